What follows belongs to an exercise in optimizing a design on an open flow for small area, a short achievable clock period and few clock cycles per item; a production flow would make more cautious choices.
At most, simulation tests tie the RTL to the original design; equivalence was not proved.
Runs are listed by start time; runs that overlapped did not see each other's results, and the first one shown may already differ from the original design.
Some runs may be left out. An edit can pass the tests and still lose a function that they never use.
The RTL of runs 2, 3 and 5 was laid out without a check of its function.
Power is estimated from default activity; no workload was simulated.

$ cat design/flow/design.v
`timescale 1ns / 1ps
package epse_pkg;
    localparam int MOTOR_COUNT = 2;
    localparam int MIDX_W      = (MOTOR_COUNT > 1) ? $clog2(MOTOR_COUNT) : 1;
    localparam logic [1:0] KIND_POS   = 2'd0;
    localparam logic [1:0] KIND_SPEED = 2'd1;
    localparam logic [1:0] KIND_CLEAR = 2'd2;
    localparam logic [1:0] KIND_RSVD  = 2'd3;
    localparam int CFG_ADDR_W = 2;
    localparam int CFG_DATA_W = 17;
    localparam logic [CFG_ADDR_W-1:0] CFG_REVERSE_MASK = 2'd0;
    localparam logic [CFG_ADDR_W-1:0] CFG_COUNTS_PER_REV = 2'd1;
    localparam logic [CFG_ADDR_W-1:0] CFG_MIN_INTERVAL = 2'd2;
    localparam logic [CFG_ADDR_W-1:0] CFG_ALPHA = 2'd3;
    localparam logic [1:0]  RST_REVERSE_MASK   = 2'd1;
    localparam logic [15:0] RST_COUNTS_PER_REV = 16'd3960;
    localparam logic [15:0] RST_MIN_INTERVAL   = 16'd250;
    localparam logic [16:0] RST_ALPHA          = 17'd13107;
    localparam logic [16:0] ALPHA_ONE = 17'd65536;
    localparam logic [19:0] US_PER_S  = 20'd1000000;
    localparam logic signed [6:0] S_PER_MIN = 7'sd60;
    localparam int DIV_STEPS = 31;
    localparam int CNT_W     = $clog2(DIV_STEPS);
    localparam int S_TDATA_W = 56;
    localparam int M_USED_W  = 65;
    localparam int M_TDATA_W = 72;
    typedef enum logic [3:0] {
        S_IDLE,
        S_UPD,
        S_CHK,
        S_MUL,
        S_DCHK,
        S_DIV,
        S_EMA_MUL,
        S_EMA_ADD,
        S_SCALE,
        S_OUT
    } epse_state_t;
    typedef struct packed {
        logic load_in;
        logic upd;
        logic chk;
        logic mul;
        logic dchk;
        logic div_step;
        logic ema_mul;
        logic ema_add;
        logic scale;
        logic load_out;
    } epse_cmd_t;
    typedef struct packed {
        logic short_path;   
        logic no_update;    
        logic div_skip;     
        logic div_last;
    } epse_status_t;
endpackage
`timescale 1ns / 1ps
import epse_pkg::*;
module epse_ctrl (
    input  logic         aclk,
    input  logic         aresetn,
    input  logic         s_tvalid,
    output logic         s_tready,
    output logic         m_tvalid,
    input  logic         m_tready,
    input  epse_pkg::epse_status_t status,
    output epse_pkg::epse_cmd_t    cmd
);
    epse_pkg::epse_state_t state_reg, state_next;
    logic        m_tvalid_reg, m_tvalid_next;
    logic        out_free;
    assign out_free = !m_tvalid_reg || m_tready;
    always_comb begin
        state_next = state_reg;
        unique case (state_reg)
            S_IDLE:    if (s_tvalid) state_next = S_UPD;
            S_UPD:     state_next = status.short_path ? S_OUT : S_CHK;
            S_CHK:     state_next = status.no_update ? S_SCALE : S_MUL;
            S_MUL:     state_next = S_DCHK;
            S_DCHK:    state_next = status.div_skip ? S_EMA_MUL : S_DIV;
            S_DIV:     if (status.div_last) state_next = S_EMA_MUL;
            S_EMA_MUL: state_next = S_EMA_ADD;
            S_EMA_ADD: state_next = S_SCALE;
            S_SCALE:   state_next = S_OUT;
            S_OUT:     if (out_free) state_next = S_IDLE;
            default:   state_next = S_IDLE;
        endcase
    end
    always_comb begin
        cmd = '0;
        unique case (state_reg)
            S_IDLE:    cmd.load_in = s_tvalid;
            S_UPD:     cmd.upd = 1'b1;
            S_CHK:     cmd.chk = 1'b1;
            S_MUL:     cmd.mul = 1'b1;
            S_DCHK:    cmd.dchk = 1'b1;
            S_DIV:     cmd.div_step = 1'b1;
            S_EMA_MUL: cmd.ema_mul = 1'b1;
            S_EMA_ADD: cmd.ema_add = 1'b1;
            S_SCALE:   cmd.scale = 1'b1;
            S_OUT:     cmd.load_out = out_free;
            default:   cmd = '0;
        endcase
    end
    always_comb begin
        m_tvalid_next = m_tvalid_reg;
        if (cmd.load_out) begin
            m_tvalid_next = 1'b1;
        end else if (m_tready) begin
            m_tvalid_next = 1'b0;
        end
    end
    always_ff @(posedge aclk) begin
        if (!aresetn) begin
            state_reg    <= S_IDLE;
            m_tvalid_reg <= 1'b0;
        end else begin
            state_reg    <= state_next;
            m_tvalid_reg <= m_tvalid_next;
        end
    end
    assign s_tready = (state_reg == S_IDLE);
    assign m_tvalid = m_tvalid_reg;
endmodule
`timescale 1ns / 1ps
import epse_pkg::*;
module epse_dp (
    input  logic                  aclk,
    input  logic                  aresetn,
    input  logic [1:0]            in_kind,
    input  logic [1:0]            in_motor_number,
    input  logic [15:0]           in_raw_count,
    input  logic [31:0]           in_now_us,
    input  logic                  cfg_wr_en,
    input  logic [epse_pkg::CFG_ADDR_W-1:0] cfg_addr,
    input  logic [epse_pkg::CFG_DATA_W-1:0] cfg_wr_data,
    input  epse_pkg::epse_cmd_t             cmd,
    output epse_pkg::epse_status_t          status,
    output logic                  out_motor_ok,
    output logic [31:0]           out_position,
    output logic [31:0]           out_speed_rpm
);
    logic [1:0]  reverse_mask_reg;
    logic [15:0] cpr_reg;
    logic [15:0] min_interval_reg;
    logic [16:0] alpha_reg;
    logic [15:0] last_raw_reg   [MOTOR_COUNT];
    logic [31:0] pos_reg        [MOTOR_COUNT];
    logic [31:0] base_cnt_reg   [MOTOR_COUNT];
    logic [31:0] base_time_reg  [MOTOR_COUNT];
    logic [31:0] rps_reg        [MOTOR_COUNT];
    logic        primed_reg     [MOTOR_COUNT];
    logic [1:0]  kind_reg;
    logic [1:0]  motor_reg;
    logic [15:0] raw_reg;
    logic [31:0] now_reg;
    logic        neg_reg;
    logic [31:0] mag_reg;
    logic [31:0] dt_reg;
    logic [51:0] num_reg;
    logic [47:0] den_reg;
    logic [47:0] rem_reg;
    logic [30:0] low_reg;
    logic [30:0] quo_reg;
    logic [CNT_W-1:0] cnt_reg;
    logic signed [50:0] prod_reg;
    logic        res_ok_reg;
    logic [31:0] res_pos_reg;
    logic [31:0] res_rpm_reg;
    logic        out_ok_reg;
    logic [31:0] out_pos_reg;
    logic [31:0] out_rpm_reg;
    logic [1:0]        idx_full;
    logic [MIDX_W-1:0] idx;
    logic              item_valid;
    logic              reversed;
    logic [15:0]       raw_diff;
    logic [31:0]       delta_ext;
    logic [31:0]       delta_dir;
    logic [31:0]       new_pos;
    logic [31:0]       dt;
    logic [31:0]       dd;
    logic [31:0]       dd_mag;
    logic [36:0]       div_hi;
    logic [48:0]       trial;
    logic              fits;
    logic [48:0]       rem_after;
    logic [32:0]       quo_ext;
    logic signed [32:0] n_s;
    logic signed [32:0] s_s;
    logic signed [32:0] diff_s;
    logic [16:0]       alpha_eff;
    logic signed [17:0] alpha_s;
    logic [34:0]       step;
    logic [31:0]       rps_new;
    logic signed [37:0] scaled;
    logic [31:0]       rpm_sat;
    assign idx_full   = motor_reg - 2'd1;
    assign idx        = idx_full[MIDX_W-1:0];
    assign item_valid = (motor_reg != 2'd0) && (int'(motor_reg) <= MOTOR_COUNT)
                        && (kind_reg != KIND_RSVD);
    assign reversed   = !idx_full[1] && reverse_mask_reg[idx_full[0]];
    assign raw_diff  = raw_reg - last_raw_reg[idx];
    assign delta_ext = {{16{raw_diff[15]}}, raw_diff};
    assign delta_dir = reversed ? (32'd0 - delta_ext) : delta_ext;
    assign new_pos   = pos_reg[idx] + delta_dir;
    assign dt     = now_reg - base_time_reg[idx];
    assign dd     = pos_reg[idx] - base_cnt_reg[idx];
    assign dd_mag = dd[31] ? (32'd0 - dd) : dd;
    assign div_hi    = num_reg[51:15];
    assign trial     = {rem_reg, low_reg[30]};
    assign fits      = trial >= {1'b0, den_reg};
    assign rem_after = fits ? (trial - {1'b0, den_reg}) : trial;
    assign quo_ext   = {2'b00, quo_reg};
    assign n_s       = neg_reg ? $signed(33'd0 - quo_ext) : $signed(quo_ext);
    assign s_s       = $signed({rps_reg[idx][31], rps_reg[idx]});
    assign diff_s    = n_s - s_s;
    assign alpha_eff = (alpha_reg > ALPHA_ONE) ? ALPHA_ONE : alpha_reg;
    assign alpha_s   = $signed({1'b0, alpha_eff});
    assign step    = prod_reg[50:16];
    assign rps_new = rps_reg[idx] + step[31:0];
    assign scaled  = 38'(s_s) * 38'(S_PER_MIN);
    always_comb begin
        if (scaled[37:31] == 7'h00 || scaled[37:31] == 7'h7F) begin
            rpm_sat = scaled[31:0];
        end else if (scaled[37]) begin
            rpm_sat = 32'h8000_0000;
        end else begin
            rpm_sat = 32'h7FFF_FFFF;
        end
    end
    assign status.short_path = !item_valid || (kind_reg != KIND_SPEED) || !primed_reg[idx];
    assign status.no_update  = (dt < {16'd0, min_interval_reg}) || (dd == 32'd0);
    assign status.div_skip   = (cpr_reg == 16'd0) || (dt_reg == 32'd0)
                               || ({11'd0, div_hi} >= den_reg);
    assign status.div_last   = (cnt_reg == '0);
    always_ff @(posedge aclk) begin
        if (!aresetn) begin
            reverse_mask_reg <= RST_REVERSE_MASK;
            cpr_reg          <= RST_COUNTS_PER_REV;
            min_interval_reg <= RST_MIN_INTERVAL;
            alpha_reg        <= RST_ALPHA;
            for (int i = 0; i < MOTOR_COUNT; i++) begin
                last_raw_reg[i]  <= '0;
                pos_reg[i]       <= '0;
                base_cnt_reg[i]  <= '0;
                base_time_reg[i] <= '0;
                rps_reg[i]       <= '0;
                primed_reg[i]    <= 1'b0;
            end
        end else begin
            if (cfg_wr_en) begin
                unique case (cfg_addr)
                    CFG_REVERSE_MASK:   reverse_mask_reg <= cfg_wr_data[1:0];
                    CFG_COUNTS_PER_REV: cpr_reg          <= cfg_wr_data[15:0];
                    CFG_MIN_INTERVAL:   min_interval_reg <= cfg_wr_data[15:0];
                    CFG_ALPHA:          alpha_reg        <= cfg_wr_data;
                    default: ;
                endcase
            end
            if (cmd.upd && item_valid) begin
                last_raw_reg[idx] <= raw_reg;
                if (kind_reg == KIND_CLEAR) begin
                    pos_reg[idx]       <= '0;
                    base_cnt_reg[idx]  <= '0;
                    base_time_reg[idx] <= '0;
                    rps_reg[idx]       <= '0;
                    primed_reg[idx]    <= 1'b0;
                end else begin
                    pos_reg[idx] <= new_pos;
                    if (kind_reg == KIND_SPEED && !primed_reg[idx]) begin
                        primed_reg[idx]    <= 1'b1;
                        base_time_reg[idx] <= now_reg;
                        base_cnt_reg[idx]  <= new_pos;
                        rps_reg[idx]       <= '0;
                    end
                end
            end
            if (cmd.chk && !status.no_update) begin
                base_cnt_reg[idx]  <= pos_reg[idx];
                base_time_reg[idx] <= now_reg;
            end
            if (cmd.ema_add) begin
                rps_reg[idx] <= rps_new;
            end
        end
    end
    always_ff @(posedge aclk) begin
        if (cmd.load_in) begin
            kind_reg  <= in_kind;
            motor_reg <= in_motor_number;
            raw_reg   <= in_raw_count;
            now_reg   <= in_now_us;
        end
        if (cmd.upd) begin
            res_ok_reg  <= item_valid;
            res_pos_reg <= (item_valid && kind_reg != KIND_CLEAR) ? new_pos : 32'd0;
            res_rpm_reg <= 32'd0;
        end
        if (cmd.chk) begin
            neg_reg <= dd[31];
            mag_reg <= dd_mag;
            dt_reg  <= dt;
        end
        if (cmd.mul) begin
            num_reg <= 52'(mag_reg) * 52'(US_PER_S);
            den_reg <= 48'(dt_reg) * 48'(cpr_reg);
        end
        if (cmd.dchk) begin
            rem_reg <= {11'd0, div_hi};
            low_reg <= {num_reg[14:0], 16'd0};
            cnt_reg <= CNT_W'(DIV_STEPS - 1);
            if (cpr_reg == 16'd0) begin
                quo_reg <= '0;
            end else if (status.div_skip) begin
                quo_reg <= '1;
            end else begin
                quo_reg <= '0;
            end
        end
        if (cmd.div_step) begin
            rem_reg <= rem_after[47:0];
            low_reg <= {low_reg[29:0], 1'b0};
            quo_reg <= {quo_reg[29:0], fits};
            cnt_reg <= cnt_reg - CNT_W'(1);
        end
        if (cmd.ema_mul) begin
            prod_reg <= 51'(diff_s) * 51'(alpha_s);
        end
        if (cmd.scale) begin
            res_rpm_reg <= rpm_sat;
        end
        if (cmd.load_out) begin
            out_ok_reg  <= res_ok_reg;
            out_pos_reg <= res_pos_reg;
            out_rpm_reg <= res_rpm_reg;
        end
    end
    assign out_motor_ok  = out_ok_reg;
    assign out_position  = out_pos_reg;
    assign out_speed_rpm = out_rpm_reg;
endmodule
`timescale 1ns / 1ps
import epse_pkg::*;
module encoder_position_speed_estimator (
    input  logic                  aclk,
    input  logic                  aresetn,
    input  logic                  s_tvalid,
    output logic                  s_tready,
    input  logic [epse_pkg::S_TDATA_W-1:0]  s_tdata,
    output logic                  m_tvalid,
    input  logic                  m_tready,
    output logic [epse_pkg::M_TDATA_W-1:0]  m_tdata,
    input  logic                  cfg_wr_en,
    input  logic [epse_pkg::CFG_ADDR_W-1:0] cfg_addr,
    input  logic [epse_pkg::CFG_DATA_W-1:0] cfg_wr_data
);
    epse_pkg::epse_cmd_t    cmd;
    epse_pkg::epse_status_t status;
    logic         out_motor_ok;
    logic [31:0]  out_position;
    logic [31:0]  out_speed_rpm;
    epse_ctrl u_ctrl (
        .aclk     (aclk),
        .aresetn  (aresetn),
        .s_tvalid (s_tvalid),
        .s_tready (s_tready),
        .m_tvalid (m_tvalid),
        .m_tready (m_tready),
        .status   (status),
        .cmd      (cmd)
    );
    epse_dp u_dp (
        .aclk            (aclk),
        .aresetn         (aresetn),
        .in_kind         (s_tdata[1:0]),
        .in_motor_number (s_tdata[3:2]),
        .in_raw_count    (s_tdata[19:4]),
        .in_now_us       (s_tdata[51:20]),
        .cfg_wr_en       (cfg_wr_en),
        .cfg_addr        (cfg_addr),
        .cfg_wr_data     (cfg_wr_data),
        .cmd             (cmd),
        .status          (status),
        .out_motor_ok    (out_motor_ok),
        .out_position    (out_position),
        .out_speed_rpm   (out_speed_rpm)
    );
    assign m_tdata = {{(M_TDATA_W - M_USED_W){1'b0}}, out_speed_rpm, out_position,
                      out_motor_ok};
endmodule
$ cat design/flow/run.sh
#!/bin/bash
# synth_recipe.tcl (not shown) runs the flow's synth.tcl, then flattens the netlist and writes it again
# the make line also repeats each setting of config.mk as NAME=value (left out here)
make -C /OpenROAD-flow-scripts/flow DESIGN_CONFIG=/design/flow/config.mk WORK_HOME=/design/flow/orfs CLKGATE_MAP_FILE= SYNTH_SCRIPT=/design/flow/synth_recipe.tcl finish
$ cat design/flow/config.mk
export PLATFORM = sky130hd
export DESIGN_NAME = encoder_position_speed_estimator
export DESIGN_NICKNAME = encoder_position_speed_estimator
export VERILOG_FILES = /design/flow/design.v
export SDC_FILE = /design/flow/constraint.sdc
export NUM_CORES = 4
export LEC_CHECK = 0
export CAP_MARGIN = 20
export CORE_MARGIN = 2
export CORE_UTILIZATION = 40
export SLEW_MARGIN = 20
$ cat design/flow/constraint.sdc
create_clock -name core_clock -period 12.0 [get_ports {aclk}]
set_input_delay 2.4000 -clock core_clock [delete_from_list [all_inputs] [get_ports {aclk}]]
set_output_delay 2.4000 -clock core_clock [all_outputs]
set_load 0.01 [all_outputs]
==> results.txt, run 1 <==
* Number of hold-slack violations in the final timing report at 0
* Floorplan die height at 477 um
* Peak per-stage delay on the critical path at 0.59 ns
* Max Fclk at about 0.088 GHz
* Critical Path Start Type: flip-flop
* Proportion of power drawn by flip-flops and latches at 0.171
* Iteration-0 DRC Markers at 4528
* Share of post-route cells with drive strength above 1 at 0.0427
* Half-perimeter wire length of the detailed placement result at 185000 um
* Post-synth EDFFs at 752
* Number of placed I/O pins at 154
* Standard cell with the maximum stage delay on the critical path: or4_1
* Final #Nets at 11200
* Final setup slack of the worst path at 0.689 ns
* Final estimated routing congestion in global placement at 0.921
* Relative contribution of the clock network to total power at 0.127
* Register area at 0.0237 mm^2
* Top cells by area in the synthesized netlist: fa_1 (25%), edfxtp_1 (25%), ha_1 (10%)
* YS warnings at 2
* Worst IR drop on VDD at 0.617 mV
* Post-Synthesis Mean Instance Area at 9.63 um^2
* Multi-input logic area at 0.0585 mm^2
* Total of max-cap violations at 0
* Leading post-synthesis cells by instance count: inv_1 (1596), nand2_1 (1140), fa_1 (1130)
* Crit path arrival time at 11.77 ns
* Number of buffers created by CTS at 94
* Design Area, Final at 0.0978 mm^2
* Buffer type at the clock tree root: clkbuf_16
* Internal Power at 12.8 mW
* Via count normalized by instance count at 5.27
* Proportion of synthesized flip-flops having asynchronous set or reset at 0
* Number of distinct library cells after synthesis at 90
* Number of sinks handled by clock tree synthesis at 810
* Leakage power figure at 44.8 nW
* Category of the critical setup timing path: reg2reg
* Overall fraction of global-route tracks in use at 0.208
* Count of final setup violators at 0
* Share of power burned in combinational logic at 0.702
* Data required time at the worst endpoint at 12.46 ns
* Reg clk slew, reported paths at 0.06 ns
* Maximum number of pins on one net before global-route repair at 70
* DRT antenna net count at 0
* Top cell type by total area after synthesis: fa_1
* Total vias in the final route at 65100
* Sort of element at the end of the critical path: flip-flop
* Leading cell type by number of instances after synthesis: inv_1
* Area of the core at 0.222 mm^2
* Result of the run: no timing/DRC/antenna violations
* Number of I/O port buffers at 142
* Initial Utilization at 0.403
* Type of the tightest min-delay check: reg2reg
* DP Worst Slack at 0.417 ns
* Count of fill cells added during filler insertion at 21300
* Synth-to-Final Area Change at 9.24%
* Post-synth top area share at 0.253
* Grt total ovfl at 0
* Count of standard-cell rows at 173
* Register area share after synthesis at 0.265
* First-pass GRT wire length at 377000 um
* Max Slew Vio Count at 0
* Ys flop type: edfxtp_1
* Maximum level of the CTS H-tree at 3
* Placed cell areas at 0.0944 mm^2
* Period utilization at 0.943
* Maximum fanout count along the critical path at 5
* Post-Synthesis Cell Area at 0.0895 mm^2
* Vias in the first global route at between 60000 and 70000
* Number of buffers between clock root and the deepest sink at 3
* CP most frequent cell: fa_1
* Antenna violations before repair at 5
* Switching Power at ~11 mW
* Die outline area at 0.228 mm^2
* Synthesized instance count at 9291
* DRC violations left at 0
* Setup slack on the worst flop-to-flop path at 0.69 ns
* Minimum period implied by the final worst setup slack at around 11 ns
* Clock tree skew after final layout at slightly below 0.07 ns
* Slew margin rel. at 0.206
* TritonCTS clock tree: done
* Switching share of power at 0.469
* Per-cell routed wire length at 19.2 um
* Total power per unit cell area at ~250 mW/mm^2
* Slew of the pin with the lowest slew margin at around 1.2 ns
* Total routed wirelength at 237000 um
* Number of detailed-routing iterations run before antenna repair at 5
* Register bit total from synthesis at 810
* Die width at 477 um
* Fin Setup TNS at 0 ns
* Clock Latency Late Sink at 0.75 ns
## metal layers
metal	GRT usage	vias to the layer above	wire length [um]
li1	-	30200	-
met1	0.276	32700	103000
met2	0.347	1710	112000
met3	0.0227	409	11400
met4	0.0848	2	10400
met5	0	-	10
## metrics by stage
step / util / hold slack [ns] / power [mW] / instances
floorplan: - / 0.400 / 16.5 / 9297
global placement: 0.425 / 0.404 / 21.0 / 12200
detailed placement: 0.425 / 0.405 / 21.1 / 12200
CTS: 0.439 / 0.386 / 24.3 / 12400
global route: 0.440 / 0.403 / 26.5 / 12400
finish: 0.440 / 0.379 / 24.1 / 12400
## layout make-up
class                      instances  share of cell area
clock inverter                    64             0.00816
clock buffer                     111              0.0256
multi-input combinational       6519               0.598
sequential                       810               0.243
timing repair buffer             285              0.0257
tap                             2975              0.0381
antenna                            2           0.0000512
inverter                        1596              0.0613
## layout by cell type, fill, tap and decap left out, types with 14 or more instances in the layout
cell type and instances:
xor2_1 115, o21bai_1 36, xnor2_1 314, inv_1 1595, nor4_1 32, o31ai_1 33
a21boi_0 40, a211oi_1 36, dfxtp_1 53, nor2_1 654, buf_4 141, and2_1 233
clkinv_2 15, a31oi_1 25, o41ai_1 14, nor2b_1 62, o21a_1 72, nand4_1 44
mux2i_1 158, nand2b_1 107, nor3_1 76, nand3_1 103, or3_1 34, nor3b_1 44
o31a_1 16, clkdlybuf4s50_1 141, edfxtp_1 752, or2_2 27, a21o_1 229, o211ai_1 35
ha_1 725, o22ai_1 55, o21ai_0 249, a21oi_1 384, fa_1 1130, and3_1 57
nand2_1 1137, clkbuf_16 96, a211o_1 15
## worst max-delay path: cells and delay by family, from the launching register on
family | cells | cell delay, ns
fa+ha+maj | 8 | 3.67
compound gates | 14 | 3.03
simple gates | 10 | 2.78
buf+inv | 6 | 0.56
xor+xnor | 3 | 0.54
flops | 1 | 0.44
## path summary, 6_finish.rpt
path	startpoint	cells after the start	to
max reg2reg	u_dp.quo_reg[3]	41	u_dp.prod_reg[47]
min reg2reg	u_dp.res_pos_reg[29]	0	u_dp.out_pos_reg[29]
min	u_dp.res_pos_reg[29]	0	u_dp.out_pos_reg[29]
max	u_dp.quo_reg[3]	41	u_dp.prod_reg[47]
## what timing repair did
item | in CTS | in global routing
hold buffers | 0 | 0
gates resized for setup | 0 | 6
setup endpoints to repair | 0 | 3
hold endpoints to repair | 0 | 0
setup buffers | 0 | 2
## power by group through the flow
stage / clock [mW] / sequential, mW / combinational, mW
2_1_floorplan: 0 / 4.15 / 12.3
3_3_place_gp: 0 / 4.17 / 16.8
3_5_place_dp: 0 / 4.17 / 17.0
4_1_cts: 3.13 / 4.12 / 17.1
5_1_grt: 3.23 / 4.13 / 19.1
6_report: 3.06 / 4.12 / 16.9
## cells by family (layout without fill, tap and decap cells)
logic type / Yosys count / in the layout / synth area share
simple gates: 2683 / 2683 / 0.136
fa+ha+maj: 1855 / 1855 / 0.354
other cells: 1 / 9 / 0.0000419
mux: 165 / 165 / 0.0185
compound gates: 1378 / 1378 / 0.100
flops: 810 / 810 / 0.265
buf+inv: 1968 / 2056 / 0.0835
xor+xnor: 431 / 431 / 0.0422
Testbench counts, summed over its fixed seeds: cycles 99,516, items 4,000.
==> run 2: changes to the inputs <==
==> design/flow/design.v (replaced) <==
`timescale 1ns / 1ps
package epse_pkg;
    localparam logic [1:0] KIND_POS   = 2'd0;
    localparam logic [1:0] KIND_SPEED = 2'd1;
    localparam logic [1:0] KIND_CLEAR = 2'd2;
    localparam logic [1:0] KIND_RSVD  = 2'd3;
    localparam int CFG_ADDR_W = 2;
    localparam int CFG_DATA_W = 17;
    localparam logic [CFG_ADDR_W-1:0] CFG_REVERSE_MASK   = 2'd0;
    localparam logic [CFG_ADDR_W-1:0] CFG_COUNTS_PER_REV = 2'd1;
    localparam logic [CFG_ADDR_W-1:0] CFG_MIN_INTERVAL   = 2'd2;
    localparam logic [CFG_ADDR_W-1:0] CFG_ALPHA          = 2'd3;
    localparam logic [1:0]  RST_REVERSE_MASK   = 2'd1;
    localparam logic [15:0] RST_COUNTS_PER_REV = 16'd3960;
    localparam logic [15:0] RST_MIN_INTERVAL   = 16'd250;
    localparam logic [16:0] RST_ALPHA          = 17'd13107;
    localparam logic [13:0] US_ODD = 14'd15625;
    localparam int S_TDATA_W = 56;
    localparam int M_TDATA_W = 72;
    localparam logic [1:0] J_NONE = 2'd0;   
    localparam logic [1:0] J_ZERO = 2'd1;   
    localparam logic [1:0] J_READ = 2'd2;   
    localparam logic [1:0] J_UPD  = 2'd3;   
endpackage
`timescale 1ns / 1ps
module epse_div_step (
    input  logic [47:0] rem,
    input  logic [1:0]  nbits,
    input  logic [47:0] den,
    input  logic [49:0] den3,
    output logic [1:0]  digit,
    output logic [47:0] rem_next,
    output logic [47:0] rem_sub1,  
    output logic        ge1,       
    output logic        ge2        
);
    logic [49:0] t;
    logic [50:0] s1, s2, s3;
    assign t  = {rem, nbits};
    assign s1 = {1'b0, t} - {3'b0, den};
    assign s2 = {1'b0, t} - {2'b0, den, 1'b0};
    assign s3 = {1'b0, t} - {1'b0, den3};
    assign ge1 = !s1[50];
    assign rem_sub1 = s1[47:0];
    assign ge2 = !s2[50];
    always_comb begin
        if (!s3[50]) begin
            digit = 2'd3; rem_next = s3[47:0];
        end else if (!s2[50]) begin
            digit = 2'd2; rem_next = s2[47:0];
        end else if (!s1[50]) begin
            digit = 2'd1; rem_next = s1[47:0];
        end else begin
            digit = 2'd0; rem_next = t[47:0];
        end
    end
endmodule
`timescale 1ns / 1ps
module epse_rpm (
    input  logic [31:0] rps,
    output logic [31:0] rpm
);
    logic signed [37:0] scaled;
    assign scaled = ($signed({{6{rps[31]}}, rps}) <<< 6) - ($signed({{6{rps[31]}}, rps}) <<< 2);
    always_comb begin
        if (scaled[37:31] == 7'h00 || scaled[37:31] == 7'h7F) rpm = scaled[31:0];
        else if (scaled[37]) rpm = 32'h8000_0000;
        else rpm = 32'h7FFF_FFFF;
    end
endmodule
`timescale 1ns / 1ps
import epse_pkg::*;
module encoder_position_speed_estimator (
    input  logic                  aclk,
    input  logic                  aresetn,
    input  logic                  s_tvalid,
    output logic                  s_tready,
    input  logic [epse_pkg::S_TDATA_W-1:0]  s_tdata,
    output logic                  m_tvalid,
    input  logic                  m_tready,
    output logic [epse_pkg::M_TDATA_W-1:0]  m_tdata,
    input  logic                  cfg_wr_en,
    input  logic [epse_pkg::CFG_ADDR_W-1:0] cfg_addr,
    input  logic [epse_pkg::CFG_DATA_W-1:0] cfg_wr_data
);
    logic [1:0]  rev_mask;
    logic [15:0] cpr;
    logic [15:0] min_gap;
    logic [16:0] alpha_eff;    
    always_ff @(posedge aclk) begin
        if (!aresetn) begin
            rev_mask  <= RST_REVERSE_MASK;
            cpr       <= RST_COUNTS_PER_REV;
            min_gap   <= RST_MIN_INTERVAL;
            alpha_eff <= RST_ALPHA;
        end else if (cfg_wr_en) begin
            unique case (cfg_addr)
                CFG_REVERSE_MASK:   rev_mask  <= cfg_wr_data[1:0];
                CFG_COUNTS_PER_REV: cpr       <= cfg_wr_data[15:0];
                CFG_MIN_INTERVAL:   min_gap   <= cfg_wr_data[15:0];
                CFG_ALPHA:          alpha_eff <= cfg_wr_data[16] ? 17'h10000 : cfg_wr_data;
                default: ;
            endcase
        end
    end
    logic [15:0] last_raw  [2];
    logic [31:0] pos       [2];
    logic [31:0] dpos      [2];
    logic [31:0] base_time [2];
    logic        primed    [2];
    logic [31:0] rps       [2];
    logic v0, v1, vd, v4, v5, vo;
    logic out_free, j5_adv, j5_free, j4_adv, j4_free_c;
    logic dv_done, dv_adv, dv_free, j1_adv, j1_free, fe_adv, s0_free;
    logic [1:0]  kind0;
    logic [1:0]  mot0;
    logic [15:0] raw0;
    logic [31:0] now0;
    assign s_tready = s0_free;
    always_ff @(posedge aclk) begin
        if (s_tvalid && s0_free) begin
            kind0 <= s_tdata[1:0];
            mot0  <= s_tdata[3:2];
            raw0  <= s_tdata[19:4];
            now0  <= s_tdata[51:20];
        end
    end
    logic        ok0, idx0, rev0, is_clr0, is_spd0, upd0;
    logic [15:0] x0;
    logic [31:0] dext0, delta0, np0, dd0, dt0;
    logic [1:0]  jt0;
    assign ok0     = (mot0 == 2'd1 || mot0 == 2'd2) && kind0 != KIND_RSVD;
    assign idx0    = mot0[1];
    assign rev0    = rev_mask[idx0];
    assign is_clr0 = kind0 == KIND_CLEAR;
    assign is_spd0 = kind0 == KIND_SPEED;
    assign x0      = raw0 - last_raw[idx0];
    assign dext0   = {{16{x0[15]}}, x0};
    assign delta0  = rev0 ? (32'd0 - dext0) : dext0;
    assign np0     = pos[idx0] + delta0;
    assign dd0     = dpos[idx0] + delta0;
    assign dt0     = now0 - base_time[idx0];
    assign upd0    = is_spd0 && primed[idx0] && (dt0 >= {16'd0, min_gap}) && (dd0 != 32'd0);
    always_comb begin
        if (!ok0 || kind0 == KIND_POS)            jt0 = J_NONE;
        else if (is_clr0 || !primed[idx0])        jt0 = J_ZERO;
        else if (upd0)                            jt0 = J_UPD;
        else                                      jt0 = J_READ;
    end
    always_ff @(posedge aclk) begin
        if (!aresetn) begin
            for (int i = 0; i < 2; i++) begin
                last_raw[i]  <= '0;
                pos[i]       <= '0;
                dpos[i]      <= '0;
                base_time[i] <= '0;
                primed[i]    <= 1'b0;
            end
        end else if (fe_adv && ok0) begin
            last_raw[idx0] <= raw0;
            if (is_clr0) begin
                pos[idx0]       <= '0;
                dpos[idx0]      <= '0;
                base_time[idx0] <= '0;
                primed[idx0]    <= 1'b0;
            end else begin
                pos[idx0] <= np0;
                if (is_spd0 && !primed[idx0]) begin
                    primed[idx0]    <= 1'b1;
                    base_time[idx0] <= now0;
                    dpos[idx0]      <= '0;
                end else if (upd0) begin
                    base_time[idx0] <= now0;
                    dpos[idx0]      <= '0;
                end else begin
                    dpos[idx0] <= dd0;
                end
            end
        end
    end
    logic [1:0]  jt1;
    logic        idx1, ok1;
    logic [31:0] pos1, dd1, dt1;
    always_ff @(posedge aclk) begin
        if (fe_adv) begin
            jt1  <= jt0;
            idx1 <= idx0;
            ok1  <= ok0;
            pos1 <= (ok0 && !is_clr0) ? np0 : 32'd0;
            dd1  <= dd0;
            dt1  <= dt0;
        end
    end
    logic [31:0] mag1;
    logic [45:0] num1;
    logic [47:0] den1;
    assign mag1 = dd1[31] ? (32'd0 - dd1) : dd1;
    assign num1 = mag1 * US_ODD;
    assign den1 = dt1 * cpr;
    logic [1:0]  jt4;
    logic        idx4, ok4;
    logic [31:0] pos4;
    logic [32:0] diff4;
    localparam logic [1:0] P_FIRST = 2'd0;
    localparam logic [1:0] P_STEP  = 2'd1;
    localparam logic [1:0] P_FIN   = 2'd2;
    logic [1:0]  jtd, phd;
    logic        idxd, okd, negd;
    logic [31:0] posd;
    logic [47:0] remd, dend;
    logic [49:0] den3d;
    logic [9:0]  nbd;
    logic [30:0] qd;
    logic [3:0]  cntd;
    logic [1:0]  dig;
    logic [47:0] rem_nx, rem_s1;
    logic        ge1, ge2;
    epse_div_step u_step (
        .rem      (remd),
        .nbits    (nbd[9:8]),
        .den      (dend),
        .den3     (den3d),
        .digit    (dig),
        .rem_next (rem_nx),
        .rem_sub1 (rem_s1),
        .ge1      (ge1),
        .ge2      (ge2)
    );
    logic        hazard;
    logic [31:0] rps_d;
    logic [32:0] nsd, diffd;
    assign rps_d  = rps[idxd];
    assign nsd    = negd ? (33'd0 - {2'b0, qd}) : {2'b0, qd};
    assign diffd  = (jtd == J_UPD) ? (nsd - {rps_d[31], rps_d}) : 33'd0;
    assign hazard = (jtd == J_UPD) && v4 && (idx4 == idxd) && (jt4 == J_UPD || jt4 == J_ZERO);
    assign dv_done = vd && (phd == P_FIN) && !hazard;
    always_ff @(posedge aclk) begin
        if (j1_adv) begin
            jtd  <= jt1;
            idxd <= idx1;
            okd  <= ok1;
            posd <= pos1;
            negd <= dd1[31];
            remd <= {12'd0, num1[45:10]};
            nbd  <= num1[9:0];
            dend <= den1;
            qd   <= '0;
            cntd <= 4'd14;
            phd  <= (jt1 == J_UPD && cpr != 16'd0) ? P_FIRST : P_FIN;
        end else if (vd) begin
            unique case (phd)
                P_FIRST: begin
                    den3d <= {2'b0, dend} + {1'b0, dend, 1'b0};
                    if (ge2) begin
                        qd  <= 31'h7FFF_FFFF;
                        phd <= P_FIN;
                    end else begin
                        qd   <= {30'd0, ge1};
                        remd <= ge1 ? rem_s1 : {remd[45:0], nbd[9:8]};
                        nbd  <= {nbd[7:0], 2'b00};
                        phd  <= P_STEP;
                    end
                end
                P_STEP: begin
                    qd   <= {qd[28:0], dig};
                    remd <= rem_nx;
                    nbd  <= {nbd[7:0], 2'b00};
                    cntd <= cntd - 4'd1;
                    if (cntd == 4'd0) phd <= P_FIN;
                end
                default: ;
            endcase
        end
    end
    always_ff @(posedge aclk) begin
        if (dv_adv) begin
            jt4   <= jtd;
            idx4  <= idxd;
            ok4   <= okd;
            pos4  <= posd;
            diff4 <= diffd;
        end
    end
    logic [31:0] rps_4;
    logic signed [50:0] acc4;
    logic [31:0] rps_new4;
    assign rps_4    = rps[idx4];
    assign acc4     = $signed({{18{diff4[32]}}, diff4}) * $signed({34'd0, alpha_eff})
                      + $signed({{3{rps_4[31]}}, rps_4, 16'd0});
    assign rps_new4 = (jt4 == J_ZERO) ? 32'd0 : acc4[47:16];
    always_ff @(posedge aclk) begin
        if (!aresetn) begin
            rps[0] <= '0;
            rps[1] <= '0;
        end else if (j4_adv && (jt4 == J_UPD || jt4 == J_ZERO)) begin
            rps[idx4] <= rps_new4;
        end
    end
    logic        ok5, spd5;
    logic [31:0] pos5, rps5, rpm5;
    always_ff @(posedge aclk) begin
        if (j4_adv) begin
            ok5  <= ok4;
            spd5 <= jt4[1];
            pos5 <= pos4;
            rps5 <= rps_new4;
        end
    end
    epse_rpm u_rpm (.rps(rps5), .rpm(rpm5));
    logic        oko;
    logic [31:0] poso, spdo;
    always_ff @(posedge aclk) begin
        if (j5_adv) begin
            oko  <= ok5;
            poso <= pos5;
            spdo <= spd5 ? rpm5 : 32'd0;
        end
    end
    assign m_tvalid = vo;
    assign m_tdata  = {7'd0, spdo, poso, oko};
    assign out_free  = !vo || m_tready;
    assign j5_adv    = v5 && out_free;
    assign j5_free   = !v5 || out_free;
    assign j4_adv    = v4 && j5_free;
    assign j4_free_c = !v4 || !v5 || !vo;
    assign dv_adv    = dv_done && j4_free_c;
    assign dv_free   = !vd || dv_adv;
    assign j1_adv    = v1 && dv_free;
    assign j1_free   = !v1 || dv_free;
    assign fe_adv    = v0 && j1_free;
    assign s0_free   = !v0 || j1_free;
    always_ff @(posedge aclk) begin
        if (!aresetn) begin
            v0 <= 1'b0;
            v1 <= 1'b0;
            vd <= 1'b0;
            v4 <= 1'b0;
            v5 <= 1'b0;
            vo <= 1'b0;
        end else begin
            v0 <= (s_tvalid && s0_free) || (v0 && !fe_adv);
            v1 <= fe_adv || (v1 && !j1_adv);
            vd <= j1_adv || (vd && !dv_adv);
            v4 <= dv_adv || (v4 && !j4_adv);
            v5 <= j4_adv || (v5 && !j5_adv);
            vo <= j5_adv || (vo && !m_tready);
        end
    end
endmodule
==> run 2 against run 1 <==
Still clean on timing, DRC and antenna. Fmax grew 22%. Critical path depth shrank 15. First-iteration DRC count down 4.6%. Register-to-register slack better by 2.0 ns. Cell area rose by 7.0%. Clock skew rose by 0.042 ns. Clock-buffer cell count up 18. Synthesized cell count rose by 5.0%. Cell count up 5.2%. Die area up 7.1%. Wire length increased by 3.0%. Setup slack improved by 2.0 ns. Highest routed layer unchanged.
==> results.txt, run 2 <==
* Data required time at the worst endpoint at 12.46 ns (about the same)
* Leading post-synthesis cells by instance count: inv_1 (1476), nand2_1 (1130), fa_1 (1107) (was inv_1 (1596), nand2_1 (1140), fa_1 (1130))
* Period utilization at 0.775 (was 0.943)
* Post-Synthesis Cell Area at 0.0960 mm^2 (was 0.0895 mm^2)
* Slew margin rel. at 0.288 (was 0.206)
* Per-cell routed wire length at 18.8 um (was 19.2 um)
* Final estimated routing congestion in global placement at 0.916 (was 0.921)
* Clock tree skew after final layout at 0.110 ns (was 0.0680 ns)
* Number of cells in the finished layout apart from fillers at 13000 (was 12400)
* TritonCTS clock tree: done (unchanged)
* Synth-to-Final Area Change at 9.06% (was 9.24%)
* Commonest non-fill, non-tap cell in the layout: inv_1 (unchanged)
* Total vias in the final route at 68500 (was 65100)
* Share of post-route cells with drive strength above 1 at 0.0479 (was 0.0427)
* Post-Synthesis Mean Instance Area at 9.84 um^2 (was 9.63 um^2)
* Max Fclk at 0.108 GHz (was 0.0884 GHz)
* Category of the critical setup timing path: reg2reg (unchanged)
* Sort of element at the end of the critical path: flip-flop (unchanged)
* Type of the tightest min-delay check: reg2reg (unchanged)
* Reg clk slew, reported paths at 0.06 ns (about the same)
* Post-cts repair resize count at 0 (unchanged)
* Setup slack on the worst flop-to-flop path at 2.70 ns (was 0.69 ns)
* Initial Utilization at 0.403 (about the same)
* Proportion of synthesized flip-flops having asynchronous set or reset at 0 (unchanged)
* Critical Path Start Type: flip-flop (unchanged)
* DRC violations left at 0 (unchanged)
* Placed cell areas at 0.101 mm^2 (was 0.0944 mm^2)
* Count of final setup violators at 0 (unchanged)
* Leading cell type by number of instances after synthesis: inv_1 (unchanged)
* Result of the run: no timing/DRC/antenna violations (unchanged)
* Top cell type by total area after synthesis: edfxtp_1 (was fa_1)
* Most frequent cells in the layout: inv_1 (1474), nand2_1 (1127), fa_1 (1107) (was inv_1 (1595), nand2_1 (1137), fa_1 (1130))
* Timing endpoint of the critical path: base_time[1][28] (was u_dp.prod_reg[47])
* Design Area, Final at 0.105 mm^2 (was 0.0978 mm^2)
* Fin Setup TNS at 0 ns (unchanged)
* Floorplan die height at 494 um (was 477 um)
* Area of the core at 0.238 mm^2 (was 0.222 mm^2)
* RSZ-0062 raised after global routing: false
* Number of placed I/O pins at 154 (unchanged)
* Slew of the pin with the lowest slew margin at 1.07 ns (was 1.19 ns)
* Iteration-0 DRC Markers at 4320 (was 4528)
* Critical R2R Capture: base_time[1][28] (was u_dp.prod_reg[47])
* Number of hold-slack violations in the final timing report at 0 (unchanged)
* Buffer type at the clock tree root: clkbuf_16 (unchanged)
* Multiplexer share of the synthesized area at 0.0235 (was 0.0185)
* Max Slew Vio Count at 0 (unchanged)
* Depth of the worst register-to-register path at 26 (was 41)
* Number of setup buffers added after CTS at 0 (unchanged)
* Maximum number of pins on one net before global-route repair at 67 (was 70)
* Die width at 494 um (was 477 um)
* Antenna violations before repair at 5 (unchanged)
* Area share of xor/xnor cells in the synthesized design at 0.0478 (was 0.0422)
* YS warnings at 3 (was 2)
* Top cells by area in the synthesized netlist: edfxtp_1 (26%), fa_1 (23%), ha_1 (9.9%) (was fa_1 (25%), edfxtp_1 (25%), ha_1 (10%))
* Count of standard-cell rows at 179 (was 173)
* Via count normalized by instance count at 5.26 (was 5.27)
* Ys flop type: edfxtp_1 (unchanged)
* Post-synth EDFFs at 822 (was 752)
* Standard cell with the maximum stage delay on the critical path: dfxtp_4 (was or4_1)
* Vias in the first global route at 72200 (was 67600)
* Minimum period implied by the final worst setup slack at 9.30 ns (was 11.31 ns)
* Fraction of the mapped netlist area in simple logic gates at 0.146 (was 0.136)
* Maximum fanout count along the critical path at 36 (was 5)
* Number of sinks handled by clock tree synthesis at 931 (was 810)
* Half-perimeter wire length of the detailed placement result at 189000 um (was 185000 um)
* Maximum level of the CTS H-tree at 3 (unchanged)
* First-pass GRT wire length at 392000 um (was 377000 um)
* Number of buffers between clock root and the deepest sink at 3 (unchanged)
* Register bit total from synthesis at 931 (was 810)
* Crit path arrival time at 9.75 ns (was 11.77 ns)
* DRT antenna net count at 0 (unchanged)
* Die outline area at 0.244 mm^2 (was 0.228 mm^2)
* Grt total ovfl at 0 (unchanged)
* Total of max-cap violations at 0 (unchanged)
* Area fraction in compound gates after synthesis at 0.0990 (was 0.100)
* Post-synth top area share at 0.257 (was 0.253)
* Number of I/O port buffers at 142 (unchanged)
* Arithmetic-cell share of the synthesized area counting full adders, half adders and majority gates at 0.331 (was 0.354)
* Peak per-stage delay on the critical path at 0.74 ns (was 0.59 ns)
* Number of distinct library cells after synthesis at 107 (was 90)
* Number of buffers inserted by hold repair at cts at 0 (unchanged)
* Register area share after synthesis at 0.280 (was 0.265)
* Overall fraction of global-route tracks in use at 0.202 (was 0.208)
* Total routed wirelength at 244000 um (was 237000 um)
* Clock Latency Late Sink at 0.82 ns (was 0.75 ns)
* Dominant combinational cell family by area after synthesis: adder cells (unchanged)
* Final #Nets at 11700 (was 11200)
* Number of buffers created by CTS at 108 (was 94)
* Post-placement cell count at 12800 (was 12200)
* Synthesized instance count at 9756 (was 9291)
* Number of detailed-routing iterations run before antenna repair at 6 (was 5)
## run 2: changes by cell type after synthesis, moves of 39 or more
| cell | previous run | this run |
|---|---|---|
| nor2b_1 | 68 | 149 |
| mux2_2 | 7 | 72 |
| and2_1 | 238 | 389 |
| nor2_1 | 659 | 483 |
| o22ai_1 | 55 | 16 |
| nor3_1 | 81 | 150 |
| xnor2_1 | 315 | 359 |
| a21oi_1 | 385 | 442 |
| inv_1 | 1596 | 1476 |
| dfxtp_1 | 58 | 109 |
| edfxtp_1 | 752 | 822 |
| o21ai_0 | 252 | 306 |
## run 2: per-layer routing
layer  track usage  vias to the layer above  part of all wire
met1         0.271                    34000              0.44
li1              -                    32200                 -
met4        0.0586                        2             0.028
met3        0.0310                      361             0.064
met2         0.336                     1917              0.47
met5             0                        -          0.000053
## run 2: cell type report
| type | instances | area [um^2] |
|---|---|---|
| Timing Repair Buffer | 241 | 2160 |
| Multi-Input combinational cell | 6980 | 62200 |
| Antenna cell | 2 | 5.00 |
| Inverter | 1477 | 5550 |
| Clock buffer | 129 | 2840 |
| Tap cell | 3167 | 3960 |
| Sequential cell | 931 | 26900 |
| Fill cell | 22600 | 134000 |
| Clock inverter | 77 | 1020 |
## run 2: how the worst min path moves through the flow
stage / from / end / slack, ns / cells past startpoint
final: pos4[10] / pos5[10] / 0.41 / 0
after global routing: pos4[10] / pos5[10] / 0.41 / 0
after CTS: pos4[10] / pos5[10] / 0.41 / 0
after detailed placement: posd[24] / pos4[24] / 0.40 / 0
after global placement: pos4[23] / pos5[23] / 0.40 / 0
after floorplan: okd / ok4 / 0.40 / 0
## run 2: worst max-delay path, delay by kind of cell (launching register included)
family | cells | cell delay, ns
and+or+nand+nor | 8 | 2.17
buffers and inverters | 4 | 1.09
xor gates and xnor gates | 1 | 0.33
adders and majority gates | 3 | 1.07
AOI/OAI and AO/OA | 9 | 3.18
DFF | 1 | 0.74
muxes | 1 | 0.29
## run 2: cell families after synthesis
group                    Yosys count
AO/OA/AOI/OAI                   1479
XOR/XNOR                         517
adder cells (fa/ha/maj)         1873
buffers and inverters           1851
flip-flops                       931
multiplexers                     216
other                              1
AND/OR/NAND/NOR                 2888
## run 2: stage by stage
step | hold WS (ns) | worst slack [ns] | util
floorplan | 0.400 | 1.08 | -
detailed placement | 0.405 | 2.77 | 0.423
CTS | 0.408 | 2.74 | 0.439
finish | 0.406 | 2.70 | 0.439
global route | 0.411 | 2.13 | 0.439
global placement | 0.402 | 2.83 | 0.423
Power of run 2 is not shown: default switching activity piles up to over one toggle a cycle in this logic, so the estimate is an artifact.
==> run 3: changes to the inputs <==
--- a/design/flow/design.v
+++ b/design/flow/design.v
@@ -109,8 +109,8 @@
     logic [31:0] base_time [2];
     logic        primed    [2];
     logic [31:0] rps       [2];
-    logic v0, v1, vd, v4, v5, vo;
-    logic out_free, j5_adv, j5_free, j4_adv, j4_free_c;
+    logic v0, v1, vd, v5, vo;
+    logic out_free, j5_adv, j5_free, j5_free_c;
     logic dv_done, dv_adv, dv_free, j1_adv, j1_free, fe_adv, s0_free;
     logic [1:0]  kind0;
     logic [1:0]  mot0;
@@ -178,40 +178,55 @@
             end
         end
     end
-    logic [1:0]  jt1;
-    logic        idx1, ok1;
-    logic [31:0] pos1, dd1, dt1;
+    logic [1:0]  jt1, c1;
+    logic        idx1, ok1, neg1;
+    logic [31:0] pos1, dt1, dx1;
+    logic [47:0] accd1;
+    logic [45:0] accm1;
+    logic [3:0]  cdig1, kdig1;
+    logic [47:0] den1;
+    logic [45:0] num1;
+    logic        j1_ready;
+    always_comb begin
+        unique case (c1)
+            2'd0: begin cdig1 = cpr[15:12]; kdig1 = US_ODD[13:12]; end
+            2'd1: begin cdig1 = cpr[11:8];  kdig1 = US_ODD[11:8];  end
+            2'd2: begin cdig1 = cpr[7:4];   kdig1 = US_ODD[7:4];   end
+            default: begin cdig1 = cpr[3:0]; kdig1 = US_ODD[3:0];  end
+        endcase
+    end
+    assign den1 = {accd1[43:0], 4'd0} + 48'(dt1 * cdig1);
+    assign num1 = {accm1[41:0], 4'd0} + 46'(dx1 * kdig1) + 46'(neg1 ? kdig1 : 4'd0);
+    assign j1_ready = (jt1 != J_UPD) || (c1 == 2'd3);
     always_ff @(posedge aclk) begin
         if (fe_adv) begin
-            jt1  <= jt0;
-            idx1 <= idx0;
-            ok1  <= ok0;
-            pos1 <= (ok0 && !is_clr0) ? np0 : 32'd0;
-            dd1  <= dd0;
-            dt1  <= dt0;
+            jt1   <= jt0;
+            idx1  <= idx0;
+            ok1   <= ok0;
+            pos1  <= (ok0 && !is_clr0) ? np0 : 32'd0;
+            neg1  <= dd0[31];
+            dx1   <= dd0[31] ? ~dd0 : dd0;
+            dt1   <= dt0;
+            accd1 <= '0;
+            accm1 <= '0;
+            c1    <= 2'd0;
+        end else if (v1 && !j1_ready) begin
+            accd1 <= den1;
+            accm1 <= num1;
+            c1    <= c1 + 2'd1;
         end
     end
-    logic [31:0] mag1;
-    logic [45:0] num1;
-    logic [47:0] den1;
-    assign mag1 = dd1[31] ? (32'd0 - dd1) : dd1;
-    assign num1 = mag1 * US_ODD;
-    assign den1 = dt1 * cpr;
-    logic [1:0]  jt4;
-    logic        idx4, ok4;
-    logic [31:0] pos4;
-    logic [32:0] diff4;
     localparam logic [1:0] P_FIRST = 2'd0;
     localparam logic [1:0] P_STEP  = 2'd1;
     localparam logic [1:0] P_FIN   = 2'd2;
-    logic [1:0]  jtd, phd;
-    logic        idxd, okd, negd;
+    logic [1:0]  jtd, phd, qdl;
+    logic        idxd, okd, negd, satd;
     logic [31:0] posd;
     logic [47:0] remd, dend;
     logic [49:0] den3d;
     logic [9:0]  nbd;
-    logic [30:0] qd;
-    logic [3:0]  cntd;
+    logic [3:0]  cntd;           
+    logic signed [51:0] accd;
     logic [1:0]  dig;
     logic [47:0] rem_nx, rem_s1;
     logic        ge1, ge2;
@@ -226,84 +241,94 @@
         .ge1      (ge1),
         .ge2      (ge2)
     );
-    logic        hazard;
+    logic [16:0] a1;
+    logic [17:0] a3;
+    logic [18:0] a5;
+    assign a1 = alpha_eff;
+    assign a3 = {1'b0, alpha_eff} + {alpha_eff, 1'b0};
+    assign a5 = {2'b0, alpha_eff} + {alpha_eff, 2'b0};
     logic [31:0] rps_d;
-    logic [32:0] nsd, diffd;
-    assign rps_d  = rps[idxd];
-    assign nsd    = negd ? (33'd0 - {2'b0, qd}) : {2'b0, qd};
-    assign diffd  = (jtd == J_UPD) ? (nsd - {rps_d[31], rps_d}) : 33'd0;
-    assign hazard = (jtd == J_UPD) && v4 && (idx4 == idxd) && (jt4 == J_UPD || jt4 == J_ZERO);
-    assign dv_done = vd && (phd == P_FIN) && !hazard;
+    logic [1:0]  rdig;
+    logic signed [3:0] qs, rs, e;
+    logic [2:0]  emag;
+    logic [19:0] ema;
+    logic signed [51:0] eterm, acc_nx, sum_fin;
+    logic [31:0] rps_new;
+    assign rps_d = rps[idxd];
+    assign rdig  = rps_d[2*cntd +: 2];
+    assign qs    = negd ? -$signed({2'b00, qdl}) : $signed({2'b00, qdl});
+    assign rs    = (cntd == 4'd15) ? $signed({{2{rdig[1]}}, rdig}) : $signed({2'b00, rdig});
+    assign e     = (jtd == J_UPD) ? (qs - rs) : 4'sd0;
+    assign emag  = e[3] ? 3'(-e) : e[2:0];
+    always_comb begin
+        unique case (emag)
+            3'd0: ema = 20'd0;
+            3'd1: ema = {3'd0, a1};
+            3'd2: ema = {2'd0, a1, 1'b0};
+            3'd3: ema = {2'd0, a3};
+            3'd4: ema = {1'd0, a1, 2'b0};
+            3'd5: ema = {1'd0, a5};
+            default: ema = {1'd0, a3, 1'b0};
+        endcase
+    end
+    assign eterm   = e[3] ? -$signed({32'd0, ema}) : $signed({32'd0, ema});
+    assign acc_nx  = (accd <<< 2) + eterm;
+    assign sum_fin = acc_nx + $signed({{4{rps_d[31]}}, rps_d, 16'd0});
+    assign rps_new = (jtd == J_ZERO) ? 32'd0 : sum_fin[47:16];
+    assign dv_done = vd && (phd == P_FIN);
     always_ff @(posedge aclk) begin
         if (j1_adv) begin
             jtd  <= jt1;
             idxd <= idx1;
             okd  <= ok1;
             posd <= pos1;
-            negd <= dd1[31];
+            negd <= neg1;
             remd <= {12'd0, num1[45:10]};
             nbd  <= num1[9:0];
             dend <= den1;
-            qd   <= '0;
-            cntd <= 4'd14;
-            phd  <= (jt1 == J_UPD && cpr != 16'd0) ? P_FIRST : P_FIN;
+            cntd <= 4'd15;
+            accd <= '0;
+            qdl  <= 2'd0;
+            satd <= 1'b0;
+            phd  <= (jt1 == J_UPD) ? P_FIRST : P_FIN;
         end else if (vd) begin
             unique case (phd)
                 P_FIRST: begin
                     den3d <= {2'b0, dend} + {1'b0, dend, 1'b0};
-                    if (ge2) begin
-                        qd  <= 31'h7FFF_FFFF;
-                        phd <= P_FIN;
-                    end else begin
-                        qd   <= {30'd0, ge1};
-                        remd <= ge1 ? rem_s1 : {remd[45:0], nbd[9:8]};
-                        nbd  <= {nbd[7:0], 2'b00};
-                        phd  <= P_STEP;
-                    end
+                    satd  <= ge2;
+                    qdl   <= (cpr == 16'd0) ? 2'd0 : ge2 ? 2'd1 : {1'b0, ge1};
+                    remd  <= ge1 ? rem_s1 : {remd[45:0], nbd[9:8]};
+                    nbd   <= {nbd[7:0], 2'b00};
+                    phd   <= P_STEP;
                 end
                 P_STEP: begin
-                    qd   <= {qd[28:0], dig};
+                    accd <= acc_nx;
+                    qdl  <= (cpr == 16'd0) ? 2'd0 : satd ? 2'd3 : dig;
                     remd <= rem_nx;
                     nbd  <= {nbd[7:0], 2'b00};
                     cntd <= cntd - 4'd1;
-                    if (cntd == 4'd0) phd <= P_FIN;
+                    if (cntd == 4'd1) phd <= P_FIN;
                 end
                 default: ;
             endcase
         end
     end
     always_ff @(posedge aclk) begin
-        if (dv_adv) begin
-            jt4   <= jtd;
-            idx4  <= idxd;
-            ok4   <= okd;
-            pos4  <= posd;
-            diff4 <= diffd;
-        end
-    end
-    logic [31:0] rps_4;
-    logic signed [50:0] acc4;
-    logic [31:0] rps_new4;
-    assign rps_4    = rps[idx4];
-    assign acc4     = $signed({{18{diff4[32]}}, diff4}) * $signed({34'd0, alpha_eff})
-                      + $signed({{3{rps_4[31]}}, rps_4, 16'd0});
-    assign rps_new4 = (jt4 == J_ZERO) ? 32'd0 : acc4[47:16];
-    always_ff @(posedge aclk) begin
         if (!aresetn) begin
             rps[0] <= '0;
             rps[1] <= '0;
-        end else if (j4_adv && (jt4 == J_UPD || jt4 == J_ZERO)) begin
-            rps[idx4] <= rps_new4;
+        end else if (dv_adv && (jtd == J_UPD || jtd == J_ZERO)) begin
+            rps[idxd] <= rps_new;
         end
     end
     logic        ok5, spd5;
     logic [31:0] pos5, rps5, rpm5;
     always_ff @(posedge aclk) begin
-        if (j4_adv) begin
-            ok5  <= ok4;
-            spd5 <= jt4[1];
-            pos5 <= pos4;
-            rps5 <= rps_new4;
+        if (dv_adv) begin
+            ok5  <= okd;
+            spd5 <= jtd[1];
+            pos5 <= posd;
+            rps5 <= rps_new;
         end
     end
     epse_rpm u_rpm (.rps(rps5), .rpm(rpm5));
@@ -321,12 +346,11 @@
     assign out_free  = !vo || m_tready;
     assign j5_adv    = v5 && out_free;
     assign j5_free   = !v5 || out_free;
-    assign j4_adv    = v4 && j5_free;
-    assign j4_free_c = !v4 || !v5 || !vo;
-    assign dv_adv    = dv_done && j4_free_c;
+    assign j5_free_c = !v5 || !vo;
+    assign dv_adv    = dv_done && j5_free_c;
     assign dv_free   = !vd || dv_adv;
-    assign j1_adv    = v1 && dv_free;
-    assign j1_free   = !v1 || dv_free;
+    assign j1_adv    = v1 && j1_ready && dv_free;
+    assign j1_free   = !v1 || (j1_ready && dv_free);
     assign fe_adv    = v0 && j1_free;
     assign s0_free   = !v0 || j1_free;
     always_ff @(posedge aclk) begin
@@ -334,15 +358,13 @@
             v0 <= 1'b0;
             v1 <= 1'b0;
             vd <= 1'b0;
-            v4 <= 1'b0;
             v5 <= 1'b0;
             vo <= 1'b0;
         end else begin
             v0 <= (s_tvalid && s0_free) || (v0 && !fe_adv);
             v1 <= fe_adv || (v1 && !j1_adv);
             vd <= j1_adv || (vd && !dv_adv);
-            v4 <= dv_adv || (v4 && !j4_adv);
-            v5 <= j4_adv || (v5 && !j5_adv);
+            v5 <= dv_adv || (v5 && !j5_adv);
             vo <= j5_adv || (vo && !m_tready);
         end
     end
==> run 3 against run 2 <==
Area after synthesis decreased by 28%. Flip-flop and latch count increased by 36. Clock-buffer cell count increased by 2. Register-to-register slack got worse by 2.0 ns. Core utilization increased by 1.4 points. Fmax decreased by 18%. Synthesized cell count decreased by 26%. Setup slack got worse by 2.0 ns. Sequential share of layout area increased by 8.9 points. Die area decreased by 28%. Clock skew decreased by 0.044 ns.
==> results.txt, run 3 <==
* Switching Power at 5.62 mW
* Number of buffers inserted by hold repair at cts at 0 (unchanged)
* Top cell type by total area after synthesis: edfxtp_1 (unchanged)
* Area of the core at 0.172 mm^2 (was 0.238 mm^2)
* Buffer type at the clock tree root: clkbuf_16 (unchanged)
* First-pass GRT wire length at 284000 um (was 392000 um)
* Standard cell with the maximum stage delay on the critical path: fa_1 (was dfxtp_4)
* Via count normalized by instance count at 5.41 (was 5.26)
* Register area at 0.0269 mm^2 (about the same)
* Number of hold-slack violations in the final timing report at 0 (unchanged)
* Floorplan die height at 420 um (was 494 um)
* Beginning of the worst hold path: pos5[31] (was pos4[10])
* Number of buffer and inverter instances along the worst setup path at 7 (was 4)
* Antenna violations before repair at 2 (was 5)
* Clock tree skew after final layout at 0.0659 ns (was 0.110 ns)
* Overall power after layout at 14.5 mW
* Setup slack on the worst flop-to-flop path at 0.66 ns (was 2.70 ns)
* Max Slew Vio Count at 0 (unchanged)
* Reg clk slew, reported paths at 0.06 ns (about the same)
* Number of detailed-routing iterations run before antenna repair at 5 (was 6)
* Number of buffers created by CTS at 111 (was 108)
* Maximum level of the CTS H-tree at 3 (unchanged)
* Total vias in the final route at 52600 (was 68500)
* Post-Synthesis Mean Instance Area at 9.64 um^2 (was 9.84 um^2)
* Final #Nets at 8154 (was 11700)
* Commonest non-fill, non-tap cell in the layout: nand2_1 (was inv_1)
* Multi-input logic area at 0.0396 mm^2 (was 0.0622 mm^2)
* Count of standard-cell rows at 152 (was 179)
* Leading cell type by number of instances after synthesis: nand2_1 (was inv_1)
* Die width at 420 um (was 494 um)
* TritonCTS clock tree: done (unchanged)
* Total of max-cap violations at 0 (unchanged)
* CP most frequent cell: nor2_1
* Synth-to-Final Area Change at 12.5% (was 9.06%)
* Critical Path Start Type: flip-flop (unchanged)
* Iteration-0 DRC Markers at 3192 (was 4320)
* Slew of the pin with the lowest slew margin at 1.09 ns (was 1.07 ns)
* Number of I/O port buffers at 142 (unchanged)
* Result of the run: no timing/DRC/antenna violations (unchanged)
* DP Worst Slack at 0.324 ns (was 2.77 ns)
* Final estimated routing congestion in global placement at 0.909 (was 0.916)
* Minimum period implied by the final worst setup slack at 11.34 ns (was 9.30 ns)
* Count of final setup violators at 0 (unchanged)
* Register bit total from synthesis at 967 (was 931)
* Per-cell routed wire length at 18.5 um (was 18.8 um)
* Final setup slack of the worst path at 0.665 ns (was 2.70 ns)
* Total power per unit cell area at 186 mW/mm^2
* YS warnings at 3 (unchanged)
* Grt total ovfl at 0 (unchanged)
* Vias in the first global route at 52000 (was 72200)
* Peak per-stage delay on the critical path at 0.59 ns (was 0.74 ns)
* Crit path arrival time at 11.82 ns (was 9.75 ns)
* Post-placement cell count at 9505 (was 12800)
* Die outline area at 0.176 mm^2 (was 0.244 mm^2)
* Dominant delay contributor by cell family on the critical path: compound AO/OA/AOI/OAI gates (unchanged)
* Half-perimeter wire length of the detailed placement result at 134000 um (was 189000 um)
* Most frequent cells in the layout: nand2_1 (799), edfxtp_1 (754), ha_1 (564) (was inv_1 (1474), nand2_1 (1127), fa_1 (1107))
* Post-synth top area share at 0.327 (was 0.257)
* Relative contribution of the clock network to total power at 0.256
* Share of post-route cells with drive strength above 1 at 0.0715 (was 0.0479)
* Maximum number of pins on one net before global-route repair at 183 (was 67)
* Type of the tightest min-delay check: reg2reg (unchanged)
* Ys flop type: edfxtp_1 (unchanged)
* Hold-critical path endpoint: poso[31] (was pos5[10])
* Number of cells in the finished layout apart from fillers at 9723 (was 13000)
* Initial Utilization at 0.403 (about the same)
* Post-synth EDFFs at 754 (was 822)
* Util after Layout at 0.453 (was 0.439)
* Synthesized instance count at 7175 (was 9756)
* Leading post-synthesis cells by instance count: nand2_1 (805), edfxtp_1 (754), ha_1 (565) (was inv_1 (1476), nand2_1 (1130), fa_1 (1107))
* DRT antenna net count at 0 (unchanged)
* Total routed wirelength at 180000 um (was 244000 um)
* Leakage power figure at 32.9 nW
* Slew margin rel. at 0.271 (was 0.288)
* Data required time at the worst endpoint at 12.48 ns (was 12.46 ns)
* Number of cells on the worst hold path at 0 (unchanged)
* DRC violations left at 0 (unchanged)
* Max Fclk at 0.0882 GHz (was 0.108 GHz)
* Share of power burned in combinational logic at 0.454
* Count of fill cells added during filler insertion at 16400 (was 22600)
* Clock Latency Late Sink at 0.78 ns (was 0.82 ns)
* Post-Synthesis Cell Area at 0.0691 mm^2 (was 0.0960 mm^2)
* Top cells by area in the synthesized netlist: edfxtp_1 (33%), ha_1 (10%), dfxtp_1 (6.2%) (was edfxtp_1 (26%), fa_1 (23%), ha_1 (9.9%))
* Category of the critical setup timing path: reg2reg (unchanged)
* Number of distinct library cells after synthesis at 105 (was 107)
* Number of placed I/O pins at 154 (unchanged)
* Register area share after synthesis at 0.389 (was 0.280)
* Number of sinks handled by clock tree synthesis at 967 (was 931)
* Worst IR drop on VDD at 0.153 mV
* Number of buffers between clock root and the deepest sink at 3 (unchanged)
* Switching share of power at 0.388
* Proportion of synthesized flip-flops having asynchronous set or reset at 0 (unchanged)
* Proportion of power drawn by flip-flops and latches at 0.291
* Critical R2R Capture: rps5[31] (was base_time[1][28])
* Internal Power at 8.86 mW
* Depth of the worst register-to-register path at 57 (was 26)
* Maximum fanout count along the critical path at 12 (was 36)
* Period utilization at 0.945 (was 0.775)
* Sort of element at the end of the critical path: flip-flop (unchanged)
* Overall fraction of global-route tracks in use at 0.202 (about the same)
run 3: cell count changes in the layout (fill, tap and decap cells not counted), sizes merged, moves of 68 or more:
cell	delta
mux2i	-72
a21oi	+94
edfxtp	-68
ha	-192
nand2	-324
inv	-949
nor2	+78
fa	-910
dfxtp	+104
and2	-231
run 3: repair_timing:
| action | in CTS | in global routing |
|---|---|---|
| endpoints found under the hold margin | 0 | 0 |
| setup buffers | 0 | 2 |
| resized for setup | 0 | 32 |
| setup endpoints to repair | 0 | 26 |
run 3: per-layer routing:
layer  global-route usage  share of wire
met1                0.268           0.45
met2                0.344           0.48
met3               0.0240          0.041
met4               0.0624          0.029
met5                    0              0
run 3: metrics by stage:
| step | hold WS (ns) | setup TNS, ns | instance area (um^2) |
|---|---|---|---|
| 2_1_floorplan | 0.400 | 0 | 69200 |
| 3_3_place_gp | 0.405 | 0 | 73600 |
| 3_5_place_dp | 0.405 | 0 | 73600 |
| 4_1_cts | 0.382 | 0 | 77600 |
| 5_1_grt | 0.399 | -0.0319 | 77800 |
| 6_report | 0.391 | 0 | 77800 |
run 3: how the worst max path moves through the flow:
stage                    from  cells past startpoint               to
CTS                 flip-flop                     53       rps[1][31]
finish              flip-flop                     57         rps5[31]
floorplan           flip-flop                     44  base_time[0][0]
global placement    flip-flop                     55         rps5[31]
detailed placement  flip-flop                     55         rps5[31]
global route        flip-flop                     57         rps5[31]
run 3: cell families after synthesis:
family          count (synthesis)  share of synthesized area
buf+inv                       772                     0.0429
compound gates               1762                      0.166
flops                         967                      0.389
simple gates                 2226                      0.150
fa+ha+maj                     763                      0.159
xor+xnor                      507                     0.0644
other cells                     1                  0.0000542
mux                           177                     0.0282
run 3: power by group through the flow:
stage          logic (mW)  clock network, mW  registers [mW]
6_report             6.57               3.70            4.20
5_1_grt              7.35               3.91            4.23
4_1_cts              6.53               3.80            4.20
3_5_place_dp         6.48                  0            4.27
3_3_place_gp         6.36                  0            4.27
2_1_floorplan        4.86                  0            4.19
run 3: area by class of cell:
type                    instances  area share
inverters                     528      0.0255
diodes                          2   0.0000643
flip-flops and latches        967       0.346
clock inverters                81      0.0135
multi-input cells            5443       0.509
clock buffers                 131      0.0379
repair buffers                261      0.0304
well taps                    2310      0.0372
==> run 4: changes to the inputs <==
--- a/design/flow/design.v
+++ b/design/flow/design.v
@@ -116,31 +116,43 @@
     logic [1:0]  mot0;
     logic [15:0] raw0;
     logic [31:0] now0;
+    logic [16:0] dl0, ndl0;
+    logic        ok0, idx0, is_clr0, is_spd0, upd0, dtge0, ddz0;
+    logic        idx_in, rev_in;
+    logic [15:0] raw_in, lr_in, p_in, m_in;
+    logic [16:0] sp_in, sm_in;
+    assign idx_in = s_tdata[3];
+    assign raw_in = s_tdata[19:4];
+    assign rev_in = rev_mask[idx_in];
+    assign lr_in  = (v0 && ok0 && idx0 == idx_in) ? raw0 : last_raw[idx_in];
+    assign p_in   = raw_in - lr_in;
+    assign m_in   = lr_in - raw_in;
+    assign sp_in  = {p_in[15], p_in};
+    assign sm_in  = {m_in[15] && (m_in != 16'h8000), m_in};
     assign s_tready = s0_free;
     always_ff @(posedge aclk) begin
         if (s_tvalid && s0_free) begin
             kind0 <= s_tdata[1:0];
             mot0  <= s_tdata[3:2];
-            raw0  <= s_tdata[19:4];
+            raw0  <= raw_in;
             now0  <= s_tdata[51:20];
+            dl0   <= rev_in ? sm_in : sp_in;
+            ndl0  <= rev_in ? sp_in : sm_in;
         end
     end
-    logic        ok0, idx0, rev0, is_clr0, is_spd0, upd0;
-    logic [15:0] x0;
-    logic [31:0] dext0, delta0, np0, dd0, dt0;
+    logic [31:0] delta0, np0, dd0, dt0;
     logic [1:0]  jt0;
     assign ok0     = (mot0 == 2'd1 || mot0 == 2'd2) && kind0 != KIND_RSVD;
     assign idx0    = mot0[1];
-    assign rev0    = rev_mask[idx0];
     assign is_clr0 = kind0 == KIND_CLEAR;
     assign is_spd0 = kind0 == KIND_SPEED;
-    assign x0      = raw0 - last_raw[idx0];
-    assign dext0   = {{16{x0[15]}}, x0};
-    assign delta0  = rev0 ? (32'd0 - dext0) : dext0;
+    assign delta0  = {{15{dl0[16]}}, dl0};
     assign np0     = pos[idx0] + delta0;
     assign dd0     = dpos[idx0] + delta0;
+    assign ddz0    = dpos[idx0] == {{15{ndl0[16]}}, ndl0};
     assign dt0     = now0 - base_time[idx0];
-    assign upd0    = is_spd0 && primed[idx0] && (dt0 >= {16'd0, min_gap}) && (dd0 != 32'd0);
+    assign dtge0   = dt0 >= {16'd0, min_gap};
+    assign upd0    = is_spd0 && primed[idx0] && dtge0 && !ddz0;
     always_comb begin
         if (!ok0 || kind0 == KIND_POS)            jt0 = J_NONE;
         else if (is_clr0 || !primed[idx0])        jt0 = J_ZERO;
@@ -219,7 +231,7 @@
     localparam logic [1:0] P_FIRST = 2'd0;
     localparam logic [1:0] P_STEP  = 2'd1;
     localparam logic [1:0] P_FIN   = 2'd2;
-    logic [1:0]  jtd, phd, qdl;
+    logic [1:0]  jtd, phd, qdl, rdl;
     logic        idxd, okd, negd, satd;
     logic [31:0] posd;
     logic [47:0] remd, dend;
@@ -252,12 +264,12 @@
     logic signed [3:0] qs, rs, e;
     logic [2:0]  emag;
     logic [19:0] ema;
-    logic signed [51:0] eterm, acc_nx, sum_fin;
+    logic signed [51:0] eterm, acc_nx;
     logic [31:0] rps_new;
     assign rps_d = rps[idxd];
-    assign rdig  = rps_d[2*cntd +: 2];
+    assign rdig  = rps_d[2*(phd == P_FIRST ? 4'd15 : cntd - 4'd1) +: 2];
     assign qs    = negd ? -$signed({2'b00, qdl}) : $signed({2'b00, qdl});
-    assign rs    = (cntd == 4'd15) ? $signed({{2{rdig[1]}}, rdig}) : $signed({2'b00, rdig});
+    assign rs    = (cntd == 4'd15) ? $signed({{2{rdl[1]}}, rdl}) : $signed({2'b00, rdl});
     assign e     = (jtd == J_UPD) ? (qs - rs) : 4'sd0;
     assign emag  = e[3] ? 3'(-e) : e[2:0];
     always_comb begin
@@ -271,10 +283,10 @@
             default: ema = {1'd0, a3, 1'b0};
         endcase
     end
-    assign eterm   = e[3] ? -$signed({32'd0, ema}) : $signed({32'd0, ema});
-    assign acc_nx  = (accd <<< 2) + eterm;
-    assign sum_fin = acc_nx + $signed({{4{rps_d[31]}}, rps_d, 16'd0});
-    assign rps_new = (jtd == J_ZERO) ? 32'd0 : sum_fin[47:16];
+    assign eterm   = e[3] ? ~{32'd0, ema} : {32'd0, ema};
+    assign acc_nx  = {accd[49:0], 1'b0, e[3]} + eterm
+                     + ((cntd == 4'd8) ? {{20{rps_d[31]}}, rps_d} : 52'd0);
+    assign rps_new = (jtd == J_ZERO) ? 32'd0 : (jtd == J_UPD) ? acc_nx[47:16] : rps_d;
     assign dv_done = vd && (phd == P_FIN);
     always_ff @(posedge aclk) begin
         if (j1_adv) begin
@@ -296,6 +308,7 @@
                 P_FIRST: begin
                     den3d <= {2'b0, dend} + {1'b0, dend, 1'b0};
                     satd  <= ge2;
+                    rdl   <= rdig;
                     qdl   <= (cpr == 16'd0) ? 2'd0 : ge2 ? 2'd1 : {1'b0, ge1};
                     remd  <= ge1 ? rem_s1 : {remd[45:0], nbd[9:8]};
                     nbd   <= {nbd[7:0], 2'b00};
@@ -303,6 +316,7 @@
                 end
                 P_STEP: begin
                     accd <= acc_nx;
+                    rdl  <= rdig;
                     qdl  <= (cpr == 16'd0) ? 2'd0 : satd ? 2'd3 : dig;
                     remd <= rem_nx;
                     nbd  <= {nbd[7:0], 2'b00};
--- a/design/flow/config.mk
+++ b/design/flow/config.mk
@@ -5,6 +5,7 @@
 export SDC_FILE = /design/flow/constraint.sdc
 export NUM_CORES = 4
 export LEC_CHECK = 0
+export ABC_CLOCK_PERIOD_IN_PS = 5000
 export CAP_MARGIN = 20
 export CORE_MARGIN = 2
 export CORE_UTILIZATION = 40
==> run 4 against run 3 <==
Register-to-register slack better by 1.7 ns. Still clean on timing, DRC and antenna. Critical endpoint is now rps[1][31]. Worst hold slack improved by 0.022 ns. Fmax is 18% higher. Synthesized cell count increased by 6.5%. Core utilization decreased by 0.77 points. Wire length increased by 8.9%. Sequential power rose by 4%. Largest power group unchanged.
==> results.txt, run 4 <==
* Critical R2R Capture: rps[1][31] (was rps5[31])
* Data required time at the worst endpoint at 12.60 ns (was 12.48 ns)
* Die outline area at 0.185 mm^2 (was 0.176 mm^2)
* Number of distinct library cells after synthesis at 86 (was 105)
* Leading cell type by number of instances after synthesis: nand2_1 (unchanged)
* Post-synth EDFFs at 789 (was 754)
* Number of sinks handled by clock tree synthesis at 1002 (was 967)
* Post-Synthesis Mean Instance Area at 9.53 um^2 (was 9.64 um^2)
* Overall power after layout at 13.6 mW (was 14.5 mW)
* Number of placed I/O pins at 154 (unchanged)
* Final #Nets at 8547 (was 8154)
* Type of the tightest min-delay check: reg2reg (unchanged)
* Number of buffers created by CTS at 116 (was 111)
* Number of buffer and inverter instances along the worst setup path at 5 (was 7)
* Number of hold-slack violations in the final timing report at 0 (unchanged)
* Top cells by area in the synthesized netlist: edfxtp_1 (33%), ha_1 (9.5%), fa_1 (6.7%) (was edfxtp_1 (33%), ha_1 (10%), dfxtp_1 (6.2%))
* Vias in the first global route at 55500 (was 52000)
* Synthesized instance count at 7642 (was 7175)
* Overall fraction of global-route tracks in use at 0.208 (was 0.202)
* Via count normalized by instance count at 5.53 (was 5.41)
* Number of setup buffers added after CTS at 0 (unchanged)
* Sort of element at the end of the critical path: flip-flop (unchanged)
* Count of final setup violators at 0 (unchanged)
* Result of the run: no timing/DRC/antenna violations (unchanged)
* Period utilization at 0.801 (was 0.945)
* Maximum fanout count along the critical path at 36 (was 12)
* Slew margin rel. at 0.257 (was 0.271)
* Max Slew Vio Count at 0 (unchanged)
* Post-synth top area share at 0.325 (was 0.327)
* Worst setup path startpoint: jtd[0]
* First-pass GRT wire length at 310000 um (was 284000 um)
* Number of cells on the critical path at 28 (was 57)
* Category of the critical setup timing path: reg2reg (unchanged)
* Clock Latency Late Sink at 0.78 ns (about the same)
* Die width at 431 um (was 420 um)
* Standard cell with the maximum stage delay on the critical path: and2_1 (was fa_1)
* Synth-to-Final Area Change at 10.6% (was 12.5%)
* Number of buffers inserted by hold repair at cts at 0 (unchanged)
* Commonest non-fill, non-tap cell in the layout: nand2_1 (unchanged)
* Iteration-0 DRC Markers at 3890 (was 3192)
* Reg clk slew, reported paths at 0.06 ns (about the same)
* Fin Setup TNS at 0 ns (unchanged)
* Most frequent cells in the layout: nand2_1 (862), edfxtp_1 (789), a21oi_1 (643) (was nand2_1 (799), edfxtp_1 (754), ha_1 (564))
* Half-perimeter wire length of the detailed placement result at 147000 um (was 134000 um)
* Register area share after synthesis at 0.384 (was 0.389)
* Count of standard-cell rows at 156 (was 152)
* Maximum number of pins on one net before global-route repair at 99 (was 183)
* Total vias in the final route at 56100 (was 52600)
* Area of the core at 0.181 mm^2 (was 0.172 mm^2)
* RSZ-0062 raised after global routing: false
* Top cell type by total area after synthesis: edfxtp_1 (unchanged)
* Total of max-cap violations at 0 (unchanged)
* Leakage power figure at 34.0 nW (was 32.9 nW)
* Total power per unit cell area at 169 mW/mm^2 (was 186 mW/mm^2)
* Maximum level of the CTS H-tree at 3 (unchanged)
* TritonCTS clock tree: done (unchanged)
* Clock tree skew after final layout at 0.0517 ns (was 0.0659 ns)
* Peak per-stage delay on the critical path at 0.74 ns (was 0.59 ns)
* Depth of the worst register-to-register path at 28 (was 57)
* Share of post-route cells with drive strength above 1 at 0.0517 (was 0.0715)
* DRC violations left at 0 (unchanged)
* Antenna violations before repair at 5 (was 2)
* Antenna Diode Count at 0 (was 2)
* Post-Synthesis Cell Area at 0.0728 mm^2 (was 0.0691 mm^2)
* Dominant delay contributor by cell family on the critical path: compound AO/OA/AOI/OAI gates (unchanged)
* DRT antenna net count at 0 (unchanged)
* YS warnings at 3 (unchanged)
* Total routed wirelength at 196000 um (was 180000 um)
* Timing endpoint of the critical path: rps[1][31] (was rps5[31])
* Initial Utilization at 0.403 (about the same)
* Number of detailed-routing iterations run before antenna repair at 6 (was 5)
* Leading post-synthesis cells by instance count: nand2_1 (868), edfxtp_1 (789), a21oi_1 (643) (was nand2_1 (805), edfxtp_1 (754), ha_1 (565))
* Number of cells in the finished layout apart from fillers at 10100 (was 9723)
* Setup slack on the worst flop-to-flop path at 2.39 ns (was 0.66 ns)
* CP most frequent cell: buf_4 (was nor2_1)
* Critical Path Start Type: flip-flop (unchanged)
* Worst reg2reg path startpoint: jtd[0]
* Slew of the pin with the lowest slew margin at 1.09 ns (about the same)
* Post-cts repair resize count at 0 (unchanged)
* Per-cell routed wire length at 19.3 um (was 18.5 um)
* Max Fclk at 0.104 GHz (was 0.0882 GHz)
* Grt total ovfl at 0 (unchanged)
* Floorplan die height at 431 um (was 420 um)
* Worst IR drop on VDD at 0.144 mV (was 0.153 mV)
* Final estimated routing congestion in global placement at 0.933 (was 0.909)
* Buffer type at the clock tree root: clkbuf_16 (unchanged)
* Number of I/O port buffers at 142 (unchanged)
* Ys flop type: edfxtp_1 (unchanged)
* Proportion of synthesized flip-flops having asynchronous set or reset at 0 (unchanged)
* Post-placement cell count at 9927 (was 9505)
* Register bit total from synthesis at 1002 (was 967)
* Crit path arrival time at 10.22 ns (was 11.82 ns)
* Minimum period implied by the final worst setup slack at 9.61 ns (was 11.34 ns)
* Number of buffers between clock root and the deepest sink at 3 (unchanged)
## run 4: worst register-to-register path, delay by kind of cell (launching register included)
| kind | cells | cell delay (ns) |
|---|---|---|
| adders and majority gates | 3 | 1.40 |
| and+or+nand+nor | 6 | 2.23 |
| AOI/OAI and AO/OA | 12 | 3.70 |
| buffers and inverters | 5 | 1.55 |
| xor gates and xnor gates | 2 | 0.28 |
| DFF | 1 | 0.32 |
## run 4: per-stage QoR
stage | utilization | setup WS, ns | hold WS [ns] | instance area, um^2
after floorplan | - | 1.54 | 0.400 | 72800
after global placement | 0.424 | 2.54 | 0.403 | 76700
after detailed placement | 0.424 | 2.51 | 0.405 | 76700
after CTS | 0.445 | 2.43 | 0.412 | 80500
after global routing | 0.445 | 1.68 | 0.419 | 80500
final | 0.445 | 2.39 | 0.413 | 80500
## run 4: cell families (layout without fill, tap and decap cells)
| logic type | count (synthesis) | after routing | synth area share |
|---|---|---|---|
| buffers and inverters | 846 | 970 | 0.0442 |
| flip-flops | 1002 | 1002 | 0.384 |
| AO/OA/AOI/OAI | 1917 | 1917 | 0.167 |
| multiplexers | 208 | 208 | 0.0316 |
| adder cells (fa/ha/maj) | 792 | 792 | 0.161 |
| other | 1 | 8 | 0.0000515 |
| XOR/XNOR | 540 | 540 | 0.0650 |
| AND/OR/NAND/NOR | 2336 | 2336 | 0.147 |
## run 4: how the worst min path moves through the flow
stage / startpoint / endpoint / slack [ns] / cells after the start
2_1_floorplan: okd / ok5 / 0.40 / 0
3_3_place_gp: posd[6] / pos5[6] / 0.40 / 0
3_5_place_dp: posd[18] / pos5[18] / 0.40 / 0
6_report: pos5[22] / poso[22] / 0.41 / 0
5_1_grt: pos5[22] / poso[22] / 0.42 / 0
4_1_cts: pos5[22] / poso[22] / 0.41 / 0
## run 4: metal layers
metal	GRT usage	vias up	share of wire	wire length [um]
li1	-	27200	-	-
met1	0.276	27200	0.45	87700
met2	0.350	1383	0.47	92700
met3	0.0286	290	0.051	9920
met4	0.0664	10	0.030	5820
met5	0	-	0.00034	66
## run 4: report_power, final
part	leakage (nW)	switching (mW)	internal (mW)	total, mW
clock network	1.82	1.53	1.98	3.51
registers	9.37	0.256	4.12	4.38
logic	22.8	3.47	2.25	5.72
total	34.0	5.26	8.36	13.6
## run 4: area by class of cell
| cell class | count | area [um^2] |
|---|---|---|
| Fill cell | 17400 | 100000 |
| Clock buffer | 150 | 3140 |
| Sequential cell | 1002 | 28000 |
| Timing Repair Buffer | 213 | 1950 |
| Inverter | 541 | 2040 |
| Tap cell | 2370 | 2970 |
| Clock inverter | 66 | 609 |
| Multi-Input combinational cell | 5801 | 41800 |
Testbench counts for the RTL of run 4, summed over its fixed seeds: cycles 44,789, items 4,000.
==> run 5: changes to the inputs <==
--- a/design/flow/design.v
+++ b/design/flow/design.v
@@ -199,12 +199,15 @@
     logic [47:0] den1;
     logic [45:0] num1;
     logic        j1_ready;
+    logic [3:0] cdig_nx, kdig_nx;
+    logic [1:0] c_nx;
+    assign c_nx = fe_adv ? 2'd0 : c1 + 2'd1;
     always_comb begin
-        unique case (c1)
-            2'd0: begin cdig1 = cpr[15:12]; kdig1 = US_ODD[13:12]; end
-            2'd1: begin cdig1 = cpr[11:8];  kdig1 = US_ODD[11:8];  end
-            2'd2: begin cdig1 = cpr[7:4];   kdig1 = US_ODD[7:4];   end
-            default: begin cdig1 = cpr[3:0]; kdig1 = US_ODD[3:0];  end
+        unique case (c_nx)
+            2'd0: begin cdig_nx = cpr[15:12]; kdig_nx = 4'(US_ODD[13:12]); end
+            2'd1: begin cdig_nx = cpr[11:8];  kdig_nx = US_ODD[11:8];      end
+            2'd2: begin cdig_nx = cpr[7:4];   kdig_nx = US_ODD[7:4];       end
+            default: begin cdig_nx = cpr[3:0]; kdig_nx = US_ODD[3:0];      end
         endcase
     end
     assign den1 = {accd1[43:0], 4'd0} + 48'(dt1 * cdig1);
@@ -222,23 +225,27 @@
             accd1 <= '0;
             accm1 <= '0;
             c1    <= 2'd0;
+            cdig1 <= cdig_nx;
+            kdig1 <= kdig_nx;
         end else if (v1 && !j1_ready) begin
             accd1 <= den1;
             accm1 <= num1;
             c1    <= c1 + 2'd1;
+            cdig1 <= cdig_nx;
+            kdig1 <= kdig_nx;
         end
     end
     localparam logic [1:0] P_FIRST = 2'd0;
     localparam logic [1:0] P_STEP  = 2'd1;
     localparam logic [1:0] P_FIN   = 2'd2;
-    logic [1:0]  jtd, phd, qdl, rdl;
-    logic        idxd, okd, negd, satd;
+    logic [1:0]  jtd, phd, qdl, rml;
+    logic        idxd, okd, negd, satd, rnl, addr, wrd;
     logic [31:0] posd;
     logic [47:0] remd, dend;
     logic [49:0] den3d;
     logic [9:0]  nbd;
     logic [3:0]  cntd;           
-    logic signed [51:0] accd;
+    logic [51:0] accd;
     logic [1:0]  dig;
     logic [47:0] rem_nx, rem_s1;
     logic        ge1, ge2;
@@ -253,40 +260,29 @@
         .ge1      (ge1),
         .ge2      (ge2)
     );
-    logic [16:0] a1;
-    logic [17:0] a3;
-    logic [18:0] a5;
-    assign a1 = alpha_eff;
-    assign a3 = {1'b0, alpha_eff} + {alpha_eff, 1'b0};
-    assign a5 = {2'b0, alpha_eff} + {alpha_eff, 2'b0};
+    logic [17:0] am [4];
+    assign am[0] = 18'd0;
+    assign am[1] = {1'b0, alpha_eff};
+    assign am[2] = {alpha_eff, 1'b0};
+    assign am[3] = {1'b0, alpha_eff} + {alpha_eff, 1'b0};
     logic [31:0] rps_d;
-    logic [1:0]  rdig;
-    logic signed [3:0] qs, rs, e;
-    logic [2:0]  emag;
-    logic [19:0] ema;
-    logic signed [51:0] eterm, acc_nx;
-    logic [31:0] rps_new;
-    assign rps_d = rps[idxd];
-    assign rdig  = rps_d[2*(phd == P_FIRST ? 4'd15 : cntd - 4'd1) +: 2];
-    assign qs    = negd ? -$signed({2'b00, qdl}) : $signed({2'b00, qdl});
-    assign rs    = (cntd == 4'd15) ? $signed({{2{rdl[1]}}, rdl}) : $signed({2'b00, rdl});
-    assign e     = (jtd == J_UPD) ? (qs - rs) : 4'sd0;
-    assign emag  = e[3] ? 3'(-e) : e[2:0];
-    always_comb begin
-        unique case (emag)
-            3'd0: ema = 20'd0;
-            3'd1: ema = {3'd0, a1};
-            3'd2: ema = {2'd0, a1, 1'b0};
-            3'd3: ema = {2'd0, a3};
-            3'd4: ema = {1'd0, a1, 2'b0};
-            3'd5: ema = {1'd0, a5};
-            default: ema = {1'd0, a3, 1'b0};
-        endcase
-    end
-    assign eterm   = e[3] ? ~{32'd0, ema} : {32'd0, ema};
-    assign acc_nx  = {accd[49:0], 1'b0, e[3]} + eterm
-                     + ((cntd == 4'd8) ? {{20{rps_d[31]}}, rps_d} : 52'd0);
-    assign rps_new = (jtd == J_ZERO) ? 32'd0 : (jtd == J_UPD) ? acc_nx[47:16] : rps_d;
+    logic [3:0]  rpos;
+    logic [1:0]  rdig, rmag_nx;
+    logic        rneg_nx;
+    logic [17:0] mq, mr;
+    logic [51:0] t1, t2, t3, t0, acc_nx;
+    assign rps_d   = rps[idxd];
+    assign rpos    = (phd == P_FIRST) ? 4'd15 : cntd - 4'd1;
+    assign rdig    = rps_d[2*rpos +: 2];
+    assign rneg_nx = (rpos == 4'd15) && rdig[1];
+    assign rmag_nx = rneg_nx ? 2'(-rdig) : rdig;
+    assign mq = am[qdl];
+    assign mr = am[rml];
+    assign t0 = {accd[49:0], negd && !rnl, negd ^ !rnl};
+    assign t1 = negd ? ~{34'd0, mq} : {34'd0, mq};
+    assign t2 = rnl ? {34'd0, mr} : ~{34'd0, mr};
+    assign t3 = addr ? {{20{rps_d[31]}}, rps_d} : 52'd0;
+    assign acc_nx = t0 + t1 + t2 + t3;
     assign dv_done = vd && (phd == P_FIN);
     always_ff @(posedge aclk) begin
         if (j1_adv) begin
@@ -294,13 +290,17 @@
             idxd <= idx1;
             okd  <= ok1;
             posd <= pos1;
-            negd <= neg1;
+            negd <= neg1 && (jt1 == J_UPD);
+            wrd  <= (jt1 == J_UPD) || (jt1 == J_ZERO);
             remd <= {12'd0, num1[45:10]};
             nbd  <= num1[9:0];
             dend <= den1;
             cntd <= 4'd15;
             accd <= '0;
             qdl  <= 2'd0;
+            rml  <= 2'd0;
+            rnl  <= 1'b0;
+            addr <= 1'b0;
             satd <= 1'b0;
             phd  <= (jt1 == J_UPD) ? P_FIRST : P_FIN;
         end else if (vd) begin
@@ -308,7 +308,8 @@
                 P_FIRST: begin
                     den3d <= {2'b0, dend} + {1'b0, dend, 1'b0};
                     satd  <= ge2;
-                    rdl   <= rdig;
+                    rml   <= rmag_nx;
+                    rnl   <= rneg_nx;
                     qdl   <= (cpr == 16'd0) ? 2'd0 : ge2 ? 2'd1 : {1'b0, ge1};
                     remd  <= ge1 ? rem_s1 : {remd[45:0], nbd[9:8]};
                     nbd   <= {nbd[7:0], 2'b00};
@@ -316,7 +317,9 @@
                 end
                 P_STEP: begin
                     accd <= acc_nx;
-                    rdl  <= rdig;
+                    rml  <= rmag_nx;
+                    rnl  <= rneg_nx;
+                    addr <= (cntd == 4'd9);
                     qdl  <= (cpr == 16'd0) ? 2'd0 : satd ? 2'd3 : dig;
                     remd <= rem_nx;
                     nbd  <= {nbd[7:0], 2'b00};
@@ -331,21 +334,24 @@
         if (!aresetn) begin
             rps[0] <= '0;
             rps[1] <= '0;
-        end else if (dv_adv && (jtd == J_UPD || jtd == J_ZERO)) begin
-            rps[idxd] <= rps_new;
+        end else if (dv_adv && wrd) begin
+            rps[idxd] <= acc_nx[47:16];
         end
     end
-    logic        ok5, spd5;
-    logic [31:0] pos5, rps5, rpm5;
+    logic        ok5, spd5, rd5, idx5;
+    logic [31:0] pos5, rps5, rpsv5, rpm5;
     always_ff @(posedge aclk) begin
         if (dv_adv) begin
             ok5  <= okd;
             spd5 <= jtd[1];
+            rd5  <= jtd == J_READ;
+            idx5 <= idxd;
             pos5 <= posd;
-            rps5 <= rps_new;
+            rps5 <= acc_nx[47:16];
         end
     end
-    epse_rpm u_rpm (.rps(rps5), .rpm(rpm5));
+    assign rpsv5 = rd5 ? rps[idx5] : rps5;
+    epse_rpm u_rpm (.rps(rpsv5), .rpm(rpm5));
     logic        oko;
     logic [31:0] poso, spdo;
     always_ff @(posedge aclk) begin
--- a/design/flow/config.mk
+++ b/design/flow/config.mk
@@ -9,4 +9,5 @@
 export CAP_MARGIN = 20
 export CORE_MARGIN = 2
 export CORE_UTILIZATION = 40
+export SETUP_SLACK_MARGIN = 5
 export SLEW_MARGIN = 20
==> run 5 against run 4 <==
Clock-buffer cell count shrank 11. Largest power group unchanged. Flip-flop and latch count rose by 14. Die area rose by 2.0%. Critical path depth rose by 5.
==> results.txt, run 5 <==
* Number of hold-slack violations in the final timing report at 0 (unchanged)
* Proportion of synthesized flip-flops having asynchronous set or reset at 0 (unchanged)
* Multiplexer share of the synthesized area at 0.0376 (was 0.0316)
* Fraction of the mapped netlist area in simple logic gates at 0.135 (was 0.147)
* Via count normalized by instance count at 5.47 (was 5.53)
* DRC violations left at 0 (unchanged)
* Type of the tightest min-delay check: reg2reg (unchanged)
* Slew margin rel. at 0.268 (was 0.257)
* Sort of element at the end of the critical path: flip-flop (unchanged)
* Ys flop type: edfxtp_1 (unchanged)
* Most frequent cells in the layout: nand2_1 (806), edfxtp_1 (798), inv_1 (659) (was nand2_1 (862), edfxtp_1 (789), a21oi_1 (643))
* Clock tree skew after final layout at 0.0777 ns (was 0.0517 ns)
* Critical Path Start Type: flip-flop (unchanged)
* Standard cell with the maximum stage delay on the critical path: fa_2 (was and2_1)
* Leading post-synthesis cells by instance count: nand2_1 (812), edfxtp_1 (798), inv_1 (666) (was nand2_1 (868), edfxtp_1 (789), a21oi_1 (643))
* Area share of xor/xnor cells in the synthesized design at 0.0634 (was 0.0650)
* DP Worst Slack at 3.90 ns (was 2.51 ns)
* Dominant combinational cell family by area after synthesis: adder cells (was compound AO/OA/AOI/OAI gates)
* Slew of the pin with the lowest slew margin at 1.09 ns (about the same)
* Number of sinks handled by clock tree synthesis at 1016 (was 1002)
* Data required time at the worst endpoint at 12.53 ns (was 12.60 ns)
* Top cell type by total area after synthesis: edfxtp_1 (unchanged)
* Grt total ovfl at 0 (unchanged)
* Setup slack on the worst flop-to-flop path at 5.04 ns (was 2.39 ns)
* Top cells by area in the synthesized netlist: edfxtp_1 (32%), ha_1 (8.8%), fa_1 (7.8%) (was edfxtp_1 (33%), ha_1 (9.5%), fa_1 (6.7%))
* Synthesized instance count at 7668 (was 7642)
* Final setup slack of the worst path at 5.04 ns (was 2.39 ns)
* Total vias in the final route at 56300 (was 56100)
* Antenna violations before repair at 2 (was 5)
* Worst reg2reg path startpoint: alpha_eff[1] (was jtd[0])
* Area fraction in compound gates after synthesis at 0.165 (was 0.167)
* Initial Utilization at 0.401 (was 0.403)
* Post-Synthesis Cell Area at 0.0743 mm^2 (was 0.0728 mm^2)
* Overall fraction of global-route tracks in use at 0.209 (was 0.208)
* Clock Latency Late Sink at 0.81 ns (was 0.78 ns)
* Number of placed I/O pins at 154 (unchanged)
* Minimum period implied by the final worst setup slack at 6.96 ns (was 9.61 ns)
* Leakage power figure at 35.4 nW (was 34.0 nW)
* RSZ-0062 raised after global routing: true (was false)
* Area of the core at 0.185 mm^2 (was 0.181 mm^2)
* Maximum number of pins on one net before global-route repair at 87 (was 99)
* Count of final setup violators at 0 (unchanged)
* Vias in the first global route at 56200 (was 55500)
* Iteration-0 DRC Markers at 3918 (was 3890)
* Number of distinct library cells after synthesis at 97 (was 86)
* Per-cell routed wire length at 19.6 um (was 19.3 um)
* Total of max-cap violations at 0 (unchanged)
* Floorplan die height at 435 um (was 431 um)
* Max Slew Vio Count at 0 (unchanged)
* Timing endpoint of the critical path: rps[1][31] (unchanged)
* Register area share after synthesis at 0.381 (was 0.384)
* Category of the critical setup timing path: reg2reg (unchanged)
* Number of buffers created by CTS at 115 (was 116)
* Die outline area at 0.189 mm^2 (was 0.185 mm^2)
* Count of standard-cell rows at 158 (was 156)
* Count of fill cells added during filler insertion at 17800 (was 17400)
* Synth-to-Final Area Change at 11.9% (was 10.6%)
* Final estimated routing congestion in global placement at 0.925 (was 0.933)
* Period utilization at 0.580 (was 0.801)
* Depth of the worst register-to-register path at 33 (was 28)
* Commonest non-fill, non-tap cell in the layout: nand2_1 (unchanged)
* Post-synth top area share at 0.323 (was 0.325)
* Maximum fanout count along the critical path at 5 (was 36)
* Result of the run: no timing/DRC/antenna violations (unchanged)
* Number of I/O port buffers at 142 (unchanged)
* Worst IR drop on VDD at 0.162 mV (was 0.144 mV)
* Max Fclk at 0.144 GHz (was 0.104 GHz)
* Post-Synthesis Mean Instance Area at 9.69 um^2 (was 9.53 um^2)
* Post-synth EDFFs at 798 (was 789)
* First-pass GRT wire length at 317000 um (was 310000 um)
* Leading cell type by number of instances after synthesis: nand2_1 (unchanged)
* Total power per unit cell area at 231 mW/mm^2 (was 169 mW/mm^2)
* Number of detailed-routing iterations run before antenna repair at 5 (was 6)
* Arithmetic-cell share of the synthesized area counting full adders, half adders and majority gates at 0.166 (was 0.161)
* DRT antenna net count at 0 (unchanged)
* Worst setup path startpoint: alpha_eff[1] (was jtd[0])
* TritonCTS clock tree: done (unchanged)
* Design Area, Final at 0.0831 mm^2 (was 0.0805 mm^2)
* Reg clk slew, reported paths at 0.06 ns (about the same)
* Share of post-route cells with drive strength above 1 at 0.0699 (was 0.0517)
* Peak per-stage delay on the critical path at 0.55 ns (was 0.74 ns)
* Fin Setup TNS at 0 ns (unchanged)
* Placed cell areas at 0.0783 mm^2 (was 0.0767 mm^2)
* Number of buffers between clock root and the deepest sink at 3 (unchanged)
* YS warnings at 4 (was 3)
* Overall power after layout at 19.2 mW (was 13.6 mW)
* Final #Nets at 8618 (was 8547)
* Total routed wirelength at 202000 um (was 196000 um)
* Crit path arrival time at 7.49 ns (was 10.22 ns)
* Die width at 435 um (was 431 um)
* Register bit total from synthesis at 1016 (was 1002)
* Critical R2R Capture: rps[1][31] (unchanged)
* Buffer type at the clock tree root: clkbuf_16 (unchanged)
* Maximum level of the CTS H-tree at 3 (unchanged)
* Half-perimeter wire length of the detailed placement result at 150000 um (was 147000 um)
==> run 5: critical path, delay by kind of cell (launching register included) <==
kind	cells	cell delay (ns)
buf+inv	4	0.33
xor+xnor	3	0.54
flops	1	0.37
fa+ha+maj	5	1.68
compound gates	15	2.99
simple gates	6	0.78
==> run 5: cells by family (layout without fill, tap and decap cells) <==
kind of cell	count (synthesis)	after routing
other	1	10
buffers and inverters	978	1130
AND/OR/NAND/NOR	2181	2181
multiplexers	248	248
XOR/XNOR	538	538
AO/OA/AOI/OAI	1894	1894
flip-flops	1016	1016
adder cells (fa/ha/maj)	812	812
==> run 5: per-stage QoR <==
stage | hold slack [ns] | instances | util
after global routing | 0.420 | 10300 | 0.449
after CTS | 0.413 | 10300 | 0.447
after floorplan | 0.400 | 7675 | -
final | 0.414 | 10300 | 0.449
after global placement | 0.403 | 10100 | 0.423
after detailed placement | 0.405 | 10100 | 0.423
==> run 5: how the worst min path moves through the flow <==
| stage | end | slack [ns] | from | depth (start not counted) |
|---|---|---|---|---|
| final | pos5[28] | 0.41 | posd[28] | 0 |
| after global routing | poso[23] | 0.42 | pos5[23] | 0 |
| after CTS | posd[9] | 0.41 | pos1[9] | 0 |
| after detailed placement | poso[22] | 0.41 | pos5[22] | 0 |
| after global placement | ok5 | 0.40 | okd | 0 |
| after floorplan | ok5 | 0.40 | okd | 0 |
==> run 5: area by class of cell <==
| class | count | area, um^2 | share of cell area |
|---|---|---|---|
| Antenna cell | 2 | 5.00 | 0.0000602 |
| Clock buffer | 139 | 3040 | 0.0366 |
| Clock inverter | 79 | 1030 | 0.0124 |
| Inverter | 669 | 2520 | 0.0303 |
| Multi-Input combinational cell | 5681 | 42800 | 0.515 |
| Sequential cell | 1016 | 28300 | 0.341 |
| Tap cell | 2480 | 3100 | 0.0373 |
| Timing Repair Buffer | 243 | 2290 | 0.0276 |
==> run 5: metal layers <==
metal  wire length [um]  up-vias  share of wire  GRT usage
met2              96800     1276           0.48      0.360
met3               8810      277          0.044     0.0260
met4               5190        0          0.026     0.0545
met1              90800    27600           0.45      0.276
li1                   -    27200              -          -
met5                  0        -              0          0
==> run 5: where the power goes <==
group | switching [mW] | leakage (nW) | internal (mW)
registers | 0.339 | 9.49 | 4.43
clock network | 1.58 | 1.96 | 2.17
logic | 6.44 | 23.9 | 4.26
total | 8.36 | 35.4 | 10.9
==> run 5: timing repair <==
item                                    4_1_cts  5_1_grt
hold endpoints to repair                      0        0
resized for setup                            62       36
pin swaps                                    35       33
hold buffers                                  0        0
setup buffers                                13       10
endpoints found under the setup margin      128      124
==> run 6: changes to the inputs <==
==> design/flow/design.v: back to that of run 4 <==
==> run 6 against run 5 <==
Clock-buffer cell count increased by 7. Sequential power decreased by 8.2%. First-iteration DRC count increased by 2.8%. Area after synthesis decreased by 2.0%. Core utilization increased by 0.19 points. Worst hold slack improved by 0.0039 ns. Critical path depth decreased by 2. Fmax increased by 3.3%. Synthesized cell count decreased by 0.34%. Global-route usage about the same. Largest cell class unchanged.
==> results.txt, run 6 <==
* Post-Synthesis Cell Area at 0.0728 mm^2 (was 0.0743 mm^2)
* Worst setup path startpoint: alpha_eff[1] (unchanged)
* Internal Power at 8.53 mW (was 10.9 mW)
* Via count normalized by instance count at 5.49 (was 5.47)
* Number of buffers between clock root and the deepest sink at 3 (unchanged)
* Category of the critical setup timing path: reg2reg (unchanged)
* Register area share after synthesis at 0.384 (was 0.381)
* Relative contribution of the clock network to total power at 0.263 (was 0.195)
* Max Fclk at 0.148 GHz (was 0.144 GHz)
* Number of buffers inserted by hold repair at cts at 0 (unchanged)
* Synthesized instance count at 7642 (was 7668)
* Initial Utilization at 0.403 (was 0.401)
* Total routed wirelength at 197000 um (was 202000 um)
* Die width at 431 um (was 435 um)
* Crit path arrival time at 7.24 ns (was 7.49 ns)
* Buffer type at the clock tree root: clkbuf_16 (unchanged)
* YS warnings at 3 (was 4)
* Post-synth EDFFs at 789 (was 798)
* Iteration-0 DRC Markers at 4027 (was 3918)
* Post-Synthesis Mean Instance Area at 9.53 um^2 (was 9.69 um^2)
* Met1 wire length at 88900 um (was 90800 um)
* DRT antenna net count at 0 (unchanged)
* Antenna Diode Count at 0 (was 2)
* Max Slew Vio Count at 0 (unchanged)
* Number of I/O port buffers at 142 (unchanged)
* Most frequent cells in the layout: nand2_1 (860), edfxtp_1 (789), a21oi_1 (634) (was nand2_1 (806), edfxtp_1 (798), inv_1 (659))
* Grt total ovfl at 0 (unchanged)
* Share of post-route cells with drive strength above 1 at 0.0673 (was 0.0699)
* Leading cell type by number of instances after synthesis: nand2_1 (unchanged)
* DP Worst Slack at 2.80 ns (was 3.90 ns)
* Util after Layout at 0.451 (was 0.449)
* Multi-input logic area at 0.0424 mm^2 (was 0.0428 mm^2)
* DRC violations left at 0 (unchanged)
* Number of sinks handled by clock tree synthesis at 1002 (was 1016)
* Total of max-cap violations at 0 (unchanged)
* Final #Nets at 8580 (was 8618)
* Beginning of the worst hold path: posd[3] (was posd[28])
* Floorplan die height at 431 um (was 435 um)
* Clock Latency Late Sink at 0.79 ns (was 0.81 ns)
* Proportion of synthesized flip-flops having asynchronous set or reset at 0 (unchanged)
* RSZ-0062 raised after global routing: true (unchanged)
* Top layer in use: met5 (was met4)
* Count of fill cells added during filler insertion at 17300 (was 17800)
* Ys flop type: edfxtp_1 (unchanged)
* First-pass GRT wire length at 310000 um (was 317000 um)
* Clock tree skew after final layout at 0.0581 ns (was 0.0777 ns)
* Top cells by area in the synthesized netlist: edfxtp_1 (33%), ha_1 (9.5%), fa_1 (6.7%) (was edfxtp_1 (32%), ha_1 (8.8%), fa_1 (7.8%))
* Number of hold-slack violations in the final timing report at 0 (unchanged)
* Maximum number of pins on one net before global-route repair at 100 (was 87)
* Register bit total from synthesis at 1002 (was 1016)
* Worst IR drop on VDD at 0.123 mV (was 0.162 mV)
* Count of final setup violators at 0 (unchanged)
* Switching share of power at 0.385 (was 0.435)
* Fin Setup TNS at 0 ns (unchanged)
* Overall fraction of global-route tracks in use at 0.208 (was 0.209)
* Count of standard-cell rows at 156 (was 158)
* Reg clk slew, reported paths at 0.07 ns (was 0.06 ns)
* Period utilization at 0.561 (was 0.580)
* Result of the run: no timing/DRC/antenna violations (unchanged)
* Number of placed I/O pins at 154 (unchanged)
* Die outline area at 0.185 mm^2 (was 0.189 mm^2)
* Leakage power figure at 34.3 nW (was 35.4 nW)
* Post-synth top area share at 0.325 (was 0.323)
* Vias in the first global route at 55600 (was 56200)
* Synth-to-Final Area Change at 12.0% (was 11.9%)
* Sort of element at the end of the critical path: flip-flop (unchanged)
* Worst reg2reg path startpoint: alpha_eff[1] (unchanged)
* Data required time at the worst endpoint at 12.50 ns (was 12.53 ns)
* Total vias in the final route at 55900 (was 56300)
* Minimum period implied by the final worst setup slack at 6.73 ns (was 6.96 ns)
* Total power per unit cell area at 170 mW/mm^2 (was 231 mW/mm^2)
* Slew of the pin with the lowest slew margin at 1.19 ns (was 1.09 ns)
* Standard cell with the maximum stage delay on the critical path: fa_1 (was fa_2)
* Per-cell routed wire length at 19.3 um (was 19.6 um)
* Critical Path Start Type: flip-flop (unchanged)
* Share of power burned in combinational logic at 0.422 (was 0.557)
* Final estimated routing congestion in global placement at 0.935 (was 0.925)
* Met3 wirelength from detailed routing at 9350 um (was 8810 um)
* Leading post-synthesis cells by instance count: nand2_1 (868), edfxtp_1 (789), a21oi_1 (643) (was nand2_1 (812), edfxtp_1 (798), inv_1 (666))
* Type of the tightest min-delay check: reg2reg (unchanged)
* Number of buffers created by CTS at 116 (was 115)
* Number of detailed-routing iterations run before antenna repair at 6 (was 5)
* Top cell type by total area after synthesis: edfxtp_1 (unchanged)
* Switching Power at 5.34 mW (was 8.36 mW)
* Antenna violations before repair at 4 (was 2)
* Maximum level of the CTS H-tree at 3 (unchanged)
* Register area at 0.0280 mm^2 (was 0.0283 mm^2)
* Peak per-stage delay on the critical path at 0.49 ns (was 0.55 ns)
* Area of the core at 0.181 mm^2 (was 0.185 mm^2)
* Slew margin rel. at 0.204 (was 0.268)
* Number of distinct library cells after synthesis at 86 (was 97)
* Proportion of power drawn by flip-flops and latches at 0.316 (was 0.248)
* Final setup slack of the worst path at 5.27 ns (was 5.04 ns)
* Amount of wire on met2 after detailed routing at 92500 um (was 96800 um)
* Maximum fanout count along the critical path at 9 (was 5)
* Commonest non-fill, non-tap cell in the layout: nand2_1 (unchanged)
* Half-perimeter wire length of the detailed placement result at 146000 um (was 150000 um)
* Final hold slack at 0.418 ns (was 0.414 ns)
* TritonCTS clock tree: done (unchanged)
run 6: cell count changes in the layout (fill, tap and decap cells not counted), sizes merged, moves of 14 or more:
cell,before,now
o21bai,54,71
nor2,581,639
or3,20,34
o21ai,357,343
and2,196,172
nand2,812,868
a22o,24,5
fa,288,242
ha,524,550
o22ai,65,44
a21oi,521,644
inv,674,548
mux2,88,65
a21o,336,263
run 6: through the flow:
stage,cell area [um^2],power (mW),std cells
6_report,81500,13.9,10200
5_1_grt,81500,14.8,10200
4_1_cts,81100,13.8,10200
3_5_place_dp,76700,10.1,9925
3_3_place_gp,76700,10.0,9925
2_1_floorplan,72800,8.65,7649
run 6: final cells by class:
cell class	count	share of cell area
multi-input cells	5804	0.520
flip-flops and latches	1002	0.343
clock buffers	146	0.0385
clock inverters	75	0.00949
well taps	2370	0.0364
inverters	541	0.0250
repair buffers	243	0.0272
run 6: worst paths after layout:
check	end	slack [ns]	cells after the start
hold / removal	pos5[3]	0.42	0
hold reg to reg	pos5[3]	0.42	0
setup / recovery	rps5[27]	5.27	31
setup reg to reg	rps5[27]	5.27	31
run 6: power groups by stage:
stage	logic [mW]	clock network, mW	registers [mW]
after floorplan	4.31	0	4.34
after global placement	5.59	0	4.44
after detailed placement	5.65	0	4.45
after CTS	5.74	3.73	4.38
after global routing	6.49	3.85	4.41
final	5.85	3.64	4.38
run 6: timing repair:
action | in CTS | in global routing
pin swaps | 11 | 31
endpoints found under the hold margin | 0 | 0
endpoints found under the setup margin | 173 | 164
cloned | 2 | 1
setup buffers | 22 | 10
resized for setup | 54 | 69
run 6: worst max-delay path, delay by kind of cell (launching register included):
family	cells	cell delay, ns
flip-flops	1	0.38
adder cells (fa/ha/maj)	4	1.53
XOR/XNOR	2	0.45
AO/OA/AOI/OAI	18	3.22
buffers and inverters	3	0.44
AND/OR/NAND/NOR	4	0.44
run 6: cell families (layout without fill, tap and decap cells):
logic type	after synthesis	after routing	share of synthesized area
AND/OR/NAND/NOR	2336	2339	0.147
AO/OA/AOI/OAI	1917	1917	0.167
XOR/XNOR	540	540	0.0650
adder cells (fa/ha/maj)	792	792	0.161
multiplexers	208	208	0.0316
other	1	8	0.0000515
flip-flops	1002	1002	0.384
buffers and inverters	846	1005	0.0442
run 6: metal layers:
layer / up-vias / GRT usage
met5: - / 0
met4: 4 / 0.0659
met3: 275 / 0.0254
met2: 1317 / 0.350
met1: 27000 / 0.279
li1: 27300 / -
Testbench counts for the RTL of run 6, summed over its fixed seeds: cycles 44,789, items 4,000.
==> run 7: changes to the inputs <==
==> design/flow/design.v (replaced) <==
`timescale 1ns / 1ps
package epse_pkg;
    localparam logic [1:0] KIND_POS   = 2'd0;
    localparam logic [1:0] KIND_SPEED = 2'd1;
    localparam logic [1:0] KIND_CLEAR = 2'd2;
    localparam logic [1:0] KIND_RSVD  = 2'd3;
    localparam int CFG_ADDR_W = 2;
    localparam int CFG_DATA_W = 17;
    localparam logic [CFG_ADDR_W-1:0] CFG_REVERSE_MASK   = 2'd0;
    localparam logic [CFG_ADDR_W-1:0] CFG_COUNTS_PER_REV = 2'd1;
    localparam logic [CFG_ADDR_W-1:0] CFG_MIN_INTERVAL   = 2'd2;
    localparam logic [CFG_ADDR_W-1:0] CFG_ALPHA          = 2'd3;
    localparam logic [1:0]  RST_REVERSE_MASK   = 2'd1;
    localparam logic [15:0] RST_COUNTS_PER_REV = 16'd3960;
    localparam logic [15:0] RST_MIN_INTERVAL   = 16'd250;
    localparam logic [16:0] RST_ALPHA          = 17'd13107;
    localparam logic [13:0] US_ODD = 14'd15625;
    localparam int S_TDATA_W = 56;
    localparam int M_TDATA_W = 72;
    localparam logic [1:0] J_NONE = 2'd0;   
    localparam logic [1:0] J_ZERO = 2'd1;   
    localparam logic [1:0] J_READ = 2'd2;   
    localparam logic [1:0] J_UPD  = 2'd3;   
endpackage
`timescale 1ns / 1ps
module epse_div_step (
    input  logic [47:0] rem,
    input  logic [1:0]  nbits,
    input  logic [47:0] den,
    output logic [1:0]  digit,
    output logic [47:0] rem_next,
    output logic [47:0] rem_sub1,  
    output logic        ge1,
    output logic        ge2
);
    logic [49:0] t;
    logic [50:0] s1, s2, s3;
    logic c1, c2, c3;
    assign t  = {rem, nbits};
    logic [50:0] x, y, a1, a2;
    assign a1 = ~{3'b0, den};
    assign a2 = ~{2'b0, den, 1'b0};
    assign x = {1'b0, t} ^ a1 ^ a2;
    assign y = {(({1'b0, t} & a1) | ({1'b0, t} & a2) | (a1 & a2)), 1'b1} ;
    epse_add #(51) u1 (.a({1'b0, t}), .b(~{3'b0, den}), .cin(1'b1), .s(s1), .cout(c1));
    epse_add #(51) u2 (.a({1'b0, t}), .b(~{2'b0, den, 1'b0}), .cin(1'b1), .s(s2), .cout(c2));
    epse_add #(51) u3 (.a(x), .b(y[50:0]), .cin(1'b1), .s(s3), .cout(c3));
    assign ge1 = !s1[50];
    assign ge2 = !s2[50];
    assign rem_sub1 = s1[47:0];
    always_comb begin
        if (!s3[50]) begin digit = 2'd3; rem_next = s3[47:0]; end
        else if (!s2[50]) begin digit = 2'd2; rem_next = s2[47:0]; end
        else if (!s1[50]) begin digit = 2'd1; rem_next = s1[47:0]; end
        else begin digit = 2'd0; rem_next = t[47:0]; end
    end
endmodule
`timescale 1ns / 1ps
module epse_rpm (
    input  logic [31:0] rps,
    output logic [31:0] rpm
);
    logic signed [37:0] scaled;
    assign scaled = ($signed({{6{rps[31]}}, rps}) <<< 6) - ($signed({{6{rps[31]}}, rps}) <<< 2);
    always_comb begin
        if (scaled[37:31] == 7'h00 || scaled[37:31] == 7'h7F) rpm = scaled[31:0];
        else if (scaled[37]) rpm = 32'h8000_0000;
        else rpm = 32'h7FFF_FFFF;
    end
endmodule
module epse_add #(parameter int W = 52) (input logic [W-1:0] a, input logic [W-1:0] b, input logic cin, output logic [W-1:0] s, output logic cout);
    localparam int L = $clog2(W);
    logic [W-1:0] g [L+1];
    logic [W-1:0] p [L+1];
    logic [W-1:0] p0;
    assign p0 = a ^ b;
    always_comb begin
        g[0] = a & b;
        p[0] = p0;
        g[0][0] = (a[0] & b[0]) | (p0[0] & cin);
        for (int l = 0; l < L; l++) begin
            for (int i = 0; i < W; i++) begin
                if ((i >> l) & 1) begin
                    g[l+1][i] = g[l][i] | (p[l][i] & g[l][((i >> l) << l) - 1]);
                    p[l+1][i] = p[l][i] & p[l][((i >> l) << l) - 1];
                end else begin
                    g[l+1][i] = g[l][i];
                    p[l+1][i] = p[l][i];
                end
            end
        end
    end
    assign s = p0 ^ {g[L][W-2:0], cin};
    assign cout = g[L][W-1];
endmodule
`timescale 1ns / 1ps
import epse_pkg::*;
module encoder_position_speed_estimator (
    input  logic                  aclk,
    input  logic                  aresetn,
    input  logic                  s_tvalid,
    output logic                  s_tready,
    input  logic [epse_pkg::S_TDATA_W-1:0]  s_tdata,
    output logic                  m_tvalid,
    input  logic                  m_tready,
    output logic [epse_pkg::M_TDATA_W-1:0]  m_tdata,
    input  logic                  cfg_wr_en,
    input  logic [epse_pkg::CFG_ADDR_W-1:0] cfg_addr,
    input  logic [epse_pkg::CFG_DATA_W-1:0] cfg_wr_data
);
    logic [1:0]  rev_mask;
    logic [15:0] cpr;
    logic [15:0] min_gap;
    logic [16:0] alpha_eff;    
    logic [17:0] alpha3;       
    logic [16:0] alpha_wr;
    assign alpha_wr = cfg_wr_data[16] ? 17'h10000 : cfg_wr_data;
    always_ff @(posedge aclk) begin
        if (!aresetn) begin
            rev_mask  <= RST_REVERSE_MASK;
            cpr       <= RST_COUNTS_PER_REV;
            min_gap   <= RST_MIN_INTERVAL;
            alpha_eff <= RST_ALPHA;
            alpha3    <= 18'(3 * RST_ALPHA);
        end else if (cfg_wr_en) begin
            unique case (cfg_addr)
                CFG_REVERSE_MASK:   rev_mask  <= cfg_wr_data[1:0];
                CFG_COUNTS_PER_REV: cpr       <= cfg_wr_data[15:0];
                CFG_MIN_INTERVAL:   min_gap   <= cfg_wr_data[15:0];
                CFG_ALPHA: begin
                    alpha_eff <= alpha_wr;
                    alpha3    <= {1'b0, alpha_wr} + {alpha_wr, 1'b0};
                end
                default: ;
            endcase
        end
    end
    logic [15:0] last_raw  [2];
    logic [31:0] pos       [2];
    logic [31:0] dpos      [2];
    logic [31:0] base_time [2];
    logic        primed    [2];
    logic [31:0] rps       [2];
    logic v0, v1, vd, vo;
    logic out_free;
    logic dv_adv, dv_free, j1_adv, j1_free, fe_adv, s0_free;
    logic [1:0]  kind0;
    logic [1:0]  mot0;
    logic [15:0] raw0;
    logic [31:0] now0;
    logic [16:0] dl0, ndl0;
    logic        ok0, idx0, is_clr0, is_spd0, upd0, dtge0, ddz0;
    logic        idx_in, rev_in;
    logic [15:0] raw_in, lr_in, p_in, m_in;
    logic [16:0] sp_in, sm_in;
    assign idx_in = s_tdata[3];
    assign raw_in = s_tdata[19:4];
    assign rev_in = rev_mask[idx_in];
    assign lr_in  = (v0 && ok0 && idx0 == idx_in) ? raw0 : last_raw[idx_in];
    assign p_in   = raw_in - lr_in;
    assign m_in   = lr_in - raw_in;
    assign sp_in  = {p_in[15], p_in};
    assign sm_in  = {m_in[15] && (m_in != 16'h8000), m_in};
    always_ff @(posedge aclk) begin
        if (s_tvalid && s_tready) begin
            kind0 <= s_tdata[1:0];
            mot0  <= s_tdata[3:2];
            raw0  <= raw_in;
            now0  <= s_tdata[51:20];
            dl0   <= rev_in ? sm_in : sp_in;
            ndl0  <= rev_in ? sp_in : sm_in;
        end
    end
    logic [31:0] delta0, np0, dd0, dt0;
    logic [1:0]  jt0;
    assign ok0     = (mot0 == 2'd1 || mot0 == 2'd2) && kind0 != KIND_RSVD;
    assign idx0    = mot0[1];
    assign is_clr0 = kind0 == KIND_CLEAR;
    assign is_spd0 = kind0 == KIND_SPEED;
    assign delta0  = {{15{dl0[16]}}, dl0};
    assign np0     = pos[idx0] + delta0;
    assign dd0     = dpos[idx0] + delta0;
    assign ddz0    = dpos[idx0] == {{15{ndl0[16]}}, ndl0};
    assign dt0     = now0 - base_time[idx0];
    logic        w0;
    logic [33:0] dg0;
    assign w0    = now0 < base_time[idx0];
    assign dg0   = {2'b00, now0} + {2'b11, ~base_time[idx0]} + {18'h3FFFF, ~min_gap} + 34'd2;
    assign dtge0 = w0 ? dg0[32] : !dg0[33];
    assign upd0    = is_spd0 && primed[idx0] && dtge0 && !ddz0;
    always_comb begin
        if (!ok0 || kind0 == KIND_POS)            jt0 = J_NONE;
        else if (is_clr0 || !primed[idx0])        jt0 = J_ZERO;
        else if (upd0)                            jt0 = J_UPD;
        else                                      jt0 = J_READ;
    end
    always_ff @(posedge aclk) begin
        if (!aresetn) begin
            for (int i = 0; i < 2; i++) begin
                last_raw[i]  <= '0;
                pos[i]       <= '0;
                dpos[i]      <= '0;
                base_time[i] <= '0;
                primed[i]    <= 1'b0;
            end
        end else if (fe_adv && ok0) begin
            last_raw[idx0] <= raw0;
            if (is_clr0) begin
                pos[idx0]       <= '0;
                dpos[idx0]      <= '0;
                base_time[idx0] <= '0;
                primed[idx0]    <= 1'b0;
            end else begin
                pos[idx0] <= np0;
                if (is_spd0 && !primed[idx0]) begin
                    primed[idx0]    <= 1'b1;
                    base_time[idx0] <= now0;
                    dpos[idx0]      <= '0;
                end else if (upd0) begin
                    base_time[idx0] <= now0;
                    dpos[idx0]      <= '0;
                end else begin
                    dpos[idx0] <= dd0;
                end
            end
        end
    end
    logic [1:0]  jt1;
    logic        c1;
    logic        idx1, ok1, neg1;
    logic [31:0] pos1, dt1, dx1;
    logic [47:0] accd1;
    logic [45:0] accm1;
    logic [47:0] den1;
    logic [45:0] num1;
    logic        j1_ready;
    logic [7:0]  cbyte1;
    assign cbyte1 = c1 ? cpr[7:0] : cpr[15:8];
    assign den1   = {accd1[39:0], 8'd0} + 48'(dt1 * cbyte1);
    logic [45:0] hA, hB, hC;
    always_comb begin
        if (!c1) begin
            hA = {8'd0, dx1, neg1 ? 6'd62 : 6'd1};
            hB = ~{12'd0, dx1, 2'b00};
            hC = {14'd0, dx1};
        end else begin
            hA = {accm1[37:0], neg1 ? 8'd9 : 8'd0};
            hB = {11'd0, dx1, 3'b000};
            hC = {14'd0, dx1};
        end
    end
    assign num1 = hA + hB + hC;
    assign j1_ready = (jt1 != J_UPD) || c1;
    always_ff @(posedge aclk) begin
        if (fe_adv) begin
            jt1   <= jt0;
            idx1  <= idx0;
            ok1   <= ok0;
            pos1  <= (ok0 && !is_clr0) ? np0 : 32'd0;
            neg1  <= dd0[31];
            dx1   <= dd0[31] ? ~dd0 : dd0;
            dt1   <= dt0;
            accd1 <= '0;
            accm1 <= '0;
            c1    <= 1'b0;
        end else if (v1 && !j1_ready) begin
            accd1 <= den1;
            accm1 <= num1;
            c1    <= 1'b1;
        end
    end
    localparam logic [1:0] P_FIRST = 2'd0;
    localparam logic [1:0] P_STEP  = 2'd1;
    localparam logic [1:0] P_PASS  = 2'd2;
    logic [1:0]  jtd, phd;
    logic        idxd, okd, negd, satd, wrd;
    logic [31:0] posd;
    logic [47:0] remd, dend;
    logic [9:0]  nbd;
    logic [2:0]  cntd;           
    logic [51:0] accd;
    logic [1:0]  qdh, qdl, rmh, rml;
    logic        rnh, addr, nega;
    logic        va;
    logic [1:0]  jta;
    logic        idxa, oka, wra;
    logic [31:0] posa;
    logic        ac_adv, ac_free, ac_free_c;
    logic [1:0]  digA, digB;
    logic [47:0] remA, remB, remA_s1, remB_s1;
    logic        geA1, geA2, geB1, geB2;
    epse_div_step u_stepA (
        .rem      (remd),
        .nbits    (nbd[9:8]),
        .den      (dend),
        .digit    (digA),
        .rem_next (remA),
        .rem_sub1 (remA_s1),
        .ge1      (geA1),
        .ge2      (geA2)
    );
    epse_div_step u_stepB (
        .rem      (remA),
        .nbits    (nbd[7:6]),
        .den      (dend),
        .digit    (digB),
        .rem_next (remB),
        .rem_sub1 (remB_s1),
        .ge1      (geB1),
        .ge2      (geB2)
    );
    logic [17:0] am [4];
    assign am[0] = 18'd0;
    assign am[1] = {1'b0, alpha_eff};
    assign am[2] = {alpha_eff, 1'b0};
    assign am[3] = alpha3;
    logic [31:0] rps_d, rps_f, est_a;
    logic [2:0]  rpos;
    logic [3:0]  rdig;
    logic [1:0]  rmh_nx;
    logic        rnh_nx;
    logic [17:0] mqh, mql, mrh, mrl;
    logic [51:0] t0, t1, t2, t3, t4, t5, acc_nx;
    logic [3:0]  cin;
    assign mqh = am[qdh];
    assign mql = am[qdl];
    assign mrh = am[rmh];
    assign mrl = am[rml];
    assign cin = 4'(nega) + 4'(nega) + 4'(!rnh) + 4'd1;
    assign t0 = {accd[47:0], cin};
    assign t1 = nega ? ~{32'd0, mqh, 2'b00} : {32'd0, mqh, 2'b00};
    assign t2 = nega ? ~{34'd0, mql} : {34'd0, mql};
    assign t3 = rnh ? {32'd0, mrh, 2'b00} : ~{32'd0, mrh, 2'b00};
    assign t4 = ~{34'd0, mrl};
    assign t5 = addr ? {{20{rps_d[31]}}, rps_d} : 52'd0;
    assign acc_nx = t0 + t1 + t2 + t3 + t4 + t5;
    assign est_a  = acc_nx[47:16];
    assign rps_d  = rps[idxd];
    assign rps_f  = (va && wra && idxa == idxd) ? est_a : rps_d;
    assign rpos   = (phd == P_FIRST) ? 3'd7 : cntd - 3'd1;
    assign rdig   = rps_f[4*rpos +: 4];
    assign rnh_nx = (rpos == 3'd7) && rdig[3];
    assign rmh_nx = rnh_nx ? 2'(-rdig[3:2]) : rdig[3:2];
    logic first_ok, last_step;
    assign first_ok  = vd && (phd != P_STEP) && ac_free;
    assign last_step = vd && (phd == P_STEP) && (cntd == 3'd1);
    assign dv_adv    = (first_ok && phd == P_PASS) || last_step;
    always_ff @(posedge aclk) begin
        if (j1_adv) begin
            jtd  <= jt1;
            idxd <= idx1;
            okd  <= ok1;
            posd <= pos1;
            negd <= neg1 && (jt1 == J_UPD);
            wrd  <= (jt1 == J_UPD) || (jt1 == J_ZERO);
            remd <= {12'd0, num1[45:10]};
            nbd  <= num1[9:0];
            dend <= den1;
            cntd <= 3'd7;
            satd <= 1'b0;
            phd  <= (jt1 == J_UPD) ? P_FIRST : P_PASS;
        end else if ((first_ok && phd == P_FIRST) || (vd && phd == P_STEP)) begin
            if (phd == P_STEP) begin
                cntd <= cntd - 3'd1;
            end else begin
                satd <= geA2;
                phd  <= P_STEP;
            end
            remd <= remB;
            nbd  <= {nbd[5:0], 4'b0000};
        end
    end
    always_ff @(posedge aclk) begin
        if (first_ok) begin
            accd <= '0;
            nega <= negd;
            addr <= 1'b0;
        end else if (vd && phd == P_STEP) begin
            accd <= acc_nx;
            addr <= (cntd == 3'd5);
        end
        if (first_ok || (vd && phd == P_STEP)) begin
            if (phd == P_PASS) begin
                rmh <= 2'd0;
                rnh <= 1'b0;
                rml <= 2'd0;
            end else begin
                rmh <= rmh_nx;
                rnh <= rnh_nx;
                rml <= rdig[1:0];
            end
            if (phd == P_PASS || cpr == 16'd0) begin
                qdh <= 2'd0;
                qdl <= 2'd0;
            end else if (phd == P_FIRST ? geA2 : satd) begin
                qdh <= (phd == P_FIRST) ? 2'd1 : 2'd3;
                qdl <= 2'd3;
            end else begin
                qdh <= digA;
                qdl <= digB;
            end
        end
    end
    always_ff @(posedge aclk) begin
        if (dv_adv) begin
            jta  <= jtd;
            idxa <= idxd;
            oka  <= okd;
            posa <= posd;
            wra  <= wrd;
        end
    end
    always_ff @(posedge aclk) begin
        if (!aresetn) begin
            rps[0] <= '0;
            rps[1] <= '0;
        end else if (ac_adv && wra) begin
            rps[idxa] <= est_a;
        end
    end
    logic        oko, spdo;
    logic [31:0] poso, rpso, rpmo;
    always_ff @(posedge aclk) begin
        if (ac_adv) begin
            oko  <= oka;
            spdo <= jta[1];
            poso <= posa;
            rpso <= (jta == J_READ) ? rps[idxa] : est_a;
        end
    end
    epse_rpm u_rpm (.rps(rpso), .rpm(rpmo));
    assign m_tvalid = vo;
    assign m_tdata  = {7'd0, spdo ? rpmo : 32'd0, poso, oko};
    logic dv_adv_c, dv_free_c, j1_free_c;
    assign out_free  = !vo || m_tready;
    assign ac_adv    = va && out_free;
    assign ac_free   = !va || out_free;
    assign ac_free_c = !va || !vo;
    assign dv_free   = !vd || dv_adv;
    assign j1_adv    = v1 && j1_ready && dv_free;
    assign j1_free   = !v1 || (j1_ready && dv_free);
    assign fe_adv    = v0 && j1_free;
    assign s0_free   = !v0 || j1_free;
    assign dv_adv_c  = (vd && phd == P_PASS && ac_free_c) || last_step;
    assign dv_free_c = !vd || dv_adv_c;
    assign j1_free_c = !v1 || (j1_ready && dv_free_c);
    assign s_tready  = !v0 || j1_free_c;
    always_ff @(posedge aclk) begin
        if (!aresetn) begin
            v0 <= 1'b0;
            v1 <= 1'b0;
            vd <= 1'b0;
            va <= 1'b0;
            vo <= 1'b0;
        end else begin
            v0 <= (s_tvalid && s_tready) || (v0 && !fe_adv);
            v1 <= fe_adv || (v1 && !j1_adv);
            vd <= j1_adv || (vd && !dv_adv);
            va <= dv_adv || (va && !ac_adv);
            vo <= ac_adv || (vo && !m_tready);
        end
    end
endmodule
==> run 7 against run 6 <==
Critical path depth up 1. Register-to-register slack worse by 1.1 ns. Die area up 17%. Clock skew up 0.0017 ns. Sequential share of layout area down 8.1 points. Setup slack worse by 1.1 ns. Clock-buffer cell count down 12. Cell area up 22%. Core utilization up 1.9 points. Cell count up 21%.
==> results.txt, run 7 <==
* Register area share after synthesis at 0.306 (was 0.384)
* Overall fraction of global-route tracks in use at 0.228 (was 0.208)
* Final #Nets at 10700 (was 8580)
* Via count normalized by instance count at 5.56 (was 5.49)
* Type of the tightest min-delay check: reg2reg (unchanged)
* Post-Synthesis Mean Instance Area at 9.37 um^2 (was 9.53 um^2)
* Buffer type at the clock tree root: clkbuf_16 (unchanged)
* Die outline area at 0.216 mm^2 (was 0.185 mm^2)
* Result of the run: no timing/DRC/antenna violations (unchanged)
* Total vias in the final route at 68400 (was 55900)
* Slew margin rel. at 0.174 (was 0.204)
* Top cells by area in the synthesized netlist: edfxtp_1 (25%), fa_1 (12%), ha_1 (10%) (was edfxtp_1 (33%), ha_1 (9.5%), fa_1 (6.7%))
* Proportion of synthesized flip-flops having asynchronous set or reset at 0 (unchanged)
* Maximum number of pins on one net before global-route repair at 88 (was 100)
* Clock Latency Late Sink at 0.81 ns (was 0.79 ns)
* Synthesized instance count at 9067 (was 7642)
* DRC violations left at 0 (unchanged)
* Top cell type by total area after synthesis: edfxtp_1 (unchanged)
* Number of buffers inserted by hold repair at cts at 0 (unchanged)
* Number of I/O port buffers at 142 (unchanged)
* Sort of element at the end of the critical path: flip-flop (unchanged)
* Maximum level of the CTS H-tree at 3 (unchanged)
* Grt total ovfl at 0 (unchanged)
* DRT antenna net count at 0 (unchanged)
* Area of the core at 0.212 mm^2 (was 0.181 mm^2)
* Commonest non-fill, non-tap cell in the layout: inv_1 (was nand2_1)
* Ys flop type: edfxtp_1 (unchanged)
* Die width at 465 um (was 431 um)
* RSZ-0062 raised after global routing: true (unchanged)
* Post-Synthesis Cell Area at 0.0849 mm^2 (was 0.0728 mm^2)
* Design Area, Final at 0.0995 mm^2 (was 0.0815 mm^2)
* Leading cell type by number of instances after synthesis: inv_1 (was nand2_1)
* First-pass GRT wire length at 391000 um (was 310000 um)
* Final estimated routing congestion in global placement at 0.937 (was 0.935)
* Antenna violations before repair at 8 (was 4)
* Vias in the first global route at 68600 (was 55600)
* Floorplan die height at 465 um (was 431 um)
* Number of sinks handled by clock tree synthesis at 939 (was 1002)
* Number of buffer and inverter instances along the worst setup path at 10 (was 3)
* Leading post-synthesis cells by instance count: inv_1 (1075), nand2_1 (941), edfxtp_1 (721) (was nand2_1 (868), edfxtp_1 (789), a21oi_1 (643))
* Slew of the pin with the lowest slew margin at 1.23 ns (was 1.19 ns)
* Number of detailed-routing iterations run before antenna repair at 12 (was 6)
* Dominant delay contributor by cell family on the critical path: compound AO/OA/AOI/OAI gates (unchanged)
* Period utilization at 0.650 (was 0.561)
* Minimum period implied by the final worst setup slack at 7.80 ns (was 6.73 ns)
* Clock tree skew after final layout at 0.0598 ns (was 0.0581 ns)
* Critical Path Start Type: flip-flop (unchanged)
* Fin Setup TNS at 0 ns (unchanged)
* Register bit total from synthesis at 939 (was 1002)
* Data required time at the worst endpoint at 12.53 ns (was 12.50 ns)
* Per-cell routed wire length at 20.7 um (was 19.3 um)
* Number of distinct library cells after synthesis at 96 (was 86)
* CP most frequent cell: buf_6
* Max Fclk at 0.128 GHz (was 0.148 GHz)
* Max Slew Vio Count at 0 (unchanged)
* Synth-to-Final Area Change at 17.1% (was 12.0%)
* Number of placed I/O pins at 154 (unchanged)
* Placed cell areas at 0.0895 mm^2 (was 0.0767 mm^2)
* TritonCTS clock tree: done (unchanged)
* Category of the critical setup timing path: reg2reg (unchanged)
* Peak per-stage delay on the critical path at 0.56 ns (was 0.49 ns)
* Standard cell with the maximum stage delay on the critical path: fa_1 (unchanged)
* YS warnings at 7 (was 3)
* Iteration-0 DRC Markers at 5556 (was 4027)
* Number of hold-slack violations in the final timing report at 0 (unchanged)
* Total routed wirelength at 254000 um (was 197000 um)
* Count of standard-cell rows at 169 (was 156)
* Most frequent cells in the layout: inv_1 (1010), nand2_1 (925), edfxtp_1 (721) (was nand2_1 (860), edfxtp_1 (789), a21oi_1 (634))
* Maximum fanout count along the critical path at 7 (was 9)
* Number of buffers between clock root and the deepest sink at 3 (unchanged)
* Post-synth top area share at 0.255 (was 0.325)
* Share of post-route cells with drive strength above 1 at 0.142 (was 0.0673)
* Count of final setup violators at 0 (unchanged)
* Initial Utilization at 0.401 (was 0.403)
* Reg clk slew, reported paths at 0.06 ns (was 0.07 ns)
* Total of max-cap violations at 0 (unchanged)
* Post-synth EDFFs at 721 (was 789)
* Crit path arrival time at 8.32 ns (was 7.24 ns)
* Half-perimeter wire length of the detailed placement result at 184000 um (was 146000 um)
* Number of buffers created by CTS at 105 (was 116)
[run 7: changes by cell type after synthesis, sizes merged, moves of 73 or more]
cell / before / now
inv: 539 / 1077
fa: 242 / 530
ha: 550 / 702
mux2: 65 / 179
nor2b: 109 / 212
and2: 171 / 81
nor2: 638 / 549
mux2i: 132 / 206
nand2: 868 / 941
[run 7: cell type report]
class | count | area [um^2]
repair buffers | 581 | 5510
fillers | 19600 | 112000
clock buffers | 134 | 2880
multi-input cells | 6687 | 56600
clock inverters | 61 | 779
diodes | 2 | 5.00
inverters | 1078 | 4150
well taps | 2821 | 3530
flip-flops and latches | 939 | 26000
[run 7: logic make-up (layout without fill, tap and decap cells)]
family,Yosys count,count (layout),synth area share
mux,399,401,0.0520
simple gates,2495,2497,0.138
buf+inv,1454,1854,0.0653
other cells,1,10,0.0000442
xor+xnor,588,588,0.0606
flops,939,939,0.306
compound gates,1959,1961,0.149
fa+ha+maj,1232,1232,0.228
[run 7: what timing repair did]
| item | 4_1_cts | 5_1_grt |
|---|---|---|
| setup buffers | 228 | 103 |
| pin swaps | 86 | 94 |
| endpoints found under the setup margin | 118 | 96 |
| cloned | 15 | 2 |
| endpoints found under the hold margin | 0 | 0 |
| resized for setup | 529 | 281 |
[run 7: through the flow]
step / hold WS, ns / instances / utilization / worst slack (ns)
3_5_place_dp: 0.405 / 11800 / 0.423 / 1.97
2_1_floorplan: 0.400 / 9074 / - / 4.92
6_report: 0.406 / 12300 / 0.470 / 4.20
3_3_place_gp: 0.402 / 11800 / 0.423 / 2.02
4_1_cts: 0.410 / 12200 / 0.462 / 4.31
5_1_grt: 0.419 / 12300 / 0.470 / 4.14
[run 7: path summary, 6_finish.rpt]
kind / from / end / slack [ns] / cells past startpoint
min reg2reg: pos1[22] / posd[22] / 0.41 / 0
max: dend[17] / remd[19] / 4.20 / 32
min: pos1[22] / posd[22] / 0.41 / 0
max reg2reg: dend[17] / remd[19] / 4.20 / 32
[run 7: metal layers]
metal / wire, um / up-vias / track usage
met2: 120000 / 2163 / 0.381
li1: - / 32200 / -
met5: 47 / - / 0
met4: 10100 / 8 / 0.0873
met3: 15200 / 460 / 0.0309
met1: 109000 / 33500 / 0.300
Testbench counts for the RTL of run 7, summed over its fixed seeds: cycles 21,528, items 4,000.
Power of run 7 is left out: the tool's default activity adds up to more than one toggle a clock period on the data nets, which glitch-free logic cannot reach.
==> run 8: changes to the inputs <==
--- a/design/flow/config.mk
+++ b/design/flow/config.mk
@@ -5,7 +5,7 @@
 export SDC_FILE = /design/flow/constraint.sdc
 export NUM_CORES = 4
 export LEC_CHECK = 0
-export ABC_CLOCK_PERIOD_IN_PS = 5000
+export ABC_AREA = 1
 export CAP_MARGIN = 20
 export CORE_MARGIN = 2
 export CORE_UTILIZATION = 40
==> run 8 against run 7 <==
Still clean. Wire length grew 4.0%. Die area is 2.6% higher. Worst hold slack improved by 0.010 ns. Setup slack better by 1.0 ns. Cell area decreased by 2.1%. Via count rose by 8.4%. Clock skew up 0.013 ns. Critical path depth is 8 lower. First-iteration DRC count up 5.3%. Non-clock buffer count decreased by 233. Flip-flop and latch count is the same. Synthesized cell count grew 22%.
==> results.txt, run 8 <==
* Result of the run: no timing/DRC/antenna violations (unchanged)
* Count of fill cells added during filler insertion at 21400 (was 19600)
* Post-synth top area share at 0.249 (was 0.255)
* Die outline area at 0.222 mm^2 (was 0.216 mm^2)
* Maximum number of pins on one net before global-route repair at 81 (was 88)
* Initial Utilization at 0.402 (was 0.401)
* Standard cell with the maximum stage delay on the critical path: xor2_1 (was fa_1)
* CP most frequent cell: nand2_1 (was buf_6)
* Total of max-cap violations at 0 (unchanged)
* Via count normalized by instance count at 5.23 (was 5.56)
* Post-synth EDFFs at 721 (unchanged)
* Global routing usage on met2 at 0.389 (was 0.381)
* Share of post-route cells with drive strength above 1 at 0.0668 (was 0.142)
* Final #Nets at 12500 (was 10700)
* Slew margin rel. at 0.257 (was 0.174)
* Met1 track demand over resource in global routing at 0.312 (was 0.300)
* Type of the tightest min-delay check: reg2reg (unchanged)
* Number of distinct library cells after synthesis at 67 (was 96)
* Vias in the first global route at 73300 (was 68600)
* Final estimated routing congestion in global placement at 0.949 (was 0.937)
* Number of buffers created by CTS at 109 (was 105)
* Number of detailed-routing iterations run before antenna repair at 7 (was 12)
* Total routed wirelength at 265000 um (was 254000 um)
* Register area at 0.0260 mm^2 (about the same)
* RSZ-0062 raised after global routing: true (unchanged)
* Leading cell type by number of instances after synthesis: nand2_1 (was inv_1)
* Synth-to-Final Area Change at 11.8% (was 17.1%)
* Most Crowded Layer GR: met2 (unchanged)
* Crit path arrival time at 7.31 ns (was 8.32 ns)
* Number of sinks handled by clock tree synthesis at 939 (unchanged)
* Top cell type by total area after synthesis: edfxtp_1 (unchanged)
* Per-cell routed wire length at 18.7 um (was 20.7 um)
* Fin Setup TNS at 0 ns (unchanged)
* Proportion of synthesized flip-flops having asynchronous set or reset at 0 (unchanged)
* YS warnings at 7 (unchanged)
* Antenna violations before repair at 5 (was 8)
* Number of buffer and inverter instances along the worst setup path at 3 (was 10)
* Clock tree skew after final layout at 0.0724 ns (was 0.0598 ns)
* Number of hold-slack violations in the final timing report at 0 (unchanged)
* Post-Synthesis Cell Area at 0.0871 mm^2 (was 0.0849 mm^2)
* Count of final setup violators at 0 (unchanged)
* Post-Synthesis Mean Instance Area at 7.88 um^2 (was 9.37 um^2)
* Peak per-stage delay on the critical path at 0.62 ns (was 0.56 ns)
* Iteration-0 DRC Markers at 5852 (was 5556)
* Reg clk slew, reported paths at 0.07 ns (was 0.06 ns)
* Half-perimeter wire length of the detailed placement result at 203000 um (was 184000 um)
* Area of the core at 0.217 mm^2 (was 0.212 mm^2)
* Critical Path Start Type: flip-flop (unchanged)
* DRT antenna net count at 0 (unchanged)
* Crit-path cells: nand2_1, inv_1, a221oi_1, fa_1, fa_1, inv_1, fa_1, inv_1, ha_1, nand3_1, nand2_1, nand2_1, nand2_1, nand2_1, nand2_1, a21boi_1, o31ai_1, xor2_1, nand2_1, nand2_1, nand3_1, nand3_1, a21oi_1, nor2_1
* Period utilization at 0.567 (was 0.650)
* Sort of element at the end of the critical path: flip-flop (unchanged)
* Minimum period implied by the final worst setup slack at 6.80 ns (was 7.80 ns)
* First-pass GRT wire length at 410000 um (was 391000 um)
* Most frequent cells in the layout: nand2_1 (2047), inv_1 (1944), nor2_1 (1070) (was inv_1 (1010), nand2_1 (925), edfxtp_1 (721))
* Number of I/O port buffers at 142 (unchanged)
* Maximum fanout count along the critical path at 14 (was 7)
* Maximum level of the CTS H-tree at 3 (unchanged)
* Leading post-synthesis cells by instance count: nand2_1 (2070), inv_1 (1996), nor2_1 (1084) (was inv_1 (1075), nand2_1 (941), edfxtp_1 (721))
* Ys flop type: edfxtp_1 (unchanged)
* Overall fraction of global-route tracks in use at 0.233 (was 0.228)
* Grt total ovfl at 0 (unchanged)
* Max Slew Vio Count at 0 (unchanged)
* Slew of the pin with the lowest slew margin at 1.11 ns (was 1.23 ns)
* Number of buffers between clock root and the deepest sink at 3 (unchanged)
* Number of placed I/O pins at 154 (unchanged)
* TritonCTS clock tree: done (unchanged)
* Floorplan die height at 471 um (was 465 um)
* Total vias in the final route at 74100 (was 68400)
* Max Fclk at 0.147 GHz (was 0.128 GHz)
* Top cells by area in the synthesized netlist: edfxtp_1 (25%), fa_1 (12%), ha_1 (10%) (unchanged)
* Clock Latency Late Sink at 0.80 ns (was 0.81 ns)
* Register area share after synthesis at 0.299 (was 0.306)
* DRC violations left at 0 (unchanged)
* Multi-input logic area at 0.0527 mm^2 (was 0.0566 mm^2)
* Register bit total from synthesis at 939 (unchanged)
* Commonest non-fill, non-tap cell in the layout: nand2_1 (was inv_1)
* Category of the critical setup timing path: reg2reg (unchanged)
* Buffer type at the clock tree root: clkbuf_16 (unchanged)
* Die width at 471 um (was 465 um)
* Synthesized instance count at 11100 (was 9067)
* Count of standard-cell rows at 171 (was 169)
* Data required time at the worst endpoint at 12.51 ns (was 12.53 ns)
* Met3 track utilization from global routing at 0.0278 (was 0.0309)
* Dominant delay contributor by cell family on the critical path: simple AND/OR/NAND/NOR gates (was compound AO/OA/AOI/OAI gates)
run 8: cell types whose count changed in the layout (fill, tap and decap cells not counted), sizes merged, moves of 256 or more:
cell,change
buf,-256
inv,+923
nand2,+1143
nand3,+264
nor2,+544
o21ai,+383
run 8: worst paths after layout:
check           from      end  slack [ns]  cells past startpoint
max           rml[0]   rmh[1]        5.20                     24
min          posd[4]  posa[4]        0.42                      0
max reg2reg   rml[0]   rmh[1]        5.20                     24
min reg2reg  posd[4]  posa[4]        0.42                      0
run 8: worst reg2reg max path, cell delays in order (launching register included):
cell,delay [ns]
edfxtp_1,0.47
nand2_1,0.48
inv_1,0.23
a221oi_1,0.50
fa_1,0.54
fa_1,0.56
inv_1,0.05
fa_1,0.48
inv_1,0.04
ha_1,0.36
nand3_1,0.09
nand2_1,0.18
nand2_1,0.08
nand2_1,0.17
nand2_1,0.07
nand2_1,0.18
a21boi_1,0.18
o31ai_1,0.38
xor2_1,0.62
nand2_1,0.10
nand2_1,0.08
nand3_1,0.07
nand3_1,0.17
a21oi_1,0.09
nor2_1,0.35
run 8: area by class of cell:
cell class	count	area share
Antenna cell	2	0.0000514
Tap cell	2854	0.0367
Timing Repair Buffer	348	0.0353
Clock buffer	130	0.0297
Multi-Input combinational cell	7794	0.542
Clock inverter	77	0.0103
Inverter	2015	0.0791
Timing Repair inverter	1	0.0000771
Sequential cell	939	0.267
run 8: routing by layer:
layer | share of wire | wire length (um)
met1 | 0.45 | 118000
met2 | 0.47 | 123000
met5 | 0.000087 | 23
met3 | 0.052 | 13900
met4 | 0.034 | 8880
run 8: cells by family (layout without fill, tap and decap cells):
family,count (synthesis),count (layout),synth area share
other cells,1,10,0.0000430
mux,2,2,0.000230
buf+inv,2334,2571,0.104
xor+xnor,488,488,0.0491
compound gates,2091,2091,0.135
simple gates,3972,3973,0.190
flops,939,939,0.299
fa+ha+maj,1232,1232,0.223
run 8: what timing repair did:
action                     4_1_cts  5_1_grt
gates cloned                     2        8
setup endpoints to repair      195      236
hold buffers                     0        0
resized for setup               94      155
setup buffers                   40       78
pin swaps                        8       13
run 8: metrics by stage:
stage | worst slack, ns | hold slack, ns | std cells | utilization | instance area (um^2)
2_1_floorplan | 5.32 | 0.400 | 11100 | - | 87100
3_3_place_gp | 3.25 | 0.401 | 13800 | 0.422 | 91400
3_5_place_dp | 3.02 | 0.405 | 13800 | 0.422 | 91400
4_1_cts | 5.00 | 0.417 | 14100 | 0.443 | 95900
5_1_grt | 4.97 | 0.420 | 14200 | 0.449 | 97400
6_report | 5.20 | 0.416 | 14200 | 0.449 | 97400
Power of run 8 is left out for the same reason.
==> run 9: changes to the inputs <==
--- a/design/flow/config.mk
+++ b/design/flow/config.mk
@@ -8,6 +8,6 @@
 export ABC_AREA = 1
 export CAP_MARGIN = 20
 export CORE_MARGIN = 2
-export CORE_UTILIZATION = 40
+export CORE_UTILIZATION = 60
 export SETUP_SLACK_MARGIN = 5
 export SLEW_MARGIN = 20
==> run 9 against run 8 <==
Still clean. Clock-buffer cell count shrank 1. Synthesized cell count stayed put. Core utilization grew 22 points. Area after synthesis unchanged. Non-clock buffer count increased by 6. Cell count fell by 6.7%. Global-route usage increased by 11 points. Critical path type unchanged. Largest cell class unchanged. Highest routed layer unchanged.
==> results.txt, run 9 <==
* Result of the run: no timing/DRC/antenna violations (unchanged)
* Die outline area at 0.148 mm^2 (was 0.222 mm^2)
* Iteration-0 DRC Markers at 6720 (was 5852)
* Count of final setup violators at 0 (unchanged)
* Maximum number of pins on one net before global-route repair at 78 (was 81)
* Overall fraction of global-route tracks in use at 0.346 (was 0.233)
* Number of buffers inserted by hold repair at cts at 0 (unchanged)
* Leading post-synthesis cells by instance count: nand2_1 (2070), inv_1 (1996), nor2_1 (1084) (unchanged)
* TritonCTS clock tree: done (unchanged)
* Design Area, Final at 0.0959 mm^2 (was 0.0974 mm^2)
* Count of standard-cell rows at 139 (was 171)
* Per-cell routed wire length at 19.8 um (was 18.7 um)
* Max Fclk at 0.144 GHz (was 0.147 GHz)
* Crit path arrival time at 7.43 ns (was 7.31 ns)
* Number of buffers between clock root and the deepest sink at 3 (unchanged)
* RSZ-0062 raised after global routing: true (unchanged)
* Floorplan die height at 385 um (was 471 um)
* Synthesized instance count at 11100 (unchanged)
* Number of placed I/O pins at 154 (unchanged)
* Vias in the first global route at 73200 (was 73300)
* Critical Path Start Type: flip-flop (unchanged)
* Final #Nets at 12500 (about the same)
* CP most frequent cell: nand2_1 (unchanged)
* Sort of element at the end of the critical path: flip-flop (unchanged)
* Top cells by area in the synthesized netlist: edfxtp_1 (25%), fa_1 (12%), ha_1 (10%) (unchanged)
* Total vias in the final route at 76100 (was 74100)
* Depth of the worst register-to-register path at 33 (was 24)
* Number of I/O port buffers at 142 (unchanged)
* Buffer type at the clock tree root: clkbuf_16 (unchanged)
* Peak per-stage delay on the critical path at 0.56 ns (was 0.62 ns)
* DRT antenna net count at 0 (unchanged)
* Placed cell areas at 0.0902 mm^2 (was 0.0914 mm^2)
* Top cell type by total area after synthesis: edfxtp_1 (unchanged)
* Maximum fanout count along the critical path at 56 (was 14)
* Type of the tightest min-delay check: reg2reg (unchanged)
* Ys flop type: edfxtp_1 (unchanged)
* DRC violations left at 0 (unchanged)
* Final hold slack at 0.411 ns (was 0.416 ns)
* Minimum period implied by the final worst setup slack at 6.95 ns (was 6.80 ns)
* Fin Setup TNS at 0 ns (unchanged)
* Multi-input logic area at 0.0528 mm^2 (was 0.0527 mm^2)
* Via count normalized by instance count at 5.76 (was 5.23)
* Number of detailed-routing iterations run before antenna repair at 8 (was 7)
* Register area share after synthesis at 0.299 (unchanged)
* First-pass GRT wire length at 403000 um (was 410000 um)
* Grt total ovfl at 0 (unchanged)
* Slew margin rel. at 0.220 (was 0.257)
* Number of cells on the worst hold path at 0 (unchanged)
* Total routed wirelength at 262000 um (was 265000 um)
* Antenna violations before repair at 10 (was 5)
* Synth-to-Final Area Change at 10.0% (was 11.8%)
* Maximum level of the CTS H-tree at 3 (unchanged)
* Reg clk slew, reported paths at 0.06 ns (was 0.07 ns)
* Clock tree skew after final layout at 0.0295 ns (was 0.0724 ns)
* Count of fill cells added during filler insertion at 12200 (was 21400)
* Area of the core at 0.144 mm^2 (was 0.217 mm^2)
* Data required time at the worst endpoint at 12.48 ns (was 12.51 ns)
* Standard cell with the maximum stage delay on the critical path: edfxtp_1 (was xor2_1)
* Share of post-route cells with drive strength above 1 at 0.0667 (was 0.0668)
* Slew of the pin with the lowest slew margin at 1.16 ns (was 1.11 ns)
* Max Slew Vio Count at 0 (unchanged)
* Final estimated routing congestion in global placement at 1.01 (was 0.949)
* Number of hold-slack violations in the final timing report at 0 (unchanged)
* Clock Latency Late Sink at 0.75 ns (was 0.80 ns)
* Leading cell type by number of instances after synthesis: nand2_1 (unchanged)
* Die width at 385 um (was 471 um)
* Post-synth top area share at 0.249 (unchanged)
* Initial Utilization at 0.606 (was 0.402)
* Post-synth EDFFs at 721 (unchanged)
* Period utilization at 0.579 (was 0.567)
* Commonest non-fill, non-tap cell in the layout: nand2_1 (unchanged)
* Util after Layout at 0.667 (was 0.449)
* Register bit total from synthesis at 939 (unchanged)
* Number of buffers created by CTS at 105 (was 109)
* Category of the critical setup timing path: reg2reg (unchanged)
* Number of distinct library cells after synthesis at 67 (unchanged)
* Post-Synthesis Cell Area at 0.0871 mm^2 (unchanged)
* Number of sinks handled by clock tree synthesis at 939 (unchanged)
* Post-Synthesis Mean Instance Area at 7.88 um^2 (unchanged)
* Proportion of synthesized flip-flops having asynchronous set or reset at 0 (unchanged)
* Register area at 0.0260 mm^2 (unchanged)
* Total of max-cap violations at 0 (unchanged)
* Half-perimeter wire length of the detailed placement result at 196000 um (was 203000 um)
* Most frequent cells in the layout: nand2_1 (2042), inv_1 (1946), nor2_1 (1071) (was nand2_1 (2047), inv_1 (1944), nor2_1 (1070))
* YS warnings at 7 (unchanged)
==> run 9: area by class of cell <==
cell class / count / share of cell area
Sequential cell: 939 / 0.271
Multi-Input combinational cell: 7796 / 0.550
Clock inverter: 68 / 0.00780
Timing Repair Buffer: 354 / 0.0357
Tap cell: 1903 / 0.0248
Timing Repair inverter: 5 / 0.000378
Clock buffer: 129 / 0.0290
Inverter: 2015 / 0.0802
Antenna cell: 6 / 0.000157
==> run 9: worst paths after layout <==
| check | start | end | slack, ns |
|---|---|---|---|
| worst min-delay path | posd[9] | posa[9] | 0.41 |
| worst max register to register | dend[1] | qdl[0] | 5.05 |
| worst min register to register | posd[9] | posa[9] | 0.41 |
| worst max-delay path | dend[1] | qdl[0] | 5.05 |
==> run 9: per-layer routing <==
layer	global-route usage	wire length (um)	vias to the layer above
met4	0.135	10500	6
met1	0.467	110000	36400
met5	0	69	-
met3	0.0464	19900	600
met2	0.565	122000	2943
li1	-	-	36200
==> run 9: cell families (layout without fill, tap and decap cells) <==
logic type	Yosys count	in the layout	synth area share
XOR/XNOR	488	488	0.0491
buffers and inverters	2334	2571	0.104
flip-flops	939	939	0.299
multiplexers	2	2	0.000230
AO/OA/AOI/OAI	2091	2092	0.135
AND/OR/NAND/NOR	3972	3974	0.190
other	1	14	0.0000430
adder cells (fa/ha/maj)	1232	1232	0.223
==> run 9: worst max-delay path, delay by kind of cell, from the launching register on <==
family          cells  cell delay, ns
compound gates      8            1.64
fa+ha+maj           2            0.61
buf+inv             9            1.57
flops               1            0.56
simple gates       14            2.22
==> run 9: stage by stage <==
step | cells | setup slack [ns]
2_1_floorplan | 11100 | 5.32
3_3_place_gp | 12900 | 2.62
3_5_place_dp | 12900 | 2.45
4_1_cts | 13100 | 5.00
5_1_grt | 13200 | 4.93
6_report | 13200 | 5.05
==> run 9: what timing repair did <==
item | CTS | global route
resized for setup | 99 | 156
gates cloned | 7 | 11
pin swaps | 9 | 18
endpoints found under the hold margin | 0 | 0
setup endpoints to repair | 86 | 104
setup buffers | 36 | 89
Power of run 9 is left out for the same reason.
==> run 10: changes to the inputs <==
--- a/design/flow/config.mk
+++ b/design/flow/config.mk
@@ -6,8 +6,8 @@
 export NUM_CORES = 4
 export LEC_CHECK = 0
 export ABC_AREA = 1
-export CAP_MARGIN = 20
+export CAP_MARGIN = 5
 export CORE_MARGIN = 2
-export CORE_UTILIZATION = 60
+export CORE_UTILIZATION = 40
 export SETUP_SLACK_MARGIN = 5
-export SLEW_MARGIN = 20
+export SLEW_MARGIN = 5
==> run 10 against run 9 <==
Non-clock buffer count up 13. Setup slack better by 0.16 ns. Via count down 2.3%. Core utilization down 22 points. Critical endpoint is now remd[21].
==> results.txt, run 10 <==
* Result of the run: no timing/DRC/antenna violations (unchanged)
* Initial Utilization at 0.402 (was 0.606)
* Total of max-cap violations at 0 (unchanged)
* Vias in the first global route at 73200 (about the same)
* Iteration-0 DRC Markers at 5675 (was 6720)
* Clock Latency Late Sink at 0.79 ns (was 0.75 ns)
* Critical Path Start Type: flip-flop (unchanged)
* Met3 track utilization from global routing at 0.0249 (was 0.0464)
* Fin Setup TNS at 0 ns (unchanged)
* Number of distinct library cells after synthesis at 67 (unchanged)
* Maximum number of pins on one net before global-route repair at 81 (was 78)
* Number of buffer and inverter instances along the worst setup path at 11 (was 9)
* Number of I/O port buffers at 142 (unchanged)
* Number of hold-slack violations in the final timing report at 0 (unchanged)
* First-pass GRT wire length at 410000 um (was 403000 um)
* Proportion of synthesized flip-flops having asynchronous set or reset at 0 (unchanged)
* Sort of element at the end of the critical path: flip-flop (unchanged)
* Post-synth EDFFs at 721 (unchanged)
* TritonCTS clock tree: done (unchanged)
* Max Slew Vio Count at 0 (unchanged)
* Global routing usage on met2 at 0.388 (was 0.565)
* Grt total ovfl at 0 (unchanged)
* Overall fraction of global-route tracks in use at 0.232 (was 0.346)
* DRT antenna net count at 0 (unchanged)
* Dominant delay contributor by cell family on the critical path: simple AND/OR/NAND/NOR gates (unchanged)
* Top cell type by total area after synthesis: edfxtp_1 (unchanged)
* Slew margin rel. at 0.146 (was 0.220)
* Data required time at the worst endpoint at 12.54 ns (was 12.48 ns)
* Leading cell type by number of instances after synthesis: nand2_1 (unchanged)
* Maximum level of the CTS H-tree at 3 (unchanged)
* Final hold slack at 0.419 ns (was 0.411 ns)
* Die width at 471 um (was 385 um)
* Number of buffers created by CTS at 107 (was 105)
* Floorplan die height at 471 um (was 385 um)
* Number of sinks handled by clock tree synthesis at 939 (unchanged)
* RSZ-0062 raised after global routing: true (unchanged)
* Half-perimeter wire length of the detailed placement result at 203000 um (was 196000 um)
* Post-synth top area share at 0.249 (unchanged)
* Met1 track demand over resource in global routing at 0.313 (was 0.467)
* Post-Synthesis Mean Instance Area at 7.88 um^2 (unchanged)
* Post-Synthesis Cell Area at 0.0871 mm^2 (unchanged)
* Count of standard-cell rows at 171 (was 139)
* DRC violations left at 0 (unchanged)
* Slew of the pin with the lowest slew margin at 1.28 ns (was 1.16 ns)
* Number of buffers between clock root and the deepest sink at 3 (unchanged)
* Area of the core at 0.217 mm^2 (was 0.144 mm^2)
* Leading post-synthesis cells by instance count: nand2_1 (2070), inv_1 (1996), nor2_1 (1084) (unchanged)
* Maximum fanout count along the critical path at 13 (was 56)
* Per-cell routed wire length at 18.7 um (was 19.8 um)
* Number of buffers inserted by hold repair at cts at 0 (unchanged)
* Share of post-route cells with drive strength above 1 at 0.0681 (was 0.0667)
* Commonest non-fill, non-tap cell in the layout: nand2_1 (unchanged)
* Crit path arrival time at 7.34 ns (was 7.43 ns)
* Type of the tightest min-delay check: reg2reg (unchanged)
* YS warnings at 7 (unchanged)
* Standard cell with the maximum stage delay on the critical path: fa_1 (was edfxtp_1)
* CP most frequent cell: nand2_1 (unchanged)
* Via count normalized by instance count at 5.25 (was 5.76)
* Most frequent cells in the layout: nand2_1 (2048), inv_1 (1942), nor2_1 (1071) (was nand2_1 (2042), inv_1 (1946), nor2_1 (1071))
* Buffer type at the clock tree root: clkbuf_16 (unchanged)
* Category of the critical setup timing path: reg2reg (unchanged)
* Die outline area at 0.222 mm^2 (was 0.148 mm^2)
* Final estimated routing congestion in global placement at 0.949 (was 1.01)
* Number of detailed-routing iterations run before antenna repair at 8 (unchanged)
* Total vias in the final route at 74300 (was 76100)
* Final setup slack of the worst path at 5.21 ns (was 5.05 ns)
* Reg clk slew, reported paths at 0.06 ns (about the same)
* Top cells by area in the synthesized netlist: edfxtp_1 (25%), fa_1 (12%), ha_1 (10%) (unchanged)
* Count of fill cells added during filler insertion at 21400 (was 12200)
* Final #Nets at 12500 (about the same)
* Total routed wirelength at 265000 um (was 262000 um)
* Synth-to-Final Area Change at 11.6% (was 10.0%)
* Antenna violations before repair at 8 (was 10)
* Register bit total from synthesis at 939 (unchanged)
* Minimum period implied by the final worst setup slack at 6.79 ns (was 6.95 ns)
* Period utilization at 0.566 (was 0.579)
* Register area share after synthesis at 0.299 (unchanged)
* Number of placed I/O pins at 154 (unchanged)
* Peak per-stage delay on the critical path at 0.53 ns (was 0.56 ns)
* Most Crowded Layer GR: met2 (unchanged)
* Clock tree skew after final layout at 0.0545 ns (was 0.0295 ns)
* Max Fclk at 0.147 GHz (was 0.144 GHz)
* DP Worst Slack at 3.09 ns (was 2.45 ns)
* Count of final setup violators at 0 (unchanged)
* Synthesized instance count at 11100 (unchanged)
* Ys flop type: edfxtp_1 (unchanged)
[run 10: changes by cell type in the layout (fill, tap and decap cells not counted), moves of 5 or more]
cell,previous run,this run
inv_4,5,18
clkbuf_16,111,119
a21oi_1,829,822
buf_4,175,185
nand2_1,2042,2048
clkinvlp_4,28,36
inv_6,14,3
inv_2,32,24
a21oi_2,14,20
diode_2,6,1
nand2_2,25,19
[run 10: kinds of logic (layout without fill, tap and decap cells)]
family,after synthesis,after routing,synth area share
adder cells (fa/ha/maj),1232,1232,0.223
multiplexers,2,2,0.000230
AO/OA/AOI/OAI,2091,2091,0.135
other,1,9,0.0000430
AND/OR/NAND/NOR,3972,3974,0.190
buffers and inverters,2334,2585,0.104
flip-flops,939,939,0.299
XOR/XNOR,488,488,0.0491
[run 10: cell type report]
type | count | area [um^2] | area share
repair buffers | 367 | 3510 | 0.0361
clock buffers | 136 | 2980 | 0.0307
diodes | 1 | 2.50 | 0.0000257
clock inverters | 65 | 721 | 0.00741
multi-input cells | 7795 | 52700 | 0.542
repair inverters | 2 | 15.0 | 0.000154
well taps | 2854 | 3570 | 0.0367
inverters | 2015 | 7710 | 0.0793
flip-flops and latches | 939 | 26000 | 0.268
[run 10: layer usage]
layer  up-vias  wire length (um)
met5         -                29
met2      2030            123000
met3       408             13600
met4         4              9350
met1     35700            119000
li1      36200                 -
[run 10: repair_timing]
action | in CTS | in global routing
gates resized for setup | 98 | 162
endpoints found under the setup margin | 196 | 240
setup buffers | 43 | 97
gates cloned | 2 | 10
hold endpoints to repair | 0 | 0
pin swaps | 6 | 19
[run 10: worst reg2reg max path: cells and delay by family (launching register included)]
family	cells	cell delay, ns
flip-flops	1	0.42
AND/OR/NAND/NOR	19	2.25
buffers and inverters	11	1.42
AO/OA/AOI/OAI	6	0.85
adder cells (fa/ha/maj)	4	1.60
[run 10: final timing paths]
kind         endpoint  slack [ns]  cells past startpoint     start
max reg2reg  remd[21]        5.21                     40  dend[19]
min          poso[30]        0.42                      0  posa[30]
max          remd[21]        5.21                     40  dend[19]
min reg2reg  poso[30]        0.42                      0  posa[30]
[run 10: through the flow]
step / cell area [um^2] / utilization / instances
floorplan: 87100 / - / 11100
global placement: 91400 / 0.422 / 13800
finish: 97200 / 0.449 / 14200
detailed placement: 91400 / 0.422 / 13800
global route: 97200 / 0.449 / 14200
CTS: 95700 / 0.442 / 14100
Power of run 10 is left out for the same reason.
==> run 11: changes to the inputs <==
--- a/design/flow/design.v
+++ b/design/flow/design.v
@@ -148,46 +148,36 @@
     logic [1:0]  mot0;
     logic [15:0] raw0;
     logic [31:0] now0;
-    logic [16:0] dl0, ndl0;
-    logic        ok0, idx0, is_clr0, is_spd0, upd0, dtge0, ddz0;
-    logic        idx_in, rev_in;
-    logic [15:0] raw_in, lr_in, p_in, m_in;
-    logic [16:0] sp_in, sm_in;
-    assign idx_in = s_tdata[3];
-    assign raw_in = s_tdata[19:4];
-    assign rev_in = rev_mask[idx_in];
-    assign lr_in  = (v0 && ok0 && idx0 == idx_in) ? raw0 : last_raw[idx_in];
-    assign p_in   = raw_in - lr_in;
-    assign m_in   = lr_in - raw_in;
-    assign sp_in  = {p_in[15], p_in};
-    assign sm_in  = {m_in[15] && (m_in != 16'h8000), m_in};
+    logic        ok0, idx0, is_clr0, is_spd0, upd0, dtge0;
     always_ff @(posedge aclk) begin
         if (s_tvalid && s_tready) begin
             kind0 <= s_tdata[1:0];
             mot0  <= s_tdata[3:2];
-            raw0  <= raw_in;
+            raw0  <= s_tdata[19:4];
             now0  <= s_tdata[51:20];
-            dl0   <= rev_in ? sm_in : sp_in;
-            ndl0  <= rev_in ? sp_in : sm_in;
         end
     end
+    logic [15:0] p0, m0;
+    logic [16:0] dl0;
     logic [31:0] delta0, np0, dd0, dt0;
     logic [1:0]  jt0;
     assign ok0     = (mot0 == 2'd1 || mot0 == 2'd2) && kind0 != KIND_RSVD;
     assign idx0    = mot0[1];
     assign is_clr0 = kind0 == KIND_CLEAR;
     assign is_spd0 = kind0 == KIND_SPEED;
+    assign p0      = raw0 - last_raw[idx0];
+    assign m0      = last_raw[idx0] - raw0;
+    assign dl0     = rev_mask[idx0] ? {m0[15] && (m0 != 16'h8000), m0} : {p0[15], p0};
     assign delta0  = {{15{dl0[16]}}, dl0};
     assign np0     = pos[idx0] + delta0;
     assign dd0     = dpos[idx0] + delta0;
-    assign ddz0    = dpos[idx0] == {{15{ndl0[16]}}, ndl0};
     assign dt0     = now0 - base_time[idx0];
     logic        w0;
     logic [33:0] dg0;
     assign w0    = now0 < base_time[idx0];
     assign dg0   = {2'b00, now0} + {2'b11, ~base_time[idx0]} + {18'h3FFFF, ~min_gap} + 34'd2;
     assign dtge0 = w0 ? dg0[32] : !dg0[33];
-    assign upd0    = is_spd0 && primed[idx0] && dtge0 && !ddz0;
+    assign upd0    = is_spd0 && primed[idx0] && dtge0 && (dd0 != 32'd0);
     always_comb begin
         if (!ok0 || kind0 == KIND_POS)            jt0 = J_NONE;
         else if (is_clr0 || !primed[idx0])        jt0 = J_ZERO;
--- a/design/flow/config.mk
+++ b/design/flow/config.mk
@@ -6,8 +6,8 @@
 export NUM_CORES = 4
 export LEC_CHECK = 0
 export ABC_AREA = 1
-export CAP_MARGIN = 5
+export CAP_MARGIN = 20
 export CORE_MARGIN = 2
 export CORE_UTILIZATION = 40
 export SETUP_SLACK_MARGIN = 5
-export SLEW_MARGIN = 5
+export SLEW_MARGIN = 20
==> run 11 against run 10 <==
Clock skew decreased by 0.024 ns. Setup slack got worse by 0.10 ns. Wire length decreased by 0.67%. First-iteration DRC count decreased by 6.3%. Cell count decreased by 1.8%. Critical path type unchanged. Critical endpoint is now remd[34].
==> results.txt, run 11 <==
* Result of the run: no timing/DRC/antenna violations (unchanged)
* Data required time at the worst endpoint at 12.49 ns (was 12.54 ns)
* Maximum fanout count along the critical path at 20 (was 13)
* Post-Synthesis Mean Instance Area at 7.87 um^2 (was 7.88 um^2)
* Synthesized instance count at 10800 (was 11100)
* DRT antenna net count at 0 (unchanged)
* Final estimated routing congestion in global placement at 0.954 (was 0.949)
* Area of the core at 0.212 mm^2 (was 0.217 mm^2)
* Leading cell type by number of instances after synthesis: nand2_1 (unchanged)
* Synth-to-Final Area Change at 12.4% (was 11.6%)
* Commonest non-fill, non-tap cell in the layout: nand2_1 (unchanged)
* Register area share after synthesis at 0.294 (was 0.299)
* Half-perimeter wire length of the detailed placement result at 197000 um (was 203000 um)
* Number of cells on the worst hold path at 0 (unchanged)
* Via count normalized by instance count at 5.24 (was 5.25)
* Leading post-synthesis cells by instance count: nand2_1 (2082), inv_1 (1967), nor2_1 (1051) (was nand2_1 (2070), inv_1 (1996), nor2_1 (1084))
* Max Fclk at 0.145 GHz (was 0.147 GHz)
* Reg clk slew, reported paths at 0.07 ns (was 0.06 ns)
* CP most frequent cell: nand2_1 (unchanged)
* Floorplan die height at 466 um (was 471 um)
* Initial Utilization at 0.402 (about the same)
* Die width at 466 um (was 471 um)
* TritonCTS clock tree: done (unchanged)
* YS warnings at 7 (unchanged)
* Type of the tightest min-delay check: reg2reg (unchanged)
* Number of cells on the critical path at 30 (was 40)
* Post-synth top area share at 0.242 (was 0.249)
* Sort of element at the end of the critical path: flip-flop (unchanged)
* Number of placed I/O pins at 154 (unchanged)
* Number of buffers between clock root and the deepest sink at 3 (unchanged)
* Number of hold-slack violations in the final timing report at 0 (unchanged)
* Count of final setup violators at 0 (unchanged)
* Post-Synthesis Cell Area at 0.0853 mm^2 (was 0.0871 mm^2)
* Slew of the pin with the lowest slew margin at 1.25 ns (was 1.28 ns)
* Top cell type by total area after synthesis: edfxtp_1 (unchanged)
* Register bit total from synthesis at 906 (was 939)
* Number of sinks handled by clock tree synthesis at 906 (was 939)
* Post-placement cell count at 13600 (was 13800)
* RSZ-0062 raised after global routing: true (unchanged)
* Crit path arrival time at 7.39 ns (was 7.34 ns)
* Share of post-route cells with drive strength above 1 at 0.0729 (was 0.0681)
* Peak per-stage delay on the critical path at 0.55 ns (was 0.53 ns)
* Design Area, Final at 0.0958 mm^2 (was 0.0972 mm^2)
* Most frequent cells in the layout: nand2_1 (2050), inv_1 (1914), nor2_1 (1035) (was nand2_1 (2048), inv_1 (1942), nor2_1 (1071))
* Per-cell routed wire length at 18.9 um (was 18.7 um)
* Minimum period implied by the final worst setup slack at 6.90 ns (was 6.79 ns)
* Number of I/O port buffers at 142 (unchanged)
* Clock Latency Late Sink at 0.78 ns (was 0.79 ns)
* Placed cell areas at 0.0895 mm^2 (was 0.0914 mm^2)
* Final #Nets at 12300 (was 12500)
* Critical Path Start Type: flip-flop (unchanged)
* DRC violations left at 0 (unchanged)
* Number of detailed-routing iterations run before antenna repair at 23 (was 8)
* Maximum level of the CTS H-tree at 3 (unchanged)
* Number of distinct library cells after synthesis at 75 (was 67)
* Vias in the first global route at 72200 (was 73200)
* Post-synth EDFFs at 688 (was 721)
* Period utilization at 0.575 (was 0.566)
* Grt total ovfl at 0 (unchanged)
* Clock tree skew after final layout at 0.0302 ns (was 0.0545 ns)
* Overall fraction of global-route tracks in use at 0.234 (was 0.232)
* Number of buffers inserted by hold repair at cts at 0 (unchanged)
* Number of cells in the finished layout apart from fillers at 13900 (was 14200)
* Number of buffer and inverter instances along the worst setup path at 8 (was 11)
* Number of buffers created by CTS at 102 (was 107)
* Standard cell with the maximum stage delay on the critical path: fa_1 (unchanged)
* Dominant delay contributor by cell family on the critical path: simple AND/OR/NAND/NOR gates (unchanged)
* Buffer type at the clock tree root: clkbuf_16 (unchanged)
* Category of the critical setup timing path: reg2reg (unchanged)
* Total routed wirelength at 263000 um (was 265000 um)
* Proportion of synthesized flip-flops having asynchronous set or reset at 0 (unchanged)
* Util after Layout at 0.452 (was 0.449)
* Total vias in the final route at 72900 (was 74300)
* Die outline area at 0.217 mm^2 (was 0.222 mm^2)
* Count of standard-cell rows at 169 (was 171)
* Fin Setup TNS at 0 ns (unchanged)
* Total of max-cap violations at 0 (unchanged)
* Max Slew Vio Count at 0 (unchanged)
* Depth of the worst register-to-register path at 30 (was 40)
* Ys flop type: edfxtp_1 (unchanged)
* Maximum number of pins on one net before global-route repair at 137 (was 81)
* Iteration-0 DRC Markers at 5315 (was 5675)
* Antenna violations before repair at 3 (was 8)
* First-pass GRT wire length at 403000 um (was 410000 um)
* Slew margin rel. at 0.163 (was 0.146)
* Top cells by area in the synthesized netlist: edfxtp_1 (24%), fa_1 (12%), ha_1 (10%) (was edfxtp_1 (25%), fa_1 (12%), ha_1 (10%))
==> run 11: stage by stage <==
| step | worst slack [ns] | hold WS, ns |
|---|---|---|
| CTS | 5.00 | 0.416 |
| detailed placement | 2.91 | 0.405 |
| global placement | 3.00 | 0.404 |
| floorplan | 5.06 | 0.400 |
| global route | 4.94 | 0.422 |
| finish | 5.10 | 0.415 |
==> run 11: path summary, 6_finish.rpt <==
path                 start       end  slack, ns
setup / recovery   dend[3]  remd[34]       5.10
hold / removal    posd[12]  posa[12]       0.41
setup reg to reg   dend[3]  remd[34]       5.10
hold reg to reg   posd[12]  posa[12]       0.41
==> run 11: cell type report <==
cell class | count | area (um^2)
clock inverter | 68 | 743
fill | 20900 | 116000
timing repair inverter | 4 | 25.0
inverter | 1990 | 7620
timing repair buffer | 360 | 3700
clock buffer | 124 | 2700
multi-input combinational | 7639 | 52500
antenna | 2 | 5.00
tap | 2821 | 3530
sequential | 906 | 25000
==> run 11: kinds of logic (layout without fill, tap and decap cells) <==
kind of cell | after synthesis | after routing | share of synthesized area
compound gates | 2077 | 2077 | 0.138
mux | 62 | 62 | 0.00817
simple gates | 3792 | 3797 | 0.181
xor+xnor | 458 | 458 | 0.0471
flops | 906 | 906 | 0.294
fa+ha+maj | 1237 | 1237 | 0.228
buf+inv | 2294 | 2546 | 0.104
other cells | 1 | 10 | 0.0000440
==> run 11: routing by layer <==
| metal | track usage | up-vias | wire length [um] |
|---|---|---|---|
| met1 | 0.311 | 34900 | 116000 |
| met4 | 0.0796 | 6 | 9380 |
| met3 | 0.0240 | 449 | 13500 |
| li1 | - | 35500 | - |
| met5 | 0 | - | 39 |
| met2 | 0.397 | 2038 | 124000 |
==> run 11: what timing repair did <==
action                     4_1_cts  5_1_grt
hold endpoints to repair         0        0
gates cloned                     9       15
setup buffers                   81       48
pin swaps                       10       31
gates resized for setup        168      188
setup endpoints to repair      376      406
==> run 11: worst reg2reg max path: cells and delay by family, from the launching register on <==
family | cells | cell delay (ns)
AOI/OAI and AO/OA | 1 | 0.22
adders and majority gates | 5 | 2.19
buffers and inverters | 8 | 1.18
DFF | 1 | 0.48
and+or+nand+nor | 16 | 2.50
Testbench counts for the RTL of run 11, summed over its fixed seeds: cycles 21,528, items 4,000.
Power of run 11 is left out for the same reason.
==> run 12: changes to the inputs <==
--- a/design/flow/config.mk
+++ b/design/flow/config.mk
@@ -6,8 +6,8 @@
 export NUM_CORES = 4
 export LEC_CHECK = 0
 export ABC_AREA = 1
-export CAP_MARGIN = 20
+export CAP_MARGIN = 5
 export CORE_MARGIN = 2
 export CORE_UTILIZATION = 40
 export SETUP_SLACK_MARGIN = 5
-export SLEW_MARGIN = 20
+export SLEW_MARGIN = 5
==> run 12 against run 11 <==
Clock skew grew 0.0020 ns. Wire length is essentially flat. Still clean on timing, DRC and antenna. Global-route usage is the same. Clock-buffer cell count is the same. Via count is essentially flat. Largest cell class unchanged. Core utilization is essentially flat. Critical path type unchanged. Cell count is the same.
==> results.txt, run 12 <==
* Via count normalized by instance count at 5.24 (about the same)
* Period utilization at 0.574 (was 0.575)
* Maximum fanout count along the critical path at 20 (unchanged)
* Initial Utilization at 0.402 (unchanged)
* Category of the critical setup timing path: reg2reg (unchanged)
* Die width at 466 um (unchanged)
* Iteration-0 DRC Markers at 5324 (was 5315)
* Half-perimeter wire length of the detailed placement result at 197000 um (unchanged)
* Ys flop type: edfxtp_1 (unchanged)
* Maximum level of the CTS H-tree at 3 (unchanged)
* Global routing usage on met2 at 0.397 (unchanged)
* Leading cell type by number of instances after synthesis: nand2_1 (unchanged)
* RSZ-0062 raised after global routing: true (unchanged)
* Number of sinks handled by clock tree synthesis at 906 (unchanged)
* Grt total ovfl at 0 (unchanged)
* Met1 track demand over resource in global routing at 0.311 (unchanged)
* DRT antenna net count at 0 (unchanged)
* YS warnings at 7 (unchanged)
* Most Crowded Layer GR: met2 (unchanged)
* Sort of element at the end of the critical path: flip-flop (unchanged)
* Antenna violations before repair at 3 (unchanged)
* Reg clk slew, reported paths at 0.07 ns (about the same)
* TritonCTS clock tree: done (unchanged)
* Met3 track utilization from global routing at 0.0240 (unchanged)
* Depth of the worst register-to-register path at 30 (unchanged)
* Top cell type by total area after synthesis: edfxtp_1 (unchanged)
* Clock tree skew after final layout at 0.0321 ns (was 0.0302 ns)
* Buffer type at the clock tree root: clkbuf_16 (unchanged)
* Result of the run: no timing/DRC/antenna violations (unchanged)
* Count of final setup violators at 0 (unchanged)
* Max Fclk at 0.145 GHz (about the same)
* Beginning of the worst hold path: posd[12] (unchanged)
* Worst reg2reg path startpoint: dend[3] (unchanged)
* Critical R2R Capture: remd[34] (unchanged)
* Synth-to-Final Area Change at 12.4% (about the same)
* Post-synth EDFFs at 688 (unchanged)
* Hold-critical path endpoint: posa[12] (unchanged)
* Final estimated routing congestion in global placement at 0.954 (unchanged)
* Proportion of synthesized flip-flops having asynchronous set or reset at 0 (unchanged)
* Slew of the pin with the lowest slew margin at 1.25 ns (about the same)
* Post-Synthesis Mean Instance Area at 7.87 um^2 (unchanged)
* Register area share after synthesis at 0.294 (unchanged)
* Number of buffers between clock root and the deepest sink at 3 (unchanged)
* Number of buffers created by CTS at 102 (unchanged)
* Peak per-stage delay on the critical path at 0.55 ns (about the same)
* Number of detailed-routing iterations run before antenna repair at 23 (unchanged)
* Total vias in the final route at 72900 (about the same)
* Floorplan die height at 466 um (unchanged)
* Standard cell with the maximum stage delay on the critical path: fa_1 (unchanged)
* Area of the core at 0.212 mm^2 (unchanged)
* Most frequent cells in the layout: nand2_1 (2051), inv_1 (1914), nor2_1 (1035) (was nand2_1 (2050), inv_1 (1914), nor2_1 (1035))
* Type of the tightest min-delay check: reg2reg (unchanged)
* Register bit total from synthesis at 906 (unchanged)
* Setup slack on the worst flop-to-flop path at 5.11 ns (was 5.10 ns)
* Synthesized instance count at 10800 (unchanged)
* Per-cell routed wire length at 18.9 um (about the same)
* Commonest non-fill, non-tap cell in the layout: nand2_1 (unchanged)
* First-pass GRT wire length at 403000 um (unchanged)
* Final #Nets at 12300 (unchanged)
* Data required time at the worst endpoint at 12.49 ns (about the same)
* Die outline area at 0.217 mm^2 (unchanged)
* Fin Setup TNS at 0 ns (unchanged)
* Number of cells on the worst hold path at 0 (unchanged)
* Clock Latency Late Sink at 0.79 ns (was 0.78 ns)
* Top cells by area in the synthesized netlist: edfxtp_1 (24%), fa_1 (12%), ha_1 (10%) (unchanged)
* Max Slew Vio Count at 0 (unchanged)
* Number of distinct library cells after synthesis at 75 (unchanged)
* Post-synth top area share at 0.242 (unchanged)
* Maximum number of pins on one net before global-route repair at 137 (unchanged)
* Final hold slack at 0.415 ns (about the same)
* Post-Synthesis Cell Area at 0.0853 mm^2 (unchanged)
* Share of post-route cells with drive strength above 1 at 0.0727 (was 0.0729)
* Number of I/O port buffers at 142 (unchanged)
* Vias in the first global route at 72200 (unchanged)
* Crit path arrival time at 7.39 ns (about the same)
* Util after Layout at 0.452 (about the same)
* Number of placed I/O pins at 154 (unchanged)
* Count of standard-cell rows at 169 (unchanged)
* Number of hold-slack violations in the final timing report at 0 (unchanged)
* Total of max-cap violations at 0 (unchanged)
* Minimum period implied by the final worst setup slack at 6.89 ns (was 6.90 ns)
* Overall fraction of global-route tracks in use at 0.234 (unchanged)
* DRC violations left at 0 (unchanged)
* Total routed wirelength at 263000 um (about the same)
* CP most frequent cell: nand2_1 (unchanged)
* Critical Path Start Type: flip-flop (unchanged)
* Slew margin rel. at 0.158 (was 0.163)
* Leading post-synthesis cells by instance count: nand2_1 (2082), inv_1 (1967), nor2_1 (1051) (unchanged)
-- run 12: cell counts after synthesis --
Identical to the previous run, type by type.
-- run 12: cell type report --
class | count | area (um^2)
Fill cell | 20900 | 116000
Clock inverter | 68 | 743
Multi-Input combinational cell | 7639 | 52500
Inverter | 1990 | 7620
Sequential cell | 906 | 25000
Timing Repair Buffer | 360 | 3700
Clock buffer | 124 | 2700
Tap cell | 2821 | 3530
Timing Repair inverter | 4 | 25.0
Antenna cell | 2 | 5.00
-- run 12: worst max-delay path, delay by kind of cell, from the launching register on --
family          cells  cell delay, ns
simple gates       16            2.50
fa+ha+maj           5            2.19
buf+inv             8            1.17
flops               1            0.48
compound gates      1            0.22
-- run 12: kinds of logic after synthesis --
logic type / Yosys count / share of synthesized area
flops: 906 / 0.294
xor+xnor: 458 / 0.0471
simple gates: 3792 / 0.181
fa+ha+maj: 1237 / 0.228
buf+inv: 2294 / 0.104
compound gates: 2077 / 0.138
mux: 62 / 0.00817
other cells: 1 / 0.0000440
-- run 12: per-layer routing --
layer  up-vias  wire length (um)
li1      35500                 -
met2      2067            124000
met3       426             14000
met1     35000            116000
met5         -                39
met4         6              9250
-- run 12: how the worst max path moves through the flow --
stage	slack [ns]	depth (start not counted)	from	to
6_report	5.11	30	dend[3]	remd[34]
5_1_grt	4.94	19	rpso[16]	m_tdata[58]
3_3_place_gp	3.00	33	flip-flop	base_time[1][31]
3_5_place_dp	2.91	33	flip-flop	base_time[1][30]
2_1_floorplan	5.06	46	flip-flop	base_time[1][0]
4_1_cts	5.00	35	dend[2]	remd[29]
-- run 12: through the flow --
step                      setup slack (ns)  area (um^2)  instances
after global placement                3.00        89500      13600
after detailed placement              2.91        89500      13600
after CTS                             5.00        94300      13800
after global routing                  4.94        95800      13900
final                                 5.11        95800      13900
after floorplan                       5.06        85300      10800
-- run 12: repair_timing --
action | CTS | global route
pin swaps | 10 | 31
setup endpoints to repair | 376 | 410
setup buffers | 81 | 48
resized for setup | 169 | 188
hold buffers | 0 | 0
gates cloned | 9 | 15
hold endpoints to repair | 0 | 0
Power of run 12 is left out for the same reason.

## what the ideal ports hide
No port has a modelled driver above. Below, the same layouts with a new extraction and two added sets of constraints.
Step 1: set_driving_cell puts a clkbuf_16 on aclk and a buf_2 on each other input, an assumption about the parent block.
Step 2, shift: input delay + t, output delay - t, t = (earliest + latest rising clock arrival at the registers) / 2. This alone moves slack from input paths to output paths.
Slacks: ideal ports / drivers / drivers and shift; pairs: ideal ports / drivers.
| run | shift t [ns] | setup slack, ns | worst setup path after step 2 | clock arrival spread, ns | slew at the worst register clock pin (ns) |
|---|---|---|---|---|---|
| run 1 | 0.795 | 0.689 / 0.689 / 0.689 | register to register | 0.068 / 0.068 | 0.07 / 0.07 |
| run 2 | 0.851 | 2.703 / 2.703 / 2.703 | register to register | 0.111 / 0.111 | 0.08 / 0.08 |
| run 3 | 0.837 | 0.665 / 0.665 / 0.665 | register to register | 0.067 / 0.068 | 0.07 / 0.07 |
| run 4 | 0.839 | 2.386 / 2.386 / 2.386 | register to register | 0.053 / 0.053 | 0.07 / 0.07 |
| run 5 | 0.857 | 5.044 / 5.044 / 4.778 | input to register | 0.088 / 0.088 | 0.07 / 0.07 |
| run 6 | 0.845 | 5.265 / 5.265 / 4.708 | input to register | 0.058 / 0.059 | 0.07 / 0.07 |
| run 7 | 0.864 | 4.202 / 4.202 / 4.202 | register to register | 0.060 / 0.060 | 0.07 / 0.07 |
| run 8 | 0.849 | 5.201 / 5.201 / 4.539 | input to register | 0.073 / 0.074 | 0.07 / 0.07 |
| run 9 | 0.811 | 5.050 / 5.050 / 4.743 | input to register | 0.032 / 0.031 | 0.07 / 0.07 |
| run 10 | 0.847 | 5.208 / 5.163 / 4.522 | input to register | 0.056 / 0.057 | 0.07 / 0.07 |
| run 11 | 0.861 | 5.105 / 5.105 / 4.561 | input to register | 0.036 / 0.037 | 0.08 / 0.08 |
| run 12 | 0.861 | 5.109 / 5.109 / 4.571 | input to register | 0.037 / 0.037 | 0.08 / 0.08 |
After both steps every run listed still meets setup and hold. For run 10, which loses most, drivers alone change the setup slack by -0.045 ns; drivers and shift together by -0.686 ns.
